Context: an optimization exercise on an open-source flow, tuned for small area. The choices shown serve that exercise and are no tape-out recipe. Where RTL was checked, it was by simulation tests only, not by an equivalence proof against the original. Order is by start time. A run may have started before the one above it ended, and the first run may already hold edits. Some runs may be left out. An edit can pass the tests and still lose a function that they never use. Only the layout flow was run in run 2; the RTL was not checked for function there. The clock port is modelled as an ideal driver; clocking choices that lean on that would not hold on a real chip.

<file path="run.sh">
#!/bin/bash
# synth_recipe.tcl (not shown) runs the flow's synth.tcl, then flattens the netlist and writes it again
# the make line also repeats each setting of config.mk as NAME=value (left out here)
make -C /OpenROAD-flow-scripts/flow DESIGN_CONFIG=/design/flow/config.mk WORK_HOME=/design/flow/orfs CLKGATE_MAP_FILE= SYNTH_SCRIPT=/design/flow/synth_recipe.tcl finish
</file>
<file path="config.mk">
export PLATFORM = sky130hd
export DESIGN_NAME = dmem_responder
export DESIGN_NICKNAME = dmem_responder
export VERILOG_FILES = /design/flow/design.v
export SDC_FILE = /design/flow/constraint.sdc
export NUM_CORES = 4
export LEC_CHECK = 0
export CAP_MARGIN = 20
export CORE_MARGIN = 2
export CORE_UTILIZATION = 40
export SLEW_MARGIN = 20
</file>
<file path="constraint.sdc">
create_clock -name core_clock -period 8.0 [get_ports {clk}]
set_input_delay 1.6000 -clock core_clock [delete_from_list [all_inputs] [get_ports {clk}]]
set_output_delay 1.6000 -clock core_clock [all_outputs]
set_load 0.01 [all_outputs]
</file>
<file path="design.v">
package dmem_pkg;
  localparam int WORD_BYTES = 4;
  localparam int ADDR_LSB   = 2;
  function automatic logic is_err(input logic [31:0] addr, input int unsigned depth);
    is_err = (addr[ADDR_LSB-1:0] != '0) || ({2'b00, addr[31:ADDR_LSB]} >= depth);
  endfunction
endpackage
module dmem_word_array
#(
  parameter int DEPTH_WORDS = 64,
  parameter int AW          = (DEPTH_WORDS > 1) ? $clog2(DEPTH_WORDS) : 1
) (
  input  logic                  clk,
  input  logic                  rst,
  input  logic                  we,
  input  logic [AW-1:0]         waddr,
  input  logic [dmem_pkg::WORD_BYTES-1:0] wbe,
  input  logic [31:0]           wdata,
  input  logic                  rd_en,
  input  logic [AW-1:0]         raddr,
  output logic [31:0]           rdata
);
  logic [dmem_pkg::WORD_BYTES-1:0][7:0] mem [DEPTH_WORDS];
  logic [DEPTH_WORDS-1:0] valid;
  logic [dmem_pkg::WORD_BYTES-1:0][7:0] wdata_m;
  always_comb
    for (int b = 0; b < dmem_pkg::WORD_BYTES; b++)
      wdata_m[b] = wbe[b] ? wdata[8*b +: 8] : 8'h00;
  always_ff @(posedge clk or negedge rst) begin
    if (!rst) valid <= '0;
    else if (we) valid[waddr] <= 1'b1;
  end
  always_ff @(posedge clk) begin
    for (int w = 0; w < DEPTH_WORDS; w++)
      for (int b = 0; b < dmem_pkg::WORD_BYTES; b++)
        if (we && waddr == AW'(w) && (wbe[b] || !valid[w])) mem[w][b] <= wdata_m[b];
  end
  always_comb begin
    rdata = '0;
    for (int w = 0; w < DEPTH_WORDS; w++)
      if (rd_en && raddr == AW'(w) && valid[w]) rdata = rdata | mem[w];
  end
endmodule
module dmem_responder
#(
  parameter int DEPTH_WORDS = 64
) (
  input  logic        clk,
  input  logic        rst,
  input  logic        req_valid,
  output logic        req_ready,
  input  logic        req_write,
  input  logic [31:0] req_addr,
  input  logic [31:0] req_wdata,
  input  logic [3:0]  req_be,
  output logic        rsp_valid,
  input  logic        rsp_ready,
  output logic [31:0] rsp_rdata,
  output logic        rsp_err
);
  localparam int AW = (DEPTH_WORDS > 1) ? $clog2(DEPTH_WORDS) : 1;
  logic [1:0] st;
  logic       idle, acc, req_err;
  logic [AW-1:0] cap_idx;
  logic       cap_rd;
  assign idle      = (st == 2'b00);
  assign req_ready = idle;
  assign rsp_valid = (st == 2'b10);
  assign acc       = idle && req_valid;
  assign req_err   = dmem_pkg::is_err(req_addr, DEPTH_WORDS);
  always_ff @(posedge clk or negedge rst) begin
    if (!rst) st <= 2'b00;
    else case (st)
      2'b00:   st <= req_valid ? 2'b01 : 2'b00;
      2'b01:   st <= 2'b11;
      2'b11:   st <= 2'b10;
      default: st <= rsp_ready ? 2'b00 : 2'b10;
    endcase
  end
  always_ff @(posedge clk) begin
    if (idle) begin
      cap_idx <= req_addr[dmem_pkg::ADDR_LSB +: AW];
      rsp_err <= req_err;
      cap_rd  <= !req_write && !req_err;
    end
  end
  dmem_word_array #(.DEPTH_WORDS(DEPTH_WORDS), .AW(AW)) u_mem (
    .clk   (clk),
    .rst   (rst),
    .we    (acc && req_write && !req_err),
    .waddr (req_addr[dmem_pkg::ADDR_LSB +: AW]),
    .wbe   (req_be),
    .wdata (req_wdata),
    .rd_en (cap_rd),
    .raddr (cap_idx),
    .rdata (rsp_rdata)
  );
endmodule
</file>
==> metrics.yaml, run 1 <==
grt_pass1_wl_um: 516000
reg2reg_to: "u_mem.mem[55][2]$_DFFE_PP_"
nFillCells: 16700
grt_max_degree: 65
via_count: 56700
area_growth_pct: 17.7
cts_root_buf: "clkbuf_16"
avgSynthCellArea_um2: 17.4
finalInstanceArea_um2: 93900
drt_first_iter_violations: 13100
drive_above_1_share_pct: 18.7
track_usage_pct: 39.1
hpwl_um: 258000
synth_area_um2: 79800
yosys.area.top_type: "edfxtp_1"
grt_pass1_vias: 51100
cp_max_fo: 16
yosysWarnings: 3
hold_end: "st[0]$_DFF_PN0_"
antenna_found_initial: 39
clockBufferDepth: 3
post_cts_resized: 0
synthMostInstantiatedCell: "edfxtp_1"
drt_first_pass_iters: 9
max_slew_margin_pct: 10.4
die_w_um: 451
drc: 0
core_area_um2: 198000
worstPathArrival_ns: 5.92
fin_skew_ns: 0.0312
nets: 5077
gp_congestion: 1.22
h-tree-depth: 4
crit_path_start_kind: "flip-flop"
async_flop_share_pct: 3.11
hold_path.class: "reg2reg"
fin_setup_tns_ns: 0
required_ns: 6.40
min_path_cells: 1
vias_per_cell: 7.22
die-area_um2: 203000
io_buffer_count: 107
synthTopCellsByCount: "edfxtp_1 (2056), a22oi_1 (332), a22o_1 (300)"
multi_input_area_um2: 15800
hold_viol: 0
period_needed_ns: 7.52
period_share_pct: 94.1
ys_seq_area_share_pct: 79.4
cts_tree: "built"
cts.clk_slew.worst_paths_ns: 0.07
synth-edff-count: 2056
clkLatencyLatePin_ns: 0.88
synth.distinct_cells: 69
die_y_um: 451
synth_top_area_share_pct: 77.4
cts.sinks: 2122
status: "finished clean"
worstSetupPathType: "reg2out"
place_area_um2: 86900
cts_inserted_buffers: 207
hold_start: "st[1]$_DFF_PN0_"
drv_cap: 0
worst_setup_path_end_kind: "output pin"
setup_viol: 0
synth_fp_nets: 4661
start_util_pct: 40.3
synth_area_leaders: "edfxtp_1 (77%), a22o_1 (3.3%), a22oi_1 (3.1%)"
routed_wl_um: 407000
timing.rr.start: "st[1]$_DFF_PN0_"
synth_flop_cell: "edfxtp_1"
worst_slew_pin_slew_ns: 1.34
maxSlewViolCount: 0
syn_inst: 4583
max_freq_mhz: 133
seqCellArea_um2: 63400
rows: 163
grt_overflow: 0
ant_nets: 0
r2r_slack_ns: 3.43
cts_post_setup_buffers_inserted: 0
synth_seq_cells: 2122
cts_hold_buffers: 0
wl_per_cell_um: 51.8
reg2reg_depth: 10
rsz0062_at_grt: "false"
io-pin-count: 108
## critical path: stages (launching register included)
cell and delay, ns:
edfxtp_1 0.92, buf_4 0.35, and3b_1 0.36, buf_4 0.30
and3_2 0.52, a2111oi_1 1.03, and4_1 0.32, nand4_1 0.10
or4_1 0.60, clkdlybuf4s50_1 0.51
## kinds of logic (layout without fill, tap and decap cells)
logic type | after synthesis | after routing | share of synthesized area, %
flip-flops | 2122 | 2122 | 79.4
AO/OA/AOI/OAI | 1317 | 1317 | 12.6
AND/OR/NAND/NOR | 797 | 797 | 5.99
buffers and inverters | 339 | 934 | 1.88
adder cells (fa/ha/maj) | 5 | 5 | 0.0784
XOR/XNOR | 3 | 3 | 0.0329
other | 0 | 35 | 0
## through the flow
step,hold slack [ns],std cells,utilization (%),setup WS [ns]
after global placement,0.465,7422,43.9,1.03
after detailed placement,0.469,7429,43.9,1.37
after floorplan,0.439,4583,-,3.69
after CTS,0.493,7817,47.4,0.465
final,0.484,7853,47.5,0.475
after global routing,0.516,7821,47.4,0.488
## per-layer routing
| layer | track usage, % | part of all wire, % | vias up |
|---|---|---|---|
| li1 | - | - | 20200 |
| met1 | 48.7 | 34 | 28800 |
| met2 | 55.5 | 42 | 6227 |
| met3 | 16.1 | 16 | 1522 |
| met4 | 26.7 | 8.5 | 18 |
| met5 | 0 | 0.033 | - |
## cell type report
type | instances | share of cell area, %
diodes | 35 | 0.0932
clock buffers | 271 | 5.99
clock inverters | 117 | 1.31
inverters | 11 | 0.0466
multi-input cells | 2122 | 16.8
flip-flops and latches | 2122 | 67.5
well taps | 2640 | 3.52
repair buffers | 535 | 4.73
## cell usage in the layout, fill, tap and decap left out, drive strengths merged, types with 17 or more instances in the layout
cell,netlist,final
dfrtp,66,66
clkinv,0,86
clkbuf,212,271
nand3,188,188
a222oi,38,38
edfxtp,2056,2056
nor4bb,17,17
bufinv,0,22
a21oi,272,272
a22oi,332,332
o21bai,64,64
and4b,28,28
clkdlybuf4s50,0,106
nand4,151,151
diode,0,35
and2,78,78
and4,30,30
and3,70,70
a22o,300,300
nor2,36,36
a221oi,224,224
nand2,89,89
buf,116,428
nor4,21,21
or4,33,33
## sequential cells by signal, indices dropped and copies added, names as in the netlist
signal and flops:
rsp_err 1, st 2, cap_rd 1, cap_idx 6, u_mem.valid 64, u_mem.mem 2048
## worst max path at each step
stage	endpoint	start	slack, ns
after floorplan	u_mem.mem[19][0]$_DFFE_PP_	req_addr[1]	3.69
after global placement	rsp_rdata[4]	cap_idx[2]$_DFFE_PP_	1.03
after detailed placement	rsp_rdata[1]	cap_idx[5]$_DFFE_PP_	1.37
after CTS	rsp_rdata[1]	cap_idx[5]$_DFFE_PP_	0.47
after global routing	rsp_rdata[1]	cap_idx[5]$_DFFE_PP_	0.49
final	rsp_rdata[1]	cap_idx[5]$_DFFE_PP_	0.48
Power of run 1 is not shown: the default activity estimate is doubtful for this run.
==> inputs of run 2 (changes only) <==
--- a/design.v
+++ b/design.v
@@ -5,6 +5,85 @@
     is_err = (addr[ADDR_LSB-1:0] != '0) || ({2'b00, addr[31:ADDR_LSB]} >= depth);
   endfunction
 endpackage
+module dmem_bit_cell (
+  input  logic clk,
+  input  logic en,
+  input  logic en_n,
+  input  logic d,
+  output logic q
+);
+  always_ff @(posedge clk) q <= (en & d) | (en_n & q);
+endmodule
+module dmem_aoi222 (
+  input  logic a0, b0, a1, b1, a2, b2,
+  output logic y
+);
+  assign y = ~((a0 & b0) | (a1 & b1) | (a2 & b2));
+endmodule
+module dmem_nand2 (
+  input  logic a, b,
+  output logic y
+);
+  assign y = ~(a & b);
+endmodule
+module dmem_nand4 (
+  input  logic a, b, c, d,
+  output logic y
+);
+  assign y = ~(a & b & c & d);
+endmodule
+module dmem_nand3 (
+  input  logic a, b, c,
+  output logic y
+);
+  assign y = ~(a & b & c);
+endmodule
+module dmem_nor2 (
+  input  logic a, b,
+  output logic y
+);
+  assign y = ~(a | b);
+endmodule
+module dmem_and3 (
+  input  logic a, b, c,
+  output logic y
+);
+  assign y = a & b & c;
+endmodule
+module dmem_inv (
+  input  logic a,
+  output logic y
+);
+  assign y = ~a;
+endmodule
+module dmem_oai21 (
+  input  logic a1, a2, b,
+  output logic y
+);
+  assign y = ~((a1 | a2) & b);
+endmodule
+module dmem_rd_col (
+  input  logic [63:0] sel,
+  input  logic [63:0] q,
+  output logic        y
+);
+  logic [21:0] l1;    
+  logic [5:0]  l2;    
+  logic [2:0]  l3;
+  for (genvar g = 0; g < 21; g++) begin : g_l1
+    dmem_aoi222 u (.a0(sel[3*g]), .b0(q[3*g]), .a1(sel[3*g+1]), .b1(q[3*g+1]),
+                   .a2(sel[3*g+2]), .b2(q[3*g+2]), .y(l1[g]));
+  end
+  dmem_nand2 u_l1_last (.a(sel[63]), .b(q[63]), .y(l1[21]));
+  for (genvar g = 0; g < 5; g++) begin : g_l2
+    dmem_nand4 u (.a(l1[4*g]), .b(l1[4*g+1]), .c(l1[4*g+2]), .d(l1[4*g+3]), .y(l2[g]));
+  end
+  dmem_nand2 u_l2_last (.a(l1[20]), .b(l1[21]), .y(l2[5]));
+  for (genvar g = 0; g < 3; g++) begin : g_l3
+    dmem_nor2 u (.a(l2[2*g]), .b(l2[2*g+1]), .y(l3[g]));
+  end
+  dmem_nand3 u_l4 (.a(l3[0]), .b(l3[1]), .c(l3[2]), .y(y));
+endmodule
 module dmem_word_array
 #(
   parameter int DEPTH_WORDS = 64,
@@ -20,25 +99,48 @@
   input  logic [AW-1:0]         raddr,
   output logic [31:0]           rdata
 );
-  logic [dmem_pkg::WORD_BYTES-1:0][7:0] mem [DEPTH_WORDS];
-  logic [DEPTH_WORDS-1:0] valid;
-  logic [dmem_pkg::WORD_BYTES-1:0][7:0] wdata_m;
+  if (DEPTH_WORDS != 64 || AW != 6) begin : g_bad_depth
+    $error("dmem_word_array is built for 64 words");
+  end
+  logic [63:0]       valid;
+  logic [63:0][31:0] q;
+  logic [31:0][63:0] q_t;
+  logic [63:0]       sel;
+  logic [3:0]        be_n;
+  logic [7:0] w_hi_n, w_lo_n, r_hi, r_lo;
   always_comb
-    for (int b = 0; b < dmem_pkg::WORD_BYTES; b++)
-      wdata_m[b] = wbe[b] ? wdata[8*b +: 8] : 8'h00;
-  always_ff @(posedge clk or negedge rst) begin
-    if (!rst) valid <= '0;
-    else if (we) valid[waddr] <= 1'b1;
-  end
-  always_ff @(posedge clk) begin
-    for (int w = 0; w < DEPTH_WORDS; w++)
-      for (int b = 0; b < dmem_pkg::WORD_BYTES; b++)
-        if (we && waddr == AW'(w) && (wbe[b] || !valid[w])) mem[w][b] <= wdata_m[b];
-  end
-  always_comb begin
-    rdata = '0;
-    for (int w = 0; w < DEPTH_WORDS; w++)
-      if (rd_en && raddr == AW'(w) && valid[w]) rdata = rdata | mem[w];
+    for (int i = 0; i < 8; i++) begin
+      w_hi_n[i] = !(we && waddr[5:3] == 3'(i));
+      w_lo_n[i] = !(waddr[2:0] == 3'(i));
+      r_hi[i] = rd_en && raddr[5:3] == 3'(i);
+      r_lo[i] = raddr[2:0] == 3'(i);
+    end
+  assign be_n = ~wbe;
+  for (genvar w = 0; w < 64; w++) begin : g_word
+    logic we_w, we_n, nv, v_d;
+    dmem_nor2 u_we  (.a(w_hi_n[w / 8]), .b(w_lo_n[w % 8]), .y(we_w));
+    dmem_inv  u_wen (.a(we_w), .y(we_n));
+    dmem_inv  u_nv  (.a(valid[w]), .y(nv));
+    dmem_nand2 u_vd (.a(nv), .b(we_n), .y(v_d));    
+    dmem_and3 u_sel (.a(r_hi[w / 8]), .b(r_lo[w % 8]), .c(valid[w]), .y(sel[w]));
+    always_ff @(posedge clk or negedge rst) begin
+      if (!rst) valid[w] <= 1'b0;
+      else      valid[w] <= v_d;
+    end
+    for (genvar b = 0; b < 4; b++) begin : g_byte
+      logic en, en_n;
+      dmem_nor2  u_en  (.a(we_n), .b(be_n[b]), .y(en));
+      dmem_oai21 u_enn (.a1(wbe[b]), .a2(nv), .b(we_w), .y(en_n));
+      for (genvar k = 0; k < 8; k++) begin : g_bit
+        dmem_bit_cell u_bit (.clk(clk), .en(en), .en_n(en_n), .d(wdata[8*b+k]), .q(q[w][8*b+k]));
+      end
+    end
+  end
+  for (genvar j = 0; j < 32; j++) begin : g_col
+    for (genvar w = 0; w < 64; w++) begin : g_t
+      assign q_t[j][w] = q[w][j];
+    end
+    dmem_rd_col u_col (.sel(sel), .q(q_t[j]), .y(rdata[j]));
   end
 endmodule
 module dmem_responder
--- a/config.mk
+++ b/config.mk
@@ -7,5 +7,7 @@
 export LEC_CHECK = 0
 export CAP_MARGIN = 20
 export CORE_MARGIN = 2
-export CORE_UTILIZATION = 40
+export CORE_UTILIZATION = 50
+export CTS_BUF_LIST = sky130_fd_sc_hd__clkbuf_8
 export SLEW_MARGIN = 20
+export SYNTH_HIERARCHICAL = 1
==> metrics.yaml, run 2 <==
status: "finished clean"  # unchanged
hold_end: "u_mem.g_word[17].g_byte[2].g_bit[7].u_bit.q$_DFF_P_"  # was st[0]$_DFF_PN0_
largestRegisters: "u_mem.g_word.g_byte.g_bit.u_bit.q: 2048 flops, u_mem.valid: 64 flops, cap_idx: 6 flops"  # was u_mem.mem: 2048 flops, u_mem.valid: 64 flops, cap_idx: 6 flops
setup_viol: 0  # unchanged
fin_skew_ns: 0.0481  # was 0.0312 ns
cts_hold_buffers: 0  # unchanged
met3_length_um: 35300  # was 63800 µm
synth_seq_cells: 2122  # unchanged
period_share_pct: 92.3  # was 94.1%
clockBufferDepth: 4  # was 3
hold_viol: 0  # unchanged
reg2reg_to: "u_mem.g_word[58].g_byte[2].g_bit[2].u_bit.q$_DFF_P_"  # was u_mem.mem[55][2]$_DFFE_PP_
routed_wl_um: 303000  # was 407000 µm
synth_fp_nets: 6154  # was 4661
min_path_cells: 1  # unchanged
vias_per_cell: 7.37  # was 7.22
wl_per_cell_um: 34.4  # was 51.8 µm
r2r_slack_ns: 3.37  # was 3.43 ns
cts_inserted_buffers: 355  # was 207
rows: 140  # was 163
synth_top_area_share_pct: 55.9  # was 77.4%
required_ns: 6.40  # about the same
maxSlewViolCount: 0  # unchanged
drive_above_1_share_pct: 9.36  # was 18.7%
slowest_delay_ns: 0.95  # was 1.03 ns
synthTopCellsByCount: "a22o_1 (2048), dfxtp_1 (2048), a222oi_1 (672)"  # was edfxtp_1 (2056), a22oi_1 (332), a22o_1 (300)
area_growth_pct: 15.1  # was 17.7%
synth_area_um2: 73300  # was 79800 µm²
start_util_pct: 50.4  # was 40.3%
drc: 0  # unchanged
nFillCells: 12300  # was 16700
die_y_um: 387  # was 451 µm
hpwl_um: 191000  # was 258000 µm
avgSynthCellArea_um2: 12.1  # was 17.4 µm²
grt_pass1_wl_um: 431000  # was 516000 µm
drv_cap: 0  # unchanged
clkLatencyLatePin_ns: 1.03  # was 0.88 ns
core_area_um2: 146000  # was 198000 µm²
rsz0062_at_grt: "false"  # unchanged
ys_seq_area_share_pct: 58.5  # was 79.4%
timing.rr.start: "st[1]$_DFF_PN0_"  # unchanged
syn_inst: 6081  # was 4583
top_layer_used: "met5"  # unchanged
worstPathArrival_ns: 5.78  # was 5.92 ns
synth_area_leaders: "dfxtp_1 (56%), a22o_1 (24%), a222oi_1 (9.2%)"  # was edfxtp_1 (77%), a22o_1 (3.3%), a22oi_1 (3.1%)
final_cell_mix: "a22o_1 (2048), dfxtp_1 (2048), a222oi_1 (672)"  # was edfxtp_1 (2056), buf_4 (411), a22oi_1 (332)
cts_tree: "built"  # unchanged
die-area_um2: 150000  # was 203000 µm²
synth.distinct_cells: 29  # was 69
top_register: "u_mem.g_word.g_byte.g_bit.u_bit.q"  # was u_mem.mem
post_cts_resized: 0  # unchanged
antenna_found_initial: 12  # was 39
synth-edff-count: 8  # was 2056
hold_path.class: "reg2reg"  # unchanged
max_freq_mhz: 135  # was 133 MHz
cp_max_fo: 23  # was 16
synth_flop_cell: "dfxtp_1"  # was edfxtp_1
crit_path_start_kind: "flip-flop"  # unchanged
die_w_um: 387  # was 451 µm
whs_ns: 0.468  # was 0.484 ns
cts.sinks: 2122  # unchanged
slowest_stage: "and3_1"  # was a2111oi_1
worstSetupPathType: "reg2out"  # unchanged
io_buffer_count: 107  # unchanged
h-tree-depth: 5  # was 4
worst_slew_pin_slew_ns: 1.27  # was 1.34 ns
m1WireLength_um: 122000  # was 139000 µm
grt_pass1_vias: 61200  # was 51100
gp_congestion: 0.953  # was 1.22
max_slew_margin_pct: 15.4  # was 10.4%
drt_first_pass_iters: 11  # was 9
grt_max_degree: 66  # was 65
grt_overflow: 0  # unchanged
cts.clk_slew.worst_paths_ns: 0.06  # was 0.07 ns
crit_top_cell: "buf_4"  # unchanged
cts_root_buf: "clkbuf_8"  # was clkbuf_16
via_count: 65000  # was 56700
largest_reg_flops: 2048  # unchanged
period_needed_ns: 7.38  # was 7.52 ns
worst_setup_path_end_kind: "output pin"  # unchanged
fin_setup_tns_ns: 0  # unchanged
nets: 6711  # was 5077
yosysWarnings: 9  # was 3
track_usage_pct: 38.5  # was 39.1%
yosys.area.top_type: "dfxtp_1"  # was edfxtp_1
io-pin-count: 108  # unchanged
hold_start: "u_mem.g_word[17].g_byte[2].g_bit[7].u_bit.q$_DFF_P_"  # was st[1]$_DFF_PN0_
drt_first_iter_violations: 11200  # was 13100
async_flop_share_pct: 3.11  # unchanged
dr_wl_met2_um: 127000  # was 170000 µm
ant_nets: 0  # unchanged
cts_post_setup_buffers_inserted: 0  # unchanged
reg2reg_depth: 9  # was 10
path_cells: "nor3_2 > buf_4 > and3_1 > buf_4 > a222oi_1 > nand4_1 > nor2_1 > nand3_1 > clkdlybuf4s50_1"  # was buf_4 > and3b_1 > buf_4 > and3_2 > a2111oi_1 > and4_1 > nand4_1 > or4_1 > clkdlybuf4s50_1
run 2: changes by cell type after synthesis, sizes merged, moves of 78 or more:
cell / delta
clkbuf: -212
a222oi: +634
a21oi: -272
o21ai: +249
a22o: +1748
and2: -78
edfxtp: -2048
buf: -116
inv: +122
dfxtp: +2048
nor2: +384
a22oi: -332
a221oi: -224
nand3: -154
run 2: logic make-up after synthesis:
family                 count (synthesis)  synth area share [%]
buffers and inverters                133                 0.681
flip-flops                          2122                  58.5
AND/OR/NAND/NOR                      849                  5.42
AO/OA/AOI/OAI                       2977                  35.4
run 2: final cells by class:
class	instances	area [µm²]	area share, %
antenna	7	17.5	0.0208
clock inverter	173	867	1.03
sequential	2122	42900	50.8
timing repair buffer	200	1680	1.99
multi-input combinational	3826	30000	35.6
tap	1917	2400	2.84
inverter	133	499	0.592
clock buffer	437	6010	7.13
run 2: worst max-delay path by stage:
stage	startpoint	slack (ns)	end
6_report	cap_idx[2]$_DFFE_PP_	0.62	rsp_rdata[18]
5_1_grt	cap_idx[1]$_DFFE_PP_	0.72	rsp_rdata[18]
4_1_cts	cap_idx[2]$_DFFE_PP_	0.85	rsp_rdata[18]
3_5_place_dp	cap_idx[2]$_DFFE_PP_	1.91	rsp_rdata[18]
3_3_place_gp	cap_idx[2]$_DFFE_PP_	1.92	rsp_rdata[18]
2_1_floorplan	req_addr[22]	3.68	u_mem.g_word[0].g_byte[0].g_bit[0].u_bit.q$_DFF_P_
run 2: critical path, delay by kind of cell (launching register included):
family	cells	cell delay (ns)
flops	1	0.53
simple gates	5	2.80
buf+inv	3	1.32
compound gates	1	0.13
run 2: layer usage:
metal	track usage, %	vias up
met5	0	-
met4	21.5	14
met3	10.9	821
met2	55.5	4583
met1	52.0	32300
li1	-	27200
run 2: per-module statistics from Yosys (local to each module, per instance), excerpt:
module / cells inside / copies in the design
dmem_and3: 1 / 64
dmem_aoi222: 1 / 672
dmem_bit_cell: 2 / 2048
dmem_inv: 1 / 128
dmem_nand2: 1 / 128
dmem_nand3: 1 / 32
dmem_nand4: 1 / 160
dmem_nor2: 1 / 416
dmem_oai21: 1 / 256
dmem_responder: 29 / 1
run 2: metrics by stage:
step | worst slack [ns] | instance area, µm² | utilization (%) | std cells
after floorplan | 3.68 | 73300 | - | 6081
after global placement | 1.92 | 77500 | 53.2 | 8198
after detailed placement | 1.91 | 77500 | 53.2 | 8198
after CTS | 0.848 | 84300 | 57.9 | 8808
after global routing | 0.720 | 84300 | 57.9 | 8809
final | 0.619 | 84400 | 58.0 | 8815
Power of run 2 is not shown: the default activity estimate is doubtful for this run.
==> inputs of run 3 (changes only) <==
==> design.v (replaced) <==
package dmem_pkg;
  localparam int WORD_BYTES = 4;
  localparam int ADDR_LSB   = 2;
  function automatic logic is_err(input logic [31:0] addr, input int unsigned depth);
    is_err = (addr[ADDR_LSB-1:0] != '0) || ({2'b00, addr[31:ADDR_LSB]} >= depth);
  endfunction
endpackage
module dmem_port_bit (
  input  logic clk,
  input  logic en,
  input  logic keep,
  input  logic d,
  input  logic prev,
  output logic q
);
  always_ff @(posedge clk) q <= (en & d) | (keep & prev);
endmodule
module dmem_aoi222 (
  input  logic a0, b0, a1, b1, a2, b2,
  output logic y
);
  assign y = ~((a0 & b0) | (a1 & b1) | (a2 & b2));
endmodule
module dmem_and2 (
  input  logic a, b,
  output logic y
);
  assign y = a & b;
endmodule
module dmem_inv (
  input  logic a,
  output logic y
);
  assign y = ~a;
endmodule
module dmem_nand2 (
  input  logic a, b,
  output logic y
);
  assign y = ~(a & b);
endmodule
module dmem_nand4 (
  input  logic a, b, c, d,
  output logic y
);
  assign y = ~(a & b & c & d);
endmodule
module dmem_nor2 (
  input  logic a, b,
  output logic y
);
  assign y = ~(a | b);
endmodule
module dmem_oai21 (
  input  logic a1, a2, b,
  output logic y
);
  assign y = ~((a1 | a2) & b);
endmodule
module dmem_or2 (
  input  logic a, b,
  output logic y
);
  assign y = a | b;
endmodule
module dmem_rd_col (
  input  logic [21:0] sel,
  input  logic [21:0] q,
  output logic        y
);
  logic [7:0] l1;    
  logic [1:0] l2;    
  for (genvar g = 0; g < 7; g++) begin : g_l1
    dmem_aoi222 u (.a0(sel[3*g]), .b0(q[3*g]), .a1(sel[3*g+1]), .b1(q[3*g+1]),
                   .a2(sel[3*g+2]), .b2(q[3*g+2]), .y(l1[g]));
  end
  dmem_nand2 u_l1 (.a(sel[21]), .b(q[21]), .y(l1[7]));
  for (genvar g = 0; g < 2; g++) begin : g_l2
    dmem_nand4 u (.a(l1[4*g]), .b(l1[4*g+1]), .c(l1[4*g+2]), .d(l1[4*g+3]), .y(l2[g]));
  end
  dmem_or2 u_l3 (.a(l2[0]), .b(l2[1]), .y(y));
endmodule
module dmem_word_array (
  input  logic        clk,
  input  logic        rst,
  input  logic [15:0] wr,
  input  logic [15:0] wr_n,      
  input  logic [3:0]  wbe,
  input  logic [3:0]  wbe_n,     
  input  logic [31:0] wdata,
  input  logic [21:0] rd_sel,
  output logic [31:0] rdata,
  output logic        rvalid
);
  logic [63:0][31:0] s;
  logic [63:0]       v;
  for (genvar p = 0; p < 64; p++) begin : g_pos
    localparam int PP = (p + 63) % 64;    
    if (p % 4 == 1) begin : g_port
      localparam int K = p / 4;
      logic nv, v_d;
      dmem_inv   u_nv (.a(v[PP]), .y(nv));
      dmem_nand2 u_vd (.a(nv), .b(wr_n[K]), .y(v_d));         
      always_ff @(posedge clk or negedge rst) begin
        if (!rst) v[p] <= 1'b0;
        else      v[p] <= v_d;
      end
      for (genvar b = 0; b < 4; b++) begin : g_byte
        logic en, keep;
        dmem_nor2  u_en   (.a(wr_n[K]), .b(wbe_n[b]), .y(en));             
        dmem_oai21 u_keep (.a1(wbe[b]), .a2(nv), .b(wr[K]), .y(keep));    
        for (genvar k = 0; k < 8; k++) begin : g_bit
          dmem_port_bit u_bit (.clk(clk), .en(en), .keep(keep), .d(wdata[8*b+k]),
                               .prev(s[PP][8*b+k]), .q(s[p][8*b+k]));
        end
      end
    end else begin : g_shift
      always_ff @(posedge clk or negedge rst) begin
        if (!rst) v[p] <= 1'b0;
        else      v[p] <= v[PP];
      end
      always_ff @(posedge clk) s[p] <= s[PP];
    end
  end
  logic [31:0][21:0] q_t;    
  logic [21:0]       v_t;
  for (genvar r = 0; r < 22; r++) begin : g_rp
    for (genvar j = 0; j < 32; j++) begin : g_t
      assign q_t[j][r] = s[3 * r][j];
    end
    assign v_t[r] = v[3 * r];
  end
  for (genvar j = 0; j < 32; j++) begin : g_col
    dmem_rd_col u_col (.sel(rd_sel), .q(q_t[j]), .y(rdata[j]));
  end
  dmem_rd_col u_vcol (.sel(rd_sel), .q(v_t), .y(rvalid));
endmodule
module dmem_responder
#(
  parameter int DEPTH_WORDS = 64
) (
  input  logic        clk,
  input  logic        rst,
  input  logic        req_valid,
  output logic        req_ready,
  input  logic        req_write,
  input  logic [31:0] req_addr,
  input  logic [31:0] req_wdata,
  input  logic [3:0]  req_be,
  output logic        rsp_valid,
  input  logic        rsp_ready,
  output logic [31:0] rsp_rdata,
  output logic        rsp_err
);
  logic [1:0] st;
  logic       idle, idle_n, req_err, store;
  logic [5:0] t, s;
  assign idle      = (st == 2'b00);
  assign idle_n    = !idle;
  assign req_ready = idle;
  assign rsp_valid = (st == 2'b10);
  assign req_err   = dmem_pkg::is_err(req_addr, DEPTH_WORDS);
  assign store     = idle && req_valid && req_write && !req_err;
  always_ff @(posedge clk or negedge rst) begin
    if (!rst) st <= 2'b00;
    else case (st)
      2'b00:   st <= req_valid ? 2'b01 : 2'b00;
      2'b01:   st <= 2'b11;
      2'b11:   st <= 2'b10;
      default: st <= rsp_ready ? 2'b00 : 2'b10;
    endcase
  end
  always_ff @(posedge clk or negedge rst) begin
    if (!rst) t <= '0;
    else      t <= t + 6'd1;
  end
  logic [5:0] cap_idx;
  logic [3:0] cap_be;
  logic       cap_ok;
  logic [11:0] cap_d, cap_q;
  assign cap_d = {req_addr[dmem_pkg::ADDR_LSB +: 6], req_be, !req_write && !req_err, req_err};
  assign {cap_idx, cap_be, cap_ok, rsp_err} = cap_q;
  for (genvar i = 0; i < 12; i++) begin : g_cap
    dmem_port_bit u_cap (.clk(clk), .en(idle), .keep(idle_n), .d(cap_d[i]), .prev(cap_q[i]), .q(cap_q[i]));
  end
  logic [5:0] base;
  assign base = idle ? req_addr[dmem_pkg::ADDR_LSB +: 6] : cap_idx;
  assign s    = base + t;
  logic pend, want, land;
  assign want = idle ? store : pend;
  assign land = want && s[1:0] == 2'b00;
  always_ff @(posedge clk or negedge rst) begin
    if (!rst) pend <= 1'b0;
    else      pend <= want && !land;
  end
  logic [15:0] wr, wr_n;
  always_comb
    for (int k = 0; k < 16; k++) begin
      wr[k]   = land && s[5:2] == 4'(k);
      wr_n[k] = !wr[k];
    end
  logic [31:0] wdata, rd;
  logic [3:0]  wbe;
  assign wdata = idle ? req_wdata : rd;
  assign wbe   = idle ? req_be : cap_be;
  logic        ok_now, rcap, rvalid, rd_ld, rd_en, rd_keep;
  logic [21:0] rd_sel;
  logic [31:0] rdata;
  always_comb
    for (int r = 0; r < 22; r++)
      rd_sel[r] = s == 6'(3 * r);
  assign ok_now = idle ? (!req_write && !req_err) : cap_ok;
  assign rcap   = (st != 2'b10) && ok_now && (|rd_sel);
  dmem_word_array u_mem (
    .clk    (clk),
    .rst    (rst),
    .wr     (wr),
    .wr_n   (wr_n),
    .wbe    (wbe),
    .wbe_n  (~wbe),
    .wdata  (wdata),
    .rd_sel (rd_sel),
    .rdata  (rdata),
    .rvalid (rvalid)
  );
  assign rd_ld   = idle && req_write;
  assign rd_en   = rcap && rvalid;
  assign rd_keep = !rd_ld && !rcap;
  for (genvar j = 0; j < 32; j++) begin : g_rd
    dmem_rd_bit u_rd (.clk(clk), .a(rd_ld), .d0(req_wdata[j]), .b(rd_en), .d1(rdata[j]),
                      .keep(rd_keep), .q(rd[j]));
    dmem_and2 u_out (.a(rd[j]), .b(cap_ok), .y(rsp_rdata[j]));
  end
endmodule
module dmem_rd_bit (
  input  logic clk,
  input  logic a,
  input  logic d0,
  input  logic b,
  input  logic d1,
  input  logic keep,
  output logic q
);
  always_ff @(posedge clk) q <= (a & d0) | (b & d1) | (keep & q);
endmodule
--- a/config.mk
+++ b/config.mk
@@ -8,6 +8,7 @@
 export CAP_MARGIN = 20
 export CORE_MARGIN = 2
 export CORE_UTILIZATION = 50
-export CTS_BUF_LIST = sky130_fd_sc_hd__clkbuf_8
+export CTS_CLUSTER_DIAMETER = 100
+export CTS_CLUSTER_SIZE = 25
 export SLEW_MARGIN = 20
 export SYNTH_HIERARCHICAL = 1
==> metrics.yaml, run 3 <==
reg2reg_to: "g_rd[30].u_rd.q$_DFF_P_"  # was u_mem.g_word[58].g_byte[2].g_bit[2].u_bit.q$_DFF_P_
setup_viol: 0  # unchanged
crit_cells: 17  # was 9
ant_nets: 0  # unchanged
fin_setup_tns_ns: 0  # unchanged
largest_reg_flops: 1536  # was 2048
required_ns: 8.58  # was 6.40 ns
synth.area.mux_share_pct: 0.881  # was 0%
slowest_stage: "nor2_1"  # was and3_1
async_flop_share_pct: 3.37  # was 3.11%
yosysWarnings: 10  # was 9
drv_cap: 0  # unchanged
largestRegisters: "u_mem.s: 1536 flops, u_mem.g_pos.g_port.g_byte.g_bit.u_bit.q: 512 flops, u_mem.v: 64 flops"  # was u_mem.g_word.g_byte.g_bit.u_bit.q: 2048 flops, u_mem.valid: 64 flops, cap_idx: 6 flops
cts.clk_slew.worst_paths_ns: 0.10  # was 0.06 ns
cp_max_fo: 33  # was 23
hold_viol: 0  # unchanged
drive_above_1_share_pct: 5.92  # was 9.36%
path_cells: "clkdlybuf4s50_1 > mux2_2 > ha_1 > inv_1 > fa_1 > xnor2_1 > a211oi_1 > nor2_1 > nor3_1 > and2_2 > a222oi_1 > nand4_1 > or2_1 > o311a_2 > buf_4 > a222oi_1 > inv_1"  # was nor3_2 > buf_4 > and3_1 > buf_4 > a222oi_1 > nand4_1 > nor2_1 > nand3_1 > clkdlybuf4s50_1
preCtsSetupSlack_ns: 1.34  # was 1.91 ns
hold_path.class: "reg2reg"  # unchanged
synth_area_leaders: "dfxtp_1 (77%), a22o_1 (8.5%), a222oi_1 (4.9%)"  # was dfxtp_1 (56%), a22o_1 (24%), a222oi_1 (9.2%)
area_growth_pct: 10.6  # was 15.1%
wl_per_cell_um: 25.5  # was 34.4 µm
avgSynthCellArea_um2: 15.3  # was 12.1 µm²
clkLatencyLatePin_ns: 0.71  # was 1.03 ns
hpwl_um: 87000  # was 191000 µm
core_area_um2: 107000  # was 146000 µm²
io-pin-count: 108  # unchanged
synth-adder-area-share_pct: 0.221  # was 0%
synthTopCellsByCount: "dfxtp_1 (2092), a22o_1 (524), a222oi_1 (263)"  # was a22o_1 (2048), dfxtp_1 (2048), a222oi_1 (672)
r2r_slack_ns: 1.94  # was 3.37 ns
rows: 120  # was 140
synth-edff-count: 0  # was 8
status: "finished clean"  # unchanged
synth_flop_cell: "dfxtp_1"  # unchanged
synth.distinct_cells: 51  # was 29
critical-path-top-delay-family: "simple AND/OR/NAND/NOR gates"  # unchanged
ys_seq_area_share_pct: 80.6  # was 58.5%
cts_tree: "built"  # unchanged
worst_setup_path_end_kind: "flip-flop"  # was output pin
final_cell_mix: "dfxtp_1 (2091), a22o_1 (524), a222oi_1 (263)"  # was a22o_1 (2048), dfxtp_1 (2048), a222oi_1 (672)
grt_pass1_vias: 28900  # was 61200
path_buf_inv: 4  # was 3
grt_max_degree: 74  # was 66
drt_first_iter_violations: 3500  # was 11200
yosys.area.top_type: "dfxtp_1"  # unchanged
synth_comb_area_leader: "compound AO/OA/AOI/OAI gates"  # unchanged
timing.rr.start: "st[0]$_DFF_PN0_"  # was st[1]$_DFF_PN0_
grt_overflow: 0  # unchanged
layout_setup_ws_ns: 1.84  # was 0.619 ns
via_count: 29600  # was 65000
top_register: "u_mem.s"  # was u_mem.g_word.g_byte.g_bit.u_bit.q
cts.sinks: 2165  # was 2122
track_usage_pct: 23.3  # was 38.5%
synth_fp_nets: 3616  # was 6154
synth_top_area_share_pct: 77.2  # was 55.9%
slowest_delay_ns: 0.58  # was 0.95 ns
cts_root_buf: "clkbuf_16"  # was clkbuf_8
gp_congestion: 0.967  # was 0.953
yosys.area_share.simple_pct: 3.19  # was 5.42%
cts_hold_buffers: 0  # unchanged
cts_inserted_buffers: 96  # was 355
max_slew_margin_pct: 15.5  # was 15.4%
layout_commonest_cell: "dfxtp_1"
max_freq_mhz: 162  # was 135 MHz
vias_per_cell: 5.71  # was 7.37
worstPathArrival_ns: 6.74  # was 5.78 ns
clockBufferDepth: 3  # was 4
die_w_um: 333  # was 387 µm
rsz0062_at_grt: "false"  # unchanged
io_buffer_count: 107  # unchanged
nFillCells: 8630  # was 12300
worstSetupPathType: "in2reg"  # was reg2out
startpoint: "req_addr[2]"  # was cap_idx[2]$_DFFE_PP_
routed_wl_um: 132000  # was 303000 µm
synth-compound-area-share_pct: 14.2  # was 35.4%
antenna_found_initial: 3  # was 12
worst_slew_pin_slew_ns: 1.27  # about the same
drt_first_pass_iters: 9  # was 11
grt_pass1_wl_um: 192000  # was 431000 µm
drc: 0  # unchanged
synth-xor-area-share_pct: 0.302  # was 0%
fin_skew_ns: 0.0322  # was 0.0481 ns
reg2reg_depth: 17  # was 9
critPathCapture: "g_rd[30].u_rd.q$_DFF_P_"  # was rsp_rdata[18]
period_share_pct: 77.0  # was 92.3%
post_cts_resized: 0  # unchanged
die-area_um2: 111000  # was 150000 µm²
cts_post_setup_buffers_inserted: 0  # unchanged
nets: 3846  # was 6711
crit_path_start_kind: "input pin"  # was flip-flop
synthMostInstantiatedCell: "dfxtp_1"
period_needed_ns: 6.16  # was 7.38 ns
maxSlewViolCount: 0  # unchanged
start_util_pct: 50.5  # was 50.4%
synth_area_um2: 54200  # was 73300 µm²
die_y_um: 333  # was 387 µm
synth_seq_cells: 2165  # was 2122
h-tree-depth: 3  # was 5
syn_inst: 3534  # was 6081
-- run 3: changes by cell type after synthesis, sizes merged, moves of 38 or more --
cell	before	now
a222oi	672	263
dfxtp	2048	2092
nor2	420	91
a22o	2048	524
inv	133	76
and3	65	2
o21ai	256	67
nand2	129	69
mux2	0	38
nand4	162	67
-- run 3: routing by layer --
metal | GRT usage [%] | part of all wire [%] | wire [µm] | vias to the layer above
met2 | 36.1 | 44 | 58400 | 1032
met4 | 7.03 | 2.9 | 3780 | 0
met1 | 32.0 | 45 | 60000 | 14800
met5 | 0 | 0 | 0 | -
li1 | - | - | - | 13500
met3 | 6.42 | 7.7 | 10200 | 254
-- run 3: per-stage QoR --
| stage | util (%) | cell area (µm²) | instances | hold WS (ns) |
|---|---|---|---|---|
| floorplan | - | 54200 | 3534 | 0.310 |
| global placement | 53.5 | 57400 | 5069 | 0.310 |
| detailed placement | 53.5 | 57400 | 5069 | 0.312 |
| CTS | 55.9 | 60000 | 5184 | 0.322 |
| global route | 55.9 | 60000 | 5184 | 0.326 |
| finish | 55.9 | 60000 | 5185 | 0.310 |
-- run 3: how the worst min path moves through the flow --
stage	startpoint	end	slack, ns	cells past startpoint
3_3_place_gp	u_mem.s[1020]$_DFF_P_	u_mem.s[1052]$_DFF_P_	0.31	0
2_1_floorplan	u_mem.s[68]$_DFF_P_	u_mem.s[100]$_DFF_P_	0.31	0
5_1_grt	u_mem.g_pos[1].g_port.g_byte[2].g_bit[5].u_bit.q$_DFF_P_	u_mem.s[85]$_DFF_P_	0.33	0
6_report	u_mem.s[1516]$_DFF_P_	u_mem.s[1548]$_DFF_P_	0.31	0
4_1_cts	u_mem.s[1513]$_DFF_P_	u_mem.s[1545]$_DFF_P_	0.32	0
3_5_place_dp	u_mem.s[227]$_DFF_P_	u_mem.s[259]$_DFF_P_	0.31	0
-- run 3: worst register-to-register path: stages, from the launching register on --
cell	delay, ns
dfrtp_1	0.41
or2_1	0.73
mux2_2	0.34
ha_1	0.19
inv_1	0.06
fa_1	0.44
xnor2_1	0.55
a211oi_1	0.12
nor2_1	0.58
nor3_1	0.13
and2_2	0.57
a222oi_1	0.45
nand4_1	0.13
or2_1	0.24
o311a_2	0.35
buf_4	0.29
a222oi_1	0.28
inv_1	0.07
-- run 3: layout make-up --
class / count / area, µm² / share of cell area (%)
tap: 1403 / 1760 / 2.93
sequential: 2165 / 43700 / 72.8
clock buffer: 111 / 2520 / 4.20
inverter: 76 / 287 / 0.478
timing repair buffer: 141 / 1320 / 2.21
multi-input combinational: 1284 / 10400 / 17.3
antenna: 1 / 2.50 / 0.00417
clock inverter: 4 / 37.5 / 0.0626
-- run 3: kinds of logic after synthesis --
kind of cell	Yosys count
flops	2165
compound gates	875
simple gates	340
buf+inv	85
mux	43
xor+xnor	17
fa+ha+maj	9
-- run 3: per-module statistics from Yosys (local to each module, per instance), excerpt --
module	cell area, µm²	flops+latches	cells inside	times used
dmem_nand2	3.75	0	1	49
dmem_nand4	6.26	0	1	66
dmem_nor2	3.75	0	1	64
dmem_oai21	5.00	0	1	64
dmem_or2	6.26	0	1	33
dmem_port_bit	28.8	1	2	524
dmem_responder	1790	9	235	1
Power of run 3 is not shown: the default activity estimate is doubtful for this run.
==> inputs of run 4 (changes only) <==
--- a/config.mk
+++ b/config.mk
@@ -9,6 +9,6 @@
 export CORE_MARGIN = 2
 export CORE_UTILIZATION = 50
 export CTS_CLUSTER_DIAMETER = 100
-export CTS_CLUSTER_SIZE = 25
+export CTS_CLUSTER_SIZE = 32
 export SLEW_MARGIN = 20
 export SYNTH_HIERARCHICAL = 1
==> metrics.yaml, run 4 <==
cts_post_setup_buffers_inserted: 0  # unchanged
grt_pass1_wl_um: 191000  # was 192000 µm
grt-busiest-layer: "met2"  # unchanged
synthTopCellsByCount: "dfxtp_1 (2092), a22o_1 (524), a222oi_1 (263)"  # unchanged
fin_skew_ns: 0.0271  # was 0.0322 ns
wl_per_cell_um: 25.6  # was 25.5 µm
required_ns: 8.57  # was 8.58 ns
drc: 0  # unchanged
met3_usage_pct: 6.26  # was 6.42%
status: "finished clean"  # unchanged
synth-edff-count: 0  # unchanged
synthMostInstantiatedCell: "dfxtp_1"  # unchanged
worst_slew_pin_slew_ns: 1.22  # was 1.27 ns
critical-path-top-delay-family: "simple AND/OR/NAND/NOR gates"  # unchanged
avgSynthCellArea_um2: 15.3  # unchanged
syn_inst: 3534  # unchanged
gr-usage-met1_pct: 32.1  # was 32.0%
yosys.area.top_type: "dfxtp_1"  # unchanged
max_slew_margin_pct: 17.9  # was 15.5%
synth_flop_cell: "dfxtp_1"  # unchanged
drv_cap: 0  # unchanged
worst_setup_path_end_kind: "flip-flop"  # unchanged
worstSetupPathType: "in2reg"  # unchanged
layout_commonest_cell: "dfxtp_1"  # unchanged
drive_above_1_share_pct: 5.43  # was 5.92%
hold_path.class: "reg2reg"  # unchanged
cts_root_buf: "clkbuf_16"  # unchanged
r2r_slack_ns: 1.96  # was 1.94 ns
synth_area_leaders: "dfxtp_1 (77%), a22o_1 (8.5%), a222oi_1 (4.9%)"  # unchanged
top_register: "u_mem.s"  # unchanged
post_cts_resized: 0  # unchanged
hpwl_um: 87000  # unchanged
core_area_um2: 107000  # unchanged
clockBufferDepth: 3  # unchanged
gp_congestion: 0.967  # unchanged
via_count: 29500  # was 29600
h-tree-depth: 3  # unchanged
grt_pass1_vias: 28700  # was 28900
synth_top_area_share_pct: 77.2  # unchanged
yosysWarnings: 10  # unchanged
clkLatencyLatePin_ns: 0.69  # was 0.71 ns
track_usage_pct: 23.3  # about the same
path_cells: "clkdlybuf4s50_1 > mux2_2 > ha_1 > inv_1 > fa_1 > xnor2_1 > a211oi_1 > nor2_1 > nor3_1 > and2_2 > a222oi_1 > nand4_1 > or2_1 > o311a_2 > buf_4 > a222oi_1 > inv_1"  # unchanged
fin_setup_tns_ns: 0  # unchanged
antenna-diode-count: 0  # was 1
worstPathArrival_ns: 6.73  # was 6.74 ns
ant_nets: 0  # unchanged
slowest_delay_ns: 0.58  # about the same
drt_first_iter_violations: 3594  # was 3500
largest_reg_flops: 1536  # unchanged
synth_fp_nets: 3616  # unchanged
max_freq_mhz: 162  # about the same
cp_max_fo: 33  # unchanged
synth_seq_cells: 2165  # unchanged
io-pin-count: 108  # unchanged
setup_viol: 0  # unchanged
ys_seq_area_share_pct: 80.6  # unchanged
cts_tree: "built"  # unchanged
crit_path_start_kind: "input pin"  # unchanged
die-area_um2: 111000  # unchanged
async_flop_share_pct: 3.37  # unchanged
grt_overflow: 0  # unchanged
cts.sinks: 2165  # unchanged
cts_hold_buffers: 0  # unchanged
rows: 120  # unchanged
use_met2_pct: 36.2  # was 36.1%
area_growth_pct: 9.75  # was 10.6%
cts_inserted_buffers: 77  # was 96
period_needed_ns: 6.16  # about the same
period_share_pct: 77.0  # about the same
crit_cells: 17  # unchanged
die_w_um: 333  # unchanged
io_buffer_count: 107  # unchanged
nets: 3827  # was 3846
antenna_found_initial: 3  # unchanged
hold_viol: 0  # unchanged
final_cell_mix: "dfxtp_1 (2091), a22o_1 (524), a222oi_1 (263)"  # unchanged
min_path_cells: 0  # unchanged
start_util_pct: 50.5  # unchanged
path_buf_inv: 4  # unchanged
die_y_um: 333  # unchanged
reg2reg_depth: 17  # unchanged
largestRegisters: "u_mem.s: 1536 flops, u_mem.g_pos.g_port.g_byte.g_bit.u_bit.q: 512 flops, u_mem.v: 64 flops"  # unchanged
slowest_stage: "nor2_1"  # unchanged
synth.distinct_cells: 51  # unchanged
drt_first_pass_iters: 8  # was 9
maxSlewViolCount: 0  # unchanged
cts.clk_slew.worst_paths_ns: 0.11  # was 0.10 ns
rsz0062_at_grt: "false"  # unchanged
routed_wl_um: 132000  # about the same
synth_area_um2: 54200  # unchanged
vias_per_cell: 5.72  # was 5.71
grt_max_degree: 74  # unchanged
-- run 4: path summary, 6_finish.rpt --
kind / from / to
setup / recovery: req_addr[2] / g_rd[3].u_rd.q$_DFF_P_
hold / removal: u_mem.s[1629]$_DFF_P_ / u_mem.s[1661]$_DFF_P_
setup reg to reg: st[0]$_DFF_PN0_ / g_rd[3].u_rd.q$_DFF_P_
hold reg to reg: u_mem.s[1629]$_DFF_P_ / u_mem.s[1661]$_DFF_P_
max in group asynchronous: rst / t[5]$_DFF_PN0_
min in group asynchronous: rst / st[1]$_DFF_PN0_
-- run 4: modules after synthesis (local to each module, per instance), a selection --
module           times used  cell area, µm²
dmem_or2                 33            6.26
dmem_port_bit           524            28.8
dmem_aoi222             231            10.0
dmem_nand2               49            3.75
dmem_and2                32            6.26
dmem_nor2                64            3.75
dmem_nand4               66            6.26
dmem_inv                 16            3.75
dmem_word_array           1           32400
dmem_oai21               64            5.00
-- run 4: metrics by stage --
stage	cell area, µm²	instances	utilization, %	hold slack (ns)	worst slack (ns)
2_1_floorplan	54200	3534	-	0.310	1.43
3_5_place_dp	57400	5069	53.5	0.312	1.34
6_report	59500	5161	55.5	0.320	1.84
5_1_grt	59500	5161	55.5	0.333	1.73
4_1_cts	59500	5161	55.4	0.325	2.09
3_3_place_gp	57400	5069	53.5	0.310	1.46
-- run 4: layer usage --
layer  wire length [µm]  share of wire, %
met1              59900                45
met2              58600                44
met3              10100               7.6
met4               3330               2.5
met5                  0                 0
-- run 4: layout make-up --
type	instances	area (µm²)
fillers	8674	47800
flip-flops and latches	2165	43700
multi-input cells	1284	10400
clock buffers	89	2020
well taps	1403	1760
repair buffers	141	1320
inverters	76	287
clock inverters	3	68.8
-- run 4: kinds of logic (layout without fill, tap and decap cells) --
logic type	count (synthesis)	after routing	share of synthesized area, %
multiplexers	43	43	0.881
buffers and inverters	85	309	0.604
adder cells (fa/ha/maj)	9	9	0.221
XOR/XNOR	17	17	0.302
AND/OR/NAND/NOR	340	340	3.19
flip-flops	2165	2165	80.6
AO/OA/AOI/OAI	875	875	14.2
Power of run 4 is not shown: the default activity estimate is doubtful for this run.
==> inputs of run 5 (changes only) <==
--- a/config.mk
+++ b/config.mk
@@ -7,7 +7,7 @@
 export LEC_CHECK = 0
 export CAP_MARGIN = 20
 export CORE_MARGIN = 2
-export CORE_UTILIZATION = 50
+export CORE_UTILIZATION = 65
 export CTS_CLUSTER_DIAMETER = 100
 export CTS_CLUSTER_SIZE = 32
 export SLEW_MARGIN = 20
==> metrics.yaml, run 5 <==
rsz0062_at_grt: "false"  # unchanged
cts_root_buf: "clkbuf_16"  # unchanged
largestRegisters: "u_mem.s: 1536 flops, u_mem.g_pos.g_port.g_byte.g_bit.u_bit.q: 512 flops, u_mem.v: 64 flops"  # unchanged
synth_top_area_share_pct: 77.2  # unchanged
hold_start: "u_mem.s[852]$_DFF_P_"  # was u_mem.s[1629]$_DFF_P_
die_y_um: 293  # was 333 µm
syn_inst: 3534  # unchanged
drive_above_1_share_pct: 5.82  # was 5.43%
cts_inserted_buffers: 77  # unchanged
synth.distinct_cells: 51  # unchanged
max_freq_mhz: 159  # was 162 MHz
top_layer_used: "met5"  # was met4
placedCellCount: 4750  # was 5069
max_slew_margin_pct: 14.9  # was 17.9%
path_cells: "or2_1 > mux2_2 > ha_1 > a21oi_1 > nand2_1 > a31oi_1 > xor2_1 > nand2_1 > nor2_4 > buf_4 > a222oi_1 > nand4_1 > or2_1 > o311a_2 > buf_4 > a222oi_1 > inv_1"  # was clkdlybuf4s50_1 > mux2_2 > ha_1 > inv_1 > fa_1 > xnor2_1 > a211oi_1 > nor2_1 > nor3_1 > and2_2 > a222oi_1 > nand4_1 > or2_1 > o311a_2 > buf_4 > a222oi_1 > inv_1
synth_area_leaders: "dfxtp_1 (77%), a22o_1 (8.5%), a222oi_1 (4.9%)"  # unchanged
rows: 105  # was 120
routed_wl_um: 138000  # was 132000 µm
period_share_pct: 78.5  # was 77.0%
fin_cells: 4847  # was 5161
preCtsSetupSlack_ns: 1.25  # was 1.34 ns
start_util_pct: 65.8  # was 50.5%
slowest_stage: "or2_1"  # was nor2_1
hold_path.class: "reg2reg"  # unchanged
cts_post_setup_buffers_inserted: 0  # unchanged
m1WireLength_um: 56500  # was 59900 µm
drc: 0  # unchanged
fin_setup_tns_ns: 0  # unchanged
avgSynthCellArea_um2: 15.3  # unchanged
drv_cap: 0  # unchanged
required_ns: 8.62  # was 8.57 ns
hold_viol: 0  # unchanged
synth_area_um2: 54200  # unchanged
post_cts_resized: 0  # unchanged
slowest_delay_ns: 0.71  # was 0.58 ns
ant_nets: 0  # unchanged
grt_pass1_vias: 31000  # was 28700
worst_setup_path_end_kind: "flip-flop"  # unchanged
io_buffer_count: 107  # unchanged
gp_congestion: 0.962  # was 0.967
worst_slew_pin_slew_ns: 1.27  # was 1.22 ns
min_path_cells: 0  # unchanged
cts.clk_slew.worst_paths_ns: 0.11  # about the same
crit_path_start_kind: "flip-flop"  # was input pin
grt_overflow: 0  # unchanged
maxSlewViolCount: 0  # unchanged
clockBufferDepth: 3  # unchanged
die-area_um2: 85800  # was 111000 µm²
cts_tree: "built"  # unchanged
layout_commonest_cell: "dfxtp_1"  # unchanged
largest_reg_flops: 1536  # unchanged
crit_cells: 17  # unchanged
period_needed_ns: 6.28  # was 6.16 ns
seqCellArea_um2: 43700  # unchanged
met3_length_um: 11900  # was 10100 µm
timing.rr.start: "st[0]$_DFF_PN0_"  # unchanged
dr_wl_met2_um: 63700  # was 58600 µm
critical-path-top-delay-family: "simple AND/OR/NAND/NOR gates"  # unchanged
hold_end: "u_mem.s[884]$_DFF_P_"  # was u_mem.s[1661]$_DFF_P_
worstPathArrival_ns: 6.90  # was 6.73 ns
die_w_um: 293  # was 333 µm
area_growth_pct: 9.26  # was 9.75%
grt_pass1_wl_um: 201000  # was 191000 µm
antenna-diode-count: 0  # unchanged
layout_setup_ws_ns: 1.72  # was 1.84 ns
reg2reg_depth: 17  # unchanged
synthMostInstantiatedCell: "dfxtp_1"  # unchanged
async_flop_share_pct: 3.37  # unchanged
cp_max_fo: 17  # was 33
setup_viol: 0  # unchanged
clkLatencyLatePin_ns: 0.70  # was 0.69 ns
r2r_slack_ns: 1.72  # was 1.96 ns
final_cell_mix: "dfxtp_1 (2091), a22o_1 (524), a222oi_1 (263)"  # unchanged
io-pin-count: 108  # unchanged
path_buf_inv: 3  # was 4
wl_per_cell_um: 28.4  # was 25.6 µm
synth-edff-count: 0  # unchanged
h-tree-depth: 3  # unchanged
place_area_um2: 57100  # was 57400 µm²
nFillCells: 5420  # was 8674
yosysWarnings: 10  # unchanged
via_count: 30900  # was 29500
status: "finished clean"  # unchanged
synth_seq_cells: 2165  # unchanged
worstSetupPathType: "reg2reg"  # was in2reg
antenna_found_initial: 2  # was 3
cts.sinks: 2165  # unchanged
multi_input_area_um2: 10300  # was 10400 µm²
yosys.area.top_type: "dfxtp_1"  # unchanged
nets: 3843  # was 3827
cts_hold_buffers: 0  # unchanged
synth_fp_nets: 3616  # unchanged
synthTopCellsByCount: "dfxtp_1 (2092), a22o_1 (524), a222oi_1 (263)"  # unchanged
finalInstanceArea_um2: 59300  # was 59500 µm²
hpwl_um: 89900  # was 87000 µm
drt_first_iter_violations: 4020  # was 3594
vias_per_cell: 6.37  # was 5.72
grt_max_degree: 74  # unchanged
ys_seq_area_share_pct: 80.6  # unchanged
reg2reg_to: "g_rd[31].u_rd.q$_DFF_P_"  # was g_rd[3].u_rd.q$_DFF_P_
drt_first_pass_iters: 9  # was 8
core_area_um2: 82400  # was 107000 µm²
synth_flop_cell: "dfxtp_1"  # unchanged
track_usage_pct: 31.6  # was 23.3%
fin_skew_ns: 0.0348  # was 0.0271 ns
top_register: "u_mem.s"  # unchanged
==> run 5: layout make-up <==
class | count | area share (%)
Clock buffer | 87 | 3.37
Clock inverter | 8 | 0.186
Inverter | 76 | 0.481
Multi-Input combinational cell | 1284 | 17.5
Sequential cell | 2165 | 73.8
Tap cell | 1070 | 2.26
Timing Repair Buffer | 157 | 2.49
==> run 5: worst max path at each step <==
stage | from | to | slack [ns]
after global placement | req_addr[4] | g_rd[28].u_rd.q$_DFF_P_ | 1.39
final | st[0]$_DFF_PN0_ | g_rd[31].u_rd.q$_DFF_P_ | 1.72
after CTS | st[0]$_DFF_PN0_ | g_rd[31].u_rd.q$_DFF_P_ | 1.88
after global routing | st[0]$_DFF_PN0_ | g_rd[31].u_rd.q$_DFF_P_ | 1.48
after floorplan | req_addr[4] | g_rd[0].u_rd.q$_DFF_P_ | 1.43
after detailed placement | req_addr[4] | g_rd[30].u_rd.q$_DFF_P_ | 1.25
==> run 5: kinds of logic after synthesis <==
family,share of synthesized area (%)
muxes,0.881
xor gates and xnor gates,0.302
adders and majority gates,0.221
buffers and inverters,0.604
AOI/OAI and AO/OA,14.2
DFF,80.6
and+or+nand+nor,3.19
==> run 5: Yosys stat by module (local to each module, per instance), a selection <==
module           flip-flops and latches  cells  area [µm²]  times used
dmem_nand4                            0      1        6.26          66
dmem_responder                        9    235        1790           1
dmem_or2                              0      1        6.26          33
dmem_rd_bit                           1      3        33.8          32
dmem_port_bit                         1      2        28.8         524
dmem_nor2                             0      1        3.75          64
dmem_aoi222                           0      1        10.0         231
dmem_word_array                    1600   1600       32400           1
dmem_inv                              0      1        3.75          16
dmem_and2                             0      1        6.26          32
dmem_oai21                            0      1        5.00          64
dmem_nand2                            0      1        3.75          49
==> run 5: worst reg2reg max path: stages (launching register included) <==
cell,delay (ns)
dfrtp_1,0.59
or2_1,0.71
mux2_2,0.46
ha_1,0.36
a21oi_1,0.26
nand2_1,0.17
a31oi_1,0.44
xor2_1,0.43
nand2_1,0.35
nor2_4,0.67
buf_4,0.41
a222oi_1,0.16
nand4_1,0.11
or2_1,0.11
o311a_2,0.46
buf_4,0.35
a222oi_1,0.11
inv_1,0.08
==> run 5: through the flow <==
step,hold WS [ns],util (%)
2_1_floorplan,0.310,-
3_3_place_gp,0.310,69.3
3_5_place_dp,0.312,69.3
4_1_cts,0.319,71.9
5_1_grt,0.327,71.9
6_report,0.323,71.9
==> run 5: metal layers <==
layer  GRT usage, %  vias to the layer above
met1           42.6                    15400
met3           5.99                      333
li1               -                    13500
met5           1.08                        -
met4           11.6                        4
met2           51.0                     1613
Power of run 5 is not shown: the default activity estimate is doubtful for this run.
==> inputs of run 6 (changes only) <==
--- a/design.v
+++ b/design.v
@@ -27,12 +27,6 @@
 );
   assign y = a & b;
 endmodule
-module dmem_inv (
-  input  logic a,
-  output logic y
-);
-  assign y = ~a;
-endmodule
 module dmem_nand2 (
   input  logic a, b,
   output logic y
@@ -50,12 +44,6 @@
   output logic y
 );
   assign y = ~(a | b);
-endmodule
-module dmem_oai21 (
-  input  logic a1, a2, b,
-  output logic y
-);
-  assign y = ~((a1 | a2) & b);
 endmodule
 module dmem_or2 (
   input  logic a, b,
@@ -82,58 +70,42 @@
 endmodule
 module dmem_word_array (
   input  logic        clk,
-  input  logic        rst,
   input  logic [15:0] wr,
   input  logic [15:0] wr_n,      
   input  logic [3:0]  wbe,
   input  logic [3:0]  wbe_n,     
+  input  logic        keep_n,    
   input  logic [31:0] wdata,
   input  logic [21:0] rd_sel,
-  output logic [31:0] rdata,
-  output logic        rvalid
+  output logic [31:0] rdata
 );
   logic [63:0][31:0] s;
-  logic [63:0]       v;
   for (genvar p = 0; p < 64; p++) begin : g_pos
     localparam int PP = (p + 63) % 64;    
     if (p % 4 == 1) begin : g_port
       localparam int K = p / 4;
-      logic nv, v_d;
-      dmem_inv   u_nv (.a(v[PP]), .y(nv));
-      dmem_nand2 u_vd (.a(nv), .b(wr_n[K]), .y(v_d));         
-      always_ff @(posedge clk or negedge rst) begin
-        if (!rst) v[p] <= 1'b0;
-        else      v[p] <= v_d;
-      end
       for (genvar b = 0; b < 4; b++) begin : g_byte
         logic en, keep;
-        dmem_nor2  u_en   (.a(wr_n[K]), .b(wbe_n[b]), .y(en));             
-        dmem_oai21 u_keep (.a1(wbe[b]), .a2(nv), .b(wr[K]), .y(keep));    
+        dmem_nor2 u_en   (.a(wr_n[K]), .b(wbe_n[b]), .y(en));      
+        dmem_nor2 u_keep (.a(en), .b(keep_n), .y(keep));          
         for (genvar k = 0; k < 8; k++) begin : g_bit
           dmem_port_bit u_bit (.clk(clk), .en(en), .keep(keep), .d(wdata[8*b+k]),
                                .prev(s[PP][8*b+k]), .q(s[p][8*b+k]));
         end
       end
     end else begin : g_shift
-      always_ff @(posedge clk or negedge rst) begin
-        if (!rst) v[p] <= 1'b0;
-        else      v[p] <= v[PP];
-      end
       always_ff @(posedge clk) s[p] <= s[PP];
     end
   end
   logic [31:0][21:0] q_t;    
-  logic [21:0]       v_t;
   for (genvar r = 0; r < 22; r++) begin : g_rp
     for (genvar j = 0; j < 32; j++) begin : g_t
       assign q_t[j][r] = s[3 * r][j];
     end
-    assign v_t[r] = v[3 * r];
   end
   for (genvar j = 0; j < 32; j++) begin : g_col
     dmem_rd_col u_col (.sel(rd_sel), .q(q_t[j]), .y(rdata[j]));
   end
-  dmem_rd_col u_vcol (.sel(rd_sel), .q(v_t), .y(rvalid));
 endmodule
 module dmem_responder
 #(
@@ -170,10 +142,17 @@
       default: st <= rsp_ready ? 2'b00 : 2'b10;
     endcase
   end
+  logic done, keep_all;
   always_ff @(posedge clk or negedge rst) begin
-    if (!rst) t <= '0;
-    else      t <= t + 6'd1;
-  end
+    if (!rst) begin
+      t    <= '0;
+      done <= 1'b0;
+    end else begin
+      t    <= t + 6'd1;
+      done <= done || t[2];
+    end
+  end
+  assign keep_all = done || t[2];
   logic [5:0] cap_idx;
   logic [3:0] cap_be;
   logic       cap_ok;
@@ -204,6 +183,7 @@
   assign wdata = idle ? req_wdata : rd;
   assign wbe   = idle ? req_be : cap_be;
   logic        ok_now, rcap, rvalid, rd_ld, rd_en, rd_keep;
+  assign rvalid = keep_all;
   logic [21:0] rd_sel;
   logic [31:0] rdata;
   always_comb
@@ -213,15 +193,14 @@
   assign rcap   = (st != 2'b10) && ok_now && (|rd_sel);
   dmem_word_array u_mem (
     .clk    (clk),
-    .rst    (rst),
     .wr     (wr),
     .wr_n   (wr_n),
     .wbe    (wbe),
     .wbe_n  (~wbe),
+    .keep_n (!keep_all),
     .wdata  (wdata),
     .rd_sel (rd_sel),
-    .rdata  (rdata),
-    .rvalid (rvalid)
+    .rdata  (rdata)
   );
   assign rd_ld   = idle && req_write;
   assign rd_en   = rcap && rvalid;
--- a/config.mk
+++ b/config.mk
@@ -7,7 +7,7 @@
 export LEC_CHECK = 0
 export CAP_MARGIN = 20
 export CORE_MARGIN = 2
-export CORE_UTILIZATION = 65
+export CORE_UTILIZATION = 50
 export CTS_CLUSTER_DIAMETER = 100
 export CTS_CLUSTER_SIZE = 32
 export SLEW_MARGIN = 20
==> metrics.yaml, run 6 <==
grt_max_degree: 50  # was 74
fin_skew_ns: 0.0231  # was 0.0348 ns
layout_commonest_cell: "dfxtp_1"  # unchanged
cts_inserted_buffers: 75  # was 77
vias_per_cell: 5.66  # was 6.37
cts_tree: "built"  # unchanged
io-pin-count: 108  # unchanged
routed_wl_um: 127000  # was 138000 µm
hold_end: "u_mem.s[874]$_DFF_P_"  # was u_mem.s[884]$_DFF_P_
gr-usage-met1_pct: 33.1  # was 42.6%
syn_inst: 3451  # was 3534
io_buffer_count: 107  # unchanged
met3_usage_pct: 4.33  # was 5.99%
hold_path.class: "reg2reg"  # unchanged
core_area_um2: 104000  # was 82400 µm²
crit_top_cell: "nor2_1"
hold_viol: 0  # unchanged
worst_setup_path_end_kind: "flip-flop"  # unchanged
utilization_pct: 55.7  # was 71.9%
clkLatencyLatePin_ns: 0.69  # was 0.70 ns
yosysWarnings: 10  # unchanged
top_register: "u_mem.s"  # unchanged
via_count: 28600  # was 30900
period_share_pct: 70.4  # was 78.5%
antenna-diode-count: 0  # unchanged
setup_viol: 0  # unchanged
path_buf_inv: 1  # was 3
use_met2_pct: 36.8  # was 51.0%
fin_cells: 5058  # was 4847
cts_post_setup_buffers_inserted: 0  # unchanged
hold_start: "u_mem.s[842]$_DFF_P_"  # was u_mem.s[852]$_DFF_P_
max_freq_mhz: 178  # was 159 MHz
largestRegisters: "u_mem.s: 1536 flops, u_mem.g_pos.g_port.g_byte.g_bit.u_bit.q: 512 flops, g_rd.u_rd.q: 32 flops"  # was u_mem.s: 1536 flops, u_mem.g_pos.g_port.g_byte.g_bit.u_bit.q: 512 flops, u_mem.v: 64 flops
drt_first_pass_iters: 8  # was 9
h-tree-depth: 3  # unchanged
timing.rr.start: "st[0]$_DFF_PN0_"  # unchanged
min_path_cells: 0  # unchanged
rsz0062_at_grt: "false"  # unchanged
required_ns: 8.56  # was 8.62 ns
r2r_slack_ns: 2.63  # was 1.72 ns
ant_nets: 0  # unchanged
slowest_delay_ns: 0.89  # was 0.71 ns
grt_pass1_vias: 27600  # was 31000
largest_reg_flops: 1536  # unchanged
start_util_pct: 50.6  # was 65.8%
status: "finished clean"  # unchanged
post_cts_resized: 0  # unchanged
final_cell_mix: "dfxtp_1 (2091), a22o_1 (524), a222oi_1 (256)"  # was dfxtp_1 (2091), a22o_1 (524), a222oi_1 (263)
worstPathArrival_ns: 6.19  # was 6.90 ns
drc: 0  # unchanged
placedCellCount: 4972  # was 4750
antenna_found_initial: 5  # was 2
area_growth_pct: 10.1  # was 9.26%
slowest_stage: "nor2_1"  # was or2_1
wl_per_cell_um: 25.2  # was 28.4 µm
period_needed_ns: 5.63  # was 6.28 ns
grt-busiest-layer: "met2"  # unchanged
synth_fp_nets: 3533  # was 3616
nets: 3752  # was 3843
fin_setup_tns_ns: 0  # unchanged
die_w_um: 328  # was 293 µm
drt_first_iter_violations: 3080  # was 4020
preCtsSetupSlack_ns: 1.85  # was 1.25 ns
path_cells: "clkdlybuf4s50_1 > mux2_2 > ha_1 > o211ai_1 > a211oi_1 > nor2_1 > nor3_1 > nand2_1 > nor2_1 > nor2_1 > a22o_1"  # was or2_1 > mux2_2 > ha_1 > a21oi_1 > nand2_1 > a31oi_1 > xor2_1 > nand2_1 > nor2_4 > buf_4 > a222oi_1 > nand4_1 > or2_1 > o311a_2 > buf_4 > a222oi_1 > inv_1
worstSetupPathType: "in2reg"  # was reg2reg
reg2reg_to: "u_mem.g_pos[17].g_port.g_byte[1].g_bit[1].u_bit.q$_DFF_P_"  # was g_rd[31].u_rd.q$_DFF_P_
grt_pass1_wl_um: 186000  # was 201000 µm
die-area_um2: 108000  # was 85800 µm²
synth_area_um2: 52500  # was 54200 µm²
cp_max_fo: 16  # was 17
reg2reg_depth: 12  # was 17
drv_cap: 0  # unchanged
cts.clk_slew.worst_paths_ns: 0.11  # about the same
drive_above_1_share_pct: 5.57  # was 5.82%
grt_overflow: 0  # unchanged
die_y_um: 328  # was 293 µm
cts_hold_buffers: 0  # unchanged
max_slew_margin_pct: 23.4  # was 14.9%
crit_path_start_kind: "input pin"  # was flip-flop
gp_congestion: 0.868  # was 0.962
avgSynthCellArea_um2: 15.2  # was 15.3 µm²
maxSlewViolCount: 0  # unchanged
layout_setup_ws_ns: 2.37  # was 1.72 ns
clockBufferDepth: 3  # unchanged
track_usage_pct: 23.3  # was 31.6%
rows: 118  # was 105
hpwl_um: 85400  # was 89900 µm
critical-path-top-delay-family: "simple AND/OR/NAND/NOR gates"  # unchanged
cts.sinks: 2102  # was 2165
worst_slew_pin_slew_ns: 1.15  # was 1.27 ns
cts_root_buf: "clkbuf_16"  # unchanged
run 6: stage by stage:
step           hold WS [ns]  area [µm²]
4_1_cts               0.324       57800
3_3_place_gp          0.310       55700
6_report              0.321       57800
3_5_place_dp          0.312       55800
2_1_floorplan         0.310       52500
5_1_grt               0.324       57800
run 6: worst max-delay path by stage:
stage	start	endpoint	slack, ns	depth (start not counted)
after floorplan	req_addr[2]	g_rd[0].u_rd.q$_DFF_P_	2.23	13
after global placement	req_addr[5]	u_mem.g_pos[21].g_port.g_byte[0].g_bit[4].u_bit.q$_DFF_P_	1.72	11
after global routing	req_addr[5]	u_mem.g_pos[17].g_port.g_byte[1].g_bit[1].u_bit.q$_DFF_P_	2.20	11
after CTS	req_addr[5]	u_mem.g_pos[29].g_port.g_byte[2].g_bit[7].u_bit.q$_DFF_P_	2.55	11
after detailed placement	req_addr[5]	u_mem.g_pos[29].g_port.g_byte[0].g_bit[7].u_bit.q$_DFF_P_	1.85	11
final	req_addr[5]	u_mem.g_pos[17].g_port.g_byte[1].g_bit[1].u_bit.q$_DFF_P_	2.37	11
run 6: worst reg2reg max path: cells and delay by family (launching register included):
kind | cells | cell delay (ns)
compound gates | 3 | 0.95
flops | 1 | 0.47
simple gates | 7 | 3.07
fa+ha+maj | 1 | 0.32
mux | 1 | 0.46
run 6: layer usage:
metal | wire length (µm) | vias to the layer above
met2 | 57100 | 900
met4 | 3210 | 0
met3 | 8210 | 179
li1 | - | 13200
met1 | 58800 | 14300
met5 | 0 | -
run 6: cell type report:
cell class	instances	area (µm²)
clock inverter	2	20.0
tap	1380	1730
clock buffer	83	1990
timing repair buffer	153	1460
inverter	47	178
sequential	2102	42100
multi-input combinational	1291	10300
fill	8374	46000
Power of run 6 is not shown: the default activity estimate is doubtful for this run.
==> inputs of run 7 (changes only) <==
--- a/config.mk
+++ b/config.mk
@@ -8,7 +8,8 @@
 export CAP_MARGIN = 20
 export CORE_MARGIN = 2
 export CORE_UTILIZATION = 50
-export CTS_CLUSTER_DIAMETER = 100
-export CTS_CLUSTER_SIZE = 32
+export CTS_BUF_LIST = sky130_fd_sc_hd__clkbuf_8
+export CTS_CLUSTER_DIAMETER = 60
+export CTS_CLUSTER_SIZE = 16
 export SLEW_MARGIN = 20
 export SYNTH_HIERARCHICAL = 1
==> metrics.yaml, run 7 <==
area_growth_pct: 10.7  # was 10.1%
clkLatencyLatePin_ns: 0.87  # was 0.69 ns
rows: 118  # unchanged
hold_path.class: "reg2reg"  # unchanged
status: "finished clean"  # unchanged
drc: 0  # unchanged
synth_fp_nets: 3533  # unchanged
r2r_slack_ns: 2.62  # was 2.63 ns
drv_cap: 0  # unchanged
fin_skew_ns: 0.0437  # was 0.0231 ns
h-tree-depth: 4  # was 3
min_path_cells: 0  # unchanged
grt_pass1_vias: 28400  # was 27600
wl_per_cell_um: 25.0  # was 25.2 µm
cts_tree: "built"  # unchanged
hold_end: "u_mem.s[127]$_DFF_P_"  # was u_mem.s[874]$_DFF_P_
top_register: "u_mem.s"  # unchanged
cp_max_fo: 16  # unchanged
rsz0062_at_grt: "false"  # unchanged
crit_path_start_kind: "input pin"  # unchanged
ant_nets: 0  # unchanged
setup_viol: 0  # unchanged
timing.rr.start: "st[0]$_DFF_PN0_"  # unchanged
hold_start: "u_mem.s[95]$_DFF_P_"  # was u_mem.s[842]$_DFF_P_
fin_cells: 5151  # was 5058
core_area_um2: 104000  # unchanged
required_ns: 8.73  # was 8.56 ns
cts_post_setup_buffers_inserted: 0  # unchanged
io-pin-count: 108  # unchanged
cts_root_buf: "clkbuf_8"  # was clkbuf_16
grt_overflow: 0  # unchanged
final_cell_mix: "dfxtp_1 (2091), a22o_1 (524), a222oi_1 (256)"  # unchanged
routed_wl_um: 129000  # was 127000 µm
fin_setup_tns_ns: 0  # unchanged
cts.clk_slew.worst_paths_ns: 0.10  # was 0.11 ns
avgSynthCellArea_um2: 15.2  # unchanged
max_freq_mhz: 182  # was 178 MHz
post_cts_resized: 0  # unchanged
cts.sinks: 2102  # unchanged
drt_first_iter_violations: 3100  # was 3080
max_slew_margin_pct: 21.5  # was 23.4%
vias_per_cell: 5.60  # was 5.66
maxSlewViolCount: 0  # unchanged
largest_reg_flops: 1536  # unchanged
worstPathArrival_ns: 6.22  # was 6.19 ns
via_count: 28900  # was 28600
nets: 3827  # was 3752
hold_viol: 0  # unchanged
antenna_found_initial: 6  # was 5
io_buffer_count: 107  # unchanged
worstSetupPathType: "in2reg"  # unchanged
placedCellCount: 4972  # unchanged
die-area_um2: 108000  # unchanged
period_share_pct: 68.6  # was 70.4%
syn_inst: 3451  # unchanged
drt_first_pass_iters: 9  # was 8
die_w_um: 328  # unchanged
die_y_um: 328  # unchanged
layout_commonest_cell: "dfxtp_1"  # unchanged
grt_pass1_wl_um: 188000  # was 186000 µm
synth_area_um2: 52500  # unchanged
worst_setup_path_end_kind: "flip-flop"  # unchanged
hpwl_um: 85400  # unchanged
reg2reg_to: "u_mem.g_pos[17].g_port.g_byte[1].g_bit[3].u_bit.q$_DFF_P_"  # was u_mem.g_pos[17].g_port.g_byte[1].g_bit[1].u_bit.q$_DFF_P_
grt_max_degree: 50  # unchanged
cts_inserted_buffers: 150  # was 75
period_needed_ns: 5.49  # was 5.63 ns
cts_hold_buffers: 0  # unchanged
start_util_pct: 50.6  # unchanged
worst_slew_pin_slew_ns: 1.17  # was 1.15 ns
reg2reg_depth: 12  # unchanged
clockBufferDepth: 3  # unchanged
largestRegisters: "u_mem.s: 1536 flops, u_mem.g_pos.g_port.g_byte.g_bit.u_bit.q: 512 flops, g_rd.u_rd.q: 32 flops"  # unchanged
gp_congestion: 0.868  # unchanged
drive_above_1_share_pct: 7.80  # was 5.57%
yosysWarnings: 10  # unchanged
track_usage_pct: 23.7  # was 23.3%
## run 7: worst max path at each step
stage               slack, ns                                                         to             from  cells after the start
finish                   2.51  u_mem.g_pos[17].g_port.g_byte[1].g_bit[3].u_bit.q$_DFF_P_      req_addr[5]                     11
global route             2.41  u_mem.g_pos[17].g_port.g_byte[1].g_bit[3].u_bit.q$_DFF_P_      req_addr[5]                     11
CTS                      2.46                                                  req_ready  st[0]$_DFF_PN0_                      5
detailed placement       1.85  u_mem.g_pos[29].g_port.g_byte[0].g_bit[7].u_bit.q$_DFF_P_      req_addr[5]                     11
global placement         1.72  u_mem.g_pos[21].g_port.g_byte[0].g_bit[4].u_bit.q$_DFF_P_      req_addr[5]                     11
floorplan                2.23                                     g_rd[0].u_rd.q$_DFF_P_      req_addr[2]                     13
## run 7: layout make-up
type	instances	area [µm²]
Antenna cell	2	5.00
Clock buffer	156	2150
Clock inverter	20	178
Fill cell	8381	45700
Inverter	47	178
Multi-Input combinational cell	1291	10300
Sequential cell	2102	42100
Tap cell	1380	1730
Timing Repair Buffer	153	1460
## run 7: metrics by stage
stage                     hold slack, ns  utilization [%]  setup WS [ns]  cell area [µm²]
after floorplan                    0.310                -           2.23            52500
after global placement             0.310             53.7           1.72            55700
after detailed placement           0.312             53.7           1.85            55800
after CTS                          0.314             56.0           2.46            58100
after global routing               0.324             56.0           2.41            58100
final                              0.306             56.0           2.51            58100
## run 7: layer usage
layer	share of wire (%)	global-route usage [%]	vias to the layer above
met4	2.7	7.96	0
met2	45	36.7	898
li1	-	-	13400
met3	6.4	5.10	214
met1	46	33.0	14400
met5	0	0	-
## run 7: worst max-delay path, cell delays in order
cell             delay [ns]
clkdlybuf4s50_1        0.44
mux2_2                 0.29
ha_1                   0.57
o211ai_1               0.21
a211oi_1               0.46
nor2_1                 0.20
nor3_1                 0.51
nand2_1                0.26
nor2_1                 0.93
nor2_1                 0.41
a22o_1                 0.32
Power of run 7 is not shown: the default activity estimate is doubtful for this run.
==> inputs of run 8 (changes only) <==
==> flow/run.sh (new file) <==
#!/bin/bash
# The standard layout (standard.sh, unchanged), with one difference: the buffer that
# buffer_ports puts on every input and output port is the smallest buffer,
# sky130_fd_sc_hd__buf_1, instead of the one buffer_ports picks by default.
# make's full output goes to standard.log; ORFS keeps each step's log under orfs/logs.
set -euo pipefail
cd "$(dirname "$0")/.."
export BUFFER_PORTS_ARGS="-buffer_cell sky130_fd_sc_hd__buf_1"
bash standard.sh > standard.log 2>&1
==> standard.sh (new file) <==
#!/bin/bash
# synth_recipe.tcl (not shown) runs the flow's synth.tcl, then flattens the netlist and writes it again
# the make line also repeats each setting of config.mk as NAME=value (left out here)
make -C /OpenROAD-flow-scripts/flow DESIGN_CONFIG=/design/flow/config.mk WORK_HOME=/design/flow/orfs CLKGATE_MAP_FILE= SYNTH_SCRIPT=/design/flow/synth_recipe.tcl "${@:-finish}"
--- a/config.mk
+++ b/config.mk
@@ -8,8 +8,7 @@
 export CAP_MARGIN = 20
 export CORE_MARGIN = 2
 export CORE_UTILIZATION = 50
-export CTS_BUF_LIST = sky130_fd_sc_hd__clkbuf_8
-export CTS_CLUSTER_DIAMETER = 60
-export CTS_CLUSTER_SIZE = 16
+export CTS_CLUSTER_DIAMETER = 100
+export CTS_CLUSTER_SIZE = 32
 export SLEW_MARGIN = 20
 export SYNTH_HIERARCHICAL = 1
removed: run.sh
==> metrics.yaml, run 8 <==
worst_setup_path_end_kind: "flip-flop"  # unchanged
rsz0062_at_grt: "false"  # unchanged
syn_inst: 3451  # unchanged
yosysWarnings: 10  # unchanged
h-tree-depth: 3  # was 4
drive_above_1_share_pct: 5.39  # was 7.80%
placedCellCount: 4961  # was 4972
synth_fp_nets: 3533  # unchanged
die_w_um: 328  # unchanged
max_slew_margin_pct: 26.0  # was 21.5%
cp_max_fo: 34  # was 16
max_freq_mhz: 174  # was 182 MHz
nFillCells: 8468  # was 8381
hpwl_um: 81400  # was 85400 µm
grt_overflow: 0  # unchanged
cts_hold_buffers: 0  # unchanged
hold_viol: 0  # unchanged
clockBufferDepth: 3  # unchanged
cts_root_buf: "clkbuf_16"  # was clkbuf_8
antenna_found_initial: 6  # unchanged
worst_slew_pin_slew_ns: 1.11  # was 1.17 ns
worstPathArrival_ns: 6.31  # was 6.22 ns
die_y_um: 328  # unchanged
cts_tree: "built"  # unchanged
rows: 118  # unchanged
grt_max_degree: 38  # was 50
cts.clk_slew.worst_paths_ns: 0.11  # was 0.10 ns
cts_post_setup_buffers_inserted: 0  # unchanged
area_growth_pct: 8.69  # was 10.7%
via_count: 28500  # was 28900
synth_area_um2: 52500  # unchanged
wl_per_cell_um: 24.6  # was 25.0 µm
period_needed_ns: 5.75  # was 5.49 ns
grt_pass1_vias: 27300  # was 28400
required_ns: 8.57  # was 8.73 ns
drt_first_iter_violations: 3312  # was 3100
hold_path.class: "reg2reg"  # unchanged
io_buffer_count: 107  # unchanged
maxSlewViolCount: 0  # unchanged
setup_viol: 0  # unchanged
worstSetupPathType: "reg2reg"  # was in2reg
drc: 0  # unchanged
routed_wl_um: 125000  # was 129000 µm
crit_path_start_kind: "flip-flop"  # was input pin
grt_pass1_wl_um: 180000  # was 188000 µm
status: "finished clean"  # unchanged
ant_nets: 0  # unchanged
largestRegisters: "u_mem.s: 1536 flops, u_mem.g_pos.g_port.g_byte.g_bit.u_bit.q: 512 flops, g_rd.u_rd.q: 32 flops"  # unchanged
clkLatencyLatePin_ns: 0.69  # was 0.87 ns
core_area_um2: 104000  # unchanged
vias_per_cell: 5.64  # was 5.60
fin_skew_ns: 0.0224  # was 0.0437 ns
cts.sinks: 2102  # unchanged
avgSynthCellArea_um2: 15.2  # unchanged
track_usage_pct: 22.7  # was 23.7%
multi_input_area_um2: 10300  # about the same
die-area_um2: 108000  # unchanged
period_share_pct: 71.8  # was 68.6%
final_cell_mix: "dfxtp_1 (2091), a22o_1 (524), a222oi_1 (256)"  # unchanged
layout_commonest_cell: "dfxtp_1"  # unchanged
cts_inserted_buffers: 75  # was 150
post_cts_resized: 0  # unchanged
nets: 3742  # was 3827
drv_cap: 0  # unchanged
top_register: "u_mem.s"  # unchanged
gp_congestion: 0.844  # was 0.868
fin_setup_tns_ns: 0  # unchanged
drt_first_pass_iters: 9  # unchanged
fin_cells: 5056  # was 5151
largest_reg_flops: 1536  # unchanged
seqCellArea_um2: 42100  # unchanged
io-pin-count: 108  # unchanged
start_util_pct: 50.6  # unchanged
-- run 8: layout make-up --
type                            instances  area share, %
Sequential cell                      2102           73.8
Multi-Input combinational cell       1291           18.0
Clock buffer                           83           3.42
Tap cell                             1380           3.03
Timing Repair Buffer                  143           1.24
Inverter                               47          0.311
Clock inverter                          6          0.123
Antenna cell                            4         0.0175
-- run 8: worst max-delay path, stage by stage, from the launching register on --
cell and delay, ns:
dfrtp_1 0.47, or2_2 0.54, buf_4 0.29, clkinv_2 0.38
and2_2 0.23, buf_4 0.59, a32oi_1 0.51, nor3_1 0.66
nand2_1 0.63, nor2_1 0.70, nor2_1 0.31, a22o_1 0.28
-- run 8: worst paths after layout --
kind / start / endpoint / slack (ns) / depth (start not counted)
max in group asynchronous: rst / st[1]$_DFF_PN0_ / 6.72 / 1
min reg2reg: u_mem.s[453]$_DFF_P_ / u_mem.s[485]$_DFF_P_ / 0.32 / 0
max: st[0]$_DFF_PN0_ / u_mem.g_pos[21].g_port.g_byte[0].g_bit[3].u_bit.q$_DFF_P_ / 2.25 / 11
min in group asynchronous: rst / t[3]$_DFF_PN0_ / 0.89 / 1
min: u_mem.s[453]$_DFF_P_ / u_mem.s[485]$_DFF_P_ / 0.32 / 0
max reg2reg: st[0]$_DFF_PN0_ / u_mem.g_pos[21].g_port.g_byte[0].g_bit[3].u_bit.q$_DFF_P_ / 2.25 / 11
-- run 8: routing by layer --
layer	vias to the layer above	part of all wire, %	track usage, %
li1	13200	-	-
met1	14200	45	31.4
met2	912	45	35.7
met3	189	7.1	5.11
met4	2	2.6	6.01
met5	-	0.15	1.29
-- run 8: per-stage QoR --
| stage | setup slack [ns] | util [%] | hold slack (ns) | area [µm²] |
|---|---|---|---|---|
| 2_1_floorplan | 2.23 | - | 0.310 | 52500 |
| 3_5_place_dp | 2.10 | 53.0 | 0.312 | 55000 |
| 4_1_cts | 2.52 | 54.9 | 0.328 | 57000 |
| 6_report | 2.25 | 55.0 | 0.324 | 57100 |
| 3_3_place_gp | 1.78 | 53.0 | 0.309 | 55000 |
| 5_1_grt | 2.11 | 55.0 | 0.333 | 57100 |
Power of run 8 is not shown: the default activity estimate is doubtful for this run.
==> inputs of run 9 (changes only) <==
--- a/design.v
+++ b/design.v
@@ -20,6 +20,12 @@
   output logic y
 );
   assign y = ~((a0 & b0) | (a1 & b1) | (a2 & b2));
+endmodule
+module dmem_ao22 (
+  input  logic a0, b0, a1, b1,
+  output logic y
+);
+  assign y = (a0 & b0) | (a1 & b1);
 endmodule
 module dmem_and2 (
   input  logic a, b,
@@ -163,8 +169,10 @@
     dmem_port_bit u_cap (.clk(clk), .en(idle), .keep(idle_n), .d(cap_d[i]), .prev(cap_q[i]), .q(cap_q[i]));
   end
   logic [5:0] base;
-  assign base = idle ? req_addr[dmem_pkg::ADDR_LSB +: 6] : cap_idx;
-  assign s    = base + t;
+  for (genvar i = 0; i < 6; i++) begin : g_base
+    dmem_ao22 u (.a0(idle), .b0(req_addr[dmem_pkg::ADDR_LSB + i]), .a1(idle_n), .b1(cap_idx[i]), .y(base[i]));
+  end
+  assign s = base + t;
   logic pend, want, land;
   assign want = idle ? store : pend;
   assign land = want && s[1:0] == 2'b00;
@@ -180,8 +188,12 @@
     end
   logic [31:0] wdata, rd;
   logic [3:0]  wbe;
-  assign wdata = idle ? req_wdata : rd;
-  assign wbe   = idle ? req_be : cap_be;
+  for (genvar j = 0; j < 32; j++) begin : g_wdata
+    dmem_ao22 u (.a0(idle), .b0(req_wdata[j]), .a1(idle_n), .b1(rd[j]), .y(wdata[j]));
+  end
+  for (genvar b = 0; b < 4; b++) begin : g_wbe
+    dmem_ao22 u (.a0(idle), .b0(req_be[b]), .a1(idle_n), .b1(cap_be[b]), .y(wbe[b]));
+  end
   logic        ok_now, rcap, rvalid, rd_ld, rd_en, rd_keep;
   assign rvalid = keep_all;
   logic [21:0] rd_sel;
==> run.sh (new file) <==
#!/bin/bash
# synth_recipe.tcl (not shown) runs the flow's synth.tcl, then flattens the netlist and writes it again
# the make line also repeats each setting of config.mk as NAME=value (left out here)
make -C /OpenROAD-flow-scripts/flow DESIGN_CONFIG=/design/flow/config.mk WORK_HOME=/design/flow/orfs CLKGATE_MAP_FILE= SYNTH_SCRIPT=/design/flow/synth_recipe.tcl finish
removed: flow/run.sh
removed: standard.sh
==> metrics.yaml, run 9 <==
place_area_um2: 55500  # was 55000 µm²
start_util_pct: 50.5  # was 50.6%
fin_setup_tns_ns: 0  # unchanged
area_growth_pct: 10.4  # was 8.69%
synth_fp_nets: 3495  # was 3533
drv_cap: 0  # unchanged
gp_congestion: 0.835  # was 0.844
largestRegisters: "u_mem.s: 1536 flops, u_mem.g_pos.g_port.g_byte.g_bit.u_bit.q: 512 flops, g_rd.u_rd.q: 32 flops"  # unchanged
utilization_pct: 55.7  # was 55.0%
cts.sinks: 2102  # unchanged
grt_max_degree: 36  # was 38
cts_hold_buffers: 0  # unchanged
setup_viol: 0  # unchanged
hold_path.class: "reg2reg"  # unchanged
core_area_um2: 103000  # was 104000 µm²
routed_wl_um: 134000  # was 125000 µm
max_freq_mhz: 167  # was 174 MHz
cts_root_buf: "clkbuf_16"  # unchanged
synth_area_um2: 52200  # was 52500 µm²
worstSetupPathType: "reg2reg"  # unchanged
worstPathArrival_ns: 6.63  # was 6.31 ns
antenna_found_initial: 1  # was 6
top_register: "u_mem.s"  # unchanged
clockBufferDepth: 3  # unchanged
die_w_um: 327  # was 328 µm
wl_per_cell_um: 26.6  # was 24.6 µm
ant_nets: 0  # unchanged
drt_first_pass_iters: 7  # was 9
drt_first_iter_violations: 3358  # was 3312
status: "finished clean"  # unchanged
nFillCells: 8312  # was 8468
grt_overflow: 0  # unchanged
die_y_um: 327  # was 328 µm
finalInstanceArea_um2: 57700  # was 57100 µm²
final_cell_mix: "dfxtp_1 (2091), a22o_1 (566), a222oi_1 (256)"  # was dfxtp_1 (2091), a22o_1 (524), a222oi_1 (256)
required_ns: 8.63  # was 8.57 ns
drive_above_1_share_pct: 4.61  # was 5.39%
io_buffer_count: 107  # unchanged
clkLatencyLatePin_ns: 0.69  # about the same
period_share_pct: 75.0  # was 71.8%
cp_max_fo: 32  # was 34
vias_per_cell: 5.78  # was 5.64
cts.clk_slew.worst_paths_ns: 0.11  # about the same
via_count: 29100  # was 28500
worst_slew_pin_slew_ns: 1.13  # was 1.11 ns
placedCellCount: 4933  # was 4961
hpwl_um: 89100  # was 81400 µm
nets: 3714  # was 3742
period_needed_ns: 6.00  # was 5.75 ns
fin_cells: 5033  # was 5056
yosysWarnings: 10  # unchanged
largest_reg_flops: 1536  # unchanged
syn_inst: 3415  # was 3451
post_cts_resized: 0  # unchanged
fin_skew_ns: 0.0204  # was 0.0224 ns
avgSynthCellArea_um2: 15.3  # was 15.2 µm²
cts_tree: "built"  # unchanged
io-pin-count: 108  # unchanged
max_slew_margin_pct: 24.5  # was 26.0%
rows: 118  # unchanged
grt_pass1_vias: 29100  # was 27300
layout_commonest_cell: "dfxtp_1"  # unchanged
seqCellArea_um2: 42100  # unchanged
drc: 0  # unchanged
die-area_um2: 107000  # was 108000 µm²
multi_input_area_um2: 10100  # was 10300 µm²
grt_pass1_wl_um: 195000  # was 180000 µm
r2r_slack_ns: 2.00  # was 2.25 ns
rsz0062_at_grt: "false"  # unchanged
h-tree-depth: 3  # unchanged
crit_path_start_kind: "flip-flop"  # unchanged
cts_inserted_buffers: 75  # unchanged
maxSlewViolCount: 0  # unchanged
hold_viol: 0  # unchanged
cts_post_setup_buffers_inserted: 0  # unchanged
track_usage_pct: 24.5  # was 22.7%
worst_setup_path_end_kind: "flip-flop"  # unchanged
-- run 9: cell count changes in the layout (fill, tap and decap cells not counted), sizes merged, moves of 7 or more --
cell,before,now
nor2,158,150
buf,142,42
a22o,524,566
mux2,37,2
clkdlybuf4s50,0,107
nand2,63,56
-- run 9: cell type report --
class / count / share of cell area (%)
sequential: 2102 / 73.0
clock buffer: 86 / 3.47
multi-input combinational: 1263 / 17.5
antenna: 8 / 0.0347
clock inverter: 2 / 0.0347
timing repair buffer: 149 / 2.67
tap: 1380 / 2.99
inverter: 43 / 0.280
-- run 9: final timing paths --
kind,to,depth (start not counted),start
setup / recovery,g_rd[12].u_rd.q$_DFF_P_,14,st[0]$_DFF_PN0_
hold / removal,u_mem.s[103]$_DFF_P_,0,u_mem.s[71]$_DFF_P_
setup reg to reg,g_rd[12].u_rd.q$_DFF_P_,14,st[0]$_DFF_PN0_
hold reg to reg,u_mem.s[103]$_DFF_P_,0,u_mem.s[71]$_DFF_P_
max in group asynchronous,done$_DFF_PN0_,1,rst
min in group asynchronous,st[0]$_DFF_PN0_,1,rst
-- run 9: per-layer routing --
| metal | vias to the layer above | share of wire (%) | track usage [%] |
|---|---|---|---|
| met5 | - | 0 | 0 |
| met4 | 0 | 2.2 | 6.31 |
| met3 | 152 | 6.2 | 3.83 |
| met2 | 979 | 47 | 39.7 |
| met1 | 14800 | 45 | 34.3 |
| li1 | 13200 | - | - |
-- run 9: through the flow --
stage	hold slack (ns)	setup slack [ns]
2_1_floorplan	0.310	0.488
3_3_place_gp	0.310	1.57
3_5_place_dp	0.312	1.50
4_1_cts	0.333	2.06
5_1_grt	0.334	1.79
6_report	0.323	2.00
-- run 9: worst max-delay path, cell delays in order (launching register included) --
cell	delay [ns]
dfrtp_1	0.51
or2_2	0.45
inv_2	0.38
a22o_1	0.45
ha_1	0.26
fa_1	0.57
a21o_1	0.26
a21oi_2	0.18
xnor2_1	0.15
a21o_4	0.27
nor3_4	0.73
buf_4	0.42
o41a_2	0.97
a222oi_1	0.18
inv_1	0.11
Power of run 9 is not shown: the default activity estimate is doubtful for this run.
==> inputs of run 10 (changes only) <==
==> flow/run.sh (new file) <==
#!/bin/bash
# The standard layout (standard.sh, unchanged), with one difference: the buffer that
# buffer_ports puts on every input and output port is the smallest buffer,
# sky130_fd_sc_hd__buf_1, instead of the one buffer_ports picks by default.
# make's full output goes to standard.log; ORFS keeps each step's log under orfs/logs.
set -euo pipefail
cd "$(dirname "$0")/.."
export BUFFER_PORTS_ARGS="-buffer_cell sky130_fd_sc_hd__buf_1"
bash standard.sh > standard.log 2>&1
==> standard.sh (new file) <==
#!/bin/bash
# synth_recipe.tcl (not shown) runs the flow's synth.tcl, then flattens the netlist and writes it again
# the make line also repeats each setting of config.mk as NAME=value (left out here)
make -C /OpenROAD-flow-scripts/flow DESIGN_CONFIG=/design/flow/config.mk WORK_HOME=/design/flow/orfs CLKGATE_MAP_FILE= SYNTH_SCRIPT=/design/flow/synth_recipe.tcl "${@:-finish}"
--- a/config.mk
+++ b/config.mk
@@ -5,10 +5,10 @@
 export SDC_FILE = /design/flow/constraint.sdc
 export NUM_CORES = 4
 export LEC_CHECK = 0
-export CAP_MARGIN = 20
+export CAP_MARGIN = 0
 export CORE_MARGIN = 2
 export CORE_UTILIZATION = 50
 export CTS_CLUSTER_DIAMETER = 100
 export CTS_CLUSTER_SIZE = 32
-export SLEW_MARGIN = 20
+export SLEW_MARGIN = 0
 export SYNTH_HIERARCHICAL = 1
removed: run.sh
==> metrics.yaml, run 10 <==
status: "finished clean"  # unchanged
cts.sinks: 2102  # unchanged
cts_post_setup_buffers_inserted: 0  # unchanged
worst_setup_path_end_kind: "flip-flop"  # unchanged
setup_viol: 0  # unchanged
reg2reg_to: "u_mem.g_pos[61].g_port.g_byte[2].g_bit[3].u_bit.q$_DFF_P_"  # was g_rd[12].u_rd.q$_DFF_P_
antenna_found_initial: 10  # was 1
io-pin-count: 108  # unchanged
clkLatencyLatePin_ns: 0.70  # was 0.69 ns
die-area_um2: 107000  # unchanged
crit_cells: 14  # unchanged
crit_top_cell: "nor2_1"
rsz0062_at_grt: "false"  # unchanged
worstPathArrival_ns: 6.18  # was 6.63 ns
fin_skew_ns: 0.0296  # was 0.0204 ns
start_util_pct: 50.5  # unchanged
drv_cap: 0  # unchanged
ant_nets: 0  # unchanged
critical-path-top-delay-family: "simple AND/OR/NAND/NOR gates"  # was compound AO/OA/AOI/OAI gates
yosysWarnings: 10  # unchanged
cts_root_buf: "clkbuf_16"  # unchanged
die_y_um: 327  # unchanged
gp_congestion: 0.822  # was 0.835
period_share_pct: 69.9  # was 75.0%
grt_pass1_vias: 27500  # was 29100
max_freq_mhz: 179  # was 167 MHz
wl_per_cell_um: 25.4  # was 26.6 µm
drive_above_1_share_pct: 4.40  # was 4.61%
top_register: "u_mem.s"  # unchanged
largestRegisters: "u_mem.s: 1536 flops, u_mem.g_pos.g_port.g_byte.g_bit.u_bit.q: 512 flops, g_rd.u_rd.q: 32 flops"  # unchanged
critPathCapture: "u_mem.g_pos[61].g_port.g_byte[2].g_bit[3].u_bit.q$_DFF_P_"  # was g_rd[12].u_rd.q$_DFF_P_
nets: 3703  # was 3714
track_usage_pct: 23.3  # was 24.5%
area_growth_pct: 8.65  # was 10.4%
io_buffer_count: 107  # unchanged
routed_wl_um: 127000  # was 134000 µm
avgSynthCellArea_um2: 15.3  # unchanged
worstSetupPathType: "reg2reg"  # unchanged
rows: 118  # unchanged
drt_first_pass_iters: 7  # unchanged
worst_slew_pin_slew_ns: 1.24  # was 1.13 ns
startpoint: "st[0]$_DFF_PN0_"  # unchanged
antenna-diode-count: 0  # was 8
max_slew_margin_pct: 17.5  # was 24.5%
path_buf_inv: 1  # was 3
period_needed_ns: 5.60  # was 6.00 ns
via_count: 28400  # was 29100
nFillCells: 8419  # was 8312
reg2reg_depth: 14  # unchanged
core_area_um2: 103000  # unchanged
layout_commonest_cell: "dfxtp_1"  # unchanged
syn_inst: 3415  # unchanged
vias_per_cell: 5.67  # was 5.78
timing.rr.start: "st[0]$_DFF_PN0_"  # unchanged
post_cts_resized: 0  # unchanged
h-tree-depth: 3  # unchanged
path_cells: "or2_4 > inv_2 > a22o_1 > ha_1 > fa_1 > xor2_2 > nand2_1 > a21oi_1 > nor2_1 > nor3_1 > nand2_1 > nor2_1 > nor2_1 > a22o_1"  # was or2_2 > inv_2 > a22o_1 > ha_1 > fa_1 > a21o_1 > a21oi_2 > xnor2_1 > a21o_4 > nor3_4 > buf_4 > o41a_2 > a222oi_1 > inv_1
maxSlewViolCount: 0  # unchanged
clockBufferDepth: 3  # unchanged
drc: 0  # unchanged
crit_path_start_kind: "flip-flop"  # unchanged
cts_hold_buffers: 0  # unchanged
drt_first_iter_violations: 3374  # was 3358
r2r_slack_ns: 2.40  # was 2.00 ns
synth_fp_nets: 3495  # unchanged
hold_viol: 0  # unchanged
largest_reg_flops: 1536  # unchanged
cts_tree: "built"  # unchanged
required_ns: 8.58  # was 8.63 ns
grt_overflow: 0  # unchanged
grt_pass1_wl_um: 185000  # was 195000 µm
slowest_delay_ns: 0.79  # was 0.97 ns
hpwl_um: 84000  # was 89100 µm
final_cell_mix: "dfxtp_1 (2091), a22o_1 (566), a222oi_1 (256)"  # unchanged
synth_area_um2: 52200  # unchanged
hold_path.class: "reg2reg"  # unchanged
cp_max_fo: 31  # was 32
cts.clk_slew.worst_paths_ns: 0.11  # about the same
slowest_stage: "nor2_1"  # was o41a_2
grt_max_degree: 50  # was 36
die_w_um: 327  # unchanged
cts_inserted_buffers: 75  # unchanged
fin_setup_tns_ns: 0  # unchanged
[run 10: worst min path at each step]
stage                                                              start               endpoint  slack (ns)  depth (start not counted)
6_report                                           u_mem.s[1019]$_DFF_P_  u_mem.s[1051]$_DFF_P_        0.32                          0
5_1_grt                                            u_mem.s[1019]$_DFF_P_  u_mem.s[1051]$_DFF_P_        0.33                          0
4_1_cts                                             u_mem.s[736]$_DFF_P_   u_mem.s[768]$_DFF_P_        0.32                          0
3_5_place_dp   u_mem.g_pos[53].g_port.g_byte[0].g_bit[0].u_bit.q$_DFF_P_  u_mem.s[1728]$_DFF_P_        0.31                          0
3_3_place_gp                                       u_mem.s[1110]$_DFF_P_  u_mem.s[1142]$_DFF_P_        0.31                          0
2_1_floorplan                                        u_mem.s[68]$_DFF_P_   u_mem.s[100]$_DFF_P_        0.31                          0
[run 10: final cells by class]
cell class	count	area [µm²]	area share [%]
Clock buffer	81	1950	3.44
Clock inverter	6	67.6	0.119
Sequential cell	2102	42100	74.2
Tap cell	1380	1730	3.04
Inverter	43	161	0.284
Multi-Input combinational cell	1263	10100	17.8
Timing Repair Buffer	138	634	1.12
[run 10: through the flow]
stage	instances	util [%]	hold slack (ns)	cell area [µm²]	setup WS, ns
6_report	5013	54.8	0.322	56800	2.40
3_5_place_dp	4926	52.9	0.312	54700	2.16
5_1_grt	5013	54.8	0.326	56800	2.12
2_1_floorplan	3415	-	0.310	52200	0.488
4_1_cts	5013	54.8	0.321	56800	2.51
3_3_place_gp	4926	52.9	0.309	54700	2.20
[run 10: worst register-to-register path, delay by kind of cell, from the launching register on]
| kind | cells | cell delay (ns) |
|---|---|---|
| simple gates | 7 | 2.81 |
| compound gates | 3 | 0.71 |
| fa+ha+maj | 2 | 0.64 |
| buf+inv | 1 | 0.61 |
| flops | 1 | 0.45 |
| xor+xnor | 1 | 0.25 |
[run 10: layer usage]
| metal | GRT usage [%] | share of wire (%) | vias up | wire, µm |
|---|---|---|---|---|
| li1 | - | - | 13100 | - |
| met1 | 32.6 | 46 | 14200 | 58400 |
| met2 | 36.9 | 45 | 862 | 57200 |
| met3 | 3.93 | 5.6 | 208 | 7180 |
| met4 | 7.68 | 3.3 | 14 | 4210 |
| met5 | 0 | 0.072 | - | 91 |
Power of run 10 is not shown: the default activity estimate is doubtful for this run.
==> inputs of run 11 (changes only) <==
--- a/design.v
+++ b/design.v
@@ -194,15 +194,17 @@
   for (genvar b = 0; b < 4; b++) begin : g_wbe
     dmem_ao22 u (.a0(idle), .b0(req_be[b]), .a1(idle_n), .b1(cap_be[b]), .y(wbe[b]));
   end
-  logic        ok_now, rcap, rvalid, rd_ld, rd_en, rd_keep;
-  assign rvalid = keep_all;
-  logic [21:0] rd_sel;
+  logic        ok_now, rget, rcap, rd_ld, rd_keep;
+  logic [21:0] at_port, rd_sel;
   logic [31:0] rdata;
+  assign ok_now = idle ? (!req_write && !req_err) : cap_ok;
+  assign rget   = (st != 2'b10) && ok_now;
   always_comb
-    for (int r = 0; r < 22; r++)
-      rd_sel[r] = s == 6'(3 * r);
-  assign ok_now = idle ? (!req_write && !req_err) : cap_ok;
-  assign rcap   = (st != 2'b10) && ok_now && (|rd_sel);
+    for (int r = 0; r < 22; r++) begin
+      at_port[r] = s == 6'(3 * r);
+      rd_sel[r]  = at_port[r] && rget && keep_all;
+    end
+  assign rcap = rget && (|at_port);
   dmem_word_array u_mem (
     .clk    (clk),
     .wr     (wr),
@@ -215,10 +217,9 @@
     .rdata  (rdata)
   );
   assign rd_ld   = idle && req_write;
-  assign rd_en   = rcap && rvalid;
   assign rd_keep = !rd_ld && !rcap;
   for (genvar j = 0; j < 32; j++) begin : g_rd
-    dmem_rd_bit u_rd (.clk(clk), .a(rd_ld), .d0(req_wdata[j]), .b(rd_en), .d1(rdata[j]),
+    dmem_rd_bit u_rd (.clk(clk), .a(rd_ld), .d0(req_wdata[j]), .d1(rdata[j]),
                       .keep(rd_keep), .q(rd[j]));
     dmem_and2 u_out (.a(rd[j]), .b(cap_ok), .y(rsp_rdata[j]));
   end
@@ -227,10 +228,9 @@
   input  logic clk,
   input  logic a,
   input  logic d0,
-  input  logic b,
   input  logic d1,
   input  logic keep,
   output logic q
 );
-  always_ff @(posedge clk) q <= (a & d0) | (b & d1) | (keep & q);
-endmodule
+  always_ff @(posedge clk) q <= (a & d0) | (keep & q) | d1;
+endmodule
--- a/config.mk
+++ b/config.mk
@@ -7,7 +7,7 @@
 export LEC_CHECK = 0
 export CAP_MARGIN = 0
 export CORE_MARGIN = 2
-export CORE_UTILIZATION = 50
+export CORE_UTILIZATION = 60
 export CTS_CLUSTER_DIAMETER = 100
 export CTS_CLUSTER_SIZE = 32
 export SLEW_MARGIN = 0
==> metrics.yaml, run 11 <==
io_buffer_count: 107  # unchanged
gp_congestion: 0.879  # was 0.822
drive_above_1_share_pct: 3.89  # was 4.40%
layout_commonest_cell: "dfxtp_1"  # unchanged
area_growth_pct: 7.87  # was 8.65%
cp_max_fo: 32  # was 31
cts.clk_slew.worst_paths_ns: 0.12  # was 0.11 ns
drt_first_iter_violations: 3485  # was 3374
antenna-diode-count: 0  # unchanged
cts_hold_buffers: 0  # unchanged
worstSetupPathType: "reg2reg"  # unchanged
vias_per_cell: 6.07  # was 5.67
die-area_um2: 89300  # was 107000 µm²
via_count: 28800  # was 28400
die_w_um: 299  # was 327 µm
cts_post_setup_buffers_inserted: 0  # unchanged
grt_pass1_wl_um: 190000  # was 185000 µm
avgSynthCellArea_um2: 15.4  # was 15.3 µm²
preCtsSetupSlack_ns: 2.00  # was 2.16 ns
top_register: "u_mem.s"  # unchanged
rsz0062_at_grt: "false"  # unchanged
required_ns: 8.60  # was 8.58 ns
track_usage_pct: 28.6  # was 23.3%
cts.sinks: 2102  # unchanged
start_util_pct: 60.3  # was 50.5%
die_y_um: 299  # was 327 µm
worst_setup_path_end_kind: "flip-flop"  # unchanged
worstPathArrival_ns: 6.58  # was 6.18 ns
wl_per_cell_um: 27.3  # was 25.4 µm
status: "finished clean"  # unchanged
core_area_um2: 86500  # was 103000 µm²
fin_skew_ns: 0.0268  # was 0.0296 ns
largestRegisters: "u_mem.s: 1536 flops, u_mem.g_pos.g_port.g_byte.g_bit.u_bit.q: 512 flops, g_rd.u_rd.q: 32 flops"  # unchanged
worst_slew_pin_slew_ns: 1.37  # was 1.24 ns
antenna_found_initial: 1  # was 10
io-pin-count: 108  # unchanged
final_cell_mix: "dfxtp_1 (2091), a22o_1 (567), a222oi_1 (224)"  # was dfxtp_1 (2091), a22o_1 (566), a222oi_1 (256)
synth_area_um2: 52200  # about the same
ant_nets: 0  # unchanged
cts_root_buf: "clkbuf_16"  # unchanged
grt_max_degree: 41  # was 50
grt_pass1_vias: 28700  # was 27500
grt_overflow: 0  # unchanged
hold_viol: 0  # unchanged
nets: 3669  # was 3703
period_needed_ns: 5.98  # was 5.60 ns
drc: 0  # unchanged
h-tree-depth: 3  # unchanged
cts_tree: "built"  # unchanged
post_cts_resized: 0  # unchanged
hold_path.class: "reg2reg"  # unchanged
drt_first_pass_iters: 8  # was 7
largest_reg_flops: 1536  # unchanged
max_slew_margin_pct: 8.66  # was 17.5%
period_share_pct: 74.8  # was 69.9%
maxSlewViolCount: 0  # unchanged
clockBufferDepth: 3  # unchanged
setup_viol: 0  # unchanged
syn_inst: 3388  # was 3415
utilization_pct: 65.1  # was 54.8%
synth_fp_nets: 3468  # was 3495
layout_setup_ws_ns: 2.02  # was 2.40 ns
max_freq_mhz: 167  # was 179 MHz
cts_inserted_buffers: 75  # unchanged
drv_cap: 0  # unchanged
yosysWarnings: 10  # unchanged
crit_path_start_kind: "flip-flop"  # unchanged
nFillCells: 6355  # was 8419
routed_wl_um: 129000  # was 127000 µm
hpwl_um: 83700  # was 84000 µm
fin_setup_tns_ns: 0  # unchanged
rows: 108  # was 118
clkLatencyLatePin_ns: 0.67  # was 0.70 ns
==> run 11: worst paths after layout <==
| kind | endpoint | from | cells past startpoint | slack (ns) |
|---|---|---|---|---|
| min in group asynchronous | done$_DFF_PN0_ | rst | 1 | 1.03 |
| worst max-delay path | g_rd[9].u_rd.q$_DFF_P_ | st[0]$_DFF_PN0_ | 15 | 2.02 |
| max in group asynchronous | t[3]$_DFF_PN0_ | rst | 1 | 6.39 |
| worst min register to register | u_mem.s[1550]$_DFF_P_ | u_mem.s[1518]$_DFF_P_ | 0 | 0.32 |
| worst max register to register | g_rd[9].u_rd.q$_DFF_P_ | st[0]$_DFF_PN0_ | 15 | 2.02 |
| worst min-delay path | u_mem.s[1550]$_DFF_P_ | u_mem.s[1518]$_DFF_P_ | 0 | 0.32 |
==> run 11: per-layer routing <==
layer | global-route usage [%] | vias to the layer above | wire, µm
met1 | 39.0 | 14500 | 56100
met2 | 46.8 | 1066 | 60800
li1 | - | 13000 | -
met3 | 4.30 | 237 | 7750
met4 | 10.0 | 2 | 4800
met5 | 0 | - | 13
==> run 11: area by class of cell <==
class / count / area, µm² / area share (%)
clock buffers: 80 / 1940 / 3.44
clock inverters: 3 / 28.8 / 0.0511
inverters: 10 / 37.5 / 0.0667
multi-input cells: 1271 / 10100 / 18.0
flip-flops and latches: 2102 / 42100 / 74.8
well taps: 1155 / 1450 / 2.57
repair buffers: 129 / 567 / 1.01
==> run 11: worst max-delay path, stage by stage (launching register included) <==
cell and delay, ns:
dfrtp_1 0.42, or2_2 0.60, inv_2 0.50, a22o_1 0.36, ha_1 0.24, fa_1 0.51
nand2_1 0.16, a21oi_2 0.09, xnor2_1 0.21, nor2_1 0.32, nand3_1 0.47, nor2_4 1.13
a222oi_1 0.30, nand4_1 0.24, or2_1 0.18, a221o_1 0.13
==> run 11: stage by stage <==
step	hold WS (ns)	area, µm²	std cells
2_1_floorplan	0.310	52200	3388
3_3_place_gp	0.310	54300	4667
3_5_place_dp	0.312	54300	4667
4_1_cts	0.322	56300	4750
5_1_grt	0.330	56300	4750
6_report	0.316	56300	4750
Power of run 11 is not shown: the default activity estimate is doubtful for this run.
==> inputs of run 12 (changes only) <==
--- a/config.mk
+++ b/config.mk
@@ -7,7 +7,7 @@
 export LEC_CHECK = 0
 export CAP_MARGIN = 0
 export CORE_MARGIN = 2
-export CORE_UTILIZATION = 60
+export CORE_UTILIZATION = 50
 export CTS_CLUSTER_DIAMETER = 100
 export CTS_CLUSTER_SIZE = 32
 export SLEW_MARGIN = 0
==> metrics.yaml, run 12 <==
worstPathArrival_ns: 6.60  # was 6.58 ns
seqCellArea_um2: 42100  # unchanged
final_cell_mix: "dfxtp_1 (2091), a22o_1 (567), a222oi_1 (224)"  # unchanged
grt_pass1_wl_um: 176000  # was 190000 µm
io-pin-count: 108  # unchanged
cts.sinks: 2102  # unchanged
cts_root_buf: "clkbuf_16"  # unchanged
hpwl_um: 80700  # was 83700 µm
top_register: "u_mem.s"  # unchanged
max_slew_margin_pct: 16.4  # was 8.66%
wl_per_cell_um: 24.3  # was 27.3 µm
cts_inserted_buffers: 75  # unchanged
grt_overflow: 0  # unchanged
maxSlewViolCount: 0  # unchanged
required_ns: 8.62  # was 8.60 ns
layout_commonest_cell: "dfxtp_1"  # unchanged
fin_skew_ns: 0.0241  # was 0.0268 ns
largest_reg_flops: 1536  # unchanged
cts_post_setup_buffers_inserted: 0  # unchanged
rsz0062_at_grt: "false"  # unchanged
drt_first_iter_violations: 2926  # was 3485
slowest_stage: "nor2_4"  # unchanged
period_needed_ns: 5.98  # about the same
die_w_um: 327  # was 299 µm
die-area_um2: 107000  # was 89300 µm²
rows: 118  # was 108
fin_setup_tns_ns: 0  # unchanged
worst_setup_path_end_kind: "flip-flop"  # unchanged
vias_per_cell: 5.57  # was 6.07
track_usage_pct: 22.1  # was 28.6%
max_freq_mhz: 167  # about the same
slowest_delay_ns: 1.09  # was 1.13 ns
nets: 3673  # was 3669
grt_pass1_vias: 26700  # was 28700
io_buffer_count: 107  # unchanged
period_share_pct: 74.8  # about the same
drt_first_pass_iters: 8  # unchanged
grt_max_degree: 39  # was 41
clkLatencyLatePin_ns: 0.68  # was 0.67 ns
h-tree-depth: 3  # unchanged
area_growth_pct: 8.59  # was 7.87%
cts_tree: "built"  # unchanged
ant_nets: 0  # unchanged
syn_inst: 3388  # unchanged
yosysWarnings: 10  # unchanged
whs_ns: 0.318  # was 0.316 ns
avgSynthCellArea_um2: 15.4  # unchanged
synth_fp_nets: 3468  # unchanged
routed_wl_um: 121000  # was 129000 µm
gp_congestion: 0.839  # was 0.879
hold_viol: 0  # unchanged
worst_slew_pin_slew_ns: 1.25  # was 1.37 ns
drc: 0  # unchanged
setup_viol: 0  # unchanged
core_area_um2: 103000  # was 86500 µm²
clockBufferDepth: 3  # unchanged
worstSetupPathType: "reg2reg"  # unchanged
crit_path_start_kind: "flip-flop"  # unchanged
hold_path.class: "reg2reg"  # unchanged
largestRegisters: "u_mem.s: 1536 flops, u_mem.g_pos.g_port.g_byte.g_bit.u_bit.q: 512 flops, g_rd.u_rd.q: 32 flops"  # unchanged
cp_max_fo: 38  # was 32
critical-path-top-delay-family: "simple AND/OR/NAND/NOR gates"  # unchanged
antenna_found_initial: 1  # unchanged
post_cts_resized: 0  # unchanged
multi_input_area_um2: 10100  # about the same
synth_area_um2: 52200  # unchanged
start_util_pct: 50.4  # was 60.3%
nFillCells: 8462  # was 6355
path_cells: "or2_4 > inv_2 > buf_4 > a22o_1 > ha_1 > a21oi_1 > o21ai_4 > xnor2_2 > nor2_1 > nand3_1 > nor2_4 > a222oi_1 > nand4_1 > or2_1 > a221o_1"  # was or2_2 > inv_2 > a22o_1 > ha_1 > fa_1 > nand2_1 > a21oi_2 > xnor2_1 > nor2_1 > nand3_1 > nor2_4 > a222oi_1 > nand4_1 > or2_1 > a221o_1
via_count: 27800  # was 28800
path_buf_inv: 2  # was 1
die_y_um: 327  # was 299 µm
status: "finished clean"  # unchanged
drive_above_1_share_pct: 4.08  # was 3.89%
cts.clk_slew.worst_paths_ns: 0.11  # was 0.12 ns
cts_hold_buffers: 0  # unchanged
drv_cap: 0  # unchanged
==> run 12: final cells by class <==
class	instances	area share, %
Sequential cell	2102	74.4
Multi-Input combinational cell	1271	17.9
Clock buffer	84	3.52
Tap cell	1380	3.05
Timing Repair Buffer	133	1.05
Inverter	10	0.0662
Clock inverter	3	0.0397
Antenna cell	2	0.00883
==> run 12: worst paths after layout <==
kind / from / to / slack, ns / cells past startpoint
setup / recovery: st[0]$_DFF_PN0_ / g_rd[0].u_rd.q$_DFF_P_ / 2.02 / 15
hold / removal: u_mem.s[1513]$_DFF_P_ / u_mem.s[1545]$_DFF_P_ / 0.32 / 0
setup reg to reg: st[0]$_DFF_PN0_ / g_rd[0].u_rd.q$_DFF_P_ / 2.02 / 15
hold reg to reg: u_mem.s[1513]$_DFF_P_ / u_mem.s[1545]$_DFF_P_ / 0.32 / 0
max in group asynchronous: rst / t[0]$_DFF_PN0_ / 6.39 / 1
min in group asynchronous: rst / pend$_DFF_PN0_ / 1.03 / 1
==> run 12: metal layers <==
| metal | wire (µm) | vias up | track usage (%) |
|---|---|---|---|
| li1 | - | 13000 | - |
| met5 | 40 | - | 0.266 |
| met1 | 55400 | 13800 | 30.5 |
| met4 | 2610 | 2 | 5.90 |
| met3 | 7530 | 153 | 4.39 |
| met2 | 55700 | 773 | 35.7 |
==> run 12: stage by stage <==
step / setup slack, ns / area [µm²] / utilization [%] / instances
finish: 2.02 / 56700 / 54.7 / 4985
global route: 1.88 / 56700 / 54.7 / 4983
CTS: 2.17 / 56700 / 54.7 / 4983
detailed placement: 2.12 / 54600 / 52.8 / 4896
global placement: 2.15 / 54600 / 52.8 / 4896
floorplan: 1.87 / 52200 / - / 3388
Power of run 12 is not shown: the default activity estimate is doubtful for this run.
==> inputs of run 13 (changes only) <==
--- a/config.mk
+++ b/config.mk
@@ -10,5 +10,6 @@
 export CORE_UTILIZATION = 50
 export CTS_CLUSTER_DIAMETER = 100
 export CTS_CLUSTER_SIZE = 32
+export GPL_TIMING_DRIVEN = 0
 export SLEW_MARGIN = 0
 export SYNTH_HIERARCHICAL = 1
==> metrics.yaml, run 13 <==
status: "finished clean"  # unchanged
wl_per_cell_um: 24.5  # was 24.3 µm
maxSlewViolCount: 0  # unchanged
start_util_pct: 50.4  # unchanged
rsz0062_at_grt: "false"  # unchanged
post_cts_resized: 0  # unchanged
track_usage_pct: 22.5  # was 22.1%
clockBufferDepth: 3  # unchanged
setup_viol: 0  # unchanged
crit_path_start_kind: "flip-flop"  # unchanged
die_w_um: 327  # unchanged
routed_wl_um: 123000  # was 121000 µm
drive_above_1_share_pct: 4.74  # was 4.08%
area_growth_pct: 9.83  # was 8.59%
io_buffer_count: 107  # unchanged
via_count: 28000  # was 27800
period_needed_ns: 6.51  # was 5.98 ns
place_area_um2: 55300  # was 54600 µm²
largestRegisters: "u_mem.s: 1536 flops, u_mem.g_pos.g_port.g_byte.g_bit.u_bit.q: 512 flops, g_rd.u_rd.q: 32 flops"  # unchanged
layout_commonest_cell: "dfxtp_1"  # unchanged
rows: 118  # unchanged
gp_congestion: 0.818  # was 0.839
seqCellArea_um2: 42100  # unchanged
max_freq_mhz: 154  # was 167 MHz
fin_skew_ns: 0.0328  # was 0.0241 ns
synth_fp_nets: 3468  # unchanged
required_ns: 8.62  # about the same
nFillCells: 8383  # was 8462
cts_hold_buffers: 0  # unchanged
clkLatencyLatePin_ns: 0.70  # was 0.68 ns
top_register: "u_mem.s"  # unchanged
worst_slew_pin_slew_ns: 1.13  # was 1.25 ns
fin_cells: 5014  # was 4985
core_area_um2: 103000  # unchanged
nets: 3700  # was 3673
ant_nets: 0  # unchanged
drc: 0  # unchanged
antenna_found_initial: 3  # was 1
cts_root_buf: "clkbuf_16"  # unchanged
io-pin-count: 108  # unchanged
layout_setup_ws_ns: 1.49  # was 2.02 ns
cts_inserted_buffers: 75  # unchanged
h-tree-depth: 3  # unchanged
cts_tree: "built"  # unchanged
vias_per_cell: 5.59  # was 5.57
cts_post_setup_buffers_inserted: 0  # unchanged
worstPathArrival_ns: 7.14  # was 6.60 ns
finalInstanceArea_um2: 57300  # was 56700 µm²
final_cell_mix: "dfxtp_1 (2091), a22o_1 (567), a222oi_1 (224)"  # unchanged
hold_path.class: "reg2reg"  # unchanged
cp_max_fo: 58  # was 38
hold_viol: 0  # unchanged
drv_cap: 0  # unchanged
cts.clk_slew.worst_paths_ns: 0.11  # about the same
synth_area_um2: 52200  # unchanged
worst_setup_path_end_kind: "flip-flop"  # unchanged
period_share_pct: 81.4  # was 74.8%
grt_max_degree: 59  # was 39
die_y_um: 327  # unchanged
multi_input_area_um2: 10100  # unchanged
die-area_um2: 107000  # unchanged
hpwl_um: 83000  # was 80700 µm
cts.sinks: 2102  # unchanged
max_slew_margin_pct: 24.5  # was 16.4%
preCtsSetupSlack_ns: 1.63  # was 2.12 ns
drt_first_iter_violations: 3077  # was 2926
grt_overflow: 0  # unchanged
avgSynthCellArea_um2: 15.4  # unchanged
worstSetupPathType: "reg2reg"  # unchanged
largest_reg_flops: 1536  # unchanged
grt_pass1_wl_um: 179000  # was 176000 µm
yosysWarnings: 10  # unchanged
placedCellCount: 4923  # was 4896
syn_inst: 3388  # unchanged
grt_pass1_vias: 27300  # was 26700
drt_first_pass_iters: 7  # was 8
run 13: cell types whose count changed in the layout (fill, tap and decap cells not counted), moves of 2 or more:
cell,before,now
buf_4,26,0
inv_2,2,0
inv_6,1,5
clkbuf_16,79,76
inv_4,0,2
clkbuf_1,5,9
buf_12,0,2
buf_16,0,16
buf_6,0,24
buf_8,0,6
buf_2,0,2
run 13: metrics by stage:
stage	setup TNS, ns	hold WS, ns	utilization, %
final	0	0.315	55.4
after CTS	0	0.324	55.4
after global placement	-235.07	0.309	52.5
after detailed placement	0	0.312	53.4
after floorplan	0	0.310	-
after global routing	0	0.323	55.4
run 13: final timing paths:
path	start	end	slack, ns	depth (start not counted)
max	st[0]$_DFF_PN0_	g_rd[7].u_rd.q$_DFF_P_	1.49	18
min	u_mem.s[1603]$_DFF_P_	u_mem.s[1635]$_DFF_P_	0.32	0
max reg2reg	st[0]$_DFF_PN0_	g_rd[7].u_rd.q$_DFF_P_	1.49	18
min reg2reg	u_mem.s[1603]$_DFF_P_	u_mem.s[1635]$_DFF_P_	0.32	0
max in group asynchronous	rst	t[0]$_DFF_PN0_	6.47	1
min in group asynchronous	rst	t[4]$_DFF_PN0_	0.98	1
run 13: critical path, stage by stage, from the launching register on:
cell	delay (ns)
dfrtp_1	0.45
or2_4	0.39
buf_16	0.24
inv_4	0.70
a22o_1	0.37
ha_1	0.29
fa_1	0.38
nand2_1	0.15
a21oi_2	0.23
xor2_2	0.15
nor2_1	0.38
nand3_1	0.52
nor3_2	1.03
buf_8	0.26
buf_6	0.16
a222oi_1	0.13
nand4_1	0.19
or2_1	0.18
a221o_1	0.12
run 13: metal layers:
| metal | GRT usage (%) | vias up | wire, µm |
|---|---|---|---|
| met4 | 6.80 | 2 | 3570 |
| met2 | 36.2 | 779 | 56100 |
| met5 | 0 | - | 16 |
| met3 | 3.73 | 209 | 6800 |
| met1 | 31.3 | 14000 | 56300 |
| li1 | - | 13100 | - |
run 13: layout make-up:
| cell class | count | share of cell area (%) |
|---|---|---|
| repair buffers | 155 | 2.17 |
| clock buffers | 82 | 3.36 |
| multi-input cells | 1271 | 17.7 |
| clock inverters | 7 | 0.124 |
| inverters | 10 | 0.0742 |
| well taps | 1380 | 3.01 |
| diodes | 2 | 0.00873 |
| plain buffers | 5 | 0.0371 |
| flip-flops and latches | 2102 | 73.5 |
Power of run 13 is not shown: the default activity estimate is doubtful for this run.
==> inputs of run 14 (changes only) <==
--- a/config.mk
+++ b/config.mk
@@ -10,6 +10,6 @@
 export CORE_UTILIZATION = 50
 export CTS_CLUSTER_DIAMETER = 100
 export CTS_CLUSTER_SIZE = 32
-export GPL_TIMING_DRIVEN = 0
+export PLACE_DENSITY = 0.75
 export SLEW_MARGIN = 0
 export SYNTH_HIERARCHICAL = 1
==> metrics.yaml, run 14 <==
nFillCells: 8192  # was 8383
setup_viol: 0  # unchanged
cts_inserted_buffers: 75  # unchanged
largestRegisters: "u_mem.s: 1536 flops, u_mem.g_pos.g_port.g_byte.g_bit.u_bit.q: 512 flops, g_rd.u_rd.q: 32 flops"  # unchanged
vias_per_cell: 5.75  # was 5.59
gr-usage-met1_pct: 29.4  # was 31.3%
drv_cap: 0  # unchanged
grt_overflow: 0  # unchanged
drt_first_iter_violations: 3403  # was 3077
cts.clk_slew.worst_paths_ns: 0.11  # about the same
clkLatencyLatePin_ns: 0.67  # was 0.70 ns
period_share_pct: 72.9  # was 81.4%
cts_root_buf: "clkbuf_16"  # unchanged
cts_hold_buffers: 0  # unchanged
clockBufferDepth: 3  # unchanged
die_w_um: 327  # unchanged
hpwl_um: 80000  # was 83000 µm
synth_area_um2: 52200  # unchanged
drt_first_pass_iters: 9  # was 7
drive_above_1_share_pct: 4.03  # was 4.74%
path_cells: "or2_4 > inv_2 > buf_4 > a22o_1 > ha_1 > fa_1 > nor2_1 > o21ai_0 > nor2_1 > nand2_1 > nor2_1 > nor2_1 > a22o_1"  # was or2_4 > buf_16 > inv_4 > a22o_1 > ha_1 > fa_1 > nand2_1 > a21oi_2 > xor2_2 > nor2_1 > nand3_1 > nor3_2 > buf_8 > buf_6 > a222oi_1 > nand4_1 > or2_1 > a221o_1
max_freq_mhz: 171  # was 154 MHz
slowest_stage: "nor2_1"  # was nor3_2
cp_max_fo: 30  # was 58
final_cell_mix: "dfxtp_1 (2091), a22o_1 (567), a222oi_1 (224)"  # unchanged
avgSynthCellArea_um2: 15.4  # unchanged
drc: 0  # unchanged
grt_pass1_wl_um: 174000  # was 179000 µm
io-pin-count: 108  # unchanged
crit_path_start_kind: "flip-flop"  # unchanged
nets: 3672  # was 3700
syn_inst: 3388  # unchanged
track_usage_pct: 21.6  # was 22.5%
grt_pass1_vias: 27900  # was 27300
critical-path-top-delay-family: "simple AND/OR/NAND/NOR gates"  # unchanged
met3_usage_pct: 5.32  # was 3.73%
status: "finished clean"  # unchanged
layout_commonest_cell: "dfxtp_1"  # unchanged
rows: 118  # unchanged
crit_top_cell: "nor2_1"
core_area_um2: 103000  # unchanged
hold_viol: 0  # unchanged
use_met2_pct: 33.8  # was 36.2%
cts.sinks: 2102  # unchanged
path_buf_inv: 2  # was 4
largest_reg_flops: 1536  # unchanged
grt-busiest-layer: "met2"  # unchanged
maxSlewViolCount: 0  # unchanged
worst_slew_pin_slew_ns: 1.17  # was 1.13 ns
top_register: "u_mem.s"  # unchanged
rsz0062_at_grt: "false"  # unchanged
yosysWarnings: 10  # unchanged
required_ns: 8.55  # was 8.62 ns
area_growth_pct: 8.62  # was 9.83%
wl_per_cell_um: 24.0  # was 24.5 µm
routed_wl_um: 120000  # was 123000 µm
max_slew_margin_pct: 21.5  # was 24.5%
slowest_delay_ns: 0.73  # was 1.03 ns
h-tree-depth: 3  # unchanged
cts_post_setup_buffers_inserted: 0  # unchanged
start_util_pct: 50.4  # unchanged
synth_fp_nets: 3468  # unchanged
worst_setup_path_end_kind: "flip-flop"  # unchanged
period_needed_ns: 5.83  # was 6.51 ns
grt_max_degree: 43  # was 59
worstSetupPathType: "reg2reg"  # unchanged
gp_congestion: 0.889  # was 0.818
antenna_found_initial: 4  # was 3
die_y_um: 327  # unchanged
post_cts_resized: 0  # unchanged
worstPathArrival_ns: 6.39  # was 7.14 ns
via_count: 28600  # was 28000
ant_nets: 0  # unchanged
cts_tree: "built"  # unchanged
hold_path.class: "reg2reg"  # unchanged
fin_setup_tns_ns: 0  # unchanged
fin_skew_ns: 0.0198  # was 0.0328 ns
die-area_um2: 107000  # unchanged
io_buffer_count: 107  # unchanged
run 14: area by class of cell:
class                      instances  area (µm²)  area share (%)
clock buffer                      84        2000            3.52
clock inverter                     3        47.5          0.0839
multi-input combinational       1271       10100            17.9
tap                             1380        1730            3.05
timing repair buffer             132         589            1.04
antenna                            3        7.51          0.0132
sequential                      2102       42100            74.3
inverter                          10        37.5          0.0662
run 14: path summary, 6_finish.rpt:
check / from / end / slack (ns) / cells past startpoint
worst max-delay path: st[1]$_DFF_PN0_ / u_mem.g_pos[33].g_port.g_byte[2].g_bit[5].u_bit.q$_DFF_P_ / 2.17 / 13
worst min-delay path: u_mem.s[1623]$_DFF_P_ / u_mem.s[1655]$_DFF_P_ / 0.32 / 0
worst max register to register: st[1]$_DFF_PN0_ / u_mem.g_pos[33].g_port.g_byte[2].g_bit[5].u_bit.q$_DFF_P_ / 2.17 / 13
worst min register to register: u_mem.s[1623]$_DFF_P_ / u_mem.s[1655]$_DFF_P_ / 0.32 / 0
max in group asynchronous: rst / t[4]$_DFF_PN0_ / 6.40 / 1
min in group asynchronous: rst / st[1]$_DFF_PN0_ / 1.03 / 1
run 14: routing by layer:
layer	part of all wire, %	routed length [µm]
met5	0.012	14
met4	3.5	4160
met3	8.3	9920
met2	44	53100
met1	44	52500
run 14: stage by stage:
step	std cells	setup WS (ns)	hold WS (ns)	area (µm²)	util [%]
global placement	4895	2.39	0.309	54600	52.8
CTS	4982	2.38	0.325	56700	54.8
finish	4985	2.17	0.324	56700	54.8
detailed placement	4895	2.30	0.312	54600	52.8
floorplan	3388	1.87	0.310	52200	-
global route	4982	1.95	0.336	56700	54.8
Power of run 14 is not shown: the default activity estimate is doubtful for this run.
==> inputs of run 15 (changes only) <==
--- a/config.mk
+++ b/config.mk
@@ -9,7 +9,7 @@
 export CORE_MARGIN = 2
 export CORE_UTILIZATION = 50
 export CTS_CLUSTER_DIAMETER = 100
-export CTS_CLUSTER_SIZE = 32
+export CTS_CLUSTER_SIZE = 34
 export PLACE_DENSITY = 0.75
 export SLEW_MARGIN = 0
 export SYNTH_HIERARCHICAL = 1
==> metrics.yaml, run 15 <==
status: "finished clean"  # unchanged
reg2reg_depth: 13  # unchanged
cts_inserted_buffers: 71  # was 75
cts.clk_slew.worst_paths_ns: 0.12  # was 0.11 ns
antenna_found_initial: 4  # unchanged
cts_post_setup_buffers_inserted: 0  # unchanged
clkLatencyLatePin_ns: 0.67  # about the same
grt_max_degree: 43  # unchanged
io-pin-count: 108  # unchanged
critPathCapture: "u_mem.g_pos[33].g_port.g_byte[2].g_bit[0].u_bit.q$_DFF_P_"  # was u_mem.g_pos[33].g_port.g_byte[2].g_bit[5].u_bit.q$_DFF_P_
synth_fp_nets: 3468  # unchanged
die_w_um: 327  # unchanged
io_buffer_count: 107  # unchanged
drt_first_pass_iters: 7  # was 9
avgSynthCellArea_um2: 15.4  # unchanged
placedCellCount: 4895  # unchanged
rows: 118  # unchanged
cts_tree: "built"  # unchanged
fin_skew_ns: 0.0289  # was 0.0198 ns
track_usage_pct: 21.5  # was 21.6%
syn_inst: 3388  # unchanged
via_count: 28600  # about the same
vias_per_cell: 5.75  # about the same
cp_max_fo: 30  # unchanged
drv_cap: 0  # unchanged
yosysWarnings: 10  # unchanged
cts.sinks: 2102  # unchanged
worstPathArrival_ns: 6.35  # was 6.39 ns
top_register: "u_mem.s"  # unchanged
nets: 3668  # was 3672
grt_pass1_vias: 27600  # was 27900
hold_viol: 0  # unchanged
core_area_um2: 103000  # unchanged
startpoint: "st[1]$_DFF_PN0_"  # unchanged
max_freq_mhz: 172  # was 171 MHz
fin_cells: 4976  # was 4985
post_cts_resized: 0  # unchanged
cts_root_buf: "clkbuf_16"  # unchanged
finalInstanceArea_um2: 56500  # was 56700 µm²
layout_commonest_cell: "dfxtp_1"  # unchanged
maxSlewViolCount: 0  # unchanged
worst_setup_path_end_kind: "flip-flop"  # unchanged
period_needed_ns: 5.80  # was 5.83 ns
fin_setup_tns_ns: 0  # unchanged
drive_above_1_share_pct: 3.81  # was 4.03%
die_y_um: 327  # unchanged
drc: 0  # unchanged
clockBufferDepth: 3  # unchanged
crit_path_start_kind: "flip-flop"  # unchanged
setup_viol: 0  # unchanged
start_util_pct: 50.4  # unchanged
period_share_pct: 72.5  # was 72.9%
h-tree-depth: 3  # unchanged
area_growth_pct: 8.26  # was 8.62%
largest_reg_flops: 1536  # unchanged
gp_congestion: 0.889  # unchanged
worstSetupPathType: "reg2reg"  # unchanged
reg2reg_to: "u_mem.g_pos[33].g_port.g_byte[2].g_bit[0].u_bit.q$_DFF_P_"  # was u_mem.g_pos[33].g_port.g_byte[2].g_bit[5].u_bit.q$_DFF_P_
timing.rr.start: "st[1]$_DFF_PN0_"  # unchanged
required_ns: 8.55  # about the same
worst_slew_pin_slew_ns: 1.18  # was 1.17 ns
min_path_cells: 0  # unchanged
largestRegisters: "u_mem.s: 1536 flops, u_mem.g_pos.g_port.g_byte.g_bit.u_bit.q: 512 flops, g_rd.u_rd.q: 32 flops"  # unchanged
r2r_slack_ns: 2.20  # was 2.17 ns
cts_hold_buffers: 0  # unchanged
synth_area_um2: 52200  # unchanged
hold_path.class: "reg2reg"  # unchanged
final_cell_mix: "dfxtp_1 (2091), a22o_1 (567), a222oi_1 (224)"  # unchanged
wl_per_cell_um: 23.9  # was 24.0 µm
place_area_um2: 54600  # unchanged
drt_first_iter_violations: 3442  # was 3403
max_slew_margin_pct: 20.9  # was 21.5%
ant_nets: 0  # unchanged
grt_overflow: 0  # unchanged
die-area_um2: 107000  # unchanged
grt_pass1_wl_um: 173000  # was 174000 µm
hpwl_um: 80000  # unchanged
rsz0062_at_grt: "false"  # unchanged
routed_wl_um: 119000  # was 120000 µm
## run 15: final cells by class
| type | count | area [µm²] |
|---|---|---|
| clock buffers | 78 | 1850 |
| flip-flops and latches | 2102 | 42100 |
| multi-input cells | 1271 | 10100 |
| inverters | 10 | 37.5 |
| repair buffers | 132 | 589 |
| clock inverters | 1 | 8.76 |
| well taps | 1380 | 1730 |
| diodes | 2 | 5.00 |
| fillers | 8196 | 47000 |
## run 15: how the worst min path moves through the flow
stage	startpoint	to
2_1_floorplan	u_mem.s[68]$_DFF_P_	u_mem.s[100]$_DFF_P_
3_3_place_gp	u_mem.g_pos[13].g_port.g_byte[2].g_bit[4].u_bit.q$_DFF_P_	u_mem.s[468]$_DFF_P_
3_5_place_dp	u_mem.s[89]$_DFF_P_	u_mem.s[121]$_DFF_P_
4_1_cts	u_mem.s[615]$_DFF_P_	u_mem.s[647]$_DFF_P_
5_1_grt	u_mem.s[615]$_DFF_P_	u_mem.s[647]$_DFF_P_
6_report	u_mem.s[350]$_DFF_P_	u_mem.s[382]$_DFF_P_
## run 15: through the flow
step / setup slack (ns) / util [%] / hold WS, ns
6_report: 2.20 / 54.6 / 0.328
5_1_grt: 1.95 / 54.6 / 0.328
3_3_place_gp: 2.39 / 52.8 / 0.309
3_5_place_dp: 2.30 / 52.8 / 0.312
4_1_cts: 2.36 / 54.6 / 0.329
2_1_floorplan: 1.87 / - / 0.310
## run 15: critical path, cell delays in order, from the launching register on
cell	delay, ns
dfrtp_1	0.43
or2_4	0.37
inv_2	0.37
buf_4	0.49
a22o_1	0.23
ha_1	0.25
fa_1	0.68
nor2_1	0.32
o21ai_0	0.38
nor2_1	0.31
nand2_1	0.49
nor2_1	0.71
nor2_1	0.33
a22o_1	0.29
## run 15: layer usage
layer | part of all wire, % | GRT usage (%)
met3 | 8.0 | 5.11
met5 | 0.019 | 0
met1 | 44 | 29.6
met4 | 3.6 | 7.75
met2 | 44 | 33.2
Power of run 15 is not shown: the default activity estimate is doubtful for this run.
==> inputs of run 16 (changes only) <==
--- a/design.v
+++ b/design.v
@@ -115,7 +115,8 @@
 endmodule
 module dmem_responder
 #(
-  parameter int DEPTH_WORDS = 64
+  parameter int DEPTH_WORDS = 64,
+  parameter int LATENCY     = 2
 ) (
   input  logic        clk,
   input  logic        rst,
--- a/config.mk
+++ b/config.mk
@@ -9,7 +9,6 @@
 export CORE_MARGIN = 2
 export CORE_UTILIZATION = 50
 export CTS_CLUSTER_DIAMETER = 100
-export CTS_CLUSTER_SIZE = 34
-export PLACE_DENSITY = 0.75
+export CTS_CLUSTER_SIZE = 32
 export SLEW_MARGIN = 0
 export SYNTH_HIERARCHICAL = 1
==> metrics.yaml, run 16 <==
status: "finished clean"  # unchanged
synth_fp_nets: 3468  # unchanged
core_area_um2: 103000  # unchanged
slowest_delay_ns: 1.09  # was 0.71 ns
via_count: 27800  # was 28600
layout_commonest_cell: "dfxtp_1"  # unchanged
hold_viol: 0  # unchanged
cts_inserted_buffers: 75  # was 71
crit_cells: 15  # was 13
critical-path-top-delay-family: "simple AND/OR/NAND/NOR gates"  # unchanged
grt_max_degree: 39  # was 43
syn_inst: 3388  # unchanged
utilization_pct: 54.7  # was 54.6%
drt_first_pass_iters: 8  # was 7
worstPathArrival_ns: 6.60  # was 6.35 ns
ant_nets: 0  # unchanged
critPathCapture: "g_rd[0].u_rd.q$_DFF_P_"  # was u_mem.g_pos[33].g_port.g_byte[2].g_bit[0].u_bit.q$_DFF_P_
post_cts_resized: 0  # unchanged
clockBufferDepth: 3  # unchanged
cts_root_buf: "clkbuf_16"  # unchanged
timing.rr.start: "st[0]$_DFF_PN0_"  # was st[1]$_DFF_PN0_
rows: 118  # unchanged
wl_per_cell_um: 24.3  # was 23.9 µm
worst_setup_path_end_kind: "flip-flop"  # unchanged
cp_max_fo: 38  # was 30
final_cell_mix: "dfxtp_1 (2091), a22o_1 (567), a222oi_1 (224)"  # unchanged
track_usage_pct: 22.1  # was 21.5%
vias_per_cell: 5.57  # was 5.75
synth_area_um2: 52200  # unchanged
path_buf_inv: 2  # unchanged
largest_reg_flops: 1536  # unchanged
setup_viol: 0  # unchanged
drc: 0  # unchanged
max_freq_mhz: 167  # was 172 MHz
clkLatencyLatePin_ns: 0.68  # was 0.67 ns
drv_cap: 0  # unchanged
slowest_stage: "nor2_4"  # was nor2_1
maxSlewViolCount: 0  # unchanged
reg2reg_to: "g_rd[0].u_rd.q$_DFF_P_"  # was u_mem.g_pos[33].g_port.g_byte[2].g_bit[0].u_bit.q$_DFF_P_
cts.sinks: 2102  # unchanged
drt_first_iter_violations: 2926  # was 3442
required_ns: 8.62  # was 8.55 ns
startpoint: "st[0]$_DFF_PN0_"  # was st[1]$_DFF_PN0_
die-area_um2: 107000  # unchanged
cts_hold_buffers: 0  # unchanged
worstSetupPathType: "reg2reg"  # unchanged
gp_congestion: 0.839  # was 0.889
routed_wl_um: 121000  # was 119000 µm
period_share_pct: 74.8  # was 72.5%
r2r_slack_ns: 2.02  # was 2.20 ns
io_buffer_count: 107  # unchanged
worst_slew_pin_slew_ns: 1.25  # was 1.18 ns
largestRegisters: "u_mem.s: 1536 flops, u_mem.g_pos.g_port.g_byte.g_bit.u_bit.q: 512 flops, g_rd.u_rd.q: 32 flops"  # unchanged
cts.clk_slew.worst_paths_ns: 0.11  # was 0.12 ns
area_growth_pct: 8.59  # was 8.26%
cts_post_setup_buffers_inserted: 0  # unchanged
period_needed_ns: 5.98  # was 5.80 ns
yosysWarnings: 10  # unchanged
reg2reg_depth: 15  # was 13
min_path_cells: 0  # unchanged
hpwl_um: 80700  # was 80000 µm
path_cells: "or2_4 > inv_2 > buf_4 > a22o_1 > ha_1 > a21oi_1 > o21ai_4 > xnor2_2 > nor2_1 > nand3_1 > nor2_4 > a222oi_1 > nand4_1 > or2_1 > a221o_1"  # was or2_4 > inv_2 > buf_4 > a22o_1 > ha_1 > fa_1 > nor2_1 > o21ai_0 > nor2_1 > nand2_1 > nor2_1 > nor2_1 > a22o_1
h-tree-depth: 3  # unchanged
hold_path.class: "reg2reg"  # unchanged
grt_pass1_vias: 26700  # was 27600
cts_tree: "built"  # unchanged
fin_skew_ns: 0.0241  # was 0.0289 ns
drive_above_1_share_pct: 4.08  # was 3.81%
avgSynthCellArea_um2: 15.4  # unchanged
max_slew_margin_pct: 16.4  # was 20.9%
die_w_um: 327  # unchanged
crit_path_start_kind: "flip-flop"  # unchanged
top_register: "u_mem.s"  # unchanged
nets: 3673  # was 3668
io-pin-count: 108  # unchanged
fin_setup_tns_ns: 0  # unchanged
die_y_um: 327  # unchanged
rsz0062_at_grt: "false"  # unchanged
antenna_found_initial: 1  # was 4
grt_pass1_wl_um: 176000  # was 173000 µm
grt_overflow: 0  # unchanged
start_util_pct: 50.4  # unchanged
[run 16: how the worst min path moves through the flow]
| stage | startpoint | to | slack (ns) |
|---|---|---|---|
| 6_report | u_mem.s[1513]$_DFF_P_ | u_mem.s[1545]$_DFF_P_ | 0.32 |
| 4_1_cts | u_mem.s[1506]$_DFF_P_ | u_mem.s[1538]$_DFF_P_ | 0.33 |
| 3_5_place_dp | u_mem.s[80]$_DFF_P_ | u_mem.s[112]$_DFF_P_ | 0.31 |
| 2_1_floorplan | u_mem.s[68]$_DFF_P_ | u_mem.s[100]$_DFF_P_ | 0.31 |
| 5_1_grt | u_mem.s[1609]$_DFF_P_ | u_mem.s[1641]$_DFF_P_ | 0.33 |
| 3_3_place_gp | u_mem.s[997]$_DFF_P_ | u_mem.s[1029]$_DFF_P_ | 0.31 |
[run 16: per-stage QoR]
stage	std cells	setup slack (ns)	area [µm²]	hold slack, ns
floorplan	3388	1.87	52200	0.310
global placement	4896	2.15	54600	0.310
detailed placement	4896	2.12	54600	0.312
CTS	4983	2.17	56700	0.325
global route	4983	1.88	56700	0.330
finish	4985	2.02	56700	0.318
[run 16: area by class of cell]
| cell class | count | area [µm²] |
|---|---|---|
| diodes | 2 | 5.00 |
| clock buffers | 84 | 2000 |
| clock inverters | 3 | 22.5 |
| fillers | 8462 | 46800 |
| inverters | 10 | 37.5 |
| multi-input cells | 1271 | 10100 |
| flip-flops and latches | 2102 | 42100 |
| well taps | 1380 | 1730 |
| repair buffers | 133 | 597 |
[run 16: per-layer routing]
metal  part of all wire [%]  up-vias  global-route usage (%)
met2                     46      773                    35.7
met3                    6.2      153                    4.39
li1                       -    13000                       -
met4                    2.2        2                    5.90
met1                     46    13800                    30.5
met5                  0.033        -                   0.266
Power of run 16 is not shown: the default activity estimate is doubtful for this run.
==> inputs of run 17 (changes only) <==
--- a/config.mk
+++ b/config.mk
@@ -8,6 +8,7 @@
 export CAP_MARGIN = 0
 export CORE_MARGIN = 2
 export CORE_UTILIZATION = 50
+export CTS_BUF_LIST = sky130_fd_sc_hd__clkbuf_8 sky130_fd_sc_hd__clkbuf_16
 export CTS_CLUSTER_DIAMETER = 100
 export CTS_CLUSTER_SIZE = 32
 export SLEW_MARGIN = 0
==> metrics.yaml, run 17 <==
status: "finished clean"  # unchanged
cts_post_setup_buffers_inserted: 0  # unchanged
path_cells: "or2_4 > inv_2 > buf_4 > a22o_1 > ha_1 > a21oi_1 > o21ai_4 > xnor2_2 > nor2_1 > nand3_1 > nor2_4 > a222oi_1 > nand4_1 > or2_1 > a221o_1"  # unchanged
track_usage_pct: 22.1  # unchanged
path_buf_inv: 2  # unchanged
cts_inserted_buffers: 75  # unchanged
gp_congestion: 0.839  # unchanged
required_ns: 8.62  # about the same
max_freq_mhz: 168  # was 167 MHz
cts_hold_buffers: 0  # unchanged
fin_skew_ns: 0.0242  # was 0.0241 ns
h-tree-depth: 3  # unchanged
yosysWarnings: 10  # unchanged
clkLatencyLatePin_ns: 0.68  # about the same
critical-path-top-delay-family: "simple AND/OR/NAND/NOR gates"  # unchanged
die-area_um2: 107000  # unchanged
wl_per_cell_um: 24.3  # about the same
synth_fp_nets: 3468  # unchanged
top_register: "u_mem.s"  # unchanged
drive_above_1_share_pct: 4.08  # unchanged
rsz0062_at_grt: "false"  # unchanged
syn_inst: 3388  # unchanged
vias_per_cell: 5.57  # about the same
routed_wl_um: 121000  # about the same
slowest_stage: "nor2_4"  # unchanged
grt_max_degree: 39  # unchanged
start_util_pct: 50.4  # unchanged
final_cell_mix: "dfxtp_1 (2091), a22o_1 (567), a222oi_1 (224)"  # unchanged
avgSynthCellArea_um2: 15.4  # unchanged
grt_pass1_vias: 26700  # unchanged
via_count: 27700  # was 27800
cts_tree: "built"  # unchanged
hold_viol: 0  # unchanged
post_cts_resized: 0  # unchanged
synth_area_um2: 52200  # unchanged
io_buffer_count: 107  # unchanged
die_y_um: 327  # unchanged
period_needed_ns: 5.97  # was 5.98 ns
worst_slew_pin_slew_ns: 1.26  # was 1.25 ns
maxSlewViolCount: 0  # unchanged
fin_cells: 4985  # unchanged
nets: 3673  # unchanged
worstSetupPathType: "reg2reg"  # unchanged
largest_reg_flops: 1536  # unchanged
hold_path.class: "reg2reg"  # unchanged
period_share_pct: 74.6  # was 74.8%
drv_cap: 0  # unchanged
core_area_um2: 103000  # unchanged
die_w_um: 327  # unchanged
antenna_found_initial: 1  # unchanged
worst_setup_path_end_kind: "flip-flop"  # unchanged
slowest_delay_ns: 1.09  # about the same
crit_path_start_kind: "flip-flop"  # unchanged
layout_commonest_cell: "dfxtp_1"  # unchanged
ant_nets: 0  # unchanged
drt_first_pass_iters: 6  # was 8
grt_pass1_wl_um: 176000  # unchanged
cts_root_buf: "clkbuf_16"  # unchanged
cts.clk_slew.worst_paths_ns: 0.11  # about the same
io-pin-count: 108  # unchanged
largestRegisters: "u_mem.s: 1536 flops, u_mem.g_pos.g_port.g_byte.g_bit.u_bit.q: 512 flops, g_rd.u_rd.q: 32 flops"  # unchanged
setup_viol: 0  # unchanged
cp_max_fo: 38  # unchanged
max_slew_margin_pct: 16.1  # was 16.4%
grt_overflow: 0  # unchanged
cts.sinks: 2102  # unchanged
drc: 0  # unchanged
rows: 118  # unchanged
drt_first_iter_violations: 2921  # was 2926
clockBufferDepth: 3  # unchanged
hpwl_um: 80700  # unchanged
placedCellCount: 4896  # unchanged
fin_setup_tns_ns: 0  # unchanged
worstPathArrival_ns: 6.58  # was 6.60 ns
area_growth_pct: 8.59  # unchanged
[run 17: cell count changes in the layout (fill, tap and decap cells not counted)]
cell | before | now
clkbuf_1 | 5 | 0
inv_1 | 8 | 13
[run 17: final timing paths]
path | from | endpoint | slack [ns] | cells past startpoint
max | st[0]$_DFF_PN0_ | g_rd[0].u_rd.q$_DFF_P_ | 2.03 | 15
min | u_mem.s[1513]$_DFF_P_ | u_mem.s[1545]$_DFF_P_ | 0.32 | 0
max reg2reg | st[0]$_DFF_PN0_ | g_rd[0].u_rd.q$_DFF_P_ | 2.03 | 15
min reg2reg | u_mem.s[1513]$_DFF_P_ | u_mem.s[1545]$_DFF_P_ | 0.32 | 0
max in group asynchronous | rst | t[0]$_DFF_PN0_ | 6.38 | 1
min in group asynchronous | rst | pend$_DFF_PN0_ | 1.03 | 1
[run 17: final cells by class]
type                       count  area, µm²
antenna                        2       5.00
clock buffer                  79       1980
clock inverter                 8       41.3
fill                        8462      46800
inverter                      10       37.5
multi-input combinational   1271      10100
sequential                  2102      42100
tap                         1380       1730
timing repair buffer         133        597
[run 17: through the flow]
step	utilization, %	cell area (µm²)	setup WS, ns	hold slack, ns
floorplan	-	52200	1.87	0.310
global placement	52.8	54600	2.15	0.310
detailed placement	52.8	54600	2.12	0.312
CTS	54.7	56700	2.17	0.325
global route	54.7	56700	1.87	0.330
finish	54.7	56700	2.03	0.318
[run 17: layer usage]
| metal | share of wire (%) | vias up | track usage [%] | wire (µm) |
|---|---|---|---|---|
| met5 | 0.034 | - | 0.266 | 41 |
| met2 | 46 | 769 | 35.7 | 55700 |
| met3 | 6.2 | 150 | 4.39 | 7530 |
| met1 | 46 | 13800 | 30.5 | 55400 |
| li1 | - | 13000 | - | - |
| met4 | 2.1 | 2 | 5.90 | 2590 |
Power of run 17 is not shown: the default activity estimate is doubtful for this run.

-- static timing again, ports no longer ideal --
How much do the figures lean on ideal ports? The routed layouts below were timed once more, with nothing changed but the port constraints. Step 1 assumes that a clkbuf_16 drives the clock port and a buf_2 every other input. Step 2 adds t to the input delays and takes it off the output delays; t is the mean of the earliest and latest rising clock arrival at the registers after step 1. Input paths then give back, and output paths get back, about the clock's delay inside the block. a / b / c = ideal ports / drivers / drivers and shift; a / b = the first two.
| run | shift t [ns] | slack for setup (ns) | cell pins on the clock port's net |
|---|---|---|---|
| run 1 | 0.945 | 0.475 / 0.392 / 1.337 | 1 |
| run 2 | 1.079 | 0.619 / 0.542 / 1.622 | 1 |
| run 3 | 0.770 | 1.840 / 1.891 / 1.121 | 1 |
| run 4 | 0.748 | 1.838 / 1.889 / 1.141 | 1 |
| run 5 | 0.754 | 1.723 / 1.723 / 1.148 | 1 |
| run 6 | 0.743 | 2.370 / 2.415 / 1.672 | 1 |
| run 7 | 0.920 | 2.510 / 2.482 / 1.637 | 1 |
| run 8 | 0.748 | 2.255 / 2.255 / 1.887 | 1 |
| run 9 | 0.746 | 1.997 / 1.997 / 1.455 | 1 |
| run 10 | 0.746 | 2.405 / 2.405 / 1.983 | 1 |
| run 11 | 0.730 | 2.017 / 2.017 / 1.911 | 1 |
| run 12 | 0.738 | 2.018 / 2.018 / 1.973 | 1 |
| run 13 | 0.748 | 1.488 / 1.488 / 1.488 | 1 |
| run 14 | 0.724 | 2.168 / 2.168 / 2.051 | 1 |
| run 15 | 0.717 | 2.199 / 2.199 / 2.061 | 1 |
| run 16 | 0.738 | 2.018 / 2.018 / 1.973 | 1 |
| run 17 | 0.737 | 2.034 / 2.034 / 1.994 | 1 |
After both steps setup and hold are still met in every run listed. The setup slack of run 7, which loses most, moves by -0.028 ns with the drivers and by -0.873 ns with both steps.
